Context: an optimization exercise on an open-source flow, tuned for a short achievable clock period and few clock cycles. The choices shown serve that exercise and are no tape-out recipe. The RTL was checked by simulation tests, not by an equivalence proof against the original design. Runs are listed by start time; runs that overlapped did not see each other's results, and the first one shown may already differ from the original design. Not every run is shown, and edits may drop behaviour that the tests do not exercise. Power and IR drop assume default switching activity.

==> flow/design.v <==
module dcache_ctrl #(
  parameter int INDEX_BITS = 4
) (
  input  logic        clk,
  input  logic        rst,
  input  logic [31:0] address,
  input  logic [31:0] writeData,
  input  logic        memRead,
  input  logic        memWrite,
  output logic [31:0] readData,
  output logic        hit,
  output logic        memReq,
  output logic        memWe,
  output logic [31:0] memAddr,
  output logic [31:0] memWriteData,
  input  logic        memReady,
  input  logic [31:0] memReadData
);
  localparam int LINE_WORDS = 4;
  localparam int LINES      = 1 << INDEX_BITS;
  localparam int TAG_W      = 28 - INDEX_BITS;
  typedef enum logic [1:0] {
    COMPARE,
    REFILL,
    WRITE,
    WDONE
  } state_t;
  state_t state, state_nxt;
  logic [LINES-1:0] valid;
  logic [TAG_W-1:0] tag_arr  [LINES];
  logic [31:0]      data_arr [LINES][LINE_WORDS];
  logic [1:0] cnt;
  logic        mem_req;
  logic        mem_we;
  logic [31:0] mem_addr;
  logic [31:0] mem_wdata;
  logic        hit_c;
  logic [31:0] read_data;
  logic [1:0]            word;
  logic [INDEX_BITS-1:0] index;
  logic [TAG_W-1:0]      tag;
  logic                  line_hit;
  logic                  last_beat;
  logic                  unused_byte_offset;
  assign word               = address[3:2];
  assign index              = address[3+INDEX_BITS:4];
  assign tag                = address[31:4+INDEX_BITS];
  assign unused_byte_offset = ^address[1:0];
  assign line_hit           = valid[index] && (tag_arr[index] == tag);
  assign last_beat          = (cnt == 2'd3);
  always_ff @(posedge clk or posedge rst) begin
    if (rst) begin
      state <= COMPARE;
    end else begin
      state <= state_nxt;
    end
  end
  always_comb begin
    state_nxt = state;
    hit_c     = 1'b0;
    read_data = '0;
    case (state)
      COMPARE: begin
        read_data = data_arr[index][word];
        if (memWrite) begin
          state_nxt = WRITE;
        end else if (memRead) begin
          if (line_hit) begin
            hit_c = 1'b1;
          end else begin
            state_nxt = REFILL;
          end
        end else begin
          hit_c = 1'b1;
        end
      end
      REFILL: begin
        if (memReady && last_beat) begin
          state_nxt = COMPARE;
        end
      end
      WRITE: begin
        if (memReady) begin
          state_nxt = WDONE;
        end
      end
      WDONE: begin
        hit_c     = 1'b1;
        state_nxt = COMPARE;
      end
      default: state_nxt = COMPARE;
    endcase
  end
  always_ff @(posedge clk or posedge rst) begin
    if (rst) begin
      valid     <= '0;
      cnt       <= 2'd0;
      mem_req   <= 1'b0;
      mem_we    <= 1'b0;
      mem_addr  <= '0;
      mem_wdata <= '0;
    end else begin
      case (state)
        COMPARE: begin
          if (memWrite) begin
            mem_req   <= 1'b1;
            mem_we    <= 1'b1;
            mem_addr  <= {address[31:2], 2'b00};
            mem_wdata <= writeData;
          end else if (memRead && !line_hit) begin
            cnt      <= 2'd0;
            mem_req  <= 1'b1;
            mem_we   <= 1'b0;
            mem_addr <= {tag, index, 4'b0000};
          end
        end
        REFILL: begin
          if (memReady) begin
            cnt <= cnt + 2'd1;
            if (last_beat) begin
              valid[index] <= 1'b1;
              mem_req      <= 1'b0;
            end else begin
              mem_addr <= mem_addr + 32'd4;
            end
          end
        end
        WRITE: begin
          if (memReady) begin
            mem_req <= 1'b0;
            mem_we  <= 1'b0;
          end
        end
        default: begin
        end
      endcase
    end
  end
  always_ff @(posedge clk) begin
    if (state == REFILL && memReady) begin
      data_arr[index][cnt] <= memReadData;
      if (last_beat) begin
        tag_arr[index] <= tag;
      end
    end
    if (state == WRITE && memReady && line_hit) begin
      data_arr[index][word] <= writeData;
    end
  end
  assign hit          = hit_c;
  assign readData     = read_data;
  assign memReq       = mem_req;
  assign memWe        = mem_we;
  assign memAddr      = mem_addr;
  assign memWriteData = mem_wdata;
endmodule
==> flow/run.sh <==
#!/bin/bash
# synth_recipe.tcl (not shown) runs the flow's synth.tcl, then flattens the netlist and writes it again
# the make line also repeats each setting of config.mk as NAME=value (left out here)
make -C /OpenROAD-flow-scripts/flow DESIGN_CONFIG=/design/flow/config.mk WORK_HOME=/design/flow/orfs CLKGATE_MAP_FILE= SYNTH_SCRIPT=/design/flow/synth_recipe.tcl finish
==> flow/config.mk <==
export PLATFORM = sky130hd
export DESIGN_NAME = dcache_ctrl
export DESIGN_NICKNAME = dcache_ctrl
export VERILOG_FILES = /design/flow/design.v
export SDC_FILE = /design/flow/constraint.sdc
export NUM_CORES = 4
export LEC_CHECK = 0
export CAP_MARGIN = 20
export CORE_MARGIN = 2
export CORE_UTILIZATION = 40
export SLEW_MARGIN = 20
==> flow/constraint.sdc <==
create_clock -name core_clock -period 6.0 [get_ports {clk}]
set_input_delay 1.2000 -clock core_clock [delete_from_list [all_inputs] [get_ports {clk}]]
set_output_delay 1.2000 -clock core_clock [all_outputs]
set_load 0.01 [all_outputs]
==> results of run 1 <==
## metrics by stage
step                      setup slack (ns)  cells
after floorplan                    0.00647   4401
after global placement             -0.0178   7976
after detailed placement           -0.0266   7976
after CTS                           0.0734   8438
after global routing                0.0244   8440
final                                0.176   8441
## critical path, stage by stage
cell,delay (ns)
buf_12,0.22
mux4_2,0.59
a22oi_1,0.27
a41oi_1,0.15
a311oi_1,0.34
o22ai_1,0.20
nor4_1,0.37
buf_4,0.18
nand3_1,0.09
a211oi_1,0.25
a21o_1,0.15
clkdlybuf4s50_1,0.56
## cells by family after synthesis
family | Yosys count
adder cells (fa/ha/maj) | 12
XOR/XNOR | 27
flip-flops | 2516
AO/OA/AOI/OAI | 285
other | 1
buffers and inverters | 273
multiplexers | 888
AND/OR/NAND/NOR | 398
## flip-flops by register name, indices dropped and copies added, names as in the netlist
name and count:
cnt 2, mem_we 1, mem_req 1, mem_wdata 32, data_arr 2048, valid 16, tag_arr 384, state 2
mem_addr 30
## synthesized netlist by cell type, drive strengths merged, types with 23 or more instances
cell / n / share of area [%]
a211oi: 42 / 0.32
a21o: 24 / 0.18
a21oi: 37 / 0.19
a22oi: 23 / 0.18
a311oi: 31 / 0.28
buf: 88 / 0.47
clkbuf: 157 / 0.60
dfrtp: 84 / 2.1
edfxtp: 2432 / 74
inv: 26 / 0.099
mux2: 80 / 0.92
mux2i: 103 / 1.1
mux4: 705 / 16
nand2: 127 / 0.48
nand3: 24 / 0.14
nor2: 118 / 0.47
nor2b: 37 / 0.23
## power groups by stage
stage	sequential, mW	combinational (mW)	clock (mW)
3_3_place_gp	20.2	4.27	0
5_1_grt	19.8	4.56	16.8
2_1_floorplan	20.2	2.07	0
4_1_cts	19.8	4.34	16.1
6_report	19.8	4.29	15.8
3_5_place_dp	20.2	4.32	0
## metal layers
layer  wire length, um  part of all wire (%)  up-vias
met4              5830                   2.3        2
met5                13                0.0051        -
met3             18100                   7.0      400
li1                  -                     -    19997
met2            127000                    49     1912
met1            106000                    41    26562
## final timing paths
check / cells after the start / endpoint / start
setup / recovery: 12 / hit / address[4]
hold / removal: 1 / valid[1]$_DFFE_PP0P_ / valid[1]$_DFFE_PP0P_
setup reg to reg: 12 / data_arr[45][9]$_DFFE_PP_ / tag_arr[8][14]$_DFFE_PP_
max in group asynchronous: 3 / mem_addr[24]$_DFFE_PP0P_ / rst
min in group asynchronous: 2 / mem_wdata[20]$_DFFE_PP0P_ / rst
hold reg to reg: 1 / valid[1]$_DFFE_PP0P_ / valid[1]$_DFFE_PP0P_
## area by class of cell
cell class	instances	area, um^2	share of cell area, %
multi-input cells	1612	22900	19.5
well taps	3220	4030	3.42
clock inverters	111	873	0.742
diodes	3	7.51	0.00638
flip-flops and latches	2516	75100	63.8
repair buffers	600	7230	6.14
clock buffers	351	7410	6.29
inverters	28	113	0.0957
## repair_timing
item                                    CTS  global route
endpoints found under the hold margin     0             0
resized for setup                         1             6
setup buffers                             0             0
endpoints found under the setup margin    1             1
hold buffers                              0             0
==> run notes, run 1 <==
* Outcome: timing/DRC/antenna clean
* Leak at 37.6 nW
* CP arrival at 4.62 ns
* Startpoint types: input port
* R2r setup slk at 1.50 ns
* Fillers at 19683
* Final WL at 257 mm
* Reg clk slew, reported paths at 0.06 ns
* Number of global-route vias before repair at 49844
* Crit. End Element: primary output
* Syn Std Cell Area at 98700 um^2
* CTS root buf: clkbuf_16
* Max Cap Violations at 0
* Crit path kind: in -> out
* Adder-Cell Fraction of Synth Area at 0.152%
* H-tree levels at 5
* XOR/XNOR Fraction of Synth Area at 0.240%
* Setup Total Neg Slack at 0 ns
* Post-synthesis sequential element count at 2516
* Placer Congestion at 0.839
* Die H at 501 um
* Relative slew slack at 30.9%
* Period utilisation layout at 97.1%
* Net Sw Frac at 23.1%
* Main synth FF type: edfxtp_1
* Core ar. at 246000 um^2
* Setup violators final at 0
* WL/cell at 30.4 um
* Commonest non-fill, non-tap cell in the layout: edfxtp_1
* Ys async rst share at 3.34%
* Unrepaired setup endpoints after global routing: no
* Clock share of power at 39.6%
* Placed cell areas at 109000 um^2
* Met3 Track Usage GR at 3.30%
* Die Wd at 501 um
* Row count at 182
* Largest net degree at the start of global routing at 74
* Largest family of logic cells by synthesized area: multiplexers
* Cell internal pwr at 30.7 mW
* Tot GR Track Use at 20.4%
* Drt first pass iters at 5
* Via count at 48873
* CTS buffer count at 278
* Area delta synth->final at 19.3%
* Post-synthesis mux area share at 18.1%
* Final min period at 5.82 ns
* First-pass GRT wire length at 368 mm
* DP HPWL at 153 mm
* CTS tree: built
* Clock Latency Late Sink at 0.93 ns
* Post-synthesis simple-gate area fraction at 1.97%
* Drt via density at 5.79
* Final Max Slew Viols at 0
* Req. time, crit path at 4.80 ns
* FMAX at 0.172 GHz
* Pwr Total at 39.9 mW
* Commonest cells after routing, fill and taps aside: edfxtp_1, mux4_2, clkbuf_16
* Top Usage Layer GRT: met2
* Compound-cell area share of the yosys netlist at 2.19%
* Initial Util at 40.2%
* I/O pins at 200
* PortBufs at 195
* PD cells at 339 nW/um^2
* Post-synth EDFFs at 2432
* Gate Count Post-Synth at 4400
* Sequential element share of the synthesized area at 76.1%
* Clock Skew at 0.0683 ns
* Utilization after layout at 47.9%
* Logic pwr share at 10.7%
* Clock Sinks at 2516
* Met1 Usage GRT at 28.7%
* Routed Antenna Nets at 0
* Fin nets at 5149
* Flop pwr share at 49.6%
* # DRC at 0
* DRT iter0 DRCs at 5580
* Die Area at 251000 um^2
* Design Area, Final at 118000 um^2
* Switching Power at 9.21 mW
* Total gr overflow at 0
* Final hold violation count at 0
* Max FO, Critical Path at 36
* Cell variety after synth at 75
* Worst Hold Class: reg -> reg
* Slew @ Worst Pin at 1.04 ns
* Avg Inst Size Synth at 22.4 um^2
* Yosys warns at 1
* Hold slack at 0.453 ns
* CTS Buffer Depth at 4
* Share of cells above drive strength 1 at 32.1%
* Antenna violations before repair at 11
* Met2 Use GR at 33.5%
* Worst vdd ir at 0.000264 V
Testbench counts, summed over its fixed seeds: cycles 61,368.
==> inputs of run 2 (changes only) <==
==> flow/design.v (replaced) <==
module dcache_ctrl #(
  parameter int INDEX_BITS = 4,
  parameter bit COMB_LOAD  = 1'b0,   
  parameter bit COMB_ST    = 1'b0    
) (
  input  logic        clk,
  input  logic        rst,
  input  logic [31:0] address,
  input  logic [31:0] writeData,
  input  logic        memRead,
  input  logic        memWrite,
  output logic [31:0] readData,
  output logic        hit,
  output logic        memReq,
  output logic        memWe,
  output logic [31:0] memAddr,
  output logic [31:0] memWriteData,
  input  logic        memReady,
  input  logic [31:0] memReadData
);
  localparam int LINE_WORDS = 4;
  localparam int LINES      = 1 << INDEX_BITS;
  localparam int SLOTS      = LINES * LINE_WORDS;
  localparam int TAG_W      = 28 - INDEX_BITS;
  logic [SLOTS-1:0]      wvalid;
  logic [TAG_W-1:0]      tag_arr  [LINES];
  logic [31:0]           data_arr [SLOTS];
  logic                  cv;         
  logic                  hit_q;      
  logic                  cand_q;     
  logic [31:0]           rdata_q;
  logic                  mreq_q;
  logic                  mwe_q;
  logic [31:2]           maddr_q;
  logic [31:0]           mwd_q;
  logic                  rf_active;
  logic [27:0]           rf_line;    
  logic [1:0]            rf_word;    
  logic [1:0]            rf_cnt;     
  logic                  tw_q;       
  logic                  unused_byte_offset;
  assign unused_byte_offset = ^address[1:0];
  logic [31:2]           a;
  logic [1:0]            a_word;
  logic [INDEX_BITS-1:0] a_index;
  logic [TAG_W-1:0]      a_tag;
  logic [5:0]            a_slot;
  assign a       = address[31:2];
  assign a_word  = a[3:2];
  assign a_index = a[3+INDEX_BITS:4];
  assign a_tag   = a[31:4+INDEX_BITS];
  assign a_slot  = a[3+INDEX_BITS:2];
  logic req, is_st, is_ld;
  assign req   = memRead || memWrite;
  assign is_st = memWrite;
  assign is_ld = memRead && !memWrite;
  logic [LINES-1:0] tag_m, word_v;
  always_comb begin
    for (int i = 0; i < LINES; i++) begin
      tag_m[i]  = (tag_arr[i] == a_tag);
      word_v[i] = tag_m[i] && wvalid[i*LINE_WORDS + a_word];
    end
  end
  logic word_valid, line_pend, match;
  assign word_valid = word_v[a_index];
  assign line_pend  = rf_active && (rf_line == a[31:4]);
  assign match      = mreq_q && !mwe_q && (maddr_q == a);
  logic st_now;
  if (COMB_ST) begin : g_comb_st
    assign st_now       = !mreq_q && is_st && !cv;
    assign memReq       = mreq_q || st_now;
    assign memWe        = !mreq_q || mwe_q;
    assign memAddr      = {(mreq_q ? maddr_q : a), 2'b00};
    assign memWriteData = mwe_q ? mwd_q : writeData;
  end else begin : g_reg_st
    assign st_now       = 1'b0;
    assign memReq       = mreq_q;
    assign memWe        = mwe_q;
    assign memAddr      = {maddr_q, 2'b00};
    assign memWriteData = mwd_q;
  end
  logic rf_beat, rf_last, rf_busy;
  assign rf_beat = mreq_q && !mwe_q && memReady;
  assign rf_last = rf_beat && (rf_cnt == 2'd3);
  assign rf_busy = rf_active && !rf_last;    
  logic done, act;
  assign done = hit_q || (cand_q && memReady) || (st_now && memReady);
  assign act  = req && !done;    
  assign hit  = done;
  if (COMB_LOAD) begin : g_comb_ld
    assign readData = cand_q ? memReadData : rdata_q;
  end else begin : g_reg_ld
    assign readData = rdata_q;
  end
  logic ld_go;    
  assign ld_go = act && is_ld && !line_pend && !rf_busy;
  logic start_rf;
  assign start_rf = ld_go && !word_valid;
  logic ld_next;
  assign ld_next = start_rf ||
                   (line_pend && !rf_last && !match &&
                    ((rf_beat ? rf_word + 2'd1 : rf_word) == a_word));
  logic st_hold;
  assign st_hold = act && is_st;    
  always_ff @(posedge clk or posedge rst) begin
    if (rst) begin
      cv        <= 1'b0;
      hit_q     <= 1'b0;
      cand_q    <= 1'b0;
      mreq_q    <= 1'b0;
      mwe_q     <= 1'b0;
      rf_active <= 1'b0;
      tw_q      <= 1'b0;
      wvalid    <= '0;
    end else begin
      cv     <= act;
      hit_q  <= act && is_ld && (word_valid || (match && memReady));
      if (COMB_LOAD) cand_q <= st_hold || (act && is_ld && ld_next);
      else           cand_q <= st_hold;
      rf_active <= rf_busy || start_rf;
      tw_q      <= start_rf;
      mreq_q    <= st_hold || rf_busy || start_rf;
      mwe_q     <= st_hold;
      for (int s = 0; s < SLOTS; s++) begin
        if (rf_beat && maddr_q[3+INDEX_BITS:2] == s) wvalid[s] <= 1'b1;
      end
      for (int i = 0; i < LINES; i++) begin
        if (ld_go && !word_v[i] && a_index == i) wvalid[i*LINE_WORDS +: LINE_WORDS] <= '0;
      end
    end
  end
  logic        port_rf, st_wr;
  logic [31:0] wdata;
  assign port_rf = mreq_q && !mwe_q;
  assign st_wr   = is_st && !port_rf;
  assign wdata   = port_rf ? memReadData : writeData;
  always_ff @(posedge clk) begin
    rdata_q <= match ? memReadData : data_arr[a_slot];
    if (rf_busy) begin
      rf_line <= rf_line;
      rf_word <= rf_beat ? rf_word + 2'd1 : rf_word;
      rf_cnt  <= rf_beat ? rf_cnt + 2'd1 : rf_cnt;
    end else begin
      rf_line <= a[31:4];
      rf_word <= a_word;
      rf_cnt  <= 2'd0;
    end
    if (rf_busy && !st_hold) maddr_q <= {rf_line, rf_beat ? rf_word + 2'd1 : rf_word};
    else                     maddr_q <= a;
    mwd_q <= writeData;
    for (int s = 0; s < SLOTS; s++) begin
      if ((port_rf && maddr_q[3+INDEX_BITS:2] == s) ||
          (st_wr && tag_m[s/LINE_WORDS] && a_slot == s)) data_arr[s] <= wdata;
    end
    if (tw_q) tag_arr[rf_line[INDEX_BITS-1:0]] <= rf_line[27:INDEX_BITS];
  end
endmodule
--- a/flow/config.mk
+++ b/flow/config.mk
@@ -7,2 +7,3 @@
 export LEC_CHECK = 0
+export ABC_CLOCK_PERIOD_IN_PS = 1000
 export CAP_MARGIN = 20
@@ -10,2 +11,4 @@
 export CORE_UTILIZATION = 40
+export SETUP_SLACK_MARGIN = 3.3
 export SLEW_MARGIN = 20
+export TNS_END_PERCENT = 10
==> run 2 against run 1 <==
Against the previous run:
- still clean
- clock skew increased by 0.0022 ns
- setup slack better by 2.9 ns
- sequential power rose by 13%
- combinational power is 26% higher
- non-clock buffer count grew 381
- critical path type is now in -> reg
- largest cell class unchanged
==> run notes, run 2 <==
* # DRC at 0 (unchanged)
* Top post-synthesis cells by area: edfxtp_1, a22oi_1, xnor2_1, dfxtp_1, dfrtp_1
* Setup violators final at 0 (unchanged)
* Met2 Use GR at 47.4% (+14 points)
* DRT iter0 DRCs at 14080 (+150%)
* Startpoint types: input port
* Unrepaired setup endpoints after global routing: yes
* FF-to-FF End: data_arr[53][4]$_DFFE_PP_
* Non-Filler Instances at 10300 (+22%)
* CTS Buffer Depth at 4 (unchanged)
* PD cells at 355 nW/um^2 (+4.7%)
* Row count at 182 (unchanged)
* Total gr overflow at 0 (unchanged)
* Drt via density at 6.61 (+14%)
* FMAX at 0.342 GHz (+99%)
* Final Max Slew Viols at 0 (unchanged)
* Initial Util at 40.3% (+0.11 points)
* Slew @ Worst Pin at 1.13 ns (+0.0887 ns)
* Antenna violations before repair at 27 (+16)
* RR Startpoint: mwe_q$_DFF_PP0_
* Share of cells above drive strength 1 at 23.0% (-9.0 points)
* List of most frequent post-synthesis cells: edfxtp_1, a22oi_1, nand2_1
* Final WL at 430 mm (+67%)
* WL/cell at 41.8 um (+37%)
* Post-synth EDFFs at 2460 (+1.2%)
* Setup Total Neg Slack at 0 ns (unchanged)
* Core ar. at 246000 um^2 (+0.19%)
* Tot GR Track Use at 32.9% (+12 points)
* H-tree levels at 5 (unchanged)
* Met1 Usage GRT at 42.0% (+13 points)
* First-pass GRT wire length at 555 mm (+51%)
* Top Usage Layer GRT: met2
* Avg Inst Size Synth at 16.9 um^2 (-25%)
* Fillers at 19740 (+0.29%)
* Die Area at 252000 um^2 (+0.47%)
* Yosys warns at 2 (+1)
* Met3 Track Usage GR at 11.9% (+8.6 points)
* Period utilisation layout at 48.7% (-48 points)
* Worst Hold Endpoint: rf_cnt[1]$_SDFFE_PN0P_
* Reg clk slew, reported paths at 0.05 ns (about the same)
* Relative slew slack at 24.8% (-6.1 points)
* Post-synthesis sequential element count at 2627 (+4.4%)
* Area delta synth->final at 26.3%
* Most frequent CP cell: buf_12
* Final hold violation count at 0 (unchanged)
* Max FFs per register at 2048 (unchanged)
* Min-delay src: rf_cnt[1]$_SDFFE_PN0P_
* Hold slack at 0.470 ns (+0.0171 ns)
* Cells along the critical path: buf_12 -> buf_12 -> buf_12 -> buf_4 -> xnor2_2 -> nand4_1 -> nor4_2 -> buf_4 -> nand3_4 -> o22ai_4 -> buf_12 -> buf_6
* CP max-delay cell: buf_6
* Clock Sinks at 2627 (+4.4%)
* Worst Hold Class: reg -> reg
* Fin nets at 6869 (+33%)
* Hold buffers post-CTS at 0 (unchanged)
* I/O pins at 200 (unchanged)
* Crit. End Element: flop
* Max FO, Critical Path at 16 (-56%)
* Final min period at 2.92 ns (-2.90 ns)
* CP arrival at 3.48 ns (-1.14 ns)
* Pwr Total at 44.5 mW (+11%)
* Cell variety after synth at 61 (-19%)
* Placer Congestion at 0.865 (+3.0%)
* Leak at 41.2 nW (+9.5%)
* Placed cell areas at 109000 um^2 (about the same)
* Commonest cells after routing, fill and taps aside: edfxtp_1, a22oi_1, buf_4
* CTS buffer count at 289 (+4.0%)
* Syn Std Cell Area at 99100 um^2 (+0.47%)
* CTS tree: built
* Crit path largest cell delay at 0.43 ns (-0.16 ns)
* Outcome: timing/DRC/antenna clean
* R2r setup slk at 3.17 ns (+1.67 ns)
* DP HPWL at 221 mm (+44%)
* Main synth FF type: edfxtp_1
* Sequential element share of the synthesized area at 78.2% (+2.1 points)
* CTS root buf: clkbuf_16
* Ys async rst share at 2.63% (-0.71 points)
* Placed cells at 9434 (+18%)
* Biggest register: data_arr
* Top-area cell type share of the netlist area at 74.5% (+0.50 points)
* Commonest non-fill, non-tap cell in the layout: edfxtp_1
* Max Cap Violations at 0 (unchanged)
* Number of global-route vias before repair at 62351 (+25%)
* Routed Antenna Nets at 0 (unchanged)
* PortBufs at 195 (unchanged)
* WHS Path Cells at 2 (+1)
* Worst vdd ir at 0.000214 V (-19%)
* Design Area, Final at 125000 um^2 (+6.4%)
* Clock Latency Late Sink at 0.98 ns (+0.05 ns)
* Synth area leader: edfxtp_1
* Clock Skew at 0.0704 ns (+0.00216 ns)
* Crit path kind: in -> reg
* Largest net degree at the start of global routing at 70 (-5.4%)
* Cell with the most instances after synthesis: edfxtp_1
* R2R cell count at 7 (-5)
* Drt first pass iters at 9 (+4)
* Die Wd at 502 um (+0.23%)
* Via count at 68060 (+39%)
* Req. time, crit path at 6.56 ns (+1.76 ns)
* Gate Count Post-Synth at 5871 (+33%)
* Die H at 502 um (+0.23%)
## run 2: cell count changes in the layout (fill, tap and decap cells not counted), moves of 75 or more
cell             change
mux4_2             -681
dlygate4sd2_1       +90
mux2i_1            -100
dfxtp_1             +91
nand2_1            +236
buf_4              +165
clkdlybuf4s50_1    -122
nor2_1              +75
a22oi_1            +953
xnor2_1            +254
xor2_1             +127
nand4_1            +250
## run 2: worst max path at each step
stage	startpoint	endpoint	slack, ns	cells past startpoint
2_1_floorplan	address[18]	data_arr[16][0]$_DFFE_PP_	2.44	7
3_3_place_gp	address[9]	data_arr[63][11]$_DFFE_PP_	0.50	9
3_5_place_dp	address[9]	data_arr[63][11]$_DFFE_PP_	0.52	9
4_1_cts	mwe_q$_DFF_PP0_	hit	3.04	3
5_1_grt	mwe_q$_DFF_PP0_	hit	3.06	3
6_report	address[31]	data_arr[21][4]$_DFFE_PP_	3.08	12
## run 2: stage by stage
step | utilization [%] | setup slack, ns
3_5_place_dp | 44.4 | 0.516
6_report | 50.9 | 3.08
4_1_cts | 49.9 | 3.04
2_1_floorplan | - | 2.44
5_1_grt | 50.9 | 3.06
3_3_place_gp | 44.4 | 0.502
## run 2: metal layers
metal  vias to the layer above  share of wire, %
li1                      25273                 -
met1                     34072                33
met2                      6899                41
met3                      1794                17
met4                        22               8.4
met5                         -              0.12
## run 2: repair_timing
action / CTS / global route
setup buffers: 166 / 107
hold endpoints to repair: 0 / 0
endpoints found under the setup margin: 3748 / 2015
resized for setup: 655 / 211
gates cloned: 60 / 20
pin swaps: 103 / 84
## run 2: cell families (layout without fill, tap and decap cells)
logic type / count (synthesis) / in the layout / synth area share (%)
xor gates and xnor gates: 445 / 445 / 3.93
AOI/OAI and AO/OA: 1220 / 1220 / 8.93
DFF: 2627 / 2627 / 78.2
muxes: 44 / 44 / 0.682
and+or+nand+nor: 1147 / 1153 / 5.98
buffers and inverters: 386 / 1472 / 2.22
other: 1 / 26 / 0.00378
adders and majority gates: 1 / 1 / 0.0126
## run 2: area by class of cell
class                      count  area (um^2)  share of cell area, %
sequential                  2627        77600                   61.9
multi-input combinational   2865        22000                   17.6
timing repair buffer         981        12800                   10.2
clock buffer                 370         7650                   6.11
tap                         3312         4140                   3.31
clock inverter               118         1010                  0.804
antenna                       24         60.1                 0.0480
inverter                       3         11.3                0.00899
## run 2: worst max-delay path, delay by kind of cell
family                    cells  cell delay [ns]
AOI/OAI and AO/OA             1             0.21
buffers and inverters         7             1.39
and+or+nand+nor               3             0.55
xor gates and xnor gates      1             0.10
## run 2: where the power goes
group          internal [mW]  total (mW)  leakage [nW]  switching [mW]
clock                   9.66        16.8          4.20            7.18
combinational           1.56        5.39          13.0            3.84
sequential              21.9        22.3          23.9           0.323
total                   33.1        44.5          41.2            11.3
Testbench counts for the RTL of run 2, summed over its fixed seeds: cycles 45,428.
==> inputs of run 3 (changes only) <==
--- a/flow/design.v
+++ b/flow/design.v
@@ -1,5 +1,3 @@
 module dcache_ctrl #(
-  parameter int INDEX_BITS = 4,
-  parameter bit COMB_LOAD  = 1'b0,   
-  parameter bit COMB_ST    = 1'b0    
+  parameter int INDEX_BITS = 4
 ) (
@@ -30,3 +28,4 @@
   logic                  cand_q;     
-  logic [31:0]           rdata_q;
+  logic [31:0]           rp_q;
+  logic [31:0]           rq_q;
   logic                  mreq_q;
@@ -67,16 +66,6 @@
   assign match      = mreq_q && !mwe_q && (maddr_q == a);
-  logic st_now;
-  if (COMB_ST) begin : g_comb_st
-    assign st_now       = !mreq_q && is_st && !cv;
-    assign memReq       = mreq_q || st_now;
-    assign memWe        = !mreq_q || mwe_q;
-    assign memAddr      = {(mreq_q ? maddr_q : a), 2'b00};
-    assign memWriteData = mwe_q ? mwd_q : writeData;
-  end else begin : g_reg_st
-    assign st_now       = 1'b0;
-    assign memReq       = mreq_q;
-    assign memWe        = mwe_q;
-    assign memAddr      = {maddr_q, 2'b00};
-    assign memWriteData = mwd_q;
-  end
+  assign memReq       = mreq_q;
+  assign memWe        = mwe_q;
+  assign memAddr      = {maddr_q, 2'b00};
+  assign memWriteData = mwd_q;
   logic rf_beat, rf_last, rf_busy;
@@ -86,10 +75,6 @@
   logic done, act;
-  assign done = hit_q || (cand_q && memReady) || (st_now && memReady);
+  assign done = hit_q || (cand_q && memReady);
   assign act  = req && !done;    
   assign hit  = done;
-  if (COMB_LOAD) begin : g_comb_ld
-    assign readData = cand_q ? memReadData : rdata_q;
-  end else begin : g_reg_ld
-    assign readData = rdata_q;
-  end
+  assign readData = rq_q | (memReadData & rp_q);
   logic ld_go;    
@@ -102,4 +87,5 @@
                     ((rf_beat ? rf_word + 2'd1 : rf_word) == a_word));
-  logic st_hold;
-  assign st_hold = act && is_st;    
+  logic st_hold, ld_cand;
+  assign st_hold = act && is_st;              
+  assign ld_cand = act && is_ld && ld_next;   
   always_ff @(posedge clk or posedge rst) begin
@@ -117,4 +103,3 @@
       hit_q  <= act && is_ld && (word_valid || (match && memReady));
-      if (COMB_LOAD) cand_q <= st_hold || (act && is_ld && ld_next);
-      else           cand_q <= st_hold;
+      cand_q <= st_hold || ld_cand;
       rf_active <= rf_busy || start_rf;
@@ -131,2 +116,6 @@
   end
+  logic [31:0] rdata_n;
+  logic        pass_n;
+  assign rdata_n = match ? memReadData : data_arr[a_slot];
+  assign pass_n  = !(word_valid || match);
   logic        port_rf, st_wr;
@@ -137,3 +126,4 @@
   always_ff @(posedge clk) begin
-    rdata_q <= match ? memReadData : data_arr[a_slot];
+    rp_q <= rdata_n | {32{pass_n}};
+    rq_q <= rdata_n & {32{!pass_n}};
     if (rf_busy) begin
==> run 3 against run 2 <==
Against the previous run:
- synthesized area increased by 0.40%
- sequential power about the same
- global-route usage increased by 0.68 points
- clock-buffer cell count unchanged
- highest routed layer unchanged
==> run notes, run 3 <==
* Outcome: timing/DRC/antenna clean
* Bufs and invs on worst path at 7 (unchanged)
* Syn Std Cell Area at 99500 um^2 (+0.40%)
* I/O pins at 200 (unchanged)
* Cells along the critical path: buf_12 -> buf_12 -> buf_12 -> xor2_2 -> nor4_4 -> nand2_1 -> nor3b_2 -> buf_4 -> a221oi_4 -> a22oi_2 -> buf_6 -> a21oi_4 -> buf_12 -> buf_12 -> nand3b_1
* Max FFs per register at 2048 (unchanged)
* Top-area cell type share of the netlist area at 74.2% (-0.30 points)
* CTS Buffer Depth at 4 (unchanged)
* Period utilisation layout at 52.1% (+3.3 points)
* Share of cells above drive strength 1 at 26.0% (+2.9 points)
* Met2 Use GR at 49.0% (+1.6 points)
* Relative slew slack at 17.7% (-7.1 points)
* Crit path largest cell delay at 0.38 ns (-0.05 ns)
* Cell variety after synth at 59 (-3.3%)
* RR Startpoint: tag_arr[2][14]$_DFFE_PP_
* Non-Filler Instances at 10380 (+0.78%)
* Commonest cells after routing, fill and taps aside: edfxtp_1, a22oi_1, buf_4
* PortBufs at 195 (unchanged)
* Gate Count Post-Synth at 5842 (-0.49%)
* Min-delay src: memReadData[24]
* Total gr overflow at 0 (unchanged)
* Final Max Slew Viols at 0 (unchanged)
* Tot GR Track Use at 33.6% (+0.68 points)
* Yosys warns at 2 (unchanged)
* Sequential element share of the synthesized area at 78.6% (+0.35 points)
* Final min period at 3.12 ns (+0.200 ns)
* # DRC at 0 (unchanged)
* Post-synthesis sequential element count at 2660 (+1.3%)
* CP arrival at 3.92 ns (+0.44 ns)
* Clock Sinks at 2660 (+1.3%)
* Cell with the most instances after synthesis: edfxtp_1
* Placer Congestion at 0.885 (+2.3%)
* Flop pwr share at 49.7% (-0.3 points)
* Crit. End Element: flop
* Setup Total Neg Slack at 0 ns (unchanged)
* DP HPWL at 227 mm (+2.8%)
* Area delta synth->final at 28.4%
* WHS Path Cells at 3 (+1)
* Avg Inst Size Synth at 17.0 um^2 (+0.90%)
* Max FO, Critical Path at 32 (+16)
* R2R cell count at 14 (+7)
* Commonest non-fill, non-tap cell in the layout: edfxtp_1
* Reg clk slew, reported paths at 0.06 ns (about the same)
* Number of global-route vias before repair at 63298 (+1.5%)
* Final WL at 441 mm (+2.6%)
* CTS root buf: clkbuf_16
* Logic pwr share at 12.4% (+0.3 points)
* Largest net degree at the start of global routing at 71 (+1.4%)
* Top post-synthesis cells by area: edfxtp_1, a22oi_1, xor2_1, dfxtp_1, dfrtp_1
* Fillers at 19741 (+0.0051%)
* List of most frequent post-synthesis cells: edfxtp_1, a22oi_1, xor2_1
* Startpoint types: input port
* Met1 Usage GRT at 41.0% (-0.95 points)
* Worst vdd ir at 0.000284 V (+32%)
* CP max-delay cell: nor4_4
* Initial Util at 40.1% (-0.13 points)
* Antenna violations before repair at 34 (+26%)
* Worst path top cell family by delay: buffers and inverters
* Worst Hold Endpoint: rp_q[24]$_DFF_P_
* Cell internal pwr at 33.9 mW (+2.2%)
* Final hold violation count at 0 (unchanged)
* Max Cap Violations at 0 (unchanged)
* Setup violators final at 0 (unchanged)
* Fin nets at 6919 (+0.73%)
* Crit path kind: in -> reg
* Routed Antenna Nets at 0 (unchanged)
* Biggest register: data_arr
* Clock Skew at 0.109 ns (+0.0384 ns)
* Leak at 42.6 nW (+3.5%)
* Via count at 69444 (+2.0%)
* Ys async rst share at 2.63% (+0.0050 points)
* PD cells at 356 nW/um^2 (+0.34%)
* Placed cells at 9459 (+0.26%)
* First-pass GRT wire length at 568 mm (+2.3%)
* WL/cell at 42.5 um (+1.8%)
* FF-to-FF End: rp_q[25]$_DFF_P_
* Unrepaired setup endpoints after global routing: yes
* Drt via density at 6.69 (+1.2%)
* Die H at 503 um (+0.20%)
* Post-synth EDFFs at 2460 (unchanged)
* Core ar. at 248000 um^2 (+0.74%)
* Die Wd at 503 um (+0.20%)
* Req. time, crit path at 6.80 ns (+0.24 ns)
* Slew @ Worst Pin at 1.23 ns (+0.109 ns)
* Clock Latency Late Sink at 0.97 ns (about the same)
* Most frequent CP cell: buf_12
* Die Area at 253000 um^2 (+0.40%)
* Met3 Track Usage GR at 12.2% (+0.30 points)
* Drt first pass iters at 8 (-1)
* R2r setup slk at 2.95 ns (-0.22 ns)
* FMAX at 0.320 GHz (-6.4%)
* Net Sw Frac at 25.6% (+0.14 points)
* Switching Power at 11.7 mW (+2.9%)
* Worst Hold Class: in -> reg
* H-tree levels at 5 (unchanged)
* Top Usage Layer GRT: met2
* Hold buffers post-CTS at 0 (unchanged)
* CTS tree: built
* Main synth FF type: edfxtp_1
* Synth area leader: edfxtp_1
* DRT iter0 DRCs at 14457 (+2.7%)
* CTS buffer count at 285 (-1.4%)
* Clock share of power at 37.9% (about the same)
* Row count at 183 (+0.55%)
* Utilization after layout at 51.5% (+0.64 points)
[run 3: changes by cell type after synthesis, moves of 37 or more]
| cell | delta |
|---|---|
| xnor2_1 | -265 |
| nor2_1 | -37 |
| nor3_1 | -38 |
| buf_4 | -46 |
| clkbuf_1 | +142 |
| nand2_1 | -132 |
| a22oi_1 | -53 |
| buf_2 | -55 |
| a22o_1 | +38 |
| or4_1 | +61 |
| a21oi_1 | +55 |
| xor2_1 | +266 |
[run 3: metal layers]
metal  vias to the layer above  wire [um]  share of wire [%]
li1                      25575          -                  -
met5                         -        338              0.077
met2                      7057     185000                 42
met3                      2062      72200                 16
met4                        32      42800                9.7
met1                     34718     140000                 32
[run 3: worst max path at each step]
stage,start,end,slack (ns),depth (start not counted)
after detailed placement,address[7],rq_q[7]$_DFF_P_,0.48,10
after floorplan,address[15],data_arr[48][0]$_DFFE_PP_,2.41,7
after CTS,maddr_q[8]$_DFF_P_,memAddr[8],2.97,1
after global routing,address[26],rp_q[25]$_DFF_P_,2.85,15
final,address[22],rp_q[25]$_DFF_P_,2.88,15
after global placement,address[10],rp_q[8]$_DFF_P_,0.48,12
[run 3: timing repair]
item	CTS	global route
setup endpoints to repair	2625	2240
setup buffers	250	67
gates resized for setup	938	230
pin swaps	159	90
gates cloned	61	23
[run 3: final cells by class]
cell class,count,area [um^2],share of cell area [%]
sequential,2660,78200,61.2
multi-input combinational,2800,22700,17.7
timing repair buffer,1064,13700,10.7
clock buffer,370,7730,6.05
tap,3330,4170,3.26
clock inverter,117,1120,0.875
antenna,33,82.6,0.0646
inverter,6,23.8,0.0186
[run 3: kinds of logic after synthesis]
group / Yosys count / synth area share, %
AOI/OAI and AO/OA: 1273 / 9.32
xor gates and xnor gates: 446 / 3.92
adders and majority gates: 1 / 0.0126
buffers and inverters: 388 / 1.71
DFF: 2660 / 78.6
muxes: 43 / 0.668
other: 1 / 0.00377
and+or+nand+nor: 1030 / 5.77
[run 3: tightest hold or removal path, stage by stage]
cell,delay (ns)
buf_6,0.07
nand2_1,0.05
nand3b_1,0.07
[run 3: per-stage QoR]
step / worst slack (ns) / power (mW) / instance area (um^2) / hold slack, ns
final: 2.88 / 45.5 / 128000 / 0.463
after global routing: 2.85 / 46.3 / 128000 / 0.461
after CTS: 2.97 / 45.0 / 126000 / 0.449
after detailed placement: 0.475 / 27.8 / 110000 / 0.473
after global placement: 0.478 / 27.6 / 110000 / 0.467
after floorplan: 2.41 / 25.2 / 101000 / 0.440
[run 3: power groups by stage]
stage	clock [mW]	sequential, mW	combinational [mW]
after detailed placement	0	23.0	4.73
final	17.3	22.6	5.65
after CTS	17.2	22.6	5.20
after global placement	0	23.0	4.60
after floorplan	0	23.1	2.07
after global routing	17.9	22.7	5.73
Testbench counts for the RTL of run 3, summed over its fixed seeds: cycles 43,538.
==> inputs of run 4 (changes only) <==
--- a/flow/design.v
+++ b/flow/design.v
@@ -29,7 +29,11 @@
   logic [31:0]           rp_q;
-  logic [31:0]           rq_q;
-  logic                  mreq_q;
-  logic                  mwe_q;
-  logic [31:2]           maddr_q;
-  logic [31:0]           mwd_q;
+  logic [31:0]           rq0_q;
+  logic [31:0]           rq1_q;
+  logic                  mreq_q;     
+  logic                  mwe_q;      
+  logic                  we_q;       
+  logic [31:2]           maddr_q;    
+  logic [31:0]           mwd_q;      
+  logic                  mown_q;     
+  logic [SLOTS-1:0]      sdec_q;     
   logic                  rf_active;
@@ -62,8 +66,11 @@
   end
-  logic word_valid, line_pend, match;
+  logic rf_on;    
+  assign rf_on = rf_active && !mwe_q;
+  logic tag_eq, word_valid, line_pend, match;
+  assign tag_eq     = tag_m[a_index];
   assign word_valid = word_v[a_index];
   assign line_pend  = rf_active && (rf_line == a[31:4]);
-  assign match      = mreq_q && !mwe_q && (maddr_q == a);
+  assign match      = rf_on && ({rf_line, rf_word} == a);
   assign memReq       = mreq_q;
-  assign memWe        = mwe_q;
+  assign memWe        = we_q;
   assign memAddr      = {maddr_q, 2'b00};
@@ -71,3 +78,3 @@
   logic rf_beat, rf_last, rf_busy;
-  assign rf_beat = mreq_q && !mwe_q && memReady;
+  assign rf_beat = rf_on && memReady;
   assign rf_last = rf_beat && (rf_cnt == 2'd3);
@@ -78,3 +85,3 @@
   assign hit  = done;
-  assign readData = rq_q | (memReadData & rp_q);
+  assign readData = rq0_q | rq1_q | (memReadData & rp_q);
   logic ld_go;    
@@ -84,3 +91,3 @@
   logic ld_next;
-  assign ld_next = start_rf ||
+  assign ld_next = (start_rf && cv) ||
                    (line_pend && !rf_last && !match &&
@@ -97,2 +104,3 @@
       mwe_q     <= 1'b0;
+      we_q      <= 1'b0;
       rf_active <= 1'b0;
@@ -108,4 +116,5 @@
       mwe_q     <= st_hold;
+      we_q      <= st_hold || !(rf_busy || start_rf);
       for (int s = 0; s < SLOTS; s++) begin
-        if (rf_beat && maddr_q[3+INDEX_BITS:2] == s) wvalid[s] <= 1'b1;
+        if (rf_beat && {rf_line[INDEX_BITS-1:0], rf_word} == s) wvalid[s] <= 1'b1;
       end
@@ -116,14 +125,13 @@
   end
-  logic [31:0] rdata_n;
+  logic [31:0] lo_n, hi_n;
   logic        pass_n;
-  assign rdata_n = match ? memReadData : data_arr[a_slot];
-  assign pass_n  = !(word_valid || match);
-  logic        port_rf, st_wr;
+  assign lo_n = match ? memReadData : (a_slot[5] ? 32'd0 : data_arr[{1'b0, a_slot[4:0]}]);
+  assign hi_n = (match || !a_slot[5]) ? 32'd0 : data_arr[{1'b1, a_slot[4:0]}];
+  assign pass_n  = !match && (cv || (line_pend && !wvalid[rf_line[INDEX_BITS-1:0]*LINE_WORDS + a_word]));
   logic [31:0] wdata;
-  assign port_rf = mreq_q && !mwe_q;
-  assign st_wr   = is_st && !port_rf;
-  assign wdata   = port_rf ? memReadData : writeData;
+  assign wdata = mwe_q ? writeData : memReadData;    
   always_ff @(posedge clk) begin
-    rp_q <= rdata_n | {32{pass_n}};
-    rq_q <= rdata_n & {32{!pass_n}};
+    rp_q  <= lo_n | {32{pass_n}};
+    rq0_q <= lo_n & {32{!pass_n}};
+    rq1_q <= hi_n & {32{!pass_n}};
     if (rf_busy) begin
@@ -140,5 +148,9 @@
     mwd_q <= writeData;
+    if (!mwe_q) begin
+      mown_q <= tag_eq;
+      for (int s = 0; s < SLOTS; s++) sdec_q[s] <= (a_slot == s);
+    end
     for (int s = 0; s < SLOTS; s++) begin
-      if ((port_rf && maddr_q[3+INDEX_BITS:2] == s) ||
-          (st_wr && tag_m[s/LINE_WORDS] && a_slot == s)) data_arr[s] <= wdata;
+      if ((rf_on && {rf_line[INDEX_BITS-1:0], rf_word} == s) ||
+          (mwe_q && mown_q && sdec_q[s])) data_arr[s] <= wdata;
     end
--- a/flow/config.mk
+++ b/flow/config.mk
@@ -13,2 +13 @@
 export SLEW_MARGIN = 20
-export TNS_END_PERCENT = 10
==> run 4 against run 3 <==
Against the previous run:
- still clean
- combinational power is 12% lower
- clock-buffer cell count is 17 higher
- critical path type unchanged
- non-clock buffer count is 114 lower
- wire length fell by 13%
- utilization is 0.98 points lower
==> run notes, run 4 <==
* CTS tree: built
* Final Max Slew Viols at 0 (unchanged)
* Biggest register: data_arr
* Leak at 43.5 nW (+2.0%)
* Top post-synthesis cells by area: edfxtp_1, a22oi_1, dfxtp_1, xor2_1, xnor2_1
* R2R cell count at 8 (-6)
* Die Wd at 510 um (+1.5%)
* Slew @ Worst Pin at 0.869 ns (-0.365 ns)
* Setup violators final at 0 (unchanged)
* Final WL at 385 mm (-13%)
* CTS buffer count at 304 (+6.7%)
* Outcome: timing/DRC/antenna clean
* Drt first pass iters at 6 (-2)
* Via count at 66286 (-4.5%)
* Worst Hold Class: in -> reg
* Period utilisation layout at 52.2% (+0.18 points)
* Sequential element share of the synthesized area at 78.9% (+0.32 points)
* Placed cell areas at 112000 um^2 (+1.4%)
* Top-area cell type share of the netlist area at 74.0% (-0.23 points)
* DRT iter0 DRCs at 11249 (-22%)
* Post-synth EDFFs at 2525 (+2.6%)
* Die Area at 260000 um^2 (+2.9%)
* Cells along the critical path: buf_12 -> bufbuf_16 -> mux4_2 -> mux4_2 -> mux4_2 -> nand2b_4 -> buf_12 -> buf_12 -> buf_16 -> a32o_1
* Main synth FF type: edfxtp_1
* Post-synthesis sequential element count at 2759 (+3.7%)
* Max FO, Critical Path at 10 (-69%)
* Area of the multi-input gates at 23000 um^2 (+1.6%)
* First-pass GRT wire length at 517 mm (-8.9%)
* Crit. End Element: flop
* Clock Latency Late Sink at 0.95 ns (-0.02 ns)
* # DRC at 0 (unchanged)
* Max FFs per register at 2048 (unchanged)
* Commonest cells after routing, fill and taps aside: edfxtp_1, a22oi_1, buf_4
* PD cells at 356 nW/um^2 (about the same)
* Fin nets at 7128 (+3.0%)
* Relative slew slack at 42.0% (+24 points)
* CTS root buf: clkbuf_16
* Die H at 510 um (+1.5%)
* Row count at 185 (+1.1%)
* Share of cells above drive strength 1 at 24.0% (-2.0 points)
* Placer Congestion at 0.840 (-5.0%)
* I/O pins at 200 (unchanged)
* Crit path kind: in -> reg
* Max Cap Violations at 0 (unchanged)
* Yosys warns at 2 (unchanged)
* Cell with the most instances after synthesis: edfxtp_1
* Largest net degree at the start of global routing at 67 (-5.6%)
* Tot GR Track Use at 28.8% (-4.7 points)
* Total gr overflow at 0 (unchanged)
* CP arrival at 3.97 ns (+0.05 ns)
* Fillers at 20364 (+3.2%)
* Drt via density at 6.25 (-6.7%)
* Routed Antenna Nets at 0 (unchanged)
* H-tree levels at 5 (unchanged)
* Design Area, Final at 129000 um^2 (+0.64%)
* Initial Util at 40.3% (+0.14 points)
* Clock Sinks at 2759 (+3.7%)
* WL/cell at 36.3 um (-15%)
* Req. time, crit path at 6.84 ns (+0.04 ns)
* Hold buffers post-CTS at 0 (unchanged)
* Setup Total Neg Slack at 0 ns (unchanged)
* DP HPWL at 202 mm (-11%)
* WHS Path Cells at 2 (-1)
* Reg clk slew, reported paths at 0.06 ns (about the same)
* Gate Count Post-Synth at 6105 (+4.5%)
* Synth area leader: edfxtp_1
* FMAX at 0.319 GHz (-0.34%)
* Worst vdd ir at 0.000302 V (+6.6%)
* Number of global-route vias before repair at 63064 (-0.37%)
* List of most frequent post-synthesis cells: edfxtp_1, a22oi_1, nand2_1
* Final hold violation count at 0 (unchanged)
* PortBufs at 195 (unchanged)
* Clock Skew at 0.0981 ns (-0.0107 ns)
* Crit path largest cell delay at 0.53 ns (+0.15 ns)
* CTS Buffer Depth at 4 (unchanged)
* Sequential standard cell area at 80900 um^2 (+3.4%)
* Avg Inst Size Synth at 16.8 um^2 (-1.5%)
* Commonest non-fill, non-tap cell in the layout: edfxtp_1
* Core ar. at 254000 um^2 (+2.6%)
* CP max-delay cell: mux4_2
* Ys async rst share at 2.61% (-0.022 points)
* Area delta synth->final at 25.5%
* Unrepaired setup endpoints after global routing: yes
* Antenna violations before repair at 15 (-56%)
* Startpoint types: input port
* Syn Std Cell Area at 102000 um^2 (+3.0%)
* Final min period at 3.13 ns (+0.0108 ns)
* Cell variety after synth at 67 (+14%)
## run 4: changes by cell type after synthesis, sizes merged, moves of 37 or more
cell | previous run | this run
o22ai | 40 | 3
nor2 | 106 | 204
o21ai | 30 | 67
xnor2 | 38 | 206
nand4 | 245 | 134
or4 | 63 | 2
xor2 | 408 | 211
edfxtp | 2460 | 2525
and2 | 68 | 17
nor3 | 25 | 113
a22oi | 933 | 989
nand2 | 255 | 462
## run 4: timing repair
| item | CTS | global route |
|---|---|---|
| gates resized for setup | 1115 | 211 |
| pin swaps | 159 | 98 |
| setup buffers | 295 | 52 |
| cloned | 28 | 8 |
| endpoints found under the setup margin | 2821 | 770 |
## run 4: path summary, 6_finish.rpt
check | startpoint | end | slack, ns
setup reg to reg | wvalid[11]$_DFFE_PP0P_ | rq0_q[30]$_DFF_P_ | 3.01
hold / removal | memReadData[12] | rq0_q[12]$_DFF_P_ | 0.46
max in group asynchronous | rst | we_q$_DFF_PP0_ | 4.24
setup / recovery | address[3] | rq0_q[30]$_DFF_P_ | 2.87
hold reg to reg | rf_cnt[1]$_SDFFE_PN0P_ | rf_cnt[1]$_SDFFE_PN0P_ | 0.46
min in group asynchronous | rst | wvalid[1]$_DFFE_PP0P_ | 0.79
## run 4: report_power, final
| part | leakage [nW] | switching [mW] | internal [mW] |
|---|---|---|---|
| logic | 13.6 | 3.41 | 1.59 |
| clock network | 4.62 | 7.53 | 10.5 |
| registers | 25.2 | 0.344 | 22.4 |
## run 4: cell type report
class | instances | share of cell area, %
flip-flops and latches | 2759 | 62.9
repair buffers | 950 | 8.51
diodes | 5 | 0.00973
multi-input cells | 2996 | 17.9
clock buffers | 387 | 6.36
well taps | 3366 | 3.28
inverters | 11 | 0.0438
clock inverters | 140 | 0.980
## run 4: critical path, delay by kind of cell
family,cells,cell delay (ns)
and+or+nand+nor,1,0.21
muxes,3,1.40
buffers and inverters,5,0.86
AOI/OAI and AO/OA,1,0.23
## run 4: cells by family after synthesis
| kind of cell | Yosys count | synth area share (%) |
|---|---|---|
| DFF | 2759 | 78.9 |
| AOI/OAI and AO/OA | 1343 | 9.57 |
| and+or+nand+nor | 1144 | 5.33 |
| xor gates and xnor gates | 417 | 3.56 |
| buffers and inverters | 354 | 1.43 |
| muxes | 82 | 1.13 |
| adders and majority gates | 5 | 0.0611 |
| other | 1 | 0.00366 |
## run 4: stage by stage
step	setup WS [ns]	utilization [%]	std cells	hold slack (ns)	power [mW]
6_report	2.87	50.5	10614	0.457	45.8
5_1_grt	2.89	50.5	10612	0.431	46.8
4_1_cts	2.92	49.9	10549	0.407	45.5
3_5_place_dp	0.694	44.0	9699	0.466	27.3
3_3_place_gp	0.726	43.9	9693	0.450	27.2
2_1_floorplan	2.38	-	6106	0.440	25.1
## run 4: metal layers
| layer | global-route usage [%] | wire length [um] | share of wire, % |
|---|---|---|---|
| met1 | 37.6 | 136000 | 35 |
| met3 | 6.62 | 50000 | 13 |
| met4 | 13.5 | 22100 | 5.7 |
| met5 | 0 | 92 | 0.024 |
| met2 | 45.8 | 177000 | 46 |
Testbench counts for the RTL of run 4, summed over its fixed seeds: cycles 44,488.
==> inputs of run 5 (changes only) <==
--- a/flow/config.mk
+++ b/flow/config.mk
@@ -7,7 +7,7 @@
 export LEC_CHECK = 0
-export ABC_CLOCK_PERIOD_IN_PS = 1000
+export ABC_CLOCK_PERIOD_IN_PS = 500
 export CAP_MARGIN = 20
 export CORE_MARGIN = 2
-export CORE_UTILIZATION = 40
-export SETUP_SLACK_MARGIN = 3.3
+export CORE_UTILIZATION = 50
+export SETUP_SLACK_MARGIN = 3.4
 export SLEW_MARGIN = 20
==> run 5 against run 4 <==
Against the previous run:
- first-iteration DRC count is 5.3% higher
- critical path type unchanged
- synthesized cell count stayed put
- clock-buffer cell count is 7 higher
- wire length is 0.88% lower
- clock skew is 0.027 ns lower
- global-route usage is 7.1 points higher
==> run notes, run 5 <==
* Clock Sinks at 2759 (unchanged)
* Switching Power at 11.2 mW (-0.88%)
* Req. time, crit path at 6.90 ns (+0.06 ns)
* Core ar. at 204000 um^2 (-20%)
* Yosys warns at 2 (unchanged)
* Number of global-route vias before repair at 63045 (-0.030%)
* Crit. End Element: flop
* Worst Hold Endpoint: rf_cnt[1]$_SDFFE_PN0P_
* Share of cells above drive strength 1 at 25.0% (+0.98 points)
* WL/cell at 38.4 um (+5.9%)
* Slew @ Worst Pin at 0.949 ns (+0.0795 ns)
* Startpoint types: input port
* Drt first pass iters at 6 (unchanged)
* First-pass GRT wire length at 515 mm (-0.39%)
* Tot GR Track Use at 35.9% (+7.1 points)
* RR Startpoint: wvalid[24]$_DFFE_PP0P_
* Flop pwr share at 50.0% (+0.3 points)
* Worst Hold Class: reg -> reg
* Main synth FF type: edfxtp_1
* I/O pins at 200 (unchanged)
* Top-area cell type share of the netlist area at 74.0% (unchanged)
* Crit path kind: in -> reg
* Relative slew slack at 36.7% (-5.3 points)
* Ys async rst share at 2.61% (unchanged)
* Reg clk slew, reported paths at 0.06 ns (about the same)
* Utilization after layout at 62.7% (+12 points)
* Fin nets at 7126 (-0.028%)
* PD cells at 356 nW/um^2 (about the same)
* Outcome: timing/DRC/antenna clean
* Setup Total Neg Slack at 0 ns (unchanged)
* Leak at 43.4 nW (-0.22%)
* FF-to-FF End: rp_q[11]$_DFF_P_
* Commonest non-fill, non-tap cell in the layout: edfxtp_1
* Row count at 166 (-10%)
* # DRC at 0 (unchanged)
* DRT iter0 DRCs at 11841 (+5.3%)
* Largest net degree at the start of global routing at 73 (+9.0%)
* Post-synthesis sequential element count at 2759 (unchanged)
* Net Sw Frac at 24.5% (-0.092 points)
* CTS Buffer Depth at 4 (unchanged)
* Cell internal pwr at 34.4 mW (-0.39%)
* Final hold violation count at 0 (unchanged)
* Post-synth EDFFs at 2525 (unchanged)
* Cell with the most instances after synthesis: edfxtp_1
* Clock Skew at 0.0708 ns (-0.0273 ns)
* Clock share of power at 38.9% (-0.5 points)
* Unrepaired setup endpoints after global routing: yes
* Gate Count Post-Synth at 6105 (unchanged)
* Clock Latency Late Sink at 0.97 ns (+0.02 ns)
* Cell variety after synth at 67 (unchanged)
* Die Area at 209000 um^2 (-20%)
* Min-delay src: rf_cnt[1]$_SDFFE_PN0P_
* Commonest cells after routing, fill and taps aside: edfxtp_1, a22oi_1, nand2_1
* Logic pwr share at 11.1% (+0.2 points)
* WHS Path Cells at 2 (unchanged)
* R2r setup slk at 3.00 ns (about the same)
* List of most frequent post-synthesis cells: edfxtp_1, a22oi_1, nand2_1
* Syn Std Cell Area at 102000 um^2 (unchanged)
* Setup violators final at 0 (unchanged)
* Max Cap Violations at 0 (unchanged)
* Max FFs per register at 2048 (unchanged)
* Antenna violations before repair at 15 (unchanged)
* Pwr Total at 45.6 mW (-0.51%)
* Via count at 66393 (+0.16%)
* H-tree levels at 5 (unchanged)
* Area delta synth->final at 24.9%
* Synth area leader: edfxtp_1
* Avg Inst Size Synth at 16.8 um^2 (unchanged)
* CTS root buf: clkbuf_16
* Period utilisation layout at 51.1% (-1.2 points)
* DP HPWL at 196 mm (-3.0%)
* R2R cell count at 10 (+2)
* FMAX at 0.326 GHz (+2.3%)
* PortBufs at 195 (unchanged)
* Final WL at 382 mm (-0.88%)
* Worst Setup SP: address[2]
* Placer Congestion at 0.858 (+2.1%)
* Die H at 457 um (-10%)
* Sequential element share of the synthesized area at 78.9% (unchanged)
* Top post-synthesis cells by area: edfxtp_1, a22oi_1, dfxtp_1, xor2_1, xnor2_1
* Drt via density at 6.69 (+7.1%)
* Routed Antenna Nets at 0 (unchanged)
* Final min period at 3.07 ns (-0.0691 ns)
* CP arrival at 3.96 ns (about the same)
* Biggest register: data_arr
* CTS buffer count at 299 (-1.6%)
* Final Max Slew Viols at 0 (unchanged)
* Initial Util at 50.2% (+9.9 points)
* CTS tree: built
* Worst vdd ir at 0.000332 V (+9.6%)
* Max FO, Critical Path at 7 (-3)
* Die Wd at 457 um (-10%)
* Total gr overflow at 0 (unchanged)
run 5: area by class of cell:
| class | count | area [um^2] |
|---|---|---|
| fill | 14477 | 76200 |
| tap | 2688 | 3360 |
| antenna | 4 | 10.0 |
| multi-input combinational | 2995 | 23300 |
| timing repair buffer | 954 | 11100 |
| inverter | 11 | 57.6 |
| sequential | 2759 | 80900 |
| clock inverter | 125 | 1120 |
| clock buffer | 394 | 8120 |
run 5: power groups by stage:
stage	registers (mW)	logic (mW)	clock network, mW
6_report	22.8	5.06	17.7
5_1_grt	22.8	5.16	18.5
4_1_cts	22.8	4.68	17.8
3_5_place_dp	23.2	4.05	0
3_3_place_gp	23.1	3.99	0
2_1_floorplan	23.2	1.90	0
run 5: how the worst max path moves through the flow:
stage	to	slack (ns)	cells after the start
finish	rp_q[11]$_DFF_P_	2.93	11
floorplan	rq0_q[10]$_DFF_P_	2.38	9
global route	rp_q[6]$_DFF_P_	2.97	11
global placement	rp_q[30]$_DFF_P_	0.61	10
detailed placement	rp_q[30]$_DFF_P_	0.47	10
CTS	readData[25]	3.02	3
run 5: cell families after synthesis:
family	after synthesis	synth area share, %
flops	2759	78.9
compound gates	1343	9.57
simple gates	1144	5.33
xor+xnor	417	3.56
buf+inv	354	1.43
mux	82	1.13
fa+ha+maj	5	0.0611
other cells	1	0.00366
run 5: repair_timing:
action | in CTS | in global routing
setup buffers | 332 | 52
gates cloned | 39 | 7
hold endpoints to repair | 0 | 0
gates resized for setup | 1323 | 203
pin swaps | 192 | 110
hold buffers | 0 | 0
setup endpoints to repair | 2895 | 1016
run 5: through the flow:
step / std cells / hold WS (ns) / area, um^2 / setup WS (ns)
2_1_floorplan: 6106 / 0.440 / 104000 / 2.38
3_3_place_gp: 8967 / 0.446 / 111000 / 0.606
3_5_place_dp: 8977 / 0.455 / 111000 / 0.472
4_1_cts: 9867 / 0.444 / 127000 / 3.02
5_1_grt: 9927 / 0.485 / 128000 / 2.97
6_report: 9930 / 0.462 / 128000 / 2.93
run 5: per-layer routing:
metal | part of all wire (%) | global-route usage, % | routed length (um)
met3 | 13 | 8.95 | 50300
met2 | 46 | 56.4 | 177000
met4 | 5.6 | 17.0 | 21300
met5 | 0.021 | 0 | 82
met1 | 35 | 47.3 | 133000
run 5: worst max-delay path, cell delays in order:
cell	delay, ns
buf_16	0.12
mux4_2	0.56
mux4_2	0.51
mux4_2	0.58
buf_6	0.17
nor2b_4	0.12
buf_12	0.13
buf_12	0.13
buf_12	0.11
buf_16	0.15
o32a_1	0.16
==> inputs of run 6 (changes only) <==
--- a/flow/design.v
+++ b/flow/design.v
@@ -34,6 +34,9 @@
   logic                  we_q;       
-  logic [31:2]           maddr_q;    
-  logic [31:0]           mwd_q;      
+  logic                  nc_q;       
+  logic [31:2]           ap_q, aq_q;
+  logic                  pw_q;       
   logic                  mown_q;     
   logic [SLOTS-1:0]      sdec_q;     
+  logic [5:0]            sslot_q;    
+  logic [31:0]           sd_q;       
   logic                  rf_active;
@@ -73,6 +76,8 @@
   assign match      = rf_on && ({rf_line, rf_word} == a);
-  assign memReq       = mreq_q;
+  logic st_now;    
+  assign st_now       = memWrite && nc_q;
+  assign memReq       = mreq_q || st_now;
   assign memWe        = we_q;
-  assign memAddr      = {maddr_q, 2'b00};
-  assign memWriteData = mwd_q;
+  assign memAddr      = {aq_q | (a & ap_q), 2'b00};
+  assign memWriteData = writeData;
   logic rf_beat, rf_last, rf_busy;
@@ -82,3 +87,3 @@
   logic done, act;
-  assign done = hit_q || (cand_q && memReady);
+  assign done = hit_q || (memReady && (cand_q || st_now));
   assign act  = req && !done;    
@@ -86,2 +91,5 @@
   assign readData = rq0_q | rq1_q | (memReadData & rp_q);
+  logic blk, blkd_q, cvx;
+  assign blk = pw_q && mown_q && (a_slot == sslot_q);
+  assign cvx = cv && !blkd_q;
   logic ld_go;    
@@ -91,3 +99,3 @@
   logic ld_next;
-  assign ld_next = (start_rf && cv) ||
+  assign ld_next = (start_rf && cvx) ||
                    (line_pend && !rf_last && !match &&
@@ -102,2 +110,5 @@
       cand_q    <= 1'b0;
+      nc_q      <= 1'b0;
+      pw_q      <= 1'b0;
+      blkd_q    <= 1'b0;
       mreq_q    <= 1'b0;
@@ -110,3 +121,3 @@
       cv     <= act;
-      hit_q  <= act && is_ld && (word_valid || (match && memReady));
+      hit_q  <= act && is_ld && !blk && (word_valid || (match && memReady));
       cand_q <= st_hold || ld_cand;
@@ -117,2 +128,5 @@
       we_q      <= st_hold || !(rf_busy || start_rf);
+      nc_q      <= !(st_hold || rf_busy || start_rf) && !act;
+      pw_q      <= st_now && memReady;
+      blkd_q    <= blk;
       for (int s = 0; s < SLOTS; s++) begin
@@ -129,5 +143,7 @@
   assign hi_n = (match || !a_slot[5]) ? 32'd0 : data_arr[{1'b1, a_slot[4:0]}];
-  assign pass_n  = !match && (cv || (line_pend && !wvalid[rf_line[INDEX_BITS-1:0]*LINE_WORDS + a_word]));
+  assign pass_n  = !match && (cvx || (line_pend && !wvalid[rf_line[INDEX_BITS-1:0]*LINE_WORDS + a_word]));
+  logic        st_w;
   logic [31:0] wdata;
-  assign wdata = mwe_q ? writeData : memReadData;    
+  assign st_w  = mwe_q || pw_q;
+  assign wdata = st_w ? sd_q : memReadData;
   always_ff @(posedge clk) begin
@@ -145,7 +161,13 @@
     end
-    if (rf_busy && !st_hold) maddr_q <= {rf_line, rf_beat ? rf_word + 2'd1 : rf_word};
-    else                     maddr_q <= a;
-    mwd_q <= writeData;
+    if (rf_busy && !st_hold) begin
+      ap_q <= {rf_line, rf_beat ? rf_word + 2'd1 : rf_word};
+      aq_q <= {rf_line, rf_beat ? rf_word + 2'd1 : rf_word};
+    end else begin
+      ap_q <= '1;
+      aq_q <= '0;
+    end
     if (!mwe_q) begin
-      mown_q <= tag_eq;
+      mown_q  <= tag_eq;
+      sslot_q <= a_slot;
+      sd_q    <= writeData;
       for (int s = 0; s < SLOTS; s++) sdec_q[s] <= (a_slot == s);
@@ -154,3 +176,3 @@
       if ((rf_on && {rf_line[INDEX_BITS-1:0], rf_word} == s) ||
-          (mwe_q && mown_q && sdec_q[s])) data_arr[s] <= wdata;
+          (st_w && mown_q && sdec_q[s])) data_arr[s] <= wdata;
     end
==> run 6 against run 5 <==
Against the previous run:
- global-route usage up 0.33 points
- utilization down 0.99 points
- sequential power up 4%
- power up 4.1%
- non-clock buffer count down 101
- combinational power up 14%
- sequential share of layout area up 0.99 points
- highest routed layer unchanged
==> run notes, run 6 <==
* Outcome: timing/DRC/antenna clean
* Commonest non-fill, non-tap cell in the layout: edfxtp_1
* H-tree levels at 5 (unchanged)
* Leak at 43.5 nW (+0.34%)
* Largest net degree at the start of global routing at 76 (+4.1%)
* Period utilisation layout at 56.1% (+5.0 points)
* Top post-synthesis cells by area: edfxtp_1, a22oi_1, dfxtp_1, xnor2_1, dfrtp_1
* Clock Sinks at 2798 (+1.4%)
* Top-area cell type share of the netlist area at 73.8% (-0.23 points)
* Min-delay src: writeData[3]
* I/O pins at 200 (unchanged)
* Routed Antenna Nets at 0 (unchanged)
* Final hold violation count at 0 (unchanged)
* Bufs and invs on worst path at 3 (-3)
* Avg Inst Size Synth at 16.6 um^2 (-1.2%)
* # DRC at 0 (unchanged)
* Drt first pass iters at 8 (+2)
* Cells along the critical path: xor2_4 -> nor4_4 -> nand4_1 -> nor4_4 -> buf_4 -> nand2_1 -> or2_4 -> nand3_4 -> buf_12 -> clkbuf_16 -> a21oi_1
* Worst Hold Class: in -> reg
* Startpoint types: flop
* Number of global-route vias before repair at 62685 (-0.57%)
* CTS buffer count at 301 (+0.67%)
* Die Area at 212000 um^2 (+1.8%)
* Final WL at 391 mm (+2.3%)
* Core ar. at 207000 um^2 (+1.5%)
* Post-synthesis sequential element count at 2798 (+1.4%)
* PortBufs at 195 (unchanged)
* Setup violators final at 0 (unchanged)
* FMAX at 0.297 GHz (-9.0%)
* Row count at 167 (+0.60%)
* CP arrival at 4.21 ns (+0.25 ns)
* Placed cells at 9198 (+2.5%)
* Worst Setup SP: rf_line[1]$_DFFE_PN_
* CTS Buffer Depth at 4 (unchanged)
* CTS root buf: clkbuf_16
* CP max-delay cell: edfxtp_1
* PD cells at 371 nW/um^2 (+4.2%)
* DRT iter0 DRCs at 11524 (-2.7%)
* Main synth FF type: edfxtp_1
* Synth area leader: edfxtp_1
* RR Startpoint: rf_line[1]$_DFFE_PN_
* Non-Filler Instances at 10048 (+1.2%)
* Unrepaired setup endpoints after global routing: yes
* Reg clk slew, reported paths at 0.06 ns (about the same)
* Syn Std Cell Area at 104000 um^2 (+1.8%)
* Final min period at 3.37 ns (+0.303 ns)
* Utilization after layout at 61.7% (-0.99 points)
* Via count at 66728 (+0.50%)
* Crit path kind: reg -> reg
* Worst path top cell family by delay: simple AND/OR/NAND/NOR gates
* Commonest cells after routing, fill and taps aside: edfxtp_1, a22oi_1, nand2_1
* Cell variety after synth at 62 (-7.5%)
* Worst vdd ir at 0.000363 V (+9.3%)
* Share of cells above drive strength 1 at 22.0% (-3.0 points)
* Most frequent CP cell: nor4_4
* Fillers at 15017 (+3.7%)
* Die Wd at 461 um (+0.90%)
* Max FO, Critical Path at 5 (-2)
* List of most frequent post-synthesis cells: edfxtp_1, a22oi_1, nand2_1
* Setup slack at placement at 0.725 ns (+0.252 ns)
* Clock Skew at 0.0799 ns (+0.00915 ns)
* DP HPWL at 201 mm (+2.8%)
* Drt via density at 6.64 (-0.68%)
* Final Max Slew Viols at 0 (unchanged)
* Post-synth EDFFs at 2563 (+1.5%)
* Yosys warns at 2 (unchanged)
* CTS tree: built
* Setup Total Neg Slack at 0 ns (unchanged)
* Max Cap Violations at 0 (unchanged)
* Fin worst setup slack at 2.63 ns (-0.303 ns)
* Req. time, crit path at 6.84 ns (-0.06 ns)
* First-pass GRT wire length at 522 mm (+1.3%)
* Sequential element share of the synthesized area at 78.6% (-0.29 points)
* Slew @ Worst Pin at 1.01 ns (+0.0609 ns)
* Placer Congestion at 0.862 (+0.49%)
* Gate Count Post-Synth at 6291 (+3.0%)
* Initial Util at 50.3% (+0.15 points)
* Crit. End Element: flop
* Ys async rst share at 2.68% (+0.071 points)
* Die H at 461 um (+0.90%)
* Antenna violations before repair at 17 (+2)
* WL/cell at 38.9 um (+1.1%)
* Cell with the most instances after synthesis: edfxtp_1
* Clock Latency Late Sink at 0.97 ns (about the same)
* Biggest register: data_arr
* Relative slew slack at 32.7% (-4.1 points)
* Tot GR Track Use at 36.3% (+0.33 points)
* Max FFs per register at 2048 (unchanged)
* Fin nets at 7149 (+0.32%)
* Pwr Total at 47.4 mW (+4.1%)
* Crit path largest cell delay at 0.49 ns (-0.09 ns)
* Area delta synth->final at 22.5%
* Total gr overflow at 0 (unchanged)
[run 6: worst paths after layout]
| check | to | depth (start not counted) | slack (ns) |
|---|---|---|---|
| worst max-delay path | rq1_q[20]$_DFF_P_ | 11 | 2.63 |
| worst min-delay path | sd_q[3]$_DFFE_PN_ | 1 | 0.41 |
| worst max register to register | rq1_q[20]$_DFF_P_ | 11 | 2.63 |
| worst min register to register | rf_cnt[1]$_SDFFE_PN0P_ | 2 | 0.47 |
| max in group asynchronous | nc_q$_DFF_PP0_ | 3 | 4.35 |
| min in group asynchronous | wvalid[57]$_DFFE_PP0P_ | 3 | 0.98 |
[run 6: power breakdown]
group / switching [mW] / total [mW] / leakage (nW) / internal [mW]
sequential: 0.437 / 23.7 / 25.7 / 23.3
combinational: 4.09 / 5.79 / 13.3 / 1.70
clock: 7.42 / 17.9 / 4.54 / 10.5
[run 6: worst register-to-register path, stage by stage, from the launching register on]
cell       delay (ns)
edfxtp_1         0.49
xor2_4           0.26
nor4_4           0.39
nand4_1          0.41
nor4_4           0.40
buf_4            0.19
nand2_1          0.14
or2_4            0.37
nand3_4          0.21
buf_12           0.16
clkbuf_16        0.19
a21oi_1          0.06
[run 6: cell families after synthesis]
family | count (synthesis) | synth area share, %
adders and majority gates | 5 | 0.0600
xor gates and xnor gates | 423 | 3.55
AOI/OAI and AO/OA | 1378 | 9.67
muxes | 54 | 0.809
DFF | 2798 | 78.6
and+or+nand+nor | 1212 | 5.57
other | 1 | 0.00359
buffers and inverters | 420 | 1.71
[run 6: timing repair]
item / CTS / global route
pin swaps: 121 / 74
gates cloned: 18 / 12
hold endpoints to repair: 0 / 0
endpoints found under the setup margin: 4366 / 1771
hold buffers: 0 / 0
setup buffers: 239 / 60
resized for setup: 1410 / 155
[run 6: routing by layer]
metal,GRT usage [%],vias up,wire length (um)
met1,47.5,34186,136000
li1,-,26373,-
met2,56.1,5192,178000
met4,19.6,12,24700
met5,0,-,71
met3,8.90,965,51700
[run 6: final cells by class]
type	count	area, um^2	area share (%)
Clock inverter	102	1040	0.817
Tap cell	2788	3490	2.73
Clock buffer	412	8270	6.47
Multi-Input combinational cell	3081	22800	17.8
Timing Repair Buffer	853	10100	7.89
Inverter	8	37.5	0.0294
Antenna cell	6	15.0	0.0117
Sequential cell	2798	82100	64.2
[run 6: stage by stage]
stage               hold slack, ns  instance area (um^2)
floorplan                    0.440                107000
global placement             0.450                113000
detailed placement           0.458                113000
CTS                          0.374                126000
global route                 0.386                128000
finish                       0.414                128000
Testbench counts for the RTL of run 6, summed over its fixed seeds: cycles 42,733.
==> inputs of run 7 (changes only) <==
--- a/flow/config.mk
+++ b/flow/config.mk
@@ -7,7 +7,8 @@
 export LEC_CHECK = 0
-export ABC_CLOCK_PERIOD_IN_PS = 500
+export ABC_CLOCK_PERIOD_IN_PS = 300
 export CAP_MARGIN = 20
 export CORE_MARGIN = 2
-export CORE_UTILIZATION = 50
-export SETUP_SLACK_MARGIN = 3.4
+export CORE_UTILIZATION = 45
+export SETUP_SLACK_MARGIN = 3.5
 export SLEW_MARGIN = 20
+export TNS_END_PERCENT = 30
==> run 7 against run 6 <==
Against the previous run:
- power fell by 0.15%
- setup slack improved by 0.19 ns
- first-iteration DRC count fell by 5.9%
- hold slack improved by 0.0080 ns
- sequential power barely moved
- die area rose by 11%
- flip-flop and latch count did not move
- wire length fell by 2.3%
- sequential share of layout area fell by 0.83 points
- global-route usage fell by 4.8 points
- design area rose by 1.3%
- synthesized area did not move
==> run notes, run 7 <==
* Slew @ Worst Pin at 0.976 ns (-0.0341 ns)
* Setup violators final at 0 (unchanged)
* Row count at 176 (+5.4%)
* Final min period at 3.18 ns (-0.192 ns)
* Routed Antenna Nets at 0 (unchanged)
* Worst Hold Endpoint: sd_q[25]$_DFFE_PN_
* RR Startpoint: wvalid[51]$_DFFE_PP0P_
* Final hold violation count at 0 (unchanged)
* Sequential element share of the synthesized area at 78.6% (unchanged)
* Worst vdd ir at 0.000263 V (-27%)
* Largest net degree at the start of global routing at 76 (unchanged)
* Placer Congestion at 0.879 (+1.9%)
* Area delta synth->final at 24.1%
* Antenna violations before repair at 7 (-10)
* CP arrival at 1.98 ns (-2.23 ns)
* WL/cell at 36.7 um (-5.5%)
* Final Max Slew Viols at 0 (unchanged)
* Clock Sinks at 2798 (unchanged)
* PD cells at 366 nW/um^2 (-1.4%)
* Share of cells above drive strength 1 at 24.6% (+2.6 points)
* Drt first pass iters at 6 (-2)
* CTS root buf: clkbuf_16
* Synth area leader: edfxtp_1
* CTS tree: built
* Core ar. at 230000 um^2 (+11%)
* First-pass GRT wire length at 515 mm (-1.3%)
* Biggest register: data_arr
* Final WL at 382 mm (-2.3%)
* Clock Skew at 0.0800 ns (+0.0000292 ns)
* CTS Buffer Depth at 4 (unchanged)
* Avg Inst Size Synth at 16.6 um^2 (unchanged)
* Max FFs per register at 2048 (unchanged)
* Commonest non-fill, non-tap cell in the layout: edfxtp_1
* Max Cap Violations at 0 (unchanged)
* Drt via density at 6.46 (-2.8%)
* Clock Latency Late Sink at 0.95 ns (-0.02 ns)
* Top-area cell type share of the netlist area at 73.8% (unchanged)
* Relative slew slack at 35.0% (+2.3 points)
* Min-delay src: writeData[25]
* Cell with the most instances after synthesis: edfxtp_1
* Post-synthesis sequential element count at 2798 (unchanged)
* Outcome: timing/DRC/antenna clean
* Ys async rst share at 2.68% (unchanged)
* Crit path kind: in -> out
* DP HPWL at 194 mm (-3.6%)
* Fin nets at 7243 (+1.3%)
* WHS Path Cells at 1 (unchanged)
* Die Area at 236000 um^2 (+11%)
* Die Wd at 486 um (+5.4%)
* Die H at 486 um (+5.4%)
* Crit. End Element: primary output
* Req. time, crit path at 4.80 ns (-2.04 ns)
* Reg clk slew, reported paths at 0.06 ns (about the same)
* Leak at 44.2 nW (+1.6%)
* PortBufs at 195 (unchanged)
* FF-to-FF End: rq1_q[3]$_DFF_P_
* Gate Count Post-Synth at 6291 (unchanged)
* Via count at 67103 (+0.56%)
* Period utilisation layout at 52.9% (-3.2 points)
* Utilization after layout at 56.2% (-5.5 points)
* Initial Util at 45.3% (-5.0 points)
* R2r setup slk at 2.94 ns (+0.31 ns)
* Post-synth EDFFs at 2563 (unchanged)
* I/O pins at 200 (unchanged)
* # DRC at 0 (unchanged)
* Worst Hold Class: in -> reg
* Unrepaired setup endpoints after global routing: yes
* Setup Total Neg Slack at 0 ns (unchanged)
* CTS buffer count at 303 (+0.66%)
* Fin worst setup slack at 2.82 ns (+0.192 ns)
* Hold buffers post-CTS at 0 (unchanged)
* Total gr overflow at 0 (unchanged)
* Setup slack at placement at 0.794 ns (+0.0691 ns)
* Max FO, Critical Path at 3 (-2)
* DRT iter0 DRCs at 10841 (-5.9%)
* FMAX at 0.315 GHz (+6.1%)
* List of most frequent post-synthesis cells: edfxtp_1, a22oi_1, nand2_1
* Tot GR Track Use at 31.5% (-4.8 points)
* Startpoint types: input port
* Number of global-route vias before repair at 63277 (+0.94%)
* Yosys warns at 2 (unchanged)
* H-tree levels at 5 (unchanged)
* Cell variety after synth at 62 (unchanged)
* R2R cell count at 8 (-3)
* Top post-synthesis cells by area: edfxtp_1, a22oi_1, dfxtp_1, xnor2_1, dfrtp_1
* Syn Std Cell Area at 104000 um^2 (unchanged)
* Commonest cells after routing, fill and taps aside: edfxtp_1, a22oi_1, buf_4
* Main synth FF type: edfxtp_1
## run 7: area by class of cell
class | instances | area, um^2
Antenna cell | 6 | 15.0
Inverter | 8 | 32.5
Multi-Input combinational cell | 3075 | 23300
Sequential cell | 2798 | 82100
Clock buffer | 409 | 8310
Clock inverter | 120 | 1020
Tap cell | 3026 | 3790
Timing Repair Buffer | 951 | 10900
Fill cell | 17585 | 101000
## run 7: critical path, stage by stage
cell	delay, ns
buf_12	0.11
a21o_1	0.18
a21oi_2	0.20
inv_2	0.13
buf_6	0.14
## run 7: worst max path at each step
| stage | start | end | slack [ns] | cells past startpoint |
|---|---|---|---|---|
| after floorplan | address[2] | rq0_q[10]$_DFF_P_ | 2.43 | 8 |
| after global placement | address[8] | rq1_q[21]$_DFF_P_ | 0.83 | 11 |
| after detailed placement | address[8] | rq1_q[21]$_DFF_P_ | 0.79 | 11 |
| after CTS | address[3] | memAddr[3] | 2.86 | 5 |
| after global routing | nc_q$_DFF_PP0_ | hit | 2.79 | 4 |
| final | memWrite | hit | 2.82 | 5 |
## run 7: routing by layer
metal / global-route usage (%) / up-vias / part of all wire, %
met5: 0 / - / 0.014
met4: 16.4 / 4 / 6.5
met3: 6.30 / 1045 / 12
met2: 49.9 / 4994 / 46
met1: 41.4 / 34479 / 36
li1: - / 26581 / -
## run 7: repair_timing
item | CTS | global route
gates resized for setup | 1478 | 210
gates cloned | 25 | 6
pin swaps | 178 | 149
setup buffers | 316 | 65
setup endpoints to repair | 3635 | 1794
## run 7: per-stage QoR
| stage | hold slack (ns) | total power [mW] | cell area [um^2] | instances |
|---|---|---|---|---|
| 5_1_grt | 0.388 | 48.4 | 130000 | 10388 |
| 2_1_floorplan | 0.440 | 26.3 | 105000 | 6292 |
| 3_3_place_gp | 0.457 | 28.8 | 112000 | 9440 |
| 3_5_place_dp | 0.464 | 29.0 | 113000 | 9446 |
| 6_report | 0.422 | 47.4 | 130000 | 10393 |
| 4_1_cts | 0.379 | 47.1 | 128000 | 10316 |
## run 7: where the power goes
| group | leakage (nW) | total (mW) | internal, mW | switching (mW) |
|---|---|---|---|---|
| Combinational | 14.0 | 5.74 | 1.72 | 4.02 |
| Sequential | 25.7 | 23.7 | 23.3 | 0.432 |
| Clock | 4.60 | 17.9 | 10.4 | 7.49 |
| Total | 44.2 | 47.4 | 35.4 | 11.9 |
## run 7: cells by family after synthesis
logic type               share of synthesized area (%)
adder cells (fa/ha/maj)                         0.0600
AO/OA/AOI/OAI                                     9.67
buffers and inverters                             1.71
AND/OR/NAND/NOR                                   5.57
XOR/XNOR                                          3.55
multiplexers                                     0.809
flip-flops                                        78.6
other                                          0.00359
==> inputs of run 8 (changes only) <==
==> flow/design.v: back to that of run 4 <==
--- a/flow/config.mk
+++ b/flow/config.mk
@@ -7,8 +7,8 @@
 export LEC_CHECK = 0
-export ABC_CLOCK_PERIOD_IN_PS = 300
+export ABC_CLOCK_PERIOD_IN_PS = 1000
 export CAP_MARGIN = 20
 export CORE_MARGIN = 2
-export CORE_UTILIZATION = 45
-export SETUP_SLACK_MARGIN = 3.5
+export CORE_UTILIZATION = 40
+export SETUP_SLACK_MARGIN = 3.3
 export SLEW_MARGIN = 20
-export TNS_END_PERCENT = 30
+export TNS_END_PERCENT = 10
==> run 8 against run 7 <==
Against the previous run:
- clock-buffer cell count fell by 16
- register-to-register slack got worse by 0.15 ns
- design area fell by 2.5%
- die area rose by 10%
- synthesized cell count fell by 3.0%
- hold slack improved by 0.034 ns
- final cell count rose by 1.3%
- critical endpoint is now data_arr[60][31]$_DFFE_PP_
==> run notes, run 8 <==
* Unrepaired setup endpoints after global routing: yes
* Reg clk slew, reported paths at 0.06 ns (about the same)
* Final WL at 379 mm (-0.85%)
* Die Area at 260000 um^2 (+10%)
* Worst vdd ir at 0.000315 V (+20%)
* CTS Buffer Depth at 4 (unchanged)
* PD cells at 357 nW/um^2 (-2.4%)
* Crit path largest cell delay at 0.80 ns (+0.60 ns)
* Crit. End Element: flop
* CTS buffer count at 300 (-0.99%)
* Core ar. at 254000 um^2 (+10%)
* CP arrival at 3.77 ns (+1.79 ns)
* Post-synth EDFFs at 2525 (-1.5%)
* Fin nets at 7051 (-2.7%)
* Clock Skew at 0.109 ns (+0.0287 ns)
* Die Wd at 510 um (+5.1%)
* Final hold violation count at 0 (unchanged)
* Cell variety after synth at 67 (+8.1%)
* Setup violators final at 0 (unchanged)
* Hold slack at 0.457 ns (+0.0344 ns)
* List of most frequent post-synthesis cells: edfxtp_1, a22oi_1, nand2_1
* Biggest register: data_arr
* Worst Hold Endpoint: rq0_q[21]$_DFF_P_
* Sequential standard cell area at 80900 um^2 (-1.5%)
* Relative slew slack at 24.6% (-10 points)
* Max FO, Critical Path at 32 (+29)
* Slew @ Worst Pin at 1.13 ns (+0.155 ns)
* Max FFs per register at 2048 (unchanged)
* Commonest non-fill, non-tap cell in the layout: edfxtp_1
* R2r setup slk at 2.79 ns (-0.15 ns)
* Startpoint types: flop
* H-tree levels at 5 (unchanged)
* DRT iter0 DRCs at 11308 (+4.3%)
* Gate Count Post-Synth at 6105 (-3.0%)
* Worst path top cell family by delay: buffers and inverters
* Number of global-route vias before repair at 63435 (+0.25%)
* CTS root buf: clkbuf_16
* I/O pins at 200 (unchanged)
* Ys async rst share at 2.61% (-0.071 points)
* Tot GR Track Use at 28.6% (-2.9 points)
* Top post-synthesis cells by area: edfxtp_1, a22oi_1, dfxtp_1, xor2_1, xnor2_1
* Largest net degree at the start of global routing at 73 (-3.9%)
* Yosys warns at 2 (unchanged)
* RR Startpoint: rf_word[0]$_DFF_P_
* Die H at 510 um (+5.1%)
* Total gr overflow at 0 (unchanged)
* Worst Hold Class: in -> reg
* Drt first pass iters at 6 (unchanged)
* CP max-delay cell: buf_4
* PortBufs at 195 (unchanged)
* Antenna violations before repair at 15 (+8)
* Share of cells above drive strength 1 at 21.2% (-3.4 points)
* Crit path kind: reg -> reg
* Clock Sinks at 2759 (-1.4%)
* Synth area leader: edfxtp_1
* Setup Total Neg Slack at 0 ns (unchanged)
* Period utilisation layout at 53.4% (+0.50 points)
* Syn Std Cell Area at 102000 um^2 (-1.8%)
* Max Cap Violations at 0 (unchanged)
* Avg Inst Size Synth at 16.8 um^2 (+1.2%)
* Clock Latency Late Sink at 0.96 ns (about the same)
* CTS tree: built
* First-pass GRT wire length at 513 mm (-0.32%)
* R2R cell count at 5 (-3)
* WHS Path Cells at 2 (+1)
* Min-delay src: memReadData[21]
* Cells along the critical path: inv_1 -> ha_1 -> nand3_1 -> o21ai_4 -> buf_4
* Placer Congestion at 0.858 (-2.3%)
* FMAX at 0.312 GHz (-0.93%)
* Via count at 66334 (-1.1%)
* Area of the multi-input gates at 22100 um^2 (-5.2%)
* Final Max Slew Viols at 0 (unchanged)
* Drt via density at 6.30 (-2.5%)
* Bufs and invs on worst path at 2 (-1)
* DP HPWL at 200 mm (+3.4%)
* Row count at 185 (+5.1%)
* Sequential element share of the synthesized area at 78.9% (+0.29 points)
* Final min period at 3.21 ns (+0.0297 ns)
* Leak at 42.5 nW (-3.8%)
* Area delta synth->final at 23.3%
* Post-synthesis sequential element count at 2759 (-1.4%)
* Commonest cells after routing, fill and taps aside: edfxtp_1, a22oi_1, buf_4
* Initial Util at 40.3% (-5.0 points)
* Cell with the most instances after synthesis: edfxtp_1
* Req. time, crit path at 6.56 ns (+1.76 ns)
* Routed Antenna Nets at 0 (unchanged)
* Main synth FF type: edfxtp_1
* WL/cell at 36.0 um (-2.2%)
* Pwr Total at 45.1 mW (-4.8%)
* FF-to-FF End: data_arr[60][31]$_DFFE_PP_
* Top-area cell type share of the netlist area at 74.0% (+0.23 points)
* # DRC at 0 (unchanged)
* Fillers at 20647 (+17%)
* Outcome: timing/DRC/antenna clean
==> run 8: cell count changes after synthesis, moves of 22 or more <==
cell	before	now
a21o_1	32	0
and2_1	70	16
buf_1	47	73
buf_2	61	39
buf_4	35	8
clkbuf_1	269	217
edfxtp_1	2563	2525
mux2_2	33	60
nor3_1	125	101
or3_1	30	5
xnor2_1	237	206
xor2_1	186	211
==> run 8: stage by stage <==
stage	std cells	util [%]	worst slack (ns)	area, um^2
after global routing	10527	49.7	2.88	126000
after CTS	10487	49.4	2.77	126000
after global placement	9666	43.8	0.748	111000
after detailed placement	9683	44.0	0.672	112000
after floorplan	6106	-	2.38	103000
final	10532	49.7	2.79	126000
==> run 8: where the power goes <==
| part | switching, mW | total [mW] | internal, mW |
|---|---|---|---|
| combinational | 3.29 | 4.72 | 1.43 |
| sequential | 0.358 | 22.8 | 22.4 |
| clock | 7.36 | 17.6 | 10.2 |
==> run 8: how the worst max path moves through the flow <==
stage	from	end	slack [ns]	cells after the start
after floorplan	address[2]	rq0_q[10]$_DFF_P_	2.38	9
after global placement	address[3]	rq0_q[31]$_DFF_P_	0.75	10
after detailed placement	address[3]	rq0_q[31]$_DFF_P_	0.67	10
after CTS	memReadData[5]	readData[5]	2.77	3
after global routing	rq1_q[28]$_DFF_P_	readData[28]	2.88	2
final	rf_word[0]$_DFF_P_	data_arr[60][31]$_DFFE_PP_	2.79	5
==> run 8: cell type report <==
cell class / count / share of cell area, %
Sequential cell: 2759 / 64.0
Multi-Input combinational cell: 2996 / 17.5
Timing Repair Buffer: 877 / 7.83
Clock buffer: 393 / 6.52
Tap cell: 3366 / 3.33
Clock inverter: 124 / 0.751
Inverter: 11 / 0.0386
Antenna cell: 6 / 0.0119
==> run 8: timing repair <==
action                     4_1_cts  5_1_grt
pin swaps                      146       30
resized for setup              586      240
setup buffers                  262       37
gates cloned                    25        0
hold buffers                     0        0
setup endpoints to repair     2552     1658
==> run 8: cells by family (layout without fill, tap and decap cells) <==
kind of cell	after synthesis	after routing	share of synthesized area, %
AOI/OAI and AO/OA	1343	1343	9.57
other	1	8	0.00366
and+or+nand+nor	1144	1147	5.33
buffers and inverters	354	1405	1.43
DFF	2759	2759	78.9
adders and majority gates	5	5	0.0611
xor gates and xnor gates	417	417	3.56
muxes	82	82	1.13
==> run 8: per-layer routing <==
layer,vias to the layer above,track usage [%],part of all wire [%]
met3,1132,6.95,13
met1,34027,37.1,36
li1,26005,-,-
met2,5148,44.7,45
met5,-,0,0.077
met4,22,14.9,6.4
Testbench counts for the RTL of run 8, summed over its fixed seeds: cycles 44,488.
==> inputs of run 9 (changes only) <==
--- a/flow/design.v
+++ b/flow/design.v
@@ -43,2 +43,3 @@
   logic                  tw_q;       
+  logic [SLOTS-1:0]      rfdec_q;    
   logic                  unused_byte_offset;
@@ -118,3 +119,3 @@
       for (int s = 0; s < SLOTS; s++) begin
-        if (rf_beat && {rf_line[INDEX_BITS-1:0], rf_word} == s) wvalid[s] <= 1'b1;
+        if (rf_beat && rfdec_q[s]) wvalid[s] <= 1'b1;
       end
@@ -140,2 +141,7 @@
       rf_cnt  <= rf_beat ? rf_cnt + 2'd1 : rf_cnt;
+      if (rf_beat) begin
+        for (int s = 0; s < SLOTS; s++) begin
+          rfdec_q[s] <= rfdec_q[(s & ~(LINE_WORDS-1)) | ((s + LINE_WORDS - 1) & (LINE_WORDS-1))];
+        end
+      end
     end else begin
@@ -144,2 +150,3 @@
       rf_cnt  <= 2'd0;
+      for (int s = 0; s < SLOTS; s++) rfdec_q[s] <= (a_slot == s);
     end
@@ -153,3 +160,3 @@
     for (int s = 0; s < SLOTS; s++) begin
-      if ((rf_on && {rf_line[INDEX_BITS-1:0], rf_word} == s) ||
+      if ((rf_on && rfdec_q[s]) ||
           (mwe_q && mown_q && sdec_q[s])) data_arr[s] <= wdata;
--- a/flow/config.mk
+++ b/flow/config.mk
@@ -7,8 +7,7 @@
 export LEC_CHECK = 0
-export ABC_CLOCK_PERIOD_IN_PS = 1000
+export ABC_CLOCK_PERIOD_IN_PS = 500
 export CAP_MARGIN = 20
 export CORE_MARGIN = 2
-export CORE_UTILIZATION = 40
-export SETUP_SLACK_MARGIN = 3.3
+export CORE_UTILIZATION = 50
+export SETUP_SLACK_MARGIN = 3.4
 export SLEW_MARGIN = 20
-export TNS_END_PERCENT = 10
==> run 9 against run 8 <==
Against the previous run:
- utilization rose by 11 points
- still clean
- clock skew fell by 0.032 ns
- synthesized area rose by 2.8%
- sequential share of layout area rose by 0.79 points
- power rose by 26%
- largest power group unchanged
- die area fell by 18%
- hold slack got worse by 0.0042 ns
- clock power rose by 4%
- synthesized cell count rose by 1.6%
- setup slack improved by 0.17 ns
==> run notes, run 9 <==
* Outcome: timing/DRC/antenna clean
* Final Max Slew Viols at 0 (unchanged)
* Biggest register: data_arr
* Unrepaired setup endpoints after global routing: yes
* Clock Sinks at 2823 (+2.3%)
* Area delta synth->final at 21.3%
* Worst vdd ir at 0.000326 V (+3.4%)
* Max Cap Violations at 0 (unchanged)
* Core ar. at 210000 um^2 (-18%)
* Post-synthesis simple-gate area fraction at 5.00% (-0.32 points)
* Crit path kind: reg -> out
* Post-synthesis sequential element count at 2823 (+2.3%)
* RR Startpoint: rf_line[2]$_DFFE_PN_
* PD cells at 443 nW/um^2 (+24%)
* List of most frequent post-synthesis cells: edfxtp_1, a22oi_1, nand2_1
* FF-to-FF End: rp_q[5]$_DFF_P_
* Antenna violations before repair at 18 (+3)
* Avg Inst Size Synth at 17.0 um^2 (+1.2%)
* DRT iter0 DRCs at 10862 (-3.9%)
* Syn Std Cell Area at 105000 um^2 (+2.8%)
* FMAX at 0.330 GHz (+5.8%)
* Switching Power at 16.5 mW (+50%)
* Worst Hold Endpoint: rq0_q[28]$_DFF_P_
* Synth area leader: edfxtp_1
* Design Area, Final at 128000 um^2 (+1.2%)
* Startpoint types: flop
* Main synth FF type: edfxtp_1
* Top post-synthesis cells by area: edfxtp_1, a22oi_1, dfxtp_1, xor2_1, dfrtp_1
* Logic pwr share at 17.7% (+7.2 points)
* Placer Congestion at 0.820 (-4.4%)
* Cell internal pwr at 40.2 mW (+18%)
* Largest net degree at the start of global routing at 69 (-5.5%)
* Fin nets at 7056 (+0.071%)
* Cell variety after synth at 72 (+7.5%)
* Clock share of power at 32.2% (-6.8 points)
* Die Area at 214000 um^2 (-18%)
* CTS Buffer Depth at 4 (unchanged)
* WL/cell at 37.8 um (+5.2%)
* Commonest non-fill, non-tap cell in the layout: edfxtp_1
* Post-synthesis mux area share at 1.73% (+0.60 points)
* Final WL at 378 mm (-0.27%)
* Adder-Cell Fraction of Synth Area at 0.0119% (-0.049 points)
* XOR/XNOR Fraction of Synth Area at 3.47% (-0.090 points)
* WHS Path Cells at 3 (+1)
* Share of cells above drive strength 1 at 23.8% (+2.5 points)
* Routed Antenna Nets at 0 (unchanged)
* CTS tree: built
* Largest family of logic cells by synthesized area: compound AO/OA/AOI/OAI gates
* Die Wd at 463 um (-9.2%)
* Fillers at 15246 (-26%)
* Flop pwr share at 50.1% (-0.4 points)
* CTS root buf: clkbuf_16
* Drt via density at 6.60 (+4.7%)
* Max FO, Critical Path at 1 (-97%)
* Top-area cell type share of the netlist area at 73.8% (-0.22 points)
* Crit. End Element: primary output
* Compound-cell area share of the yosys netlist at 9.58% (about the same)
* PortBufs at 195 (unchanged)
* Post-synth EDFFs at 2589 (+2.5%)
* Setup violators final at 0 (unchanged)
* Yosys warns at 2 (unchanged)
* Setup Total Neg Slack at 0 ns (unchanged)
* CTS buffer count at 305 (+1.7%)
* Worst path top cell family by delay: flip-flops
* Clock Latency Late Sink at 0.96 ns (about the same)
* Row count at 168 (-9.2%)
* Cell with the most instances after synthesis: edfxtp_1
* R2R cell count at 11 (+6)
* Drt first pass iters at 8 (+2)
* R2r setup slk at 3.09 ns (+0.30 ns)
* DP HPWL at 196 mm (-2.0%)
* Via count at 65857 (-0.72%)
* Final hold violation count at 0 (unchanged)
* Reg clk slew, reported paths at 0.06 ns (about the same)
* Commonest cells after routing, fill and taps aside: edfxtp_1, a22oi_1, nand2_1
* WP depth at 2 (-3)
* H-tree levels at 5 (unchanged)
* Max FFs per register at 2048 (unchanged)
* Period utilisation layout at 50.5% (-2.9 points)
* Initial Util at 50.3% (+10 points)
* Leak at 44.1 nW (+3.8%)
* Final min period at 3.03 ns (-0.175 ns)
* Ys async rst share at 2.55% (-0.059 points)
* Number of global-route vias before repair at 62509 (-1.5%)
* First-pass GRT wire length at 508 mm (-1.1%)
* Gate Count Post-Synth at 6204 (+1.6%)
* Total gr overflow at 0 (unchanged)
* Die H at 463 um (-9.2%)
* CP arrival at 1.83 ns (-1.94 ns)
* Net Sw Frac at 29.1% (+4.7 points)
* Req. time, crit path at 4.80 ns (-1.76 ns)
* I/O pins at 200 (unchanged)
* Tot GR Track Use at 34.1% (+5.6 points)
* Clock Skew at 0.0765 ns (-0.0322 ns)
* # DRC at 0 (unchanged)
* CP max-delay cell: dfxtp_4
* Relative slew slack at 33.2% (+8.5 points)
* Cells along the critical path: a211o_4 -> buf_6
* Placed cell areas at 112000 um^2 (+0.39%)
* Crit path largest cell delay at 0.41 ns (-0.39 ns)
* Slew @ Worst Pin at 1.00 ns (-0.128 ns)
* Bufs and invs on worst path at 1 (-1)
* Worst Hold Class: in -> reg
* Min-delay src: memReadData[28]
* Sequential element share of the synthesized area at 78.6% (-0.36 points)
## run 9: timing repair
action	4_1_cts	5_1_grt
setup endpoints to repair	3220	597
hold endpoints to repair	0	0
cloned	30	9
pin swaps	126	109
setup buffers	194	82
hold buffers	0	0
resized for setup	1209	152
## run 9: cells by family after synthesis
| family | after synthesis |
|---|---|
| flip-flops | 2823 |
| AO/OA/AOI/OAI | 1363 |
| AND/OR/NAND/NOR | 1084 |
| XOR/XNOR | 418 |
| buffers and inverters | 367 |
| multiplexers | 147 |
| adder cells (fa/ha/maj) | 1 |
| other | 1 |
## run 9: cell type report
class                           count  area (um^2)  share of cell area (%)
Antenna cell                        4         10.0                 0.00783
Clock buffer                      391         8410                    6.58
Clock inverter                    137         1140                   0.891
Inverter                           10         67.6                  0.0529
Multi-Input combinational cell   3024        23300                    18.2
Sequential cell                  2823        82900                    64.8
Tap cell                         2805         3510                    2.75
Timing Repair Buffer              788         8500                    6.65
Timing Repair inverter              2         17.5                  0.0137
## run 9: layer usage
metal	up-vias	share of wire [%]	GRT usage [%]	wire length, um
met5	-	0.025	0	94
met2	4698	46	53.5	174000
met4	14	5.3	14.5	19800
met1	34016	37	47.0	139000
li1	26273	-	-	-
met3	856	12	6.51	44700
## run 9: how the worst max path moves through the flow
stage / startpoint / slack (ns) / end
floorplan: address[2] / 2.68 / rq1_q[25]$_DFF_P_
global placement: address[4] / 0.79 / rp_q[24]$_DFF_P_
detailed placement: address[4] / 0.75 / rp_q[0]$_DFF_P_
CTS: address[2] / 2.96 / rq1_q[22]$_DFF_P_
global route: rq1_q[9]$_DFF_P_ / 2.94 / readData[9]
finish: rq1_q[9]$_DFF_P_ / 2.97 / readData[9]
## run 9: worst reg2reg max path: stages (launching register included)
cell and delay (ns):
edfxtp_1 0.52, xnor2_4 0.27, nand4_1 0.20, nor4_4 0.40, buf_4 0.22, and2_4 0.15, and2_4 0.20, buf_12 0.14
nor2_4 0.08, buf_4 0.23, o211a_1 0.15, a211o_1 0.27
## run 9: power by group through the flow
stage | Combinational (mW) | Sequential, mW | Clock, mW
after floorplan | 3.69 | 28.4 | 0
after global placement | 8.58 | 28.6 | 0
after detailed placement | 8.67 | 28.7 | 0
after CTS | 9.44 | 28.3 | 18.3
after global routing | 10.1 | 28.7 | 19.1
final | 10.0 | 28.4 | 18.3
## run 9: stage by stage
stage | hold slack [ns] | setup WS [ns] | total power, mW | std cells | utilization (%)
after floorplan | 0.440 | 2.68 | 32.1 | 6205 | -
after global placement | 0.447 | 0.792 | 37.1 | 9135 | 53.6
after detailed placement | 0.475 | 0.754 | 37.4 | 9137 | 53.6
after CTS | 0.412 | 2.96 | 56.1 | 9889 | 60.2
after global routing | 0.447 | 2.94 | 57.8 | 9982 | 61.0
final | 0.452 | 2.97 | 56.7 | 9984 | 61.0
Testbench counts for the RTL of run 9, summed over its fixed seeds: cycles 44,488.
==> inputs of run 10 (changes only) <==
--- a/flow/design.v
+++ b/flow/design.v
@@ -92,3 +92,3 @@
   logic ld_next;
-  assign ld_next = (start_rf && cv) ||
+  assign ld_next = start_rf ||
                    (line_pend && !rf_last && !match &&
@@ -130,3 +130,3 @@
   assign hi_n = (match || !a_slot[5]) ? 32'd0 : data_arr[{1'b1, a_slot[4:0]}];
-  assign pass_n  = !match && (cv || (line_pend && !wvalid[rf_line[INDEX_BITS-1:0]*LINE_WORDS + a_word]));
+  assign pass_n  = !(word_valid || match);
   logic [31:0] wdata;
==> run 10 against run 9 <==
Against the previous run:
- register-to-register slack worse by 0.11 ns
- global-route usage is 2.2 points higher
- critical path type is now in -> reg
- setup slack worse by 0.10 ns
- sequential share of layout area is 1.9 points lower
- power is 3.6% higher
- still clean
- clock-buffer cell count is 7 higher
- design area is 3.0% higher
- synthesized area hardly changed
==> run notes, run 10 <==
* Outcome: timing/DRC/antenna clean
* Clock Sinks at 2822 (-0.035%)
* CP arrival at 3.97 ns (+2.14 ns)
* Synth area leader: edfxtp_1
* RR Startpoint: rf_line[12]$_DFFE_PN_
* Avg Inst Size Synth at 17.1 um^2 (+0.59%)
* Die Area at 214000 um^2 (about the same)
* Worst vdd ir at 0.000409 V (+26%)
* Compound-cell area share of the yosys netlist at 9.48% (-0.10 points)
* First-pass GRT wire length at 535 mm (+5.4%)
* Biggest register: data_arr
* Relative slew slack at 20.6% (-13 points)
* Placer Congestion at 0.822 (+0.20%)
* Max FO, Critical Path at 8 (+7)
* Drt via density at 6.65 (+0.85%)
* Syn Std Cell Area at 105000 um^2 (about the same)
* FF-to-FF End: rq0_q[20]$_DFF_P_
* Reg clk slew, reported paths at 0.06 ns (about the same)
* Die H at 463 um (about the same)
* Post-synth EDFFs at 2589 (unchanged)
* CTS tree: built
* Final min period at 3.13 ns (+0.102 ns)
* FMAX at 0.319 GHz (-3.3%)
* Top-area cell type share of the netlist area at 73.8% (about the same)
* Ys async rst share at 2.52% (-0.035 points)
* PortBufs at 195 (unchanged)
* WL/cell at 39.2 um (+3.7%)
* Utilization after layout at 62.8% (+1.9 points)
* Number of global-route vias before repair at 64360 (+3.0%)
* I/O pins at 200 (unchanged)
* R2R cell count at 12 (+1)
* Sequential element share of the synthesized area at 78.6% (about the same)
* Max Cap Violations at 0 (unchanged)
* Req. time, crit path at 6.84 ns (+2.04 ns)
* Crit path largest cell delay at 0.36 ns (-0.05 ns)
* Largest family of logic cells by synthesized area: compound AO/OA/AOI/OAI gates
* Final Max Slew Viols at 0 (unchanged)
* Yosys warns at 2 (unchanged)
* Non-Filler Instances at 10156 (+1.7%)
* Gate Count Post-Synth at 6163 (-0.66%)
* Setup Total Neg Slack at 0 ns (unchanged)
* List of most frequent post-synthesis cells: edfxtp_1, a22oi_1, nand2_1
* Routed Antenna Nets at 0 (unchanged)
* Startpoint types: input port
* Die Wd at 463 um (about the same)
* Drt first pass iters at 6 (-2)
* Max FFs per register at 2048 (unchanged)
* Most frequent CP cell: buf_12
* CP max-delay cell: nor4_2
* Worst Hold Class: in -> reg
* R2r setup slk at 2.98 ns (-0.11 ns)
* Final hold violation count at 0 (unchanged)
* Post-synthesis sequential element count at 2822 (-0.035%)
* Worst Hold Endpoint: rp_q[5]$_DFF_P_
* Cell with the most instances after synthesis: edfxtp_1
* Slew @ Worst Pin at 1.19 ns (+0.189 ns)
* CTS Buffer Depth at 4 (unchanged)
* Final WL at 398 mm (+5.5%)
* XOR/XNOR Fraction of Synth Area at 3.46% (-0.014 points)
* Adder-Cell Fraction of Synth Area at 0.0119% (about the same)
* Fin worst setup slack at 2.87 ns (-0.102 ns)
* Initial Util at 50.3% (about the same)
* Post-synthesis simple-gate area fraction at 5.14% (+0.14 points)
* Design Area, Final at 132000 um^2 (+3.0%)
* Hold buffers post-CTS at 0 (unchanged)
* Total gr overflow at 0 (unchanged)
* Clock Latency Late Sink at 0.96 ns (about the same)
* DRT iter0 DRCs at 10731 (-1.2%)
* Commonest cells after routing, fill and taps aside: edfxtp_1, a22oi_1, buf_4
* Period utilisation layout at 52.2% (+1.7 points)
* Main synth FF type: edfxtp_1
* Cell variety after synth at 68 (-5.6%)
* Row count at 168 (unchanged)
* Via count at 67561 (+2.6%)
* # DRC at 0 (unchanged)
* Largest net degree at the start of global routing at 69 (unchanged)
* Setup violators final at 0 (unchanged)
* Pwr Total at 58.7 mW (+3.6%)
* Placed cells at 9160 (+0.25%)
* H-tree levels at 5 (unchanged)
* Post-synthesis mux area share at 1.68% (-0.058 points)
* Unrepaired setup endpoints after global routing: yes
* Share of cells above drive strength 1 at 27.3% (+3.6 points)
* PD cells at 446 nW/um^2 (+0.55%)
* Min-delay src: memReadData[5]
* Fin nets at 7215 (+2.3%)
* Commonest non-fill, non-tap cell in the layout: edfxtp_1
* Crit. End Element: flop
* DP HPWL at 204 mm (+4.0%)
* Clock Skew at 0.0716 ns (-0.00492 ns)
* Antenna violations before repair at 21 (+3)
* Hold slack at 0.461 ns (+0.00831 ns)
* WHS Path Cells at 3 (unchanged)
* CTS root buf: clkbuf_16
* Cells along the critical path: buf_8 -> buf_12 -> buf_4 -> xnor2_1 -> nand4_1 -> nor4_2 -> buf_4 -> nand4_1 -> a21oi_4 -> o22a_4 -> buf_12 -> nand4b_4 -> buf_12 -> buf_16 -> a31oi_4
* Placed cell areas at 113000 um^2 (+1.0%)
* Leak at 45.4 nW (+2.9%)
* CTS buffer count at 303 (-0.66%)
* Crit path kind: in -> reg
* Setup slack at placement at 0.277 ns (-0.478 ns)
* Area delta synth->final at 25.1%
* Top post-synthesis cells by area: edfxtp_1, a22oi_1, dfxtp_1, xnor2_1, dfrtp_1
* Tot GR Track Use at 36.4% (+2.2 points)
* Core ar. at 210000 um^2 (unchanged)
==> run 10: where the power goes <==
group	total, mW	internal, mW	leakage [nW]	switching, mW
combinational	12.0	3.24	14.6	8.78
clock	17.9	10.3	4.56	7.59
sequential	28.8	27.4	26.2	1.42
==> run 10: cell type report <==
class                      instances  area (um^2)
sequential                      2822        82800
timing repair buffer             989        11600
timing repair inverter             1         8.76
antenna                           12         30.0
clock buffer                     398         8290
clock inverter                   133         1010
tap                             2805         3510
fill                           14790        77900
inverter                           6         42.5
multi-input combinational       2990        24400
==> run 10: layer usage <==
layer | share of wire (%) | up-vias | GRT usage, %
li1 | - | 26505 | -
met3 | 13 | 1148 | 9.36
met4 | 6.5 | 18 | 18.5
met2 | 46 | 5279 | 56.8
met1 | 35 | 34611 | 47.4
met5 | 0.030 | - | 0
==> run 10: cell families (layout without fill, tap and decap cells) <==
group | after synthesis | count (layout)
other | 1 | 14
AO/OA/AOI/OAI | 1328 | 1332
buffers and inverters | 361 | 1527
XOR/XNOR | 416 | 416
multiplexers | 142 | 142
flip-flops | 2822 | 2822
adder cells (fa/ha/maj) | 1 | 1
AND/OR/NAND/NOR | 1092 | 1097
==> run 10: what timing repair did <==
| action | in CTS | in global routing |
|---|---|---|
| gates cloned | 43 | 6 |
| pin swaps | 184 | 105 |
| gates resized for setup | 1285 | 243 |
| setup buffers | 325 | 79 |
| setup endpoints to repair | 2925 | 367 |
==> run 10: worst max path at each step <==
stage / startpoint / slack [ns] / end / depth (start not counted)
after floorplan: address[23] / 2.72 / cand_q$_DFF_PP0_ / 9
after global placement: address[6] / 0.02 / rq0_q[29]$_DFF_P_ / 11
after detailed placement: address[6] / 0.28 / rq0_q[31]$_DFF_P_ / 11
after CTS: memReadData[26] / 2.91 / readData[26] / 3
after global routing: address[11] / 2.82 / rq1_q[2]$_DFF_P_ / 15
final: address[28] / 2.87 / rq1_q[2]$_DFF_P_ / 15
==> run 10: critical path: cells and delay by family <==
kind	cells	cell delay, ns
buffers and inverters	7	1.15
AND/OR/NAND/NOR	4	0.81
AO/OA/AOI/OAI	3	0.61
XOR/XNOR	1	0.18
Testbench counts for the RTL of run 10, summed over its fixed seeds: cycles 43,538.
==> inputs of run 11 (changes only) <==
--- a/flow/design.v
+++ b/flow/design.v
@@ -92,5 +92,5 @@
   logic ld_next;
-  assign ld_next = start_rf ||
+  assign ld_next = cv && (start_rf ||
                    (line_pend && !rf_last && !match &&
-                    ((rf_beat ? rf_word + 2'd1 : rf_word) == a_word));
+                    ((rf_beat ? rf_word + 2'd1 : rf_word) == a_word)));
   logic st_hold, ld_cand;
@@ -130,3 +130,3 @@
   assign hi_n = (match || !a_slot[5]) ? 32'd0 : data_arr[{1'b1, a_slot[4:0]}];
-  assign pass_n  = !(word_valid || match);
+  assign pass_n  = cv && !match;
   logic [31:0] wdata;
==> run 11 against run 10 <==
Against the previous run:
- still clean on timing, DRC and antenna
- sequential share of layout area increased by 0.50 points
- clock skew decreased by 0.017 ns
- clock power about the same
- hold slack improved by 0.0077 ns
- utilization decreased by 0.32 points
- flip-flop and latch count increased by 1
- sequential power about the same
- setup slack improved by 0.062 ns
- first-iteration DRC count increased by 10%
- synthesized cell count decreased by 0.44%
- register-to-register slack improved by 0.31 ns
- critical path depth decreased by 12
- largest cell class unchanged
- largest power group unchanged
==> run notes, run 11 <==
* WHS Path Cells at 3 (unchanged)
* Commonest non-fill, non-tap cell in the layout: edfxtp_1
* Post-synthesis mux area share at 1.83% (+0.15 points)
* Max Cap Violations at 0 (unchanged)
* Sequential element share of the synthesized area at 78.9% (+0.32 points)
* Leak at 44.6 nW (-1.8%)
* Post-synthesis simple-gate area fraction at 4.87% (-0.27 points)
* Placed cell areas at 113000 um^2 (-0.26%)
* Crit path largest cell delay at 0.39 ns (+0.03 ns)
* WL/cell at 38.9 um (-0.89%)
* Max FO, Critical Path at 2 (-6)
* List of most frequent post-synthesis cells: edfxtp_1, a22oi_1, nand2_1
* Routed Antenna Nets at 0 (unchanged)
* FMAX at 0.326 GHz (+2.0%)
* I/O pins at 200 (unchanged)
* Cell variety after synth at 66 (-2.9%)
* Cell with the most instances after synthesis: edfxtp_1
* H-tree levels at 5 (unchanged)
* Fin worst setup slack at 2.93 ns (+0.0616 ns)
* Non-Filler Instances at 10052 (-1.0%)
* Synth area leader: edfxtp_1
* Worst Hold Class: in -> reg
* Ys async rst share at 2.55% (+0.035 points)
* Drt first pass iters at 6 (unchanged)
* PD cells at 433 nW/um^2 (-2.8%)
* Drt via density at 6.70 (+0.75%)
* CP arrival at 1.87 ns (-2.10 ns)
* Hold buffers post-CTS at 0 (unchanged)
* Biggest register: data_arr
* Commonest cells after routing, fill and taps aside: edfxtp_1, a22oi_1, buf_4
* Gate Count Post-Synth at 6136 (-0.44%)
* Via count at 67373 (-0.28%)
* Post-synth EDFFs at 2589 (unchanged)
* Final WL at 391 mm (-1.9%)
* XOR/XNOR Fraction of Synth Area at 3.47% (+0.013 points)
* Adder-Cell Fraction of Synth Area at 0.0119% (+0.000045 points)
* Clock Latency Late Sink at 0.98 ns (+0.02 ns)
* Max FFs per register at 2048 (unchanged)
* Core ar. at 209000 um^2 (-0.20%)
* Final hold violation count at 0 (unchanged)
* Initial Util at 50.2% (-0.089 points)
* Compound-cell area share of the yosys netlist at 9.20% (-0.28 points)
* Antenna violations before repair at 11 (-48%)
* Tot GR Track Use at 35.1% (-1.3 points)
* Die H at 462 um (-0.19%)
* Bufs and invs on worst path at 2 (-5)
* Clock Skew at 0.0545 ns (-0.0171 ns)
* R2R cell count at 5 (-7)
* Crit path kind: in -> out
* Cells along the critical path: buf_12 -> a211o_4 -> buf_6
* Period utilisation layout at 51.2% (-1.0 points)
* Setup Total Neg Slack at 0 ns (unchanged)
* Area delta synth->final at 24.7%
* Largest family of logic cells by synthesized area: compound AO/OA/AOI/OAI gates
* Reg clk slew, reported paths at 0.06 ns (about the same)
* Relative slew slack at 9.66% (-11 points)
* CTS root buf: clkbuf_16
* Placer Congestion at 0.814 (-0.91%)
* # DRC at 0 (unchanged)
* Syn Std Cell Area at 105000 um^2 (-0.38%)
* Unrepaired setup endpoints after global routing: yes
* Final Max Slew Viols at 0 (unchanged)
* Largest net degree at the start of global routing at 69 (unchanged)
* CTS tree: built
* Total gr overflow at 0 (unchanged)
* Top-area cell type share of the netlist area at 74.1% (+0.28 points)
* Crit. End Element: primary output
* Fin nets at 7128 (-1.2%)
* DP HPWL at 201 mm (-1.5%)
* Outcome: timing/DRC/antenna clean
* Final min period at 3.07 ns (-0.0616 ns)
* Row count at 168 (unchanged)
* Number of global-route vias before repair at 62374 (-3.1%)
* Yosys warns at 2 (unchanged)
* Slew @ Worst Pin at 1.36 ns (+0.164 ns)
* CP max-delay cell: a211o_4
* Share of cells above drive strength 1 at 28.5% (+1.2 points)
* Die Wd at 462 um (-0.19%)
* Worst path top cell family by delay: compound AO/OA/AOI/OAI gates
* Clock Sinks at 2823 (+0.035%)
* WP depth at 3 (-12)
* First-pass GRT wire length at 511 mm (-4.4%)
* PortBufs at 195 (unchanged)
* Post-synthesis sequential element count at 2823 (+0.035%)
* Design Area, Final at 131000 um^2 (-0.71%)
* Setup slack at placement at 0.898 ns (+0.622 ns)
* CTS buffer count at 305 (+0.66%)
* CTS Buffer Depth at 4 (unchanged)
* Die Area at 214000 um^2 (-0.37%)
* Top post-synthesis cells by area: edfxtp_1, a22oi_1, dfxtp_1, xnor2_1, dfrtp_1
* Placed cells at 9139 (-0.23%)
* DRT iter0 DRCs at 11807 (+10%)
* Main synth FF type: edfxtp_1
* Worst vdd ir at 0.000382 V (-6.6%)
* Hold slack at 0.468 ns (+0.00767 ns)
* Req. time, crit path at 4.80 ns (-2.04 ns)
* Startpoint types: input port
* Setup violators final at 0 (unchanged)
* Avg Inst Size Synth at 17.1 um^2 (about the same)
## run 11: cell types whose count changed after synthesis, moves of 34 or more
cell and delta:
nand4_1 +42, buf_1 -64, buf_2 +86, xnor2_1 +36, nand2_1 -40, a22o_1 +35
a22oi_1 -78, nor2_1 +46, nand3_1 +47, xor2_1 -36, a211oi_1 +34
## run 11: per-stage QoR
stage	power [mW]	util (%)
CTS	55.9	60.7
global placement	37.3	54.1
global route	57.7	62.5
detailed placement	37.6	54.1
finish	56.7	62.5
floorplan	32.1	-
## run 11: kinds of logic after synthesis
| group | Yosys count |
|---|---|
| compound gates | 1303 |
| xor+xnor | 416 |
| fa+ha+maj | 1 |
| buf+inv | 370 |
| flops | 2823 |
| mux | 158 |
| other cells | 1 |
| simple gates | 1064 |
## run 11: cell type report
cell class | count | area [um^2]
clock inverter | 114 | 947
antenna | 4 | 10.0
inverter | 13 | 56.3
multi-input combinational | 2954 | 24400
clock buffer | 410 | 8310
sequential | 2823 | 82900
timing repair buffer | 929 | 10600
fill | 14875 | 78400
tap | 2805 | 3510
## run 11: timing repair
| item | CTS | global route |
|---|---|---|
| setup buffers | 223 | 107 |
| pin swaps | 101 | 233 |
| endpoints found under the setup margin | 2847 | 1357 |
| gates cloned | 24 | 29 |
| gates resized for setup | 1157 | 469 |
## run 11: final timing paths
kind                                             start                    endpoint  slack, ns
worst max-delay path                   memReadData[21]                readData[21]       2.93
worst min-delay path                   memReadData[19]            rp_q[19]$_DFF_P_       0.47
worst max register to register     rf_active$_DFF_PP0_  data_arr[49][31]$_DFFE_PP_       3.29
worst min register to register  rf_cnt[1]$_SDFFE_PN0P_      rf_cnt[1]$_SDFFE_PN0P_       0.47
max in group asynchronous                          rst      wvalid[54]$_DFFE_PP0P_       4.38
min in group asynchronous                          rst              tw_q$_DFF_PP0_       0.50
## run 11: worst register-to-register path, delay by kind of cell (launching register included)
| kind | cells | cell delay [ns] |
|---|---|---|
| AO/OA/AOI/OAI | 1 | 0.93 |
| buffers and inverters | 3 | 0.84 |
| flip-flops | 1 | 0.41 |
| AND/OR/NAND/NOR | 1 | 0.19 |
## run 11: power by group
part           internal, mW  switching [mW]
combinational          2.48            7.78
clock                  10.4            7.55
sequential             27.1            1.41
## run 11: per-layer routing
metal | GRT usage, % | up-vias | routed length [um]
met4 | 14.8 | 18 | 19900
met2 | 52.9 | 5370 | 174000
li1 | - | 26306 | -
met5 | 0 | - | 229
met3 | 8.34 | 962 | 54700
met1 | 49.2 | 34717 | 142000
Testbench counts for the RTL of run 11, summed over its fixed seeds: cycles 44,488.
==> inputs of run 12 (changes only) <==
--- a/flow/config.mk
+++ b/flow/config.mk
@@ -10,4 +10,4 @@
 export CORE_MARGIN = 2
-export CORE_UTILIZATION = 50
-export SETUP_SLACK_MARGIN = 3.4
+export CORE_UTILIZATION = 55
+export SETUP_SLACK_MARGIN = 3.5
 export SLEW_MARGIN = 20
==> run 12 against run 11 <==
Against the previous run:
- maximum frequency rose by 2.1%
- non-clock buffer count increased by 136
- largest cell class unchanged
- setup slack better by 0.063 ns
- clock skew grew 0.018 ns
- design area increased by 2.0%
- combinational power rose by 7%
- flip-flop and latch count stayed put
- final cell count fell by 1.4%
- largest power group unchanged
- die area decreased by 9.0%
- power is 1.7% higher
==> run notes, run 12 <==
* Outcome: timing/DRC/antenna clean
* R2R cell count at 13 (+8)
* Sequential standard cell area at 82900 um^2 (about the same)
* CP max-delay cell: a211o_4
* List of most frequent post-synthesis cells: edfxtp_1, a22oi_1, nand2_1
* Req. time, crit path at 4.80 ns (about the same)
* Placed cell areas at 113000 um^2 (-0.48%)
* Placer Congestion at 0.827 (+1.5%)
* Commonest non-fill, non-tap cell in the layout: edfxtp_1
* Top-area cell type share of the netlist area at 74.1% (unchanged)
* Reg clk slew, reported paths at 0.06 ns (about the same)
* Ys async rst share at 2.55% (unchanged)
* Final WL at 410 mm (+4.8%)
* Post-synth EDFFs at 2589 (unchanged)
* CTS tree: built
* CTS buffer count at 303 (-0.66%)
* Syn Std Cell Area at 105000 um^2 (unchanged)
* Initial Util at 55.3% (+5.1 points)
* Final min period at 3.01 ns (-0.0626 ns)
* Cell variety after synth at 66 (unchanged)
* FMAX at 0.332 GHz (+2.1%)
* Drt first pass iters at 6 (unchanged)
* Final Max Slew Viols at 0 (unchanged)
* DRT iter0 DRCs at 12504 (+5.9%)
* Area delta synth->final at 27.2%
* Final hold violation count at 0 (unchanged)
* Main synth FF type: edfxtp_1
* Yosys warns at 2 (unchanged)
* Crit path kind: in -> out
* H-tree levels at 5 (unchanged)
* Bufs and invs on worst path at 2 (unchanged)
* PD cells at 432 nW/um^2 (-0.31%)
* Cells along the critical path: buf_8 -> a211o_4 -> buf_6
* Setup violators final at 0 (unchanged)
* Share of cells above drive strength 1 at 30.6% (+2.1 points)
* Synth area leader: edfxtp_1
* Unrepaired setup endpoints after global routing: yes
* Crit. End Element: primary output
* Routed Antenna Nets at 0 (unchanged)
* Avg Inst Size Synth at 17.1 um^2 (unchanged)
* CTS Buffer Depth at 4 (unchanged)
* Total gr overflow at 0 (unchanged)
* WP depth at 3 (unchanged)
* Core ar. at 190000 um^2 (-9.3%)
* Max FO, Critical Path at 3 (+1)
* Post-synthesis sequential element count at 2823 (unchanged)
* WHS Path Cells at 3 (unchanged)
* Die Area at 194000 um^2 (-9.0%)
* First-pass GRT wire length at 536 mm (+5.0%)
* Antenna violations before repair at 27 (+16)
* DP HPWL at 196 mm (-2.8%)
* Number of global-route vias before repair at 63580 (+1.9%)
* PortBufs at 195 (unchanged)
* Clock Skew at 0.0725 ns (+0.0179 ns)
* Fin nets at 7275 (+2.1%)
* Cell with the most instances after synthesis: edfxtp_1
* Die Wd at 441 um (-4.6%)
* Leak at 46.0 nW (+3.1%)
* Design Area, Final at 133000 um^2 (+2.0%)
* Max FFs per register at 2048 (unchanged)
* Period utilisation layout at 50.1% (-1.0 points)
* Worst path top cell family by delay: compound AO/OA/AOI/OAI gates
* Row count at 160 (-4.8%)
* Area of the multi-input gates at 24700 um^2 (+1.2%)
* Top post-synthesis cells by area: edfxtp_1, a22oi_1, dfxtp_1, xnor2_1, dfrtp_1
* Tot GR Track Use at 41.0% (+5.9 points)
* Worst Hold Class: in -> reg
* I/O pins at 200 (unchanged)
* Largest net degree at the start of global routing at 69 (unchanged)
* Drt via density at 6.95 (+3.6%)
* Commonest cells after routing, fill and taps aside: edfxtp_1, a22oi_1, buf_4
* Worst vdd ir at 0.000340 V (-11%)
* Relative slew slack at 32.6% (+23 points)
* CP arrival at 1.81 ns (-0.06 ns)
* Fillers at 11993 (-19%)
* Sequential element share of the synthesized area at 78.9% (unchanged)
* # DRC at 0 (unchanged)
* Clock Latency Late Sink at 0.98 ns (about the same)
* WL/cell at 41.3 um (+6.3%)
* Startpoint types: input port
* Biggest register: data_arr
* Die H at 441 um (-4.6%)
* CTS root buf: clkbuf_16
* Slew @ Worst Pin at 1.01 ns (-0.344 ns)
* Hold buffers post-CTS at 0 (unchanged)
* Gate Count Post-Synth at 6136 (unchanged)
* Setup Total Neg Slack at 0 ns (unchanged)
* Max Cap Violations at 0 (unchanged)
* Crit path largest cell delay at 0.36 ns (-0.03 ns)
* Clock Sinks at 2823 (unchanged)
* Via count at 68859 (+2.2%)
==> run 12: cell type report <==
class	count	area share, %
Sequential cell	2823	62.1
Multi-Input combinational cell	2967	18.5
Timing Repair Buffer	1065	9.95
Clock buffer	403	6.21
Tap cell	2511	2.35
Clock inverter	121	0.765
Inverter	13	0.0394
Antenna cell	10	0.0188
==> run 12: worst paths after layout <==
check,from,to,slack [ns]
max,memReadData[8],readData[8],2.99
min,memReadData[16],rp_q[16]$_DFF_P_,0.48
max reg2reg,rf_line[13]$_DFFE_PN_,rp_q[30]$_DFF_P_,3.29
min reg2reg,rf_cnt[1]$_SDFFE_PN0P_,rf_cnt[1]$_SDFFE_PN0P_,0.48
max in group asynchronous,rst,wvalid[63]$_DFFE_PP0P_,4.35
min in group asynchronous,rst,mwe_q$_DFF_PP0_,0.52
==> run 12: layer usage <==
| metal | global-route usage (%) | share of wire (%) | vias to the layer above |
|---|---|---|---|
| li1 | - | - | 26647 |
| met1 | 55.5 | 35 | 35129 |
| met2 | 60.1 | 44 | 5841 |
| met3 | 11.2 | 14 | 1220 |
| met4 | 23.7 | 7.0 | 22 |
| met5 | 0.670 | 0.076 | - |
==> run 12: logic make-up after synthesis <==
kind of cell / count (synthesis) / share of synthesized area [%]
flops: 2823 / 78.9
simple gates: 1064 / 4.87
xor+xnor: 416 / 3.47
other cells: 1 / 0.00357
buf+inv: 370 / 1.70
fa+ha+maj: 1 / 0.0119
compound gates: 1303 / 9.20
mux: 158 / 1.83
==> run 12: report_power, final <==
group / switching [mW] / total (mW) / internal [mW]
Sequential: 1.55 / 28.6 / 27.1
Clock: 7.58 / 18.0 / 10.4
Combinational: 8.10 / 11.0 / 2.89
Total: 17.2 / 57.6 / 40.4
==> run 12: worst reg2reg max path: stages (launching register included) <==
cell and delay, ns:
edfxtp_1 0.42, buf_12 0.17, xor2_4 0.16, nor4_4 0.55, nand3_2 0.20, nor2_4 0.14, nand3_4 0.09, buf_12 0.19
buf_12 0.13, nand2_8 0.07, buf_12 0.19, buf_6 0.12, buf_8 0.11, nand2_2 0.05
==> run 12: repair_timing <==
action	in CTS	in global routing
gates resized for setup	1306	472
pin swaps	198	255
setup buffers	338	131
setup endpoints to repair	2484	616
gates cloned	64	27
==> run 12: per-stage QoR <==
step | std cells | power, mW | worst slack (ns) | hold slack [ns] | utilization (%)
3_3_place_gp | 8814 | 37.2 | 0.567 | 0.449 | 59.3
6_report | 9913 | 57.6 | 2.99 | 0.477 | 70.3
5_1_grt | 9903 | 58.5 | 2.99 | 0.468 | 70.3
4_1_cts | 9743 | 56.6 | 2.98 | 0.437 | 68.1
3_5_place_dp | 8817 | 37.4 | 0.877 | 0.469 | 59.3
2_1_floorplan | 6137 | 32.1 | 2.96 | 0.440 | -
==> inputs of run 13 (changes only) <==
--- a/flow/design.v
+++ b/flow/design.v
@@ -34,6 +34,9 @@
   logic                  we_q;       
-  logic [31:2]           maddr_q;    
-  logic [31:0]           mwd_q;      
+  logic                  nc_q;       
+  logic [31:2]           ap_q, aq_q;
+  logic                  pw_q;       
   logic                  mown_q;     
   logic [SLOTS-1:0]      sdec_q;     
+  logic [5:0]            sslot_q;    
+  logic [31:0]           sd_q;       
   logic                  rf_active;
@@ -74,6 +77,8 @@
   assign match      = rf_on && ({rf_line, rf_word} == a);
-  assign memReq       = mreq_q;
+  logic st_now;    
+  assign st_now       = memWrite && nc_q;
+  assign memReq       = mreq_q || st_now;
   assign memWe        = we_q;
-  assign memAddr      = {maddr_q, 2'b00};
-  assign memWriteData = mwd_q;
+  assign memAddr      = {aq_q | (a & ap_q), 2'b00};
+  assign memWriteData = writeData;
   logic rf_beat, rf_last, rf_busy;
@@ -83,3 +88,3 @@
   logic done, act;
-  assign done = hit_q || (cand_q && memReady);
+  assign done = hit_q || (memReady && (cand_q || st_now));
   assign act  = req && !done;    
@@ -87,2 +92,5 @@
   assign readData = rq0_q | rq1_q | (memReadData & rp_q);
+  logic blk, blkd_q, cvx;
+  assign blk = pw_q && mown_q && (a_slot == sslot_q);
+  assign cvx = cv && !blkd_q;
   logic ld_go;    
@@ -92,3 +100,3 @@
   logic ld_next;
-  assign ld_next = cv && (start_rf ||
+  assign ld_next = cvx && (start_rf ||
                    (line_pend && !rf_last && !match &&
@@ -103,2 +111,5 @@
       cand_q    <= 1'b0;
+      nc_q      <= 1'b0;
+      pw_q      <= 1'b0;
+      blkd_q    <= 1'b0;
       mreq_q    <= 1'b0;
@@ -111,3 +122,3 @@
       cv     <= act;
-      hit_q  <= act && is_ld && (word_valid || (match && memReady));
+      hit_q  <= act && is_ld && !blk && (word_valid || (match && memReady));
       cand_q <= st_hold || ld_cand;
@@ -118,2 +129,5 @@
       we_q      <= st_hold || !(rf_busy || start_rf);
+      nc_q      <= !(st_hold || rf_busy || start_rf) && !act;
+      pw_q      <= st_now && memReady;
+      blkd_q    <= blk;
       for (int s = 0; s < SLOTS; s++) begin
@@ -130,5 +144,7 @@
   assign hi_n = (match || !a_slot[5]) ? 32'd0 : data_arr[{1'b1, a_slot[4:0]}];
-  assign pass_n  = cv && !match;
+  assign pass_n  = cvx && !match;
+  logic        st_w;
   logic [31:0] wdata;
-  assign wdata = mwe_q ? writeData : memReadData;    
+  assign st_w  = mwe_q || pw_q;
+  assign wdata = st_w ? sd_q : memReadData;
   always_ff @(posedge clk) begin
@@ -152,7 +168,13 @@
     end
-    if (rf_busy && !st_hold) maddr_q <= {rf_line, rf_beat ? rf_word + 2'd1 : rf_word};
-    else                     maddr_q <= a;
-    mwd_q <= writeData;
+    if (rf_busy && !st_hold) begin
+      ap_q <= {rf_line, rf_beat ? rf_word + 2'd1 : rf_word};
+      aq_q <= {rf_line, rf_beat ? rf_word + 2'd1 : rf_word};
+    end else begin
+      ap_q <= '1;
+      aq_q <= '0;
+    end
     if (!mwe_q) begin
-      mown_q <= tag_eq;
+      mown_q  <= tag_eq;
+      sslot_q <= a_slot;
+      sd_q    <= writeData;
       for (int s = 0; s < SLOTS; s++) sdec_q[s] <= (a_slot == s);
@@ -161,3 +183,3 @@
       if ((rf_on && rfdec_q[s]) ||
-          (mwe_q && mown_q && sdec_q[s])) data_arr[s] <= wdata;
+          (st_w && mown_q && sdec_q[s])) data_arr[s] <= wdata;
     end
==> run 13 against run 12 <==
Against the previous run:
- maximum frequency down 5.4%
- register-to-register slack lost 0.08 ns
- hold slack worse by 0.057 ns
- design area is 0.37% higher
- sequential share of layout area rose by 0.63 points
- first-iteration DRC count down 1.4%
- setup slack lost 0.17 ns
- clock power hardly changed
- flip-flop and latch count is 39 higher
- non-clock buffer count is 17 higher
- critical endpoint is now readData[5]
- largest cell class unchanged
- highest routed layer unchanged
==> run notes, run 13 <==
* Largest net degree at the start of global routing at 69 (unchanged)
* Req. time, crit path at 4.80 ns (about the same)
* Placer Congestion at 0.816 (-1.4%)
* CTS tree: built
* Top-area cell type share of the netlist area at 73.8% (-0.32 points)
* DRT iter0 DRCs at 12330 (-1.4%)
* Cell variety after synth at 63 (-4.5%)
* Max FFs per register at 2048 (unchanged)
* WL/cell at 40.4 um (-2.2%)
* Outcome: timing/DRC/antenna clean
* Adder-Cell Fraction of Synth Area at 0.0117% (-0.00022 points)
* Drt first pass iters at 6 (unchanged)
* Period utilisation layout at 53.0% (+2.9 points)
* CTS root buf: clkbuf_16
* Worst Hold Class: in -> reg
* Avg Inst Size Synth at 16.9 um^2 (-0.89%)
* Number of global-route vias before repair at 64368 (+1.2%)
* Syn Std Cell Area at 107000 um^2 (+1.9%)
* Final min period at 3.18 ns (+0.173 ns)
* Sequential element share of the synthesized area at 78.5% (-0.37 points)
* Setup violators final at 0 (unchanged)
* Synth area leader: edfxtp_1
* CP arrival at 1.98 ns (+0.17 ns)
* I/O pins at 200 (unchanged)
* Tot GR Track Use at 39.7% (-1.2 points)
* XOR/XNOR Fraction of Synth Area at 3.47% (-0.0075 points)
* CTS buffer count at 303 (unchanged)
* Fillers at 12457 (+3.9%)
* Commonest cells after routing, fill and taps aside: edfxtp_1, a22oi_1, buf_4
* CTS Buffer Depth at 4 (unchanged)
* Post-synthesis sequential element count at 2862 (+1.4%)
* PortBufs at 195 (unchanged)
* Die H at 445 um (+0.94%)
* Worst vdd ir at 0.000591 V (+74%)
* Slew @ Worst Pin at 1.15 ns (+0.136 ns)
* Area delta synth->final at 25.3%
* Die Wd at 445 um (+0.94%)
* H-tree levels at 5 (unchanged)
* Top post-synthesis cells by area: edfxtp_1, a22oi_1, dfxtp_1, xnor2_1, dfrtp_1
* PD cells at 445 nW/um^2 (+3.1%)
* Routed Antenna Nets at 0 (unchanged)
* Unrepaired setup endpoints after global routing: yes
* Pwr Total at 59.7 mW (+3.5%)
* # DRC at 0 (unchanged)
* Post-synthesis simple-gate area fraction at 5.24% (+0.37 points)
* Crit. End Element: primary output
* First-pass GRT wire length at 534 mm (-0.41%)
* Final Max Slew Viols at 0 (unchanged)
* Final hold violation count at 0 (unchanged)
* Startpoint types: input port
* Drt via density at 6.88 (-0.94%)
* Final WL at 408 mm (-0.48%)
* Biggest register: data_arr
* Reg clk slew, reported paths at 0.06 ns (about the same)
* Max Cap Violations at 0 (unchanged)
* Clock Skew at 0.0528 ns (-0.0196 ns)
* DP HPWL at 203 mm (+3.6%)
* Largest family of logic cells by synthesized area: compound AO/OA/AOI/OAI gates
* Cell with the most instances after synthesis: edfxtp_1
* Antenna violations before repair at 13 (-52%)
* Via count at 69399 (+0.78%)
* Core ar. at 193000 um^2 (+1.6%)
* Clock Sinks at 2862 (+1.4%)
* List of most frequent post-synthesis cells: edfxtp_1, a22oi_1, nand2_1
* Compound-cell area share of the yosys netlist at 9.22% (+0.024 points)
* Crit path kind: in -> out
* Relative slew slack at 23.5% (-9.1 points)
* Post-synthesis mux area share at 1.71% (-0.12 points)
* Leak at 46.9 nW (+1.9%)
* Fin nets at 7435 (+2.2%)
* Initial Util at 55.5% (+0.18 points)
* Setup Total Neg Slack at 0 ns (unchanged)
* Share of cells above drive strength 1 at 28.9% (-1.8 points)
* Total gr overflow at 0 (unchanged)
* Clock Latency Late Sink at 0.96 ns (-0.02 ns)
* Post-synth EDFFs at 2627 (+1.5%)
* Die Area at 198000 um^2 (+1.9%)
* Row count at 161 (+0.63%)
* Yosys warns at 2 (unchanged)
* Max FO, Critical Path at 2 (-1)
* Commonest non-fill, non-tap cell in the layout: edfxtp_1
* Gate Count Post-Synth at 6309 (+2.8%)
* Ys async rst share at 2.62% (+0.070 points)
* FMAX at 0.314 GHz (-5.4%)
* Main synth FF type: edfxtp_1
run 13: changes by cell type in the layout (fill, tap and decap cells not counted), sizes merged, moves of 45 or more:
cell,change
buf,+59
nor2,-61
a22oi,+80
nand2,+68
nand3,-45
nor3,+48
run 13: where the power goes:
group          switching (mW)  internal, mW  leakage, nW
registers                1.69          28.2         26.7
clock network            7.58          10.4         4.53
logic                    8.72          3.05         15.7
total                    18.0          41.7         46.9
run 13: routing by layer:
metal	vias up	GRT usage (%)	routed length [um]
met3	1149	9.22	54400
met2	5524	60.3	183000
met1	35547	53.8	143000
met5	-	0	97
li1	27165	-	-
met4	14	21.5	27400
run 13: what timing repair did:
item | CTS | global route
pin swaps | 119 | 159
gates resized for setup | 1520 | 328
hold buffers | 0 | 0
setup buffers | 326 | 168
gates cloned | 42 | 22
endpoints found under the setup margin | 4305 | 907
run 13: area by class of cell:
class / count / area, um^2 / share of cell area (%)
Clock inverter: 117 / 948 / 0.708
Multi-Input combinational cell: 3076 / 24900 / 18.6
Inverter: 7 / 86.3 / 0.0645
Clock buffer: 406 / 8320 / 6.21
Tap cell: 2526 / 3160 / 2.36
Timing Repair Buffer: 1082 / 12400 / 9.27
Sequential cell: 2862 / 84100 / 62.8
Timing Repair inverter: 1 / 5.00 / 0.00374
Antenna cell: 9 / 22.5 / 0.0168
run 13: worst paths after layout:
path,from,to,slack [ns],depth (start not counted)
worst max-delay path,memReadData[5],readData[5],2.82,4
worst min-delay path,writeData[26],sd_q[26]$_DFFE_PN_,0.42,1
worst max register to register,rf_line[10]$_DFFE_PN_,rq0_q[28]$_DFF_P_,3.21,12
worst min register to register,rf_cnt[1]$_SDFFE_PN0P_,rf_cnt[1]$_SDFFE_PN0P_,0.48,2
max in group asynchronous,rst,wvalid[60]$_DFFE_PP0P_,4.09,3
min in group asynchronous,rst,cand_q$_DFF_PP0_,0.81,2
run 13: kinds of logic (layout without fill, tap and decap cells):
logic type                 after synthesis  count (layout)
other                                    1              11
adders and majority gates                1               1
buffers and inverters                  394            1613
DFF                                   2862            2862
and+or+nand+nor                       1132            1140
AOI/OAI and AO/OA                     1345            1358
muxes                                  151             152
xor gates and xnor gates               423             423
run 13: critical path: stages:
cell and delay, ns:
buf_6 0.09, buf_8 0.14, a211o_4 0.40, buf_6 0.15
run 13: metrics by stage:
stage               hold slack (ns)  instances  area (um^2)  worst slack, ns  utilization [%]
finish                        0.419      10086       134000             2.82             69.5
detailed placement            0.467       8995       115000            0.845             59.4
floorplan                     0.440       6310       109000             2.83                -
global placement              0.454       8990       114000            0.811             59.4
global route                  0.404      10078       134000             2.84             69.5
CTS                           0.381       9886       130000             2.81             67.7
Testbench counts for the RTL of run 13, summed over its fixed seeds: cycles 42,733.
==> inputs of run 14 (changes only) <==
--- a/flow/config.mk
+++ b/flow/config.mk
@@ -10,3 +10,3 @@
 export CORE_MARGIN = 2
-export CORE_UTILIZATION = 55
+export CORE_UTILIZATION = 60
 export SETUP_SLACK_MARGIN = 3.5
==> run 14 against run 13 <==
Against the previous run:
- synthesized cell count is the same
- wire length down 1.0%
- clock skew down 0.0078 ns
- still clean on timing, DRC and antenna
- flip-flop and latch count stayed put
- die area down 8.3%
- sequential power barely moved
- critical path type is now in -> reg
- largest power group unchanged
- global-route usage up 4.1 points
==> run notes, run 14 <==
* Outcome: timing/DRC/antenna clean
* Biggest register: data_arr
* Req. time, crit path at 6.82 ns (+2.02 ns)
* Top-area cell type share of the netlist area at 73.8% (unchanged)
* Post-synthesis mux area share at 1.71% (unchanged)
* H-tree levels at 5 (unchanged)
* CP arrival at 3.92 ns (+1.94 ns)
* Critical Path End: we_q$_DFF_PP0_
* Via count at 69862 (+0.67%)
* Clock Latency Late Sink at 0.97 ns (about the same)
* Die H at 426 um (-4.2%)
* Final hold violation count at 0 (unchanged)
* Largest net degree at the start of global routing at 65 (-5.8%)
* CTS tree: built
* WHS Path Cells at 1 (unchanged)
* Sequential standard cell area at 84100 um^2 (about the same)
* Crit path largest cell delay at 1.10 ns (+0.70 ns)
* Flop pwr share at 50.3% (about the same)
* Number of global-route vias before repair at 65143 (+1.2%)
* Compound-cell area share of the yosys netlist at 9.22% (unchanged)
* First-pass GRT wire length at 536 mm (+0.40%)
* Cells along the critical path: buf_16 -> buf_16 -> buf_4 -> nor2b_1 -> o21ai_1 -> a21o_1 -> o22ai_2 -> o21a_1 -> buf_4 -> buf_6 -> nor2_4
* Post-synth EDFFs at 2627 (unchanged)
* Max FFs per register at 2048 (unchanged)
* Commonest non-fill, non-tap cell in the layout: edfxtp_1
* Cell variety after synth at 63 (unchanged)
* Setup Total Neg Slack at 0 ns (unchanged)
* Clock Skew at 0.0451 ns (-0.00777 ns)
* Crit path kind: in -> reg
* CP max-delay cell: nor2b_1
* Unrepaired setup endpoints after global routing: yes
* Reg clk slew, reported paths at 0.06 ns (about the same)
* Routed Antenna Nets at 0 (unchanged)
* Die Area at 182000 um^2 (-8.3%)
* XOR/XNOR Fraction of Synth Area at 3.47% (unchanged)
* Worst Setup SP: address[7]
* Slew @ Worst Pin at 1.38 ns (+0.230 ns)
* Ys async rst share at 2.62% (unchanged)
* Fillers at 10211 (-18%)
* Post-synthesis simple-gate area fraction at 5.24% (unchanged)
* Crit. End Element: flop
* List of most frequent post-synthesis cells: edfxtp_1, a22oi_1, nand2_1
* Post-synthesis sequential element count at 2862 (unchanged)
* DP HPWL at 199 mm (-1.8%)
* Utilization after layout at 75.8% (+6.3 points)
* Initial Util at 60.5% (+5.0 points)
* Setup slack at placement at 0.999 ns (+0.154 ns)
* PortBufs at 195 (unchanged)
* Yosys warns at 2 (unchanged)
* CTS buffer count at 301 (-0.66%)
* Synth area leader: edfxtp_1
* Drt via density at 7.08 (+2.8%)
* CTS Buffer Depth at 4 (unchanged)
* Startpoint types: input port
* DRT iter0 DRCs at 13211 (+7.1%)
* CTS root buf: clkbuf_16
* Fin worst setup slack at 2.91 ns (+0.0879 ns)
* Avg Inst Size Synth at 16.9 um^2 (unchanged)
* Tot GR Track Use at 43.9% (+4.1 points)
* Die Wd at 426 um (-4.2%)
* R2R cell count at 8 (-4)
* FF-to-FF End: mreq_q$_DFF_PP0_
* Largest family of logic cells by synthesized area: compound AO/OA/AOI/OAI gates
* WL/cell at 40.9 um (+1.1%)
* Area delta synth->final at 25.2% (about the same)
* Switching Power at 18.1 mW (+0.61%)
* Row count at 154 (-4.3%)
* Commonest cells after routing, fill and taps aside: edfxtp_1, a22oi_1, buf_4
* Total gr overflow at 0 (unchanged)
* Min-delay src: writeData[26]
* Placer Congestion at 0.830 (+1.7%)
* Antenna violations before repair at 14 (+1)
* I/O pins at 200 (unchanged)
* Max Cap Violations at 0 (unchanged)
* Cell internal pwr at 41.7 mW (about the same)
* Final WL at 404 mm (-1.0%)
* Core ar. at 177000 um^2 (-8.3%)
* Top post-synthesis cells by area: edfxtp_1, a22oi_1, dfxtp_1, xnor2_1, dfrtp_1
* Main synth FF type: edfxtp_1
* Logic pwr share at 19.6% (about the same)
* # DRC at 0 (unchanged)
* Setup violators final at 0 (unchanged)
* Net Sw Frac at 30.3% (+0.13 points)
* PD cells at 446 nW/um^2 (+0.20%)
* RR Startpoint: tag_arr[0][16]$_DFFE_PP_
* Final Max Slew Viols at 0 (unchanged)
* Worst Hold Class: in -> reg
* Clock Sinks at 2862 (unchanged)
* Cell with the most instances after synthesis: edfxtp_1
* Share of cells above drive strength 1 at 29.5% (+0.67 points)
* FMAX at 0.323 GHz (+2.8%)
* Period utilisation layout at 51.6% (-1.5 points)
* Area of the multi-input gates at 25300 um^2 (+1.4%)
* Clock share of power at 30.1% (about the same)
* Sequential element share of the synthesized area at 78.5% (unchanged)
* R2r setup slk at 3.25 ns (+0.04 ns)
* Max FO, Critical Path at 14 (+12)
* Worst vdd ir at 0.000408 V (-31%)
* Gate Count Post-Synth at 6309 (unchanged)
* Relative slew slack at 7.96% (-16 points)
* Adder-Cell Fraction of Synth Area at 0.0117% (unchanged)
* Syn Std Cell Area at 107000 um^2 (unchanged)
* Final min period at 3.09 ns (-0.0879 ns)
* Fin nets at 7414 (-0.28%)
* Leak at 46.9 nW (about the same)
* Drt first pass iters at 6 (unchanged)
## run 14: changes by cell type in the layout (fill, tap and decap cells not counted), moves of 12 or more
| cell | change |
|---|---|
| a21oi_2 | +12 |
| buf_6 | +20 |
| buf_4 | -43 |
| clkinv_1 | -17 |
| a22oi_2 | +42 |
| a22oi_1 | -42 |
## run 14: power groups by stage
stage / clock, mW / sequential (mW) / combinational [mW]
CTS: 18.0 / 29.9 / 10.8
global placement: 0 / 30.0 / 9.41
detailed placement: 0 / 30.2 / 9.51
finish: 18.0 / 30.1 / 11.7
floorplan: 0 / 29.8 / 4.31
global route: 18.8 / 30.4 / 11.6
## run 14: cell type report
type | instances | share of cell area, %
multi-input combinational | 3078 | 18.9
clock inverter | 99 | 0.671
timing repair inverter | 1 | 0.00561
inverter | 7 | 0.0402
timing repair buffer | 1061 | 9.18
clock buffer | 417 | 6.26
antenna | 7 | 0.0131
sequential | 2862 | 62.8
tap | 2340 | 2.19
## run 14: worst max-delay path, delay by kind of cell
family | cells | cell delay (ns)
buf+inv | 5 | 0.72
compound gates | 4 | 0.85
simple gates | 2 | 1.13
## run 14: metrics by stage
step | instance area [um^2] | hold slack, ns | total power, mW | std cells
finish | 134000 | 0.422 | 59.8 | 9872
detailed placement | 114000 | 0.472 | 39.7 | 8796
floorplan | 109000 | 0.440 | 34.1 | 6310
global route | 134000 | 0.405 | 60.7 | 9865
global placement | 114000 | 0.452 | 39.4 | 8793
CTS | 131000 | 0.384 | 58.7 | 9715
## run 14: cells by family (layout without fill, tap and decap cells)
family,after synthesis,in the layout
flops,2862,2862
simple gates,1132,1139
mux,151,151
fa+ha+maj,1,1
other cells,1,9
xor+xnor,423,423
compound gates,1345,1362
buf+inv,394,1585
## run 14: how the worst min path moves through the flow
| stage | end | slack, ns |
|---|---|---|
| 3_5_place_dp | rf_cnt[1]$_SDFFE_PN0P_ | 0.47 |
| 2_1_floorplan | rf_cnt[1]$_SDFFE_PN0P_ | 0.44 |
| 6_report | sd_q[26]$_DFFE_PN_ | 0.42 |
| 3_3_place_gp | rf_cnt[1]$_SDFFE_PN0P_ | 0.45 |
| 4_1_cts | sd_q[26]$_DFFE_PN_ | 0.38 |
| 5_1_grt | sd_q[29]$_DFFE_PN_ | 0.41 |
## run 14: per-layer routing
metal	part of all wire (%)	vias to the layer above	wire length (um)	track usage, %
li1	-	27118	-	-
met2	44	6341	178000	64.6
met5	0.036	-	146	0
met3	15	1305	61100	11.8
met4	7.1	16	28500	24.3
met1	34	35082	136000	59.9
## run 14: what timing repair did
| action | 4_1_cts | 5_1_grt |
|---|---|---|
| hold buffers | 0 | 0 |
| cloned | 54 | 13 |
| setup buffers | 349 | 133 |
| pin swaps | 212 | 210 |
| resized for setup | 1599 | 383 |
| setup endpoints to repair | 3990 | 1535 |

-- re-timing with driven ports --
How much do the figures lean on ideal ports? The routed layouts below were timed once more, with nothing changed but the port constraints. Step 1 sets driving cells, clkbuf_16 on the clock port and buf_2 on the other inputs (assumed; they add their load-dependent delay and slew). Step 2 times the ports against the registers' clock, not the clock port: input delays grow and output delays shrink by t, the midpoint of the rising clock arrivals with the driver on. Three values: ideal ports, drivers, drivers and shift; two values: the first two.
| run | t (ns) | setup WS [ns] | cell pins on the clock port's net |
|---|---|---|---|
| run 1 | 0.993 | 0.176 / 0.108 / 0.108 | 1 |
| run 2 | 1.025 | 3.077 / 3.019 / 2.016 | 1 |
| run 3 | 1.004 | 2.876 / 2.915 / 1.911 | 1 |
| run 4 | 1.014 | 2.866 / 2.722 / 1.709 | 1 |
| run 5 | 1.024 | 2.935 / 2.729 / 1.705 | 1 |
| run 6 | 1.014 | 2.632 / 2.616 / 1.602 | 1 |
| run 7 | 0.992 | 2.824 / 2.627 / 1.634 | 1 |
| run 8 | 1.002 | 2.795 / 2.671 / 1.669 | 1 |
| run 9 | 1.018 | 2.969 / 2.877 / 1.861 | 1 |
| run 10 | 1.026 | 2.867 / 2.853 / 1.895 | 1 |
| run 11 | 1.042 | 2.929 / 2.863 / 2.207 | 1 |
| run 12 | 1.044 | 2.991 / 2.899 / 2.114 | 1 |
| run 13 | 1.020 | 2.818 / 2.788 / 2.098 | 1 |
| run 14 | 1.046 | 2.906 / 2.872 / 1.899 | 1 |
After both steps setup and hold are still met in every run listed. The setup slack of run 5, which loses most, moves by -0.206 ns with the drivers and by -1.230 ns with both steps.
